This is an optimization exercise on Yosys and OpenROAD, whose aim is a short achievable clock period and few clock cycles, not a production implementation. At most, simulation tests tie the RTL to the original design; equivalence was not proved. Order is by start time. A run may have started before the one above it ended, and the first run may already hold edits. Some runs may be left out. An edit can pass the tests and still lose a function that they never use. Function not checked in run 2: the RTL went through the layout flow alone. No driver is modelled on the clock port, so clocking that relies on it looks cheaper here than on a real chip.

### config.mk
export PLATFORM = sky130hd
export DESIGN_NAME = hankel_column_generator
export DESIGN_NICKNAME = hankel_column_generator
export VERILOG_FILES = /design/flow/design.v
export SDC_FILE = /design/flow/constraint.sdc
export NUM_CORES = 4
export LEC_CHECK = 0
export CAP_MARGIN = 20
export CORE_MARGIN = 2
export CORE_UTILIZATION = 40
export SLEW_MARGIN = 20
### constraint.sdc
create_clock -name core_clock -period 4.5 [get_ports {clock}]
set_input_delay 0.9000 -clock core_clock [delete_from_list [all_inputs] [get_ports {clock}]]
set_output_delay 0.9000 -clock core_clock [all_outputs]
set_load 0.01 [all_outputs]
### design.v
package hcg_pkg;
   localparam int COORD_BITS      = 16;
   localparam int WINDOW_BITS     = 6;
   localparam int ROW_BITS        = 6;
   localparam int COL_BITS        = 16;
   localparam int SEEN_BITS       = 17;
   localparam int CSR_INDEX_BITS  = 2;
   localparam int CSR_DATA_BITS   = 6;
   localparam int DEFAULT_MAX_WINDOW = 32;
   localparam logic [SEEN_BITS-1:0]   SEEN_MAX      = '1;
   localparam logic [COL_BITS-1:0]    COL_MAX       = '1;
   localparam logic [WINDOW_BITS-1:0] WINDOW_RESET  = 6'd8;
   localparam logic [CSR_INDEX_BITS-1:0] REG_WINDOW_LENGTH = 2'd0;
   localparam logic [CSR_INDEX_BITS-1:0] REG_LAYOUT_MODE   = 2'd1;
   localparam logic LAYOUT_INTERLEAVED = 1'b0;
   localparam logic LAYOUT_STACKED     = 1'b1;
endpackage
module hcg_window_ram #(
   parameter int DEPTH     = hcg_pkg::DEFAULT_MAX_WINDOW,
   parameter int ADDR_BITS = 5,
   parameter int DATA_BITS = 2 * hcg_pkg::COORD_BITS
) (
   input  logic                 clock,
   input  logic                 wr_en,
   input  logic [ADDR_BITS-1:0] wr_addr,
   input  logic [DATA_BITS-1:0] wr_data,
   input  logic                 rd_en,
   input  logic [ADDR_BITS-1:0] rd_addr,
   output logic [DATA_BITS-1:0] rd_data
);
   logic [DATA_BITS-1:0] mem_ff [DEPTH];
   logic [DATA_BITS-1:0] rd_data_ff;
   always_ff @(posedge clock) begin
      if (wr_en) begin
         mem_ff[wr_addr] <= wr_data;
      end
   end
   always_ff @(posedge clock) begin
      if (rd_en) begin
         rd_data_ff <= mem_ff[rd_addr];
      end
   end
   assign rd_data = rd_data_ff;
endmodule
import hcg_pkg::*;
module hankel_column_generator #(
   parameter int MAX_WINDOW = hcg_pkg::DEFAULT_MAX_WINDOW
) (
   input  logic                                clock,
   input  logic                                reset,
   input  logic                                req_valid,
   output logic                                req_ready,
   input  logic [hcg_pkg::COORD_BITS-1:0]      req_x_coord,
   input  logic [hcg_pkg::COORD_BITS-1:0]      req_y_coord,
   input  logic                                req_starts_track,
   output logic                                rsp_valid,
   input  logic                                rsp_ready,
   output logic [hcg_pkg::COORD_BITS-1:0]      rsp_element,
   output logic [hcg_pkg::ROW_BITS-1:0]        rsp_row_index,
   output logic [hcg_pkg::COL_BITS-1:0]        rsp_column_index,
   output logic                                rsp_column_end,
   input  logic                                csr_write_en,
   input  logic [hcg_pkg::CSR_INDEX_BITS-1:0]  csr_index,
   input  logic [hcg_pkg::CSR_DATA_BITS-1:0]   csr_write_data
);
   localparam int IDX_BITS  = (MAX_WINDOW > 1) ? $clog2(MAX_WINDOW) : 1;
   localparam int ENTRY_BITS = 2 * COORD_BITS;
   localparam int SUM_BITS  = WINDOW_BITS + 1;
   localparam logic [WINDOW_BITS-1:0] MAX_W     = WINDOW_BITS'(MAX_WINDOW);
   localparam logic [IDX_BITS-1:0]    LAST_SLOT = IDX_BITS'(MAX_WINDOW - 1);
   localparam logic [SUM_BITS-1:0]    DEPTH_S   = SUM_BITS'(MAX_WINDOW);
   typedef enum logic {ST_IDLE, ST_EMIT} state_type;
   state_type              state_ff,      state_in;
   logic [IDX_BITS-1:0]    wp_ff,         wp_in;
   logic [SEEN_BITS-1:0]   seen_ff,       seen_in;
   logic [WINDOW_BITS-1:0] win_len_ff,    win_len_in;
   logic                   layout_ff,     layout_in;
   logic                   mode_ff,       mode_in;
   logic [WINDOW_BITS-1:0] w_ff,          w_in;
   logic [IDX_BITS-1:0]    oldest_ff,     oldest_in;
   logic [IDX_BITS-1:0]    slot_ff,       slot_in;
   logic [ROW_BITS-1:0]    row_ff,        row_in;
   logic [ROW_BITS-1:0]    last_row_ff,   last_row_in;
   logic [COL_BITS-1:0]    col_ff,        col_in;
   logic                   out_valid_ff,  out_valid_in;
   logic [ROW_BITS-1:0]    out_row_ff,    out_row_in;
   logic [COL_BITS-1:0]    out_col_ff,    out_col_in;
   logic                   out_end_ff,    out_end_in;
   logic                   out_take_x_ff, out_take_x_in;
   logic                   accept;
   logic                   issue;
   logic                   take_x;
   logic                   at_last;
   logic [IDX_BITS-1:0]    slot_inc;
   logic [IDX_BITS-1:0]    wp_next;
   logic [WINDOW_BITS-1:0] eff_w;
   logic [SEEN_BITS-1:0]   seen_base;
   logic [SEEN_BITS-1:0]   seen_next;
   logic [SEEN_BITS-1:0]   col_wide;
   logic [SUM_BITS-1:0]    oldest_sum;
   logic [SUM_BITS-1:0]    oldest_mod;
   logic [SUM_BITS-1:0]    rows_m1;
   logic                   has_col;
   logic [ENTRY_BITS-1:0]  rd_data;
   assign accept = req_valid && req_ready;
   assign issue  = (state_ff == ST_EMIT) && (!out_valid_ff || rsp_ready);
   hcg_window_ram #(
      .DEPTH     (MAX_WINDOW),
      .ADDR_BITS (IDX_BITS),
      .DATA_BITS (ENTRY_BITS)
   ) u_store (
      .clock   (clock),
      .wr_en   (accept),
      .wr_addr (wp_ff),
      .wr_data ({req_x_coord, req_y_coord}),
      .rd_en   (issue),
      .rd_addr (slot_ff),
      .rd_data (rd_data)
   );
   always_comb begin
      wp_next = (wp_ff == LAST_SLOT) ? '0 : wp_ff + 1'b1;
      if (win_len_ff == '0) begin
         eff_w = WINDOW_BITS'(1);
      end else if (win_len_ff > MAX_W) begin
         eff_w = MAX_W;
      end else begin
         eff_w = win_len_ff;
      end
      seen_base = req_starts_track ? '0 : seen_ff;
      seen_next = (seen_base == SEEN_MAX) ? seen_base : seen_base + 1'b1;
      has_col   = seen_next >= SEEN_BITS'(eff_w);
      col_wide  = seen_next - SEEN_BITS'(eff_w);
      oldest_sum = SUM_BITS'(wp_next) + DEPTH_S - SUM_BITS'(eff_w);
      oldest_mod = (oldest_sum >= DEPTH_S) ? oldest_sum - DEPTH_S : oldest_sum;
      rows_m1    = {eff_w, 1'b0} - SUM_BITS'(1);
   end
   always_comb begin
      slot_inc = (slot_ff == LAST_SLOT) ? '0 : slot_ff + 1'b1;
      at_last  = (row_ff == last_row_ff);
      if (mode_ff == LAYOUT_INTERLEAVED) begin
         take_x = ~row_ff[0];
      end else begin
         take_x = row_ff < w_ff;
      end
   end
   always_comb begin
      state_in      = state_ff;
      wp_in         = wp_ff;
      seen_in       = seen_ff;
      win_len_in    = win_len_ff;
      layout_in     = layout_ff;
      mode_in       = mode_ff;
      w_in          = w_ff;
      oldest_in     = oldest_ff;
      slot_in       = slot_ff;
      row_in        = row_ff;
      last_row_in   = last_row_ff;
      col_in        = col_ff;
      out_valid_in  = out_valid_ff;
      out_row_in    = out_row_ff;
      out_col_in    = out_col_ff;
      out_end_in    = out_end_ff;
      out_take_x_in = out_take_x_ff;
      if (csr_write_en) begin
         unique case (csr_index)
            REG_WINDOW_LENGTH: win_len_in = csr_write_data;
            REG_LAYOUT_MODE:   layout_in  = csr_write_data[0];
            default:           ;
         endcase
      end
      if (rsp_ready) begin
         out_valid_in = 1'b0;
      end
      unique case (state_ff)
         ST_IDLE: begin
            if (accept) begin
               wp_in   = wp_next;
               seen_in = seen_next;
               if (has_col) begin
                  state_in    = ST_EMIT;
                  mode_in     = layout_ff;
                  w_in        = eff_w;
                  oldest_in   = oldest_mod[IDX_BITS-1:0];
                  slot_in     = oldest_mod[IDX_BITS-1:0];
                  row_in      = '0;
                  last_row_in = rows_m1[ROW_BITS-1:0];
                  col_in      = (col_wide > SEEN_BITS'(COL_MAX)) ? COL_MAX
                                                                 : col_wide[COL_BITS-1:0];
               end
            end
         end
         ST_EMIT: begin
            if (issue) begin
               out_valid_in  = 1'b1;
               out_row_in    = row_ff;
               out_col_in    = col_ff;
               out_end_in    = at_last;
               out_take_x_in = take_x;
               row_in        = row_ff + 1'b1;
               if (mode_ff == LAYOUT_INTERLEAVED) begin
                  slot_in = row_ff[0] ? slot_inc : slot_ff;
               end else begin
                  slot_in = (row_ff == w_ff - 1'b1) ? oldest_ff : slot_inc;
               end
               if (at_last) begin
                  state_in = ST_IDLE;
               end
            end
         end
         default: state_in = ST_IDLE;
      endcase
   end
   always_ff @(posedge clock) begin
      if (reset) begin
         state_ff     <= ST_IDLE;
         wp_ff        <= '0;
         seen_ff      <= '0;
         win_len_ff   <= WINDOW_RESET;
         layout_ff    <= LAYOUT_INTERLEAVED;
         out_valid_ff <= 1'b0;
      end else begin
         state_ff     <= state_in;
         wp_ff        <= wp_in;
         seen_ff      <= seen_in;
         win_len_ff   <= win_len_in;
         layout_ff    <= layout_in;
         out_valid_ff <= out_valid_in;
      end
      mode_ff       <= mode_in;
      w_ff          <= w_in;
      oldest_ff     <= oldest_in;
      slot_ff       <= slot_in;
      row_ff        <= row_in;
      last_row_ff   <= last_row_in;
      col_ff        <= col_in;
      out_row_ff    <= out_row_in;
      out_col_ff    <= out_col_in;
      out_end_ff    <= out_end_in;
      out_take_x_ff <= out_take_x_in;
   end
   assign req_ready        = (state_ff == ST_IDLE);
   assign rsp_valid        = out_valid_ff;
   assign rsp_element      = out_take_x_ff ? rd_data[ENTRY_BITS-1:COORD_BITS]
                                               : rd_data[COORD_BITS-1:0];
   assign rsp_row_index    = out_row_ff;
   assign rsp_column_index = out_col_ff;
   assign rsp_column_end   = out_end_ff;
endmodule
### run.sh
#!/bin/bash
# synth_recipe.tcl (not shown) runs the flow's synth.tcl, then flattens the netlist and writes it again
# the make line also repeats each setting of config.mk as NAME=value (left out here)
make -C /OpenROAD-flow-scripts/flow DESIGN_CONFIG=/design/flow/config.mk WORK_HOME=/design/flow/orfs CLKGATE_MAP_FILE= SYNTH_SCRIPT=/design/flow/synth_recipe.tcl finish
==> results of run 1 <==
Yosys cell counts (all sizes together), types with 27 or more instances:
master / instances / share of area (%)
mux2: 49 / 1.2
clkbuf: 68 / 0.57
nor2: 85 / 0.70
dfxtp: 31 / 1.4
nand2: 60 / 0.50
mux4: 320 / 16
inv: 31 / 0.26
ha: 27 / 0.75
a21oi: 28 / 0.31
buf: 37 / 0.34
edfxtp: 1124 / 75
xnor2: 29 / 0.56
metal layers:
metal / routed length, um / vias up / track usage (%)
met4: 2430 / 16 / 4.58
met1: 45800 / 11800 / 26.2
met3: 7310 / 169 / 3.85
met2: 53700 / 746 / 30.7
li1: - / 9070 / -
met5: 86 / - / 0
worst register-to-register path, delay by kind of cell (launching register included):
| kind | cells | cell delay [ns] |
|---|---|---|
| flip-flops | 1 | 0.32 |
| AND/OR/NAND/NOR | 7 | 1.83 |
| AO/OA/AOI/OAI | 3 | 0.60 |
| buffers and inverters | 4 | 0.50 |
| multiplexers | 1 | 0.21 |
| adder cells (fa/ha/maj) | 2 | 0.49 |
layout make-up:
| class | count | area (um^2) | share of cell area (%) |
|---|---|---|---|
| tap | 1500 | 1880 | 3.55 |
| antenna | 1 | 2.50 | 0.00474 |
| multi-input combinational | 779 | 10700 | 20.2 |
| inverter | 31 | 121 | 0.230 |
| sequential | 1155 | 34400 | 65.1 |
| timing repair buffer | 198 | 2030 | 3.83 |
| clock inverter | 70 | 722 | 1.37 |
| clock buffer | 142 | 3020 | 5.72 |
timing repair:
| action | 4_1_cts | 5_1_grt |
|---|---|---|
| setup buffers | 1 | 3 |
| resized for setup | 5 | 6 |
| setup endpoints to repair | 44 | 44 |
| pin swaps | 0 | 7 |
| hold endpoints to repair | 0 | 0 |
worst max-delay path by stage:
stage                               to             start  depth (start not counted)
final                     oldest_ff[1]  req_starts_track                         18
after global routing      oldest_ff[4]        seen_ff[0]                         17
after CTS                      mode_ff  req_starts_track                         17
after detailed placement  oldest_ff[3]  req_starts_track                         17
after global placement      col_ff[13]  req_starts_track                         17
after floorplan              col_ff[0]  req_starts_track                         18
through the flow:
stage | std cells | setup TNS [ns] | hold slack, ns
finish | 3876 | 0 | 0.423
global route | 3876 | 0 | 0.427
CTS | 3871 | 0 | 0.421
detailed placement | 3658 | -50.09 | 0.405
global placement | 3658 | -45.93 | 0.426
floorplan | 2070 | -37.00 | 0.400
sequential cells by signal, indices dropped and copies added, names as in the netlist:
register            count
u_store.mem_ff       1024
u_store.rd_data_ff     32
seen_ff                17
col_ff                 16
out_col_ff             16
out_row_ff              6
row_ff                  6
w_ff                    6
win_len_ff              6
last_row_ff             5
oldest_ff               5
slot_ff                 5
wp_ff                   5
layout_ff               1
mode_ff                 1
out_end_ff              1
out_take_x_ff           1
out_valid_ff            1
state_ff                1
logic make-up after synthesis:
logic type	Yosys count	share of synthesized area (%)
AND/OR/NAND/NOR	236	2.55
adder cells (fa/ha/maj)	29	0.834
AO/OA/AOI/OAI	88	1.29
flip-flops	1155	75.9
buffers and inverters	136	1.17
XOR/XNOR	42	0.812
multiplexers	384	17.5
layout by cell type (no fill, tap or decap), drive strengths merged, types with 3 or more instances in the layout:
| master | instances |
|---|---|
| o2111ai | 3 |
| nor3 | 17 |
| nand3 | 13 |
| buf | 120 |
| or3 | 7 |
| mux4 | 320 |
| nand2 | 60 |
| and3 | 3 |
| inv | 31 |
| o31ai | 3 |
| a21o | 4 |
| bufinv | 11 |
| o22ai | 4 |
| clkinv | 52 |
| nor2b | 13 |
| o21a | 6 |
| mux2 | 49 |
| clkbuf | 143 |
| nand3b | 5 |
| nor4 | 5 |
| mux2i | 15 |
| ha | 27 |
| xor2 | 13 |
| edfxtp | 1124 |
| nand2b | 5 |
| nand4 | 7 |
| a211oi | 7 |
| clkdlybuf4s50 | 77 |
| o21ai | 18 |
| dfxtp | 31 |
| xnor2 | 29 |
| nand4b | 3 |
| clkinvlp | 7 |
| a21oi | 28 |
| nor2 | 85 |
==> summary.md, run 1 <==
| Metric | Value |
|---|---|
| Status | `timing/DRC/antenna clean` |
| Number of flops mapped to enable cells by yosys | `around 1100` |
| WP data required | `4.92 ns` |
| CP arrival | `between 4 and 5 ns` |
| Reg-to-reg startpoint | `seen_ff[0]` |
| Worst hold start | `col_ff[15]` |
| TritonCTS Buffers | `between 100 and 150` |
| Max-Cap Viols | `0` |
| Die X | `around 340 um` |
| Critical setup path kind | `in2reg` |
| Final period utilization | `between 90% and 100%` |
| Sequence of cells on the critical path | `clkbuf_2 -> nor2b_2 -> ha_2 -> nand2b_1 -> nor3_2 -> nand2_2 -> mux2i_2 -> inv_1 -> ha_1 -> nor2b_1 -> o211ai_1 -> a31oi_1 -> or4b_1 -> or4b_4 -> o31ai_4 -> buf_6 -> clkinvlp_4 -> buf_6` |
| Total grt overflow | `0` |
| Die H | `between 300 and 400 um` |
| Post-layout util | `47.0%` |
| Post-placement setup slack | `-0.986 ns` |
| Relative slew slack | `26.3%` |
| CP Buf/Inv Count | `5` |
| Crit end category | `flip-flop` |
| Worst hold stages | `0` |
| Placer Congestion | `roughly 0.81` |
| Final count of pins violating max slew | `0` |
| Die ar. | `0.116 mm^2` |
| DRC marker count from the first detailed-route iteration | `about 2100` |
| Syn Inst Count | `2070` |
| Cells on worst reg2reg path | `17` |
| Standard-cell rows | `roughly 120` |
| Number of global-route vias before repair | `around 22000` |
| Clock Root Buffer | `clkbuf_16` |
| Final Cell Area | `about 0.053 mm^2` |
| Setup ws final | `about 0.27 ns` |
| Detailed-route DRC error count | `0` |
| Crit Reg-Reg Endpoint | `oldest_ff[1]` |
| Synthesis-to-layout area growth | `16.6%` |
| Number of iterations in the first detailed-routing pass | `5` |
| Tmin final | `4.23 ns` |
| Critical Path Most Common Cell | `buf_6` |
| Wire per inst | `about 28 um` |
| Worst clock skew | `0.0433 ns` |
| Mapped cell area | `between 0.04 and 0.05 mm^2` |
| Filler cells | `just over 9000` |
| Synth Warn # | `2` |
| Vias/cell | `between 5 and 6` |
| Total core area | `0.112 mm^2` |
| Reg clk slew, reported paths | `~0.070 ns` |
| Number of I/O port buffers | `between 80 and 90` |
| Distinct cells, synth | `65` |
| Worst Tran Pin Value | `~1.1 ns` |
| CTS tree | `done` |
| Sinks on Clock Net | `1155` |
| Top cell family by delay on the critical path | `simple AND/OR/NAND/NOR gates` |
| Worst hold path class | `reg2reg` |
| Top Ports | `87` |
| Fin. Hold Viols | `0` |
| RSZ-0062 raised after global routing | `false` |
| FFs w/ async S/R, synth | `0%` |
| Global router's overall resource usage | `18.8%` |
| Syn_area_per_cell | `21.9 um^2` |
| Clock Tree Buf Depth | `3` |
| Hold endpoint | `out_col_ff[15]` |
| Share of layout cells above drive strength 1 | `between 30 and 40%` |
| CP Launch Type | `primary input` |
| Initial core utilization | `approximately two fifths` |
| Reg2reg setup slack | `0.29 ns` |
| Final net count | `between 2000 and 2500` |
| Placed Area | `between 0.04 and 0.05 mm^2` |
| Largest net degree at the start of global routing | `120` |
| Slowest-stage cell, CP | `or4b_4` |
| Worst-Skew Late Latency | `approximately 0.70 ns` |
| Delay of the slowest cell on the worst path | `around 0.51 ns` |
| Detailed placement HPWL | `between 50 and 60 mm` |
| Post-route ant nets | `0` |
| Maximum clock frequency | `roughly 240 MHz` |
| Initial antenna violation count | `12` |
| Register bit total from synthesis | `1155` |
| Ys flop type | `edfxtp_1` |
| H-tree levels | `3` |
| Cts hold-fix bufs | `0` |
| Global-route wire length before repair | `around 160 mm` |
| Total number of vias | `21800` |
| Setup Viol. Count Final | `0` |
| Final wirelength | `109 mm` |
| Worst-path fanout max | `17` |
| Post-synthesis sequential area ratio | `about 76%` |
Testbench counts, summed over its fixed seeds: cycles 61,927.
Power of run 1 is not shown: the default activity estimate is doubtful for this run.
==> run 2: changes to the inputs <==
==> design.v (replaced) <==
package hcg_pkg;
   localparam int COORD_BITS      = 16;
   localparam int WINDOW_BITS     = 6;
   localparam int ROW_BITS        = 6;
   localparam int COL_BITS        = 16;
   localparam int SEEN_BITS       = 17;
   localparam int CSR_INDEX_BITS  = 2;
   localparam int CSR_DATA_BITS   = 6;
   localparam int DEFAULT_MAX_WINDOW = 32;
   localparam logic [SEEN_BITS-1:0]   SEEN_MAX      = '1;
   localparam logic [COL_BITS-1:0]    COL_MAX       = '1;
   localparam logic [WINDOW_BITS-1:0] WINDOW_RESET  = 6'd8;
   localparam logic [CSR_INDEX_BITS-1:0] REG_WINDOW_LENGTH = 2'd0;
   localparam logic [CSR_INDEX_BITS-1:0] REG_LAYOUT_MODE   = 2'd1;
   localparam logic LAYOUT_INTERLEAVED = 1'b0;
   localparam logic LAYOUT_STACKED     = 1'b1;
endpackage
module hcg_window_ram #(
   parameter int DEPTH      = 64,
   parameter int ADDR_BITS  = 6,
   parameter int COORD_BITS = 16
) (
   input  logic                      clock,
   input  logic                      wr_en,
   input  logic [ADDR_BITS-1:0]      wr_addr,
   input  logic [2*COORD_BITS-1:0]   wr_data,
   input  logic [ADDR_BITS-1:0]      rd_addr,
   input  logic                      rd_half,
   output logic [8*COORD_BITS-1:0]   cand_data
);
   localparam int GROUPS = DEPTH / 8;
   logic [2*COORD_BITS-1:0] mem_ff [DEPTH];
   logic [8*COORD_BITS-1:0] cand_ff;
   always_ff @(posedge clock) begin
      if (wr_en) begin
         mem_ff[wr_addr] <= wr_data;
      end
   end
   always_ff @(posedge clock) begin
      for (int g = 0; g < GROUPS; g++) begin
         cand_ff[g*COORD_BITS +: COORD_BITS] <=
            rd_half ? mem_ff[{3'(g), rd_addr[2:0]}][COORD_BITS-1:0]
                    : mem_ff[{3'(g), rd_addr[2:0]}][2*COORD_BITS-1:COORD_BITS];
      end
   end
   assign cand_data = cand_ff;
endmodule
import hcg_pkg::*;
module hankel_column_generator #(
   parameter int MAX_WINDOW = hcg_pkg::DEFAULT_MAX_WINDOW
) (
   input  logic                                clock,
   input  logic                                reset,
   input  logic                                req_valid,
   output logic                                req_ready,
   input  logic [hcg_pkg::COORD_BITS-1:0]      req_x_coord,
   input  logic [hcg_pkg::COORD_BITS-1:0]      req_y_coord,
   input  logic                                req_starts_track,
   output logic                                rsp_valid,
   input  logic                                rsp_ready,
   output logic [hcg_pkg::COORD_BITS-1:0]      rsp_element,
   output logic [hcg_pkg::ROW_BITS-1:0]        rsp_row_index,
   output logic [hcg_pkg::COL_BITS-1:0]        rsp_column_index,
   output logic                                rsp_column_end,
   input  logic                                csr_write_en,
   input  logic [hcg_pkg::CSR_INDEX_BITS-1:0]  csr_index,
   input  logic [hcg_pkg::CSR_DATA_BITS-1:0]   csr_write_data
);
   localparam int SLOT_BITS = 6;                  
   localparam int PTR_BITS  = SLOT_BITS + 1;      
   localparam int DQ_DEPTH  = 16;                 
   localparam int OQ_DEPTH  = 4;                  
   localparam int CM_BITS   = 5;
   localparam logic [PTR_BITS-1:0] MAX_LEAD = PTR_BITS'(28);
   localparam logic [WINDOW_BITS-1:0] MAX_W = WINDOW_BITS'(MAX_WINDOW);
   typedef struct packed {
      logic [PTR_BITS-1:0]    p;        
      logic [SLOT_BITS-1:0]   oldest;   
      logic [COL_BITS-1:0]    col;
      logic                   lay;
      logic                   w1;       
      logic [ROW_BITS-1:0]    wm2;      
      logic [ROW_BITS-1:0]    e2;       
   } desc_t;
   typedef struct packed {
      logic [COORD_BITS-1:0]  el;
      logic [ROW_BITS-1:0]    row;
      logic [COL_BITS-1:0]    col;
      logic                   last;
   } entry_t;
   logic                      ready_ff;
   logic                      s1_v;
   logic [COORD_BITS-1:0]     s1_x, s1_y;
   logic                      s1_st;
   logic                      c1_we;
   logic [CSR_INDEX_BITS-1:0] c1_idx;
   logic [CSR_DATA_BITS-1:0]  c1_data;
   always_ff @(posedge clock) begin
      if (reset) begin
         s1_v  <= 1'b0;
         c1_we <= 1'b0;
      end else begin
         s1_v  <= req_valid & ready_ff;
         c1_we <= csr_write_en;
      end
      s1_x    <= req_x_coord;
      s1_y    <= req_y_coord;
      s1_st   <= req_starts_track;
      c1_idx  <= csr_index;
      c1_data <= csr_write_data;
   end
   logic [WINDOW_BITS-1:0] cfg_w;
   logic                   cfg_lay;
   logic [WINDOW_BITS-1:0] clamp_w;
   always_comb begin
      if (c1_data == '0)        clamp_w = WINDOW_BITS'(1);
      else if (c1_data > MAX_W) clamp_w = MAX_W;
      else                      clamp_w = c1_data;
   end
   always_ff @(posedge clock) begin
      if (reset) begin
         cfg_w   <= WINDOW_RESET;
         cfg_lay <= LAYOUT_INTERLEAVED;
      end else if (c1_we) begin
         if (c1_idx == REG_WINDOW_LENGTH) cfg_w   <= clamp_w;
         if (c1_idx == REG_LAYOUT_MODE)   cfg_lay <= c1_data[0];
      end
   end
   logic [SEEN_BITS-1:0]   seen_ff;
   logic [SEEN_BITS-1:0]   seen_next;
   logic [PTR_BITS-1:0]    wp_ff;
   logic                   s2_v;
   logic [SEEN_BITS-1:0]   s2_seen;
   logic [WINDOW_BITS-1:0] s2_w;
   logic                   s2_lay;
   logic [PTR_BITS-1:0]    s2_p;
   always_comb begin
      if (s1_st)                  seen_next = SEEN_BITS'(1);
      else if (seen_ff == SEEN_MAX) seen_next = seen_ff;
      else                        seen_next = seen_ff + 1'b1;
   end
   always_ff @(posedge clock) begin
      if (reset) begin
         seen_ff <= '0;
         wp_ff   <= '0;
         s2_v    <= 1'b0;
      end else begin
         s2_v <= s1_v;
         if (s1_v) begin
            seen_ff <= seen_next;
            wp_ff   <= wp_ff + 1'b1;
         end
      end
      s2_seen <= seen_next;
      s2_w    <= cfg_w;
      s2_lay  <= cfg_lay;
      s2_p    <= wp_ff;
   end
   logic [SEEN_BITS:0]     diff;
   logic                   s3_v;
   logic                   s3_has;
   desc_t                  s3_d;
   assign diff = {1'b0, s2_seen} - {{(SEEN_BITS+1-WINDOW_BITS){1'b0}}, s2_w};
   always_ff @(posedge clock) begin
      if (reset) begin
         s3_v <= 1'b0;
      end else begin
         s3_v <= s2_v;
      end
      s3_has      <= ~diff[SEEN_BITS];
      s3_d.p      <= s2_p;
      s3_d.oldest <= s2_p[SLOT_BITS-1:0] - SLOT_BITS'(s2_w) + 1'b1;
      s3_d.col    <= diff[SEEN_BITS-1] ? COL_MAX : diff[COL_BITS-1:0];
      s3_d.lay    <= s2_lay;
      s3_d.w1     <= (s2_w == WINDOW_BITS'(1));
      s3_d.wm2    <= ROW_BITS'(s2_w) - ROW_BITS'(2);
      s3_d.e2     <= {s2_w[ROW_BITS-2:0], 1'b0} - ROW_BITS'(2);
   end
   desc_t                  dq    [DQ_DEPTH];
   logic [DQ_DEPTH-1:0]    dq_v;
   logic                   dq_push;
   logic                   dq_pop;
   logic [CM_BITS-1:0]     cm_ff;       
   assign dq_push = s3_v & s3_has;
   always_ff @(posedge clock) begin
      for (int i = 0; i < DQ_DEPTH; i++) begin
         if (dq_pop) begin
            if (i == DQ_DEPTH - 1 || !dq_v[(i+1) % DQ_DEPTH]) dq[i] <= s3_d;
            else                                              dq[i] <= dq[(i+1) % DQ_DEPTH];
         end else begin
            if (!dq_v[i]) dq[i] <= s3_d;
         end
      end
      if (reset) begin
         dq_v  <= '0;
         cm_ff <= '0;
      end else begin
         for (int i = 0; i < DQ_DEPTH; i++) begin
            if (dq_pop) begin
               dq_v[i] <= ((i == DQ_DEPTH - 1) ? 1'b0 : dq_v[(i+1) % DQ_DEPTH])
                          | (dq_push & dq_v[i]);
            end else begin
               dq_v[i] <= dq_v[i] | (dq_push & ((i == 0) ? 1'b1 : dq_v[(i+DQ_DEPTH-1) % DQ_DEPTH]));
            end
         end
         cm_ff <= cm_ff + CM_BITS'(s1_v) - CM_BITS'(dq_pop) - CM_BITS'(s3_v & ~s3_has);
      end
   end
   logic                   cv;
   logic [PTR_BITS-1:0]    c_p;
   logic [SLOT_BITS-1:0]   c_slot;
   logic [SLOT_BITS-1:0]   c_oldest;
   logic                   c_half;
   logic [ROW_BITS-1:0]    c_row;
   logic [COL_BITS-1:0]    c_col;
   logic                   c_lay;
   logic                   c_end;
   logic                   c_wrap;
   logic [ROW_BITS-1:0]    c_wm2;
   logic [ROW_BITS-1:0]    c_e2;
   logic                   cred_ff;
   logic                   issue;
   assign issue  = cv & cred_ff;
   assign dq_pop = dq_v[0] & (~cv | (issue & c_end));
   always_ff @(posedge clock) begin
      if (dq_pop) begin
         c_p      <= dq[0].p;
         c_slot   <= dq[0].oldest;
         c_oldest <= dq[0].oldest;
         c_half   <= 1'b0;
         c_row    <= '0;
         c_col    <= dq[0].col;
         c_lay    <= dq[0].lay;
         c_end    <= 1'b0;
         c_wrap   <= dq[0].lay & dq[0].w1;
         c_wm2    <= dq[0].wm2;
         c_e2     <= dq[0].e2;
      end else if (issue) begin
         c_row  <= c_row + 1'b1;
         c_end  <= (c_row == c_e2);
         c_wrap <= c_lay & (c_row == c_wm2);
         if (c_lay == LAYOUT_INTERLEAVED) begin
            c_half <= ~c_half;
            if (c_half) c_slot <= c_slot + 1'b1;
         end else if (c_wrap) begin
            c_half <= 1'b1;
            c_slot <= c_oldest;
         end else begin
            c_slot <= c_slot + 1'b1;
         end
      end
      if (reset) begin
         cv <= 1'b0;
      end else if (dq_pop) begin
         cv <= 1'b1;
      end else if (issue & c_end) begin
         cv <= 1'b0;
      end
   end
   logic                   a_v;
   logic [SLOT_BITS-1:0]   a_slot;
   logic                   a_half;
   logic [ROW_BITS-1:0]    a_row;
   logic [COL_BITS-1:0]    a_col;
   logic                   a_last;
   logic                   b_v;
   logic [2:0]             b_grp;
   logic [ROW_BITS-1:0]    b_row;
   logic [COL_BITS-1:0]    b_col;
   logic                   b_last;
   logic [8*COORD_BITS-1:0] cand;
   entry_t                 b_entry;
   hcg_window_ram #(
      .DEPTH      (64),
      .ADDR_BITS  (SLOT_BITS),
      .COORD_BITS (COORD_BITS)
   ) u_store (
      .clock     (clock),
      .wr_en     (s1_v),
      .wr_addr   (wp_ff[SLOT_BITS-1:0]),
      .wr_data   ({s1_x, s1_y}),
      .rd_addr   (a_slot),
      .rd_half   (a_half),
      .cand_data (cand)
   );
   always_ff @(posedge clock) begin
      if (reset) begin
         a_v <= 1'b0;
         b_v <= 1'b0;
      end else begin
         a_v <= issue;
         b_v <= a_v;
      end
      a_slot <= c_slot;
      a_half <= c_half;
      a_row  <= c_row;
      a_col  <= c_col;
      a_last <= c_end;
      b_grp  <= a_slot[SLOT_BITS-1:3];
      b_row  <= a_row;
      b_col  <= a_col;
      b_last <= a_last;
   end
   assign b_entry.el   = cand[b_grp*COORD_BITS +: COORD_BITS];
   assign b_entry.row  = b_row;
   assign b_entry.col  = b_col;
   assign b_entry.last = b_last;
   entry_t                 oq    [OQ_DEPTH];
   logic [OQ_DEPTH-1:0]    oq_v;
   logic                   take;
   logic [2:0]             occ_ff;
   logic [2:0]             occ_next;
   assign take     = oq_v[0] & rsp_ready;
   assign occ_next = occ_ff + 3'(issue) - 3'(take);
   always_ff @(posedge clock) begin
      for (int i = 0; i < OQ_DEPTH; i++) begin
         if (take) begin
            if (i == OQ_DEPTH - 1 || !oq_v[(i+1) % OQ_DEPTH]) oq[i] <= b_entry;
            else                                              oq[i] <= oq[(i+1) % OQ_DEPTH];
         end else begin
            if (!oq_v[i]) oq[i] <= b_entry;
         end
      end
      if (reset) begin
         oq_v    <= '0;
         occ_ff  <= '0;
         cred_ff <= 1'b0;
      end else begin
         for (int i = 0; i < OQ_DEPTH; i++) begin
            if (take) begin
               oq_v[i] <= ((i == OQ_DEPTH - 1) ? 1'b0 : oq_v[(i+1) % OQ_DEPTH])
                          | (b_v & oq_v[i]);
            end else begin
               oq_v[i] <= oq_v[i] | (b_v & ((i == 0) ? 1'b1 : oq_v[(i+OQ_DEPTH-1) % OQ_DEPTH]));
            end
         end
         occ_ff  <= occ_next;
         cred_ff <= (occ_next < 3'(OQ_DEPTH));
      end
   end
   logic [PTR_BITS-1:0]    p_low;
   logic [PTR_BITS-1:0]    lead;
   always_comb begin
      if (cv)           p_low = c_p;
      else if (dq_v[0]) p_low = dq[0].p;
      else              p_low = wp_ff - PTR_BITS'(2);
      lead = wp_ff - p_low;
   end
   always_ff @(posedge clock) begin
      if (reset) begin
         ready_ff <= 1'b0;
      end else begin
         ready_ff <= (lead <= MAX_LEAD) &&
                     ({1'b0, cm_ff} + (CM_BITS+1)'(s1_v) <= (CM_BITS+1)'(DQ_DEPTH - 2));
      end
   end
   assign req_ready        = ready_ff;
   assign rsp_valid        = oq_v[0];
   assign rsp_element      = oq[0].el;
   assign rsp_row_index    = oq[0].row;
   assign rsp_column_index = oq[0].col;
   assign rsp_column_end   = oq[0].last;
endmodule
--- a/config.mk
+++ b/config.mk
@@ -5,7 +5,9 @@
 export SDC_FILE = /design/flow/constraint.sdc
 export NUM_CORES = 4
 export LEC_CHECK = 0
+export ABC_CLOCK_PERIOD_IN_PS = 2000
 export CAP_MARGIN = 20
 export CORE_MARGIN = 2
 export CORE_UTILIZATION = 40
+export SETUP_SLACK_MARGIN = 2.5
 export SLEW_MARGIN = 20
==> summary.md, run 2 <==
| Metric | Value |
|---|---|
| Status | `timing/DRC/antenna clean (unchanged)` |
| Synth top area share | `42.0% (was 74.5%)` |
| Largest regs | `s2_seen (17), seen_ff (17), dq_v (16) (was u_store.mem_ff (1024), u_store.rd_data_ff (32), seen_ff (17))` |
| Placer Congestion | `0.854 (was 0.815)` |
| Cts hold-fix bufs | `0 (unchanged)` |
| RSZ-0062 raised after global routing | `true (was false)` |
| Global router's overall resource usage | `14.9% (was 18.8%)` |
| Fin. Hold Viols | `0 (unchanged)` |
| Maximum clock frequency | `440 MHz (was 236 MHz)` |
| CP Launch Type | `flip-flop (was primary input)` |
| Setup Viol. Count Final | `0 (unchanged)` |
| Initial core utilization | `40.7% (was 40.3%)` |
| Worst-path fanout max | `4 (was 17)` |
| Wire per inst | `13.0 um (was 28.2 um)` |
| Tmin final | `2.27 ns (was 4.23 ns)` |
| Die ar. | `0.0137 mm^2 (was 0.116 mm^2)` |
| Die X | `117 um (was 341 um)` |
| Final count of pins violating max slew | `0 (unchanged)` |
| Syn_area_per_cell | `8.73 um^2 (was 21.9 um^2)` |
| Global-route wire length before repair | `16.3 mm (was 157 mm)` |
| Final net count | `686 (was 2353)` |
| Filler cells | `1204 (was 9204)` |
| Area leader, netlist | `dfxtp_1 (was edfxtp_1)` |
| Post-synthesis sequential area ratio | `42.0% (was 75.9%)` |
| FFs w/ async S/R, synth | `0% (unchanged)` |
| Ant diodes | `0 (was 1)` |
| DRC marker count from the first detailed-route iteration | `285 (was 2120)` |
| Detailed placement HPWL | `6.68 mm (was 59.4 mm)` |
| H-tree levels | `3 (unchanged)` |
| Reg clk slew, reported paths | `0.07 ns (about the same)` |
| Worst Tran Pin Value | `0.626 ns (was 1.10 ns)` |
| Mapped cell area | `0.00510 mm^2 (was 0.0453 mm^2)` |
| Die H | `117 um (was 341 um)` |
| Crit end category | `flip-flop (unchanged)` |
| Worst clock skew | `0.0106 ns (was 0.0433 ns)` |
| Vias/cell | `4.99 (was 5.61)` |
| Relative slew slack | `58.2% (was 26.3%)` |
| Most common cell after layout, fill and taps aside | `dfxtp_1 (was edfxtp_1)` |
| Ys flop type | `dfxtp_1 (was edfxtp_1)` |
| Worst hold path class | `reg2reg (unchanged)` |
| Critical setup path kind | `reg2reg (was in2reg)` |
| WP data required | `4.72 ns (was 4.92 ns)` |
| Detailed-route DRC error count | `0 (unchanged)` |
| Sinks on Clock Net | `107 (was 1155)` |
| Standard-cell rows | `41 (was 123)` |
| Most frequent cells in the layout | `dfxtp_1, nor2_1, nand2_1 (was edfxtp_1, mux4_2, clkbuf_16)` |
| Register bit total from synthesis | `107 (was 1155)` |
| Largest net degree at the start of global routing | `59 (was 120)` |
| Reg2reg setup slack | `2.23 ns (was 0.29 ns)` |
| Clock Root Buffer | `clkbuf_16 (unchanged)` |
| Syn Inst Count | `584 (was 2070)` |
| Number of iterations in the first detailed-routing pass | `5 (unchanged)` |
| Final wirelength | `10.2 mm (was 109 mm)` |
| Synthesis-to-layout area growth | `17.4% (was 16.6%)` |
| Number of global-route vias before repair | `3688 (was 22500)` |
| CTS tree | `done (unchanged)` |
| Most frequent cell after synthesis | `dfxtp_1 (was edfxtp_1)` |
| Total number of vias | `3912 (was 21800)` |
| Total grt overflow | `0 (unchanged)` |
| Number of flops mapped to enable cells by yosys | `0 (was 1124)` |
| Final period utilization | `50.5% (was 94.1%)` |
| Number of I/O port buffers | `15 (was 86)` |
| Total core area | `0.0125 mm^2 (was 0.112 mm^2)` |
| Share of layout cells above drive strength 1 | `17.0% (was 30.3%)` |
| Post-route ant nets | `0 (unchanged)` |
| Top Ports | `87 (unchanged)` |
| Total negative setup slack | `0 ns (unchanged)` |
| Post-layout util | `47.8% (was 47.0%)` |
| CP arrival | `2.49 ns (was 4.66 ns)` |
| Synth Warn # | `19 (was 2)` |
| Clock Tree Buf Depth | `2 (was 3)` |
| Synth area leaders | `dfxtp_1, ha_1, buf_4, nor2_1, xor2_1 (was edfxtp_1, mux4_2, dfxtp_1, mux2_2, ha_1)` |
| Initial antenna violation count | `0 (was 12)` |
| Distinct cells, synth | `52 (was 65)` |
| Worst-Skew Late Latency | `0.34 ns (was 0.70 ns)` |
| Top cells by count, synth | `dfxtp_1, nor2_1, nand2_1, buf_4, inv_1 (was edfxtp_1, mux4_2, nor2_1, clkbuf_1, nand2_1)` |
| Max-Cap Viols | `0 (unchanged)` |
| TritonCTS Buffers | `9 (was 113)` |
-- run 2: cell type report --
class                           count  area (um^2)  share of cell area [%]
Tap cell                          172          215                    3.60
Clock buffer                       11          253                    4.22
Inverter                           32          128                    2.13
Sequential cell                   107         2170                    36.3
Clock inverter                      4         35.0                   0.586
Multi-Input combinational cell    416         2830                    47.3
Timing Repair Buffer               42          352                    5.88
-- run 2: repair_timing --
| action | in CTS | in global routing |
|---|---|---|
| cloned | 1 | 0 |
| endpoints found under the setup margin | 43 | 20 |
| pin swaps | 12 | 10 |
| setup buffers | 11 | 15 |
| resized for setup | 38 | 24 |
-- run 2: cells by family after synthesis --
logic type | count (synthesis) | synth area share, %
flip-flops | 107 | 42.0
AO/OA/AOI/OAI | 96 | 12.8
multiplexers | 1 | 0.196
AND/OR/NAND/NOR | 213 | 20.3
XOR/XNOR | 34 | 5.84
adder cells (fa/ha/maj) | 32 | 8.30
other | 1 | 0.0736
buffers and inverters | 100 | 10.5
-- run 2: path summary, 6_finish.rpt --
check / from / to / cells after the start
worst min-delay path: cfg_w[5] / s2_w[5] / 0
worst min register to register: cfg_w[5] / s2_w[5] / 0
worst max register to register: wp_ff[2] / ready_ff / 10
worst max-delay path: wp_ff[2] / ready_ff / 10
-- run 2: metrics by stage --
stage | hold slack, ns | std cells | area (um^2) | setup slack, ns
finish | 0.355 | 784 | 5980 | 2.23
global route | 0.360 | 784 | 5980 | 2.17
CTS | 0.356 | 769 | 5780 | 2.24
detailed placement | 0.342 | 742 | 5300 | 1.52
global placement | 0.337 | 742 | 5300 | 1.54
floorplan | 0.331 | 622 | 5360 | 2.21
-- run 2: worst max-delay path, stage by stage, from the launching register on --
cell	delay (ns)
dfxtp_4	0.36
inv_4	0.05
ha_4	0.22
or3_4	0.34
ha_4	0.24
o21ai_4	0.13
a21oi_2	0.07
buf_4	0.14
o21a_1	0.17
o311ai_1	0.35
nor4_2	0.09
-- run 2: per-layer routing --
metal	vias to the layer above	global-route usage, %	wire [um]
met2	58	27.4	5190
li1	1985	-	-
met4	0	4.78	181
met1	1853	16.9	4480
met5	-	0	0
met3	16	3.50	321
Power of run 2 is not shown: the default activity estimate is doubtful for this run.
==> run 3: changes to the inputs <==
--- a/design.v
+++ b/design.v
@@ -73,21 +73,15 @@
    localparam int CM_BITS   = 5;
    localparam logic [PTR_BITS-1:0] MAX_LEAD = PTR_BITS'(28);
    localparam logic [WINDOW_BITS-1:0] MAX_W = WINDOW_BITS'(MAX_WINDOW);
-   typedef struct packed {
-      logic [PTR_BITS-1:0]    p;        
-      logic [SLOT_BITS-1:0]   oldest;   
-      logic [COL_BITS-1:0]    col;
-      logic                   lay;
-      logic                   w1;       
-      logic [ROW_BITS-1:0]    wm2;      
-      logic [ROW_BITS-1:0]    e2;       
-   } desc_t;
-   typedef struct packed {
-      logic [COORD_BITS-1:0]  el;
-      logic [ROW_BITS-1:0]    row;
-      logic [COL_BITS-1:0]    col;
-      logic                   last;
-   } entry_t;
+   localparam int D_E2   = 0;
+   localparam int D_WM2  = D_E2 + ROW_BITS;
+   localparam int D_W1   = D_WM2 + ROW_BITS;
+   localparam int D_LAY  = D_W1 + 1;
+   localparam int D_COL  = D_LAY + 1;
+   localparam int D_OLD  = D_COL + COL_BITS;
+   localparam int D_P    = D_OLD + SLOT_BITS;
+   localparam int DW     = D_P + PTR_BITS;
+   localparam int EW     = COORD_BITS + ROW_BITS + COL_BITS + 1;
    logic                      ready_ff;
    logic                      s1_v;
    logic [COORD_BITS-1:0]     s1_x, s1_y;
@@ -159,7 +153,7 @@
    logic [SEEN_BITS:0]     diff;
    logic                   s3_v;
    logic                   s3_has;
-   desc_t                  s3_d;
+   logic [DW-1:0]          s3_d;
    assign diff = {1'b0, s2_seen} - {{(SEEN_BITS+1-WINDOW_BITS){1'b0}}, s2_w};
    always_ff @(posedge clock) begin
       if (reset) begin
@@ -168,27 +162,29 @@
          s3_v <= s2_v;
       end
       s3_has      <= ~diff[SEEN_BITS];
-      s3_d.p      <= s2_p;
-      s3_d.oldest <= s2_p[SLOT_BITS-1:0] - SLOT_BITS'(s2_w) + 1'b1;
-      s3_d.col    <= diff[SEEN_BITS-1] ? COL_MAX : diff[COL_BITS-1:0];
-      s3_d.lay    <= s2_lay;
-      s3_d.w1     <= (s2_w == WINDOW_BITS'(1));
-      s3_d.wm2    <= ROW_BITS'(s2_w) - ROW_BITS'(2);
-      s3_d.e2     <= {s2_w[ROW_BITS-2:0], 1'b0} - ROW_BITS'(2);
+      s3_d[D_P +: PTR_BITS]     <= s2_p;
+      s3_d[D_OLD +: SLOT_BITS]  <= s2_p[SLOT_BITS-1:0] - SLOT_BITS'(s2_w) + 1'b1;
+      s3_d[D_COL +: COL_BITS]   <= diff[SEEN_BITS-1] ? COL_MAX : diff[COL_BITS-1:0];
+      s3_d[D_LAY]               <= s2_lay;
+      s3_d[D_W1]                <= (s2_w == WINDOW_BITS'(1));
+      s3_d[D_WM2 +: ROW_BITS]   <= ROW_BITS'(s2_w) - ROW_BITS'(2);
+      s3_d[D_E2 +: ROW_BITS]    <= {s2_w[ROW_BITS-2:0], 1'b0} - ROW_BITS'(2);
    end
-   desc_t                  dq    [DQ_DEPTH];
+   logic [DQ_DEPTH*DW-1:0] dq;
+   logic [DW-1:0]          dq0;
    logic [DQ_DEPTH-1:0]    dq_v;
    logic                   dq_push;
    logic                   dq_pop;
    logic [CM_BITS-1:0]     cm_ff;       
    assign dq_push = s3_v & s3_has;
+   assign dq0     = dq[DW-1:0];
    always_ff @(posedge clock) begin
       for (int i = 0; i < DQ_DEPTH; i++) begin
          if (dq_pop) begin
-            if (i == DQ_DEPTH - 1 || !dq_v[(i+1) % DQ_DEPTH]) dq[i] <= s3_d;
-            else                                              dq[i] <= dq[(i+1) % DQ_DEPTH];
+            if (i == DQ_DEPTH - 1 || !dq_v[(i+1) % DQ_DEPTH]) dq[i*DW +: DW] <= s3_d;
+            else dq[i*DW +: DW] <= dq[((i+1) % DQ_DEPTH)*DW +: DW];
          end else begin
-            if (!dq_v[i]) dq[i] <= s3_d;
+            if (!dq_v[i]) dq[i*DW +: DW] <= s3_d;
          end
       end
       if (reset) begin
@@ -224,17 +220,17 @@
    assign dq_pop = dq_v[0] & (~cv | (issue & c_end));
    always_ff @(posedge clock) begin
       if (dq_pop) begin
-         c_p      <= dq[0].p;
-         c_slot   <= dq[0].oldest;
-         c_oldest <= dq[0].oldest;
+         c_p      <= dq0[D_P +: PTR_BITS];
+         c_slot   <= dq0[D_OLD +: SLOT_BITS];
+         c_oldest <= dq0[D_OLD +: SLOT_BITS];
          c_half   <= 1'b0;
          c_row    <= '0;
-         c_col    <= dq[0].col;
-         c_lay    <= dq[0].lay;
+         c_col    <= dq0[D_COL +: COL_BITS];
+         c_lay    <= dq0[D_LAY];
          c_end    <= 1'b0;
-         c_wrap   <= dq[0].lay & dq[0].w1;
-         c_wm2    <= dq[0].wm2;
-         c_e2     <= dq[0].e2;
+         c_wrap   <= dq0[D_LAY] & dq0[D_W1];
+         c_wm2    <= dq0[D_WM2 +: ROW_BITS];
+         c_e2     <= dq0[D_E2 +: ROW_BITS];
       end else if (issue) begin
          c_row  <= c_row + 1'b1;
          c_end  <= (c_row == c_e2);
@@ -269,7 +265,7 @@
    logic [COL_BITS-1:0]    b_col;
    logic                   b_last;
    logic [8*COORD_BITS-1:0] cand;
-   entry_t                 b_entry;
+   logic [EW-1:0]          b_entry;
    hcg_window_ram #(
       .DEPTH      (64),
       .ADDR_BITS  (SLOT_BITS),
@@ -301,11 +297,8 @@
       b_col  <= a_col;
       b_last <= a_last;
    end
-   assign b_entry.el   = cand[b_grp*COORD_BITS +: COORD_BITS];
-   assign b_entry.row  = b_row;
-   assign b_entry.col  = b_col;
-   assign b_entry.last = b_last;
-   entry_t                 oq    [OQ_DEPTH];
+   assign b_entry = {cand[b_grp*COORD_BITS +: COORD_BITS], b_row, b_col, b_last};
+   logic [OQ_DEPTH*EW-1:0] oq;
    logic [OQ_DEPTH-1:0]    oq_v;
    logic                   take;
    logic [2:0]             occ_ff;
@@ -315,10 +308,10 @@
    always_ff @(posedge clock) begin
       for (int i = 0; i < OQ_DEPTH; i++) begin
          if (take) begin
-            if (i == OQ_DEPTH - 1 || !oq_v[(i+1) % OQ_DEPTH]) oq[i] <= b_entry;
-            else                                              oq[i] <= oq[(i+1) % OQ_DEPTH];
+            if (i == OQ_DEPTH - 1 || !oq_v[(i+1) % OQ_DEPTH]) oq[i*EW +: EW] <= b_entry;
+            else oq[i*EW +: EW] <= oq[((i+1) % OQ_DEPTH)*EW +: EW];
          end else begin
-            if (!oq_v[i]) oq[i] <= b_entry;
+            if (!oq_v[i]) oq[i*EW +: EW] <= b_entry;
          end
       end
       if (reset) begin
@@ -342,7 +335,7 @@
    logic [PTR_BITS-1:0]    lead;
    always_comb begin
       if (cv)           p_low = c_p;
-      else if (dq_v[0]) p_low = dq[0].p;
+      else if (dq_v[0]) p_low = dq0[D_P +: PTR_BITS];
       else              p_low = wp_ff - PTR_BITS'(2);
       lead = wp_ff - p_low;
    end
@@ -356,8 +349,5 @@
    end
    assign req_ready        = ready_ff;
    assign rsp_valid        = oq_v[0];
-   assign rsp_element      = oq[0].el;
-   assign rsp_row_index    = oq[0].row;
-   assign rsp_column_index = oq[0].col;
-   assign rsp_column_end   = oq[0].last;
+   assign {rsp_element, rsp_row_index, rsp_column_index, rsp_column_end} = oq[EW-1:0];
 endmodule
==> summary.md, run 3 <==
| Metric | Value |
|---|---|
| Status | `timing/DRC/antenna clean (unchanged)` |
| Relative slew slack | `22.0% (was 58.2%)` |
| FFs w/ async S/R, synth | `0% (unchanged)` |
| CP Buf/Inv Count | `1 (was 2)` |
| TritonCTS Buffers | `342 (was 9)` |
| Clock Root Buffer | `clkbuf_16 (unchanged)` |
| Post-layout util | `49.3% (was 47.8%)` |
| Final wirelength | `334 mm (was 10.2 mm)` |
| Maximum clock frequency | `412 MHz (was 440 MHz)` |
| Placed cells | `11500 (was 742)` |
| Synth top area share | `53.6% (was 42.0%)` |
| Die ar. | `0.309 mm^2 (was 0.0137 mm^2)` |
| Number of iterations in the first detailed-routing pass | `6 (was 5)` |
| H-tree levels | `5 (was 3)` |
| Standard-cell rows | `202 (was 41)` |
| Initial antenna violation count | `26 (was 0)` |
| Distinct cells, synth | `72 (was 52)` |
| Total grt overflow | `0 (unchanged)` |
| Post-route ant nets | `0 (unchanged)` |
| Placer Congestion | `0.808 (was 0.854)` |
| Most frequent cells in the layout | `edfxtp_1, nor2_1, dfxtp_1 (was dfxtp_1, nor2_1, nand2_1)` |
| Most frequent cell after synthesis | `edfxtp_1 (was dfxtp_1)` |
| Tmin final | `2.43 ns (was 2.27 ns)` |
| Number of global-route vias before repair | `70500 (was 3688)` |
| Vias/cell | `5.62 (was 4.99)` |
| Detailed-route DRC error count | `0 (unchanged)` |
| Clock Tree Buf Depth | `4 (was 2)` |
| Top Ports | `87 (unchanged)` |
| Max-Cap Viols | `0 (unchanged)` |
| Final net count | `8400 (was 686)` |
| Number of flops mapped to enable cells by yosys | `2179 (was 0)` |
| Area leader, netlist | `edfxtp_1 (was dfxtp_1)` |
| Detailed placement HPWL | `178 mm (was 6.68 mm)` |
| Detail Route met2 WL | `166 mm (was 5.19 mm)` |
| Setup Viol. Count Final | `0 (unchanged)` |
| Largest net degree at the start of global routing | `71 (was 59)` |
| Wire per inst | `26.6 um (was 13.0 um)` |
| Total negative setup slack | `0 ns (unchanged)` |
| WP data required | `3.60 ns (was 4.72 ns)` |
| Die H | `556 um (was 117 um)` |
| Largest reg by FF count | `u_store.mem_ff` |
| Final count of pins violating max slew | `0 (unchanged)` |
| Top cell family by delay on the critical path | `flip-flops (was compound AO/OA/AOI/OAI gates)` |
| Worst Tran Pin Value | `1.17 ns (was 0.626 ns)` |
| M1 wire length | `135 mm (was 4.48 mm)` |
| Initial core utilization | `40.2% (was 40.7%)` |
| Share of layout cells above drive strength 1 | `28.8% (was 17.0%)` |
| Final period utilization | `54.0% (was 50.5%)` |
| RSZ-0062 raised after global routing | `true (unchanged)` |
| CTS tree | `done (unchanged)` |
| Filler cells | `24600 (was 1204)` |
| DR top layer | `met5 (was met4)` |
| Worst clock skew | `0.0727 ns (was 0.0106 ns)` |
| Top cells by count, synth | `edfxtp_1, nor2_1, dfxtp_1, o22ai_1, mux4_2 (was dfxtp_1, nor2_1, nand2_1, buf_4, inv_1)` |
| Non-Filler Instances | `12600 (was 784)` |
| CP arrival | `1.53 ns (was 2.49 ns)` |
| Sinks on Clock Net | `3316 (was 107)` |
| Worst-path fanout max | `1 (was 4)` |
| Reg clk slew, reported paths | `0.06 ns (was 0.07 ns)` |
| Total core area | `0.303 mm^2 (was 0.0125 mm^2)` |
| Max reg flops | `around 2000` |
| Post-synthesis sequential area ratio | `72.3% (was 42.0%)` |
| Ys flop type | `edfxtp_1 (was dfxtp_1)` |
| Most common cell after layout, fill and taps aside | `edfxtp_1 (was dfxtp_1)` |
| Critical setup path kind | `reg2out (was reg2reg)` |
| Total number of vias | `70600 (was 3912)` |
| Synth Warn # | `2 (was 19)` |
| Syn Inst Count | `7713 (was 584)` |
| Crit end category | `output pin (was flip-flop)` |
| Number of I/O port buffers | `86 (was 15)` |
| Global-route wire length before repair | `480 mm (was 16.3 mm)` |
| Metal3 WL | `20.1 mm (was 321 um)` |
| Slowest-stage cell, CP | `edfxtp_1 (was dfxtp_4)` |
| Synthesis-to-layout area growth | `22.5% (was 17.4%)` |
| DRC marker count from the first detailed-route iteration | `7138 (was 285)` |
| Register bit total from synthesis | `3316 (was 107)` |
| Global router's overall resource usage | `20.8% (was 14.9%)` |
| Mapped cell area | `0.122 mm^2 (was 0.00510 mm^2)` |
| Die X | `556 um (was 117 um)` |
| Worst hold path class | `reg2reg (unchanged)` |
| Worst-Skew Late Latency | `0.94 ns (was 0.34 ns)` |
| CP Launch Type | `flip-flop (unchanged)` |
| Syn_area_per_cell | `15.8 um^2 (was 8.73 um^2)` |
| Delay of the slowest cell on the worst path | `0.43 ns (was 0.36 ns)` |
| Largest regs | `u_store.mem_ff (2048), dq (688), oq (156) (was s2_seen (17), seen_ff (17), dq_v (16))` |
| Synth area leaders | `edfxtp_1, dfxtp_1, mux4_2, nor2_1, o22ai_1 (was dfxtp_1, ha_1, buf_4, nor2_1, xor2_1)` |
| Fin. Hold Viols | `0 (unchanged)` |
| Sequence of cells on the critical path | `buf_2 (was inv_4 -> ha_4 -> or3_4 -> ha_4 -> o21ai_4 -> a21oi_2 -> buf_4 -> o21a_1 -> o311ai_1 -> nor4_2)` |
run 3: cell types whose count changed after synthesis, moves of 124 or more:
cell,change
edfxtp_1,+2179
clkbuf_1,+311
o22ai_1,+634
mux2_2,+130
nor2_1,+1353
mux4_2,+610
a21oi_1,+131
buf_2,+124
dfxtp_1,+1030
run 3: worst paths after layout:
check / slack (ns) / startpoint / endpoint / cells past startpoint
hold / removal: 0.33 / a_col[12] / b_col[12] / 0
setup reg to reg: 2.15 / wp_ff[1] / ready_ff / 10
setup / recovery: 2.07 / oq[20] / rsp_row_index[3] / 1
hold reg to reg: 0.33 / a_col[12] / b_col[12] / 0
run 3: cell families after synthesis:
kind of cell | share of synthesized area [%]
flip-flops | 72.3
AND/OR/NAND/NOR | 6.02
AO/OA/AOI/OAI | 5.34
multiplexers | 13.2
buffers and inverters | 2.09
XOR/XNOR | 0.510
adder cells (fa/ha/maj) | 0.544
run 3: what timing repair did:
item	CTS	global route
resized for setup	785	314
setup buffers	269	85
cloned	78	27
pin swaps	119	97
hold buffers	0	0
endpoints found under the setup margin	3230	1939
run 3: cell type report:
type / count / area, um^2 / area share (%)
antenna: 7 / 17.5 / 0.0117
clock buffer: 473 / 9670 / 6.47
clock inverter: 156 / 1800 / 1.21
inverter: 45 / 226 / 0.152
multi-input combinational: 3833 / 34000 / 22.7
sequential: 3316 / 88300 / 59.1
tap: 3978 / 4980 / 3.33
timing repair buffer: 764 / 10400 / 6.95
timing repair inverter: 2 / 17.5 / 0.0117
run 3: metal layers:
layer | GRT usage [%] | vias to the layer above
met3 | 2.59 | 580
met4 | 7.67 | 12
met5 | 0 | -
met1 | 27.6 | 36700
li1 | - | 30700
met2 | 35.2 | 2569
run 3: through the flow:
stage	hold WS (ns)	area [um^2]	setup WS, ns
finish	0.326	149000	2.07
global route	0.328	149000	2.02
CTS	0.317	147000	1.99
detailed placement	0.312	128000	1.05
global placement	0.311	128000	1.06
floorplan	0.310	123000	2.10
Testbench counts for the RTL of run 3, summed over its fixed seeds: cycles 56,215.
Power of run 3 is not shown: the default activity estimate is doubtful for this run.
==> run 4: changes to the inputs <==
==> design.v (replaced) <==
package hcg_pkg;
   localparam int COORD_BITS      = 16;
   localparam int WINDOW_BITS     = 6;
   localparam int ROW_BITS        = 6;
   localparam int COL_BITS        = 16;
   localparam int SEEN_BITS       = 17;
   localparam int CSR_INDEX_BITS  = 2;
   localparam int CSR_DATA_BITS   = 6;
   localparam int DEFAULT_MAX_WINDOW = 32;
   localparam logic [SEEN_BITS-1:0]   SEEN_MAX      = '1;
   localparam logic [COL_BITS-1:0]    COL_MAX       = '1;
   localparam logic [WINDOW_BITS-1:0] WINDOW_RESET  = 6'd8;
   localparam logic [CSR_INDEX_BITS-1:0] REG_WINDOW_LENGTH = 2'd0;
   localparam logic [CSR_INDEX_BITS-1:0] REG_LAYOUT_MODE   = 2'd1;
   localparam logic LAYOUT_INTERLEAVED = 1'b0;
   localparam logic LAYOUT_STACKED     = 1'b1;
endpackage
module hcg_window_ram #(
   parameter int DEPTH      = 64,
   parameter int COORD_BITS = 16
) (
   input  logic                      clock,
   input  logic                      wr_en,
   input  logic [DEPTH-1:0]          wr_sel,
   input  logic [2*COORD_BITS-1:0]   wr_data,
   input  logic [2*DEPTH-1:0]        rd_sel,
   output logic [8*COORD_BITS-1:0]   cand_data
);
   localparam int GROUPS = DEPTH / 8;
   localparam int PW     = 2 * COORD_BITS;
   logic [DEPTH*PW-1:0]     mem_ff;       
   logic [8*COORD_BITS-1:0] cand_ff;
   logic [COORD_BITS-1:0]   pick [GROUPS];
   always_ff @(posedge clock) begin
      for (int i = 0; i < DEPTH; i++) begin
         if (wr_en && wr_sel[i]) begin
            mem_ff[PW*i +: PW] <= wr_data;
         end
      end
   end
   always_comb begin
      for (int g = 0; g < GROUPS; g++) begin
         pick[g] = '0;
         for (int k = 0; k < 8; k++) begin
            pick[g] = pick[g]
                    | ({COORD_BITS{rd_sel[16*g + k]}}     & mem_ff[PW*(8*g + k) + COORD_BITS +: COORD_BITS])
                    | ({COORD_BITS{rd_sel[16*g + 8 + k]}} & mem_ff[PW*(8*g + k) +: COORD_BITS]);
         end
      end
   end
   always_ff @(posedge clock) begin
      for (int g = 0; g < GROUPS; g++) begin
         cand_ff[g*COORD_BITS +: COORD_BITS] <= pick[g];
      end
   end
   assign cand_data = cand_ff;
endmodule
import hcg_pkg::*;
module hankel_column_generator #(
   parameter int MAX_WINDOW = hcg_pkg::DEFAULT_MAX_WINDOW
) (
   input  logic                                clock,
   input  logic                                reset,
   input  logic                                req_valid,
   output logic                                req_ready,
   input  logic [hcg_pkg::COORD_BITS-1:0]      req_x_coord,
   input  logic [hcg_pkg::COORD_BITS-1:0]      req_y_coord,
   input  logic                                req_starts_track,
   output logic                                rsp_valid,
   input  logic                                rsp_ready,
   output logic [hcg_pkg::COORD_BITS-1:0]      rsp_element,
   output logic [hcg_pkg::ROW_BITS-1:0]        rsp_row_index,
   output logic [hcg_pkg::COL_BITS-1:0]        rsp_column_index,
   output logic                                rsp_column_end,
   input  logic                                csr_write_en,
   input  logic [hcg_pkg::CSR_INDEX_BITS-1:0]  csr_index,
   input  logic [hcg_pkg::CSR_DATA_BITS-1:0]   csr_write_data
);
   localparam int SLOT_BITS = 6;                  
   localparam int PTR_BITS  = SLOT_BITS + 1;      
   localparam int STORE_SLOTS = 1 << SLOT_BITS;
   localparam int DQ_DEPTH  = 8;                  
   localparam int OQ_DEPTH  = 3;                  
   localparam logic [WINDOW_BITS-1:0] MAX_W = WINDOW_BITS'(MAX_WINDOW);
   localparam int D_W    = 0;
   localparam int D_LAY  = D_W + WINDOW_BITS;
   localparam int D_COL  = D_LAY + 1;
   localparam int D_OLD  = D_COL + COL_BITS;
   localparam int D_P    = D_OLD + SLOT_BITS;
   localparam int DW     = D_P + PTR_BITS;
   localparam int EW     = COORD_BITS + ROW_BITS + COL_BITS + 1;
   logic                      ready_ff;
   logic                      s1_v;
   logic [COORD_BITS-1:0]     s1_x, s1_y;
   logic                      s1_st;
   logic                      c1_we;
   logic [CSR_INDEX_BITS-1:0] c1_idx;
   logic [CSR_DATA_BITS-1:0]  c1_data;
   always_ff @(posedge clock) begin
      if (reset) begin
         s1_v  <= 1'b0;
         c1_we <= 1'b0;
      end else begin
         s1_v  <= req_valid & ready_ff;
         c1_we <= csr_write_en;
      end
      s1_x    <= req_x_coord;
      s1_y    <= req_y_coord;
      s1_st   <= req_starts_track;
      c1_idx  <= csr_index;
      c1_data <= csr_write_data;
   end
   logic [WINDOW_BITS-1:0] cfg_w;
   logic                   cfg_lay;
   logic [WINDOW_BITS-1:0] clamp_w;
   always_comb begin
      if (c1_data == '0)        clamp_w = WINDOW_BITS'(1);
      else if (c1_data > MAX_W) clamp_w = MAX_W;
      else                      clamp_w = c1_data;
   end
   always_ff @(posedge clock) begin
      if (reset) begin
         cfg_w   <= WINDOW_RESET;
         cfg_lay <= LAYOUT_INTERLEAVED;
      end else if (c1_we) begin
         if (c1_idx == REG_WINDOW_LENGTH) cfg_w   <= clamp_w;
         if (c1_idx == REG_LAYOUT_MODE)   cfg_lay <= c1_data[0];
      end
   end
   logic [SEEN_BITS-1:0]   seen_ff;
   logic [SEEN_BITS-1:0]   seen_next;
   logic [PTR_BITS-1:0]    wp_ff;
   logic [STORE_SLOTS-1:0] wsel_ff;     
   logic                   s2_v;
   logic [SEEN_BITS-1:0]   s2_seen;
   logic [WINDOW_BITS-1:0] s2_w;
   logic                   s2_lay;
   logic [PTR_BITS-1:0]    s2_p;
   always_comb begin
      if (s1_st)                  seen_next = SEEN_BITS'(1);
      else if (seen_ff == SEEN_MAX) seen_next = seen_ff;
      else                        seen_next = seen_ff + 1'b1;
   end
   always_ff @(posedge clock) begin
      if (reset) begin
         seen_ff <= '0;
         wp_ff   <= '0;
         wsel_ff <= STORE_SLOTS'(1);
         s2_v    <= 1'b0;
      end else begin
         s2_v <= s1_v;
         if (s1_v) begin
            seen_ff <= seen_next;
            wp_ff   <= wp_ff + 1'b1;
            wsel_ff <= {wsel_ff[STORE_SLOTS-2:0], wsel_ff[STORE_SLOTS-1]};
         end
      end
      s2_seen <= seen_next;
      s2_w    <= cfg_w;
      s2_lay  <= cfg_lay;
      s2_p    <= wp_ff;
   end
   logic                   t_v;
   logic                   t_has;
   logic [SEEN_BITS-7:0]   t_hi;
   logic [6:0]             t_lo;
   logic [PTR_BITS-1:0]    t_p;
   logic [SLOT_BITS-1:0]   t_old;
   logic                   t_lay;
   logic [WINDOW_BITS-1:0] t_w;
   always_ff @(posedge clock) begin
      if (reset) begin
         t_v <= 1'b0;
      end else begin
         t_v <= s2_v;
      end
      t_has <= (|s2_seen[SEEN_BITS-1:6]) || (s2_seen[5:0] >= s2_w);
      t_hi  <= s2_seen[SEEN_BITS-1:6];
      t_lo  <= {1'b0, s2_seen[5:0]} - {1'b0, s2_w};
      t_p   <= s2_p;
      t_old <= s2_p[SLOT_BITS-1:0] - SLOT_BITS'(s2_w) + 1'b1;
      t_lay <= s2_lay;
      t_w   <= s2_w;
   end
   logic [SEEN_BITS-7:0]   hi_adj;
   logic                   s3_v;
   logic                   s3_has;
   logic [DW-1:0]          s3_d;
   assign hi_adj = t_hi - (SEEN_BITS-6)'(t_lo[6]);
   always_ff @(posedge clock) begin
      if (reset) begin
         s3_v <= 1'b0;
      end else begin
         s3_v <= t_v;
      end
      s3_has                    <= t_has;
      s3_d[D_P +: PTR_BITS]     <= t_p;
      s3_d[D_OLD +: SLOT_BITS]  <= t_old;
      s3_d[D_COL +: COL_BITS]   <= hi_adj[SEEN_BITS-7] ? COL_MAX : {hi_adj[SEEN_BITS-8:0], t_lo[5:0]};
      s3_d[D_LAY]               <= t_lay;
      s3_d[D_W +: WINDOW_BITS]  <= t_w;
   end
   logic [DQ_DEPTH*DW-1:0] dq;
   logic [DW-1:0]          dq0;
   logic [DQ_DEPTH-1:0]    dq_v;
   logic                   dq_push;
   logic                   dq_pop;
   assign dq_push = s3_v & s3_has;
   assign dq0     = dq[DW-1:0];
   always_ff @(posedge clock) begin
      for (int i = 0; i < DQ_DEPTH; i++) begin
         if (dq_pop) begin
            if (i == DQ_DEPTH - 1 || !dq_v[(i+1) % DQ_DEPTH]) dq[i*DW +: DW] <= s3_d;
            else dq[i*DW +: DW] <= dq[((i+1) % DQ_DEPTH)*DW +: DW];
         end else begin
            if (!dq_v[i]) dq[i*DW +: DW] <= s3_d;
         end
      end
      if (reset) begin
         dq_v  <= '0;
      end else begin
         for (int i = 0; i < DQ_DEPTH; i++) begin
            if (dq_pop) begin
               dq_v[i] <= ((i == DQ_DEPTH - 1) ? 1'b0 : dq_v[(i+1) % DQ_DEPTH])
                          | (dq_push & dq_v[i]);
            end else begin
               dq_v[i] <= dq_v[i] | (dq_push & ((i == 0) ? 1'b1 : dq_v[(i+DQ_DEPTH-1) % DQ_DEPTH]));
            end
         end
      end
   end
   localparam int GROUPS = STORE_SLOTS / 8;
   function automatic logic [7:0] onehot8(input logic [2:0] v);
      onehot8 = 8'd1 << v;
   endfunction
   logic                   cv;
   logic [PTR_BITS-1:0]    c_p;
   logic [SLOT_BITS-1:0]   c_slot;
   logic [SLOT_BITS-1:0]   c_slot2;     
   logic [SLOT_BITS-1:0]   c_oldest;
   logic [7:0]             c_old_oh;    
   logic [ROW_BITS-1:0]    c_row;
   logic [COL_BITS-1:0]    c_col;
   logic                   c_lay;
   logic                   c_end;
   logic                   c_wrap;
   logic [ROW_BITS-1:0]    c_wm2;
   logic [ROW_BITS-1:0]    c_e2;
   logic [16*GROUPS-1:0]   g_sel;       
   logic [GROUPS-1:0]      g_half;      
   logic                   cred_ff;
   logic                   issue;
   logic [7:0]             d_old_oh;
   assign issue    = cv & cred_ff;
   assign dq_pop   = dq_v[0] & (~cv | (issue & c_end));
   assign d_old_oh = onehot8(dq0[D_OLD +: 3]);
   always_ff @(posedge clock) begin
      if (dq_pop) begin
         c_p      <= dq0[D_P +: PTR_BITS];
         c_slot   <= dq0[D_OLD +: SLOT_BITS];
         c_slot2  <= dq0[D_OLD +: SLOT_BITS];
         c_oldest <= dq0[D_OLD +: SLOT_BITS];
         c_old_oh <= d_old_oh;
         c_row    <= '0;
         c_col    <= dq0[D_COL +: COL_BITS];
         c_lay    <= dq0[D_LAY];
         c_end    <= 1'b0;
         c_wrap   <= dq0[D_LAY] & (dq0[D_W +: WINDOW_BITS] == WINDOW_BITS'(1));
         c_wm2    <= ROW_BITS'(dq0[D_W +: WINDOW_BITS]) - ROW_BITS'(2);
         c_e2     <= {dq0[D_W +: ROW_BITS-1], 1'b0} - ROW_BITS'(2);
      end else if (issue) begin
         c_row  <= c_row + 1'b1;
         c_end  <= (c_row == c_e2);
         c_wrap <= c_lay & (c_row == c_wm2);
         if (c_lay == LAYOUT_INTERLEAVED) begin
            if (g_half[0]) c_slot <= c_slot + 1'b1;
            if (g_half[1]) c_slot2 <= c_slot2 + 1'b1;
         end else if (c_wrap) begin
            c_slot  <= c_oldest;
            c_slot2 <= c_oldest;
         end else begin
            c_slot  <= c_slot + 1'b1;
            c_slot2 <= c_slot2 + 1'b1;
         end
      end
      for (int g = 0; g < GROUPS; g++) begin
         if (dq_pop) begin
            g_sel[16*g +: 16] <= {8'b0, d_old_oh};
            g_half[g]         <= 1'b0;
         end else if (issue) begin
            if (c_lay == LAYOUT_INTERLEAVED) begin
               g_half[g] <= ~g_half[g];
               if (g_half[g]) begin
                  g_sel[16*g +: 16] <= {8'b0, g_sel[16*g + 8 +: 7], g_sel[16*g + 15]};
               end else begin
                  g_sel[16*g +: 16] <= {g_sel[16*g +: 8], 8'b0};
               end
            end else if (c_wrap) begin
               g_half[g]         <= 1'b1;
               g_sel[16*g +: 16] <= {c_old_oh, 8'b0};
            end else begin
               g_sel[16*g +: 16] <= {g_sel[16*g + 8 +: 7], g_sel[16*g + 15],
                                     g_sel[16*g +: 7],     g_sel[16*g + 7]};
            end
         end
      end
      if (reset) begin
         cv <= 1'b0;
      end else if (dq_pop) begin
         cv <= 1'b1;
      end else if (issue & c_end) begin
         cv <= 1'b0;
      end
   end
   logic                   b_v;
   logic [GROUPS-1:0]      b_goh;       
   logic [GROUPS-1:0]      b_goh2;      
   logic [ROW_BITS-1:0]    b_row;
   logic [COL_BITS-1:0]    b_col;
   logic                   b_last;
   logic [8*COORD_BITS-1:0] cand;
   logic [COORD_BITS-1:0]  b_el;
   logic [EW-1:0]          b_entry;
   hcg_window_ram #(
      .DEPTH      (STORE_SLOTS),
      .COORD_BITS (COORD_BITS)
   ) u_store (
      .clock     (clock),
      .wr_en     (s1_v),
      .wr_sel    (wsel_ff),
      .wr_data   ({s1_x, s1_y}),
      .rd_sel    (g_sel),
      .cand_data (cand)
   );
   always_ff @(posedge clock) begin
      if (reset) begin
         b_v <= 1'b0;
      end else begin
         b_v <= issue;
      end
      b_goh  <= onehot8(c_slot[SLOT_BITS-1:3]);
      b_goh2 <= onehot8(c_slot2[SLOT_BITS-1:3]);
      b_row  <= c_row;
      b_col  <= c_col;
      b_last <= c_end;
   end
   always_comb begin
      b_el = '0;
      for (int g = 0; g < GROUPS; g++) begin
         b_el = b_el | ({{(COORD_BITS/2){b_goh2[g]}}, {(COORD_BITS/2){b_goh[g]}}}
                        & cand[g*COORD_BITS +: COORD_BITS]);
      end
   end
   assign b_entry = {b_el, b_row, b_col, b_last};
   logic [EW-1:0]          e0;
   logic                   v0;
   logic                   rv_ff;       
   logic [EW-1:0]          f0, f1;
   logic                   f_rd, f_wr;
   logic [1:0]             f_cnt;
   logic                   take;
   logic                   take_r;
   logic                   to_fifo;
   logic [EW-1:0]          f_head;
   logic                   e_sel_f, e_sel_b, e_sel_h;
   logic [2:0]             occ_ff;
   logic [2:0]             occ_up;
   assign take    = v0 & rsp_ready;
   assign take_r  = rv_ff & rsp_ready;
   assign to_fifo = take ? (f_cnt != 2'd0) : v0;
   assign f_head  = f_rd ? f1 : f0;
   assign e_sel_f = take & (f_cnt != 2'd0);
   assign e_sel_b = (take & (f_cnt == 2'd0)) | (~take & ~v0);
   assign e_sel_h = ~take & v0;
   assign occ_up  = occ_ff + 3'(issue);
   always_ff @(posedge clock) begin
      e0 <= ({EW{e_sel_f}} & f_head) | ({EW{e_sel_b}} & b_entry) | ({EW{e_sel_h}} & e0);
      if (b_v && !f_wr) f0 <= b_entry;
      if (b_v &&  f_wr) f1 <= b_entry;
      if (reset) begin
         v0      <= 1'b0;
         rv_ff   <= 1'b0;
         f_rd    <= 1'b0;
         f_wr    <= 1'b0;
         f_cnt   <= '0;
         occ_ff  <= '0;
         cred_ff <= 1'b0;
      end else begin
         if (take)      v0 <= (f_cnt != 2'd0) | b_v;
         else           v0 <= v0 | b_v;
         if (take_r)    rv_ff <= (f_cnt != 2'd0) | b_v;
         else           rv_ff <= rv_ff | b_v;
         if (b_v & to_fifo) f_wr <= ~f_wr;
         if (take && f_cnt != 2'd0) f_rd <= ~f_rd;
         f_cnt <= f_cnt + 2'(b_v & to_fifo) - 2'(take && f_cnt != 2'd0);
         if (take) begin
            occ_ff  <= occ_up - 3'd1;
            cred_ff <= (occ_up - 3'd1 < 3'(OQ_DEPTH));
         end else begin
            occ_ff  <= occ_up;
            cred_ff <= (occ_up < 3'(OQ_DEPTH));
         end
      end
   end
   logic [PTR_BITS-1:0]    wp_next;
   logic [PTR_BITS-1:0]    dist_ff;
   logic [2:0]             infl;
   logic                   acc;
   logic                   room0, room1;
   logic                   lead0, lead1, lead2;
   assign wp_next = wp_ff + PTR_BITS'(s1_v);
   assign acc     = req_valid & ready_ff;
   always_comb begin
      infl  = 3'(s1_v) + 3'(s2_v) + 3'(t_v) + 3'(s3_v);
      room0 = 1'b0;
      room1 = 1'b0;
      for (int k = 0; k <= 4; k++) begin
         if (infl == 3'(k)) begin
            room0 = !dq_v[DQ_DEPTH - 1 - k];
            room1 = !dq_v[DQ_DEPTH - 2 - k];
         end
      end
      lead0 = (dist_ff <= PTR_BITS'(32));
      lead1 = (dist_ff <= PTR_BITS'(31));
      lead2 = (dist_ff <= PTR_BITS'(30));
   end
   always_ff @(posedge clock) begin
      if (cv)           dist_ff <= wp_next - c_p;
      else if (dq_v[0]) dist_ff <= wp_next - dq0[D_P +: PTR_BITS];
      else              dist_ff <= PTR_BITS'(4);
      if (reset) begin
         ready_ff <= 1'b0;
      end else begin
         case ({s1_v, acc})
            2'b00:   ready_ff <= room0 & lead0;
            2'b01:   ready_ff <= room1 & lead1;
            2'b10:   ready_ff <= room0 & lead1;
            default: ready_ff <= room1 & lead2;
         endcase
      end
   end
   assign req_ready        = ready_ff;
   assign rsp_valid        = rv_ff;
   assign {rsp_element, rsp_row_index, rsp_column_index, rsp_column_end} = e0;
endmodule
==> flow/run.sh (new file) <==
#!/bin/bash
set -euo pipefail
R=orfs/results/${FLOW_PLATFORM}/hankel_column_generator/base
bash standard.sh synth > standard_synth.log 2>&1
bash standard.sh cts > standard_cts.log 2>&1
ODB_IN=$R/4_cts.odb ODB_OUT=$R/4_cts_cttop.odb \
   openroad -no_init -exit flow/cttop.tcl > cttop.log 2>&1
cp $R/4_cts_cttop.odb $R/4_cts.odb
touch $R/4_cts.sdc
bash standard.sh finish > standard_finish.log 2>&1
test -f out/final.def
==> flow/cttop.tcl (new file) <==
read_db $::env(ODB_IN)
set block [ord::get_db_block]
set db [ord::get_db]
set cnet [[$block findBTerm clock] getNet]

proc out_iterm {inst} {
  foreach it [$inst getITerms] { if {[$it isOutputSignal]} { return $it } }
  return ""
}
proc in_iterm {inst} {
  foreach it [$inst getITerms] { if {[$it isInputSignal]} { return $it } }
  return ""
}
proc is_clkcell {inst} {
  return [string match "sky130_fd_sc_hd__clkbuf_*" [[$inst getMaster] getName]]
}

set ok 0
set iterms [$cnet getITerms]
if {[llength $iterms] == 1 && [llength [$cnet getBTerms]] == 1} {
  set root [[lindex $iterms 0] getInst]
  set o [out_iterm $root]
  if {[is_clkcell $root] && $o ne ""} {
    set onet [$o getNet]
    set leaves {}
    set ok 1
    foreach l [$onet getITerms] {
      if {![$l isInputSignal]} { continue }
      if {![is_clkcell [$l getInst]]} { set ok 0 }
      lappend leaves [$l getInst]
    }
    if {[llength [$onet getBTerms]] != 0} { set ok 0 }
  }
}
if {!$ok} {
  puts "quadroot: tree kept"
} elseif {[llength $leaves] <= 4} {
  foreach b $leaves {
    set i [in_iterm $b]
    $i disconnect
    $i connect $cnet
  }
  puts "quadroot: removed [$root getName], the port drives [llength $leaves] buffers"
  [in_iterm $root] disconnect
  $o disconnect
  odb::dbInst_destroy $root
  odb::dbNet_destroy $onet
} else {
  set internal [list $root]
  set dummies {}
  # Split the leaves into 4 groups by position: halves by x, then each by y.
  set pts {}
  foreach b $leaves {
    set bb [$b getBBox]
    lappend pts [list $b [expr {([$bb xMin] + [$bb xMax]) / 2}] [expr {([$bb yMin] + [$bb yMax]) / 2}]]
  }
  set pts [lsort -integer -index 1 $pts]
  set h [expr {[llength $pts] / 2}]
  set groups {}
  foreach half [list [lrange $pts 0 [expr {$h - 1}]] [lrange $pts $h end]] {
    set half [lsort -integer -index 2 $half]
    set q [expr {[llength $half] / 2}]
    lappend groups [lrange $half 0 [expr {$q - 1}]] [lrange $half $q end]
  }
  # Detach the leaves, then delete the upper buffers, their nets and unloaded cells.
  set oldnets {}
  foreach b $leaves {
    set i [in_iterm $b]
    set n [$i getNet]
    if {$n ne $cnet} { lappend oldnets $n }
    $i disconnect
  }
  foreach b $internal {
    set o [out_iterm $b]
    lappend oldnets [$o getNet]
  }
  foreach b [concat $internal $dummies] {
    foreach it [$b getITerms] { if {[$it getNet] ne "NULL" && [$it getNet] ne ""} { if {![$it isSpecial]} { $it disconnect } } }
  }
  foreach b [concat $internal $dummies] { odb::dbInst_destroy $b }
  foreach n [lsort -unique $oldnets] {
    if {$n ne $cnet && [llength [$n getITerms]] == 0 && [llength [$n getBTerms]] == 0} { odb::dbNet_destroy $n }
  }
  set master [$db findMaster sky130_fd_sc_hd__clkbuf_16]
  set k 0
  foreach g $groups {
    set sx 0; set sy 0
    foreach p $g { incr sx [lindex $p 1]; incr sy [lindex $p 2] }
    set cx [expr {$sx / [llength $g]}]
    set cy [expr {$sy / [llength $g]}]
    set inst [odb::dbInst_create $block $master "clkroot_$k"]
    $inst setLocation $cx $cy
    $inst setPlacementStatus PLACED
    set net [odb::dbNet_create $block "clknet_root_$k"]
    $net setSigType CLOCK
    [$inst findITerm A] connect $cnet
    [$inst findITerm X] connect $net
    foreach p $g { [in_iterm [lindex $p 0]] connect $net }
    puts "quadroot: clkroot_$k at $cx $cy drives [llength $g] leaf buffers"
    incr k
  }
  global_connect
  detailed_placement
  check_placement
}

# Drop thin levels: buffers fed by a clock buffer that drive at most 2 clock buffers.
set n 0
foreach inst [$block getInsts] {
  if {![is_clkcell $inst]} { continue }
  set i [in_iterm $inst]; set o [out_iterm $inst]
  if {$i eq "" || $o eq ""} { continue }
  set inet [$i getNet]; set onet [$o getNet]
  if {$inet eq "NULL" || $onet eq "NULL"} { continue }
  # driver of inet must be a clock buffer
  set drv ""
  foreach it [$inet getITerms] { if {[$it isOutputSignal]} { set drv [$it getInst] } }
  if {$drv eq "" || ![is_clkcell $drv]} { continue }
  set loads {}
  set ok 1
  foreach l [$onet getITerms] {
    if {![$l isInputSignal]} { continue }
    if {![is_clkcell [$l getInst]]} { set ok 0 }
    lappend loads $l
  }
  if {!$ok || [llength $loads] > 2 || [llength $loads] == 0} { continue }
  foreach l $loads { $l disconnect; $l connect $inet }
  $i disconnect; $o disconnect
  odb::dbInst_destroy $inst
  odb::dbNet_destroy $onet
  incr n
}
puts "quadroot: collapse removed $n thin buffers"
write_db $::env(ODB_OUT)
==> standard.sh (new file) <==
#!/bin/bash
# synth_recipe.tcl (not shown) runs the flow's synth.tcl, then flattens the netlist and writes it again
# the make line also repeats each setting of config.mk as NAME=value (left out here)
make -C /OpenROAD-flow-scripts/flow DESIGN_CONFIG=/design/flow/config.mk WORK_HOME=/design/flow/orfs CLKGATE_MAP_FILE= SYNTH_SCRIPT=/design/flow/synth_recipe.tcl "${@:-finish}"
--- a/config.mk
+++ b/config.mk
@@ -8,6 +8,7 @@
 export ABC_CLOCK_PERIOD_IN_PS = 2000
 export CAP_MARGIN = 20
 export CORE_MARGIN = 2
-export CORE_UTILIZATION = 40
-export SETUP_SLACK_MARGIN = 2.5
+export CORE_UTILIZATION = 50
+export SETUP_SLACK_MARGIN = 2.4
 export SLEW_MARGIN = 20
+export TNS_END_PERCENT = 100
removed: run.sh
==> summary.md, run 4 <==
| Metric | Value |
|---|---|
| Status | `timing/DRC/antenna clean (unchanged)` |
| Number of I/O port buffers | `86 (unchanged)` |
| Initial antenna violation count | `25 (was 26)` |
| Detailed-route DRC error count | `0 (unchanged)` |
| Area leader, netlist | `edfxtp_1 (unchanged)` |
| Synth top area share | `62.8% (was 53.6%)` |
| Synthesis-to-layout area growth | `14.3% (was 22.5%)` |
| Top cells by count, synth | `edfxtp_1, dfxtp_1, nor2_1, a221oi_1, a22o_1 (was edfxtp_1, nor2_1, dfxtp_1, o22ai_1, mux4_2)` |
| Relative slew slack | `18.6% (was 22.0%)` |
| Fraction of the mapped netlist area in simple logic gates | `4.77% (was 6.02%)` |
| Syn_area_per_cell | `15.9 um^2 (was 15.8 um^2)` |
| Crit end category | `flip-flop (was output pin)` |
| TritonCTS Buffers | `325 (was 342)` |
| Post-route ant nets | `0 (unchanged)` |
| Total negative setup slack | `0 ns (unchanged)` |
| Synth Warn # | `3 (was 2)` |
| Final wirelength | `320 mm (was 334 mm)` |
| Post-synthesis sequential area ratio | `77.6% (was 72.3%)` |
| Number of flops mapped to enable cells by yosys | `2288 (was 2179)` |
| Die ar. | `0.223 mm^2 (was 0.309 mm^2)` |
| Worst-Skew Late Latency | `0.66 ns (was 0.94 ns)` |
| Wire per inst | `31.4 um (was 26.6 um)` |
| Die H | `472 um (was 556 um)` |
| CP Buf/Inv Count | `2 (was 1)` |
| Mapped cell area | `0.109 mm^2 (was 0.122 mm^2)` |
| Final net count | `7188 (was 8400)` |
| Distinct cells, synth | `72 (unchanged)` |
| Total core area | `0.217 mm^2 (was 0.303 mm^2)` |
| Most frequent cell after synthesis | `edfxtp_1 (unchanged)` |
| Total grt overflow | `0 (unchanged)` |
| CTS tree | `done (unchanged)` |
| Post-synthesis xor/xnor area fraction | `0.665% (was 0.510%)` |
| Compound-Gate Fraction of Synth Area | `13.1% (was 5.34%)` |
| Placer Congestion | `0.874 (was 0.808)` |
| Max-Cap Viols | `0 (unchanged)` |
| Worst-path fanout max | `5 (was 1)` |
| Number of global-route vias before repair | `63000 (was 70500)` |
| Most common cell after layout, fill and taps aside | `edfxtp_1 (unchanged)` |
| DRC marker count from the first detailed-route iteration | `8873 (was 7138)` |
| H-tree levels | `5 (unchanged)` |
| Sinks on Clock Net | `3101 (was 3316)` |
| WHS | `0.324 ns (was 0.326 ns)` |
| Largest regs | `u_store.mem_ff (2048), dq (288) (was u_store.mem_ff (2048), dq (688), oq (156))` |
| Non-Filler Instances | `10200 (was 12600)` |
| Largest family of logic cells by synthesized area | `compound AO/OA/AOI/OAI gates (was multiplexers)` |
| Sequence of cells on the critical path | `clkinv_4 -> fa_1 -> inv_2 -> ha_4 -> mux4_2 -> o21ai_2 -> o211ai_1 -> a21oi_1 (was buf_2)` |
| Initial core utilization | `50.4% (was 40.2%)` |
| Standard-cell rows | `171 (was 202)` |
| Worst Tran Pin Value | `1.22 ns (was 1.17 ns)` |
| Mux contribution to synthesized area | `1.19% (was 13.2%)` |
| Number of iterations in the first detailed-routing pass | `8 (was 6)` |
| Most frequent cells in the layout | `edfxtp_1, dfxtp_1, nor2_1 (was edfxtp_1, nor2_1, dfxtp_1)` |
| Area share of fa/ha/maj cells after synthesis | `0.629% (was 0.544%)` |
| Setup Viol. Count Final | `0 (unchanged)` |
| Ys flop type | `edfxtp_1 (unchanged)` |
| Global router's overall resource usage | `28.0% (was 20.8%)` |
| RSZ-0062 raised after global routing | `true (unchanged)` |
| Final count of pins violating max slew | `0 (unchanged)` |
| Top cell family by delay on the critical path | `adder cells (was flip-flops)` |
| Vias/cell | `6.46 (was 5.62)` |
| Reg2reg setup slack | `2.23 ns (was 2.15 ns)` |
| Final Cell Area | `0.125 mm^2 (was 0.149 mm^2)` |
| Critical setup path kind | `reg2reg (was reg2out)` |
| Worst hold path class | `reg2reg (unchanged)` |
| Register bit total from synthesis | `3101 (was 3316)` |
| Clock Tree Buf Depth | `4 (unchanged)` |
| Placed Area | `0.114 mm^2 (was 0.128 mm^2)` |
| Fin. Hold Viols | `0 (unchanged)` |
| Detailed placement HPWL | `178 mm (about the same)` |
| CP arrival | `2.77 ns (was 1.53 ns)` |
| Max reg flops | `2048 (unchanged)` |
| Total number of vias | `65900 (was 70600)` |
| Top Ports | `87 (unchanged)` |
| Worst clock skew | `0.0859 ns (was 0.0727 ns)` |
| Syn Inst Count | `6904 (was 7713)` |
| Maximum clock frequency | `441 MHz (was 412 MHz)` |
| Slowest-stage cell, CP | `mux4_2 (was edfxtp_1)` |
| Placed cells | `9547 (was 11500)` |
| Die X | `472 um (was 556 um)` |
| Reg clk slew, reported paths | `0.06 ns (about the same)` |
| Largest net degree at the start of global routing | `81 (was 71)` |
| Delay of the slowest cell on the worst path | `0.51 ns (was 0.43 ns)` |
| Tmin final | `2.27 ns (was 2.43 ns)` |
| Synth area leaders | `edfxtp_1, dfxtp_1, a221oi_1, a22o_1, nor2_1 (was edfxtp_1, dfxtp_1, mux4_2, nor2_1, o22ai_1)` |
| Global-route wire length before repair | `456 mm (was 480 mm)` |
| Share of layout cells above drive strength 1 | `14.8% (was 28.8%)` |
| Final period utilization | `50.3% (was 54.0%)` |
| Largest reg by FF count | `u_store.mem_ff (unchanged)` |
| CP Launch Type | `flip-flop (unchanged)` |
| WP data required | `5.01 ns (was 3.60 ns)` |
| Clock Root Buffer | `clkbuf_16 (unchanged)` |
| FFs w/ async S/R, synth | `0% (unchanged)` |
[run 4: repair_timing]
action / CTS / global route
resized for setup: 409 / 46
setup endpoints to repair: 2569 / 368
gates cloned: 4 / 1
pin swaps: 24 / 19
setup buffers: 51 / 26
hold buffers: 0 / 0
[run 4: routing by layer]
| layer | global-route usage [%] | routed length, um | up-vias |
|---|---|---|---|
| li1 | - | - | 27900 |
| met1 | 40.4 | 133000 | 34100 |
| met2 | 43.5 | 147000 | 3265 |
| met3 | 4.63 | 28800 | 556 |
| met4 | 9.36 | 12200 | 12 |
| met5 | 0 | 123 | - |
[run 4: final timing paths]
path / from / end / cells past startpoint
max: s1_v / ready_ff / 8
min: t_p[0] / s3_d[29] / 0
max reg2reg: s1_v / ready_ff / 8
min reg2reg: t_p[0] / s3_d[29] / 0
[run 4: area by class of cell]
class                      count  area [um^2]
clock inverter               149         1080
buffer                         4          100
sequential                  3101        85100
timing repair buffer         372         3370
multi-input combinational   3245        23100
tap                         2854         3570
timing repair inverter         2         17.5
fill                       16600        92300
antenna                       11         27.5
clock buffer                 407         8500
inverter                      56          243
[run 4: cells by family (layout without fill, tap and decap cells)]
kind of cell,count (synthesis),after routing
buf+inv,560,990
mux,120,120
other cells,0,11
compound gates,1864,1864
xor+xnor,80,80
simple gates,1127,1129
flops,3101,3101
fa+ha+maj,52,52
[run 4: through the flow]
| step | utilization [%] | setup WS (ns) |
|---|---|---|
| after global routing | 57.5 | 2.15 |
| final | 57.6 | 2.23 |
| after floorplan | - | 2.03 |
| after CTS | 57.5 | 1.99 |
| after detailed placement | 52.4 | 1.17 |
| after global placement | 52.4 | 1.21 |
Testbench counts for the RTL of run 4, summed over its fixed seeds: cycles 55,993.
Power of run 4 is not shown: the default activity estimate is doubtful for this run.
==> run 5: changes to the inputs <==
--- a/design.v
+++ b/design.v
@@ -20,7 +20,6 @@
    parameter int COORD_BITS = 16
 ) (
    input  logic                      clock,
-   input  logic                      wr_en,
    input  logic [DEPTH-1:0]          wr_sel,
    input  logic [2*COORD_BITS-1:0]   wr_data,
    input  logic [2*DEPTH-1:0]        rd_sel,
@@ -33,7 +32,7 @@
    logic [COORD_BITS-1:0]   pick [GROUPS];
    always_ff @(posedge clock) begin
       for (int i = 0; i < DEPTH; i++) begin
-         if (wr_en && wr_sel[i]) begin
+         if (wr_sel[i]) begin
             mem_ff[PW*i +: PW] <= wr_data;
          end
       end
@@ -131,6 +130,8 @@
    logic [SEEN_BITS-1:0]   seen_next;
    logic [PTR_BITS-1:0]    wp_ff;
    logic [STORE_SLOTS-1:0] wsel_ff;     
+   logic [STORE_SLOTS-1:0] we1_ff;      
+   logic                   acc;         
    logic                   s2_v;
    logic [SEEN_BITS-1:0]   s2_seen;
    logic [WINDOW_BITS-1:0] s2_w;
@@ -146,9 +147,13 @@
          seen_ff <= '0;
          wp_ff   <= '0;
          wsel_ff <= STORE_SLOTS'(1);
+         we1_ff  <= '0;
          s2_v    <= 1'b0;
       end else begin
          s2_v <= s1_v;
+         if (!acc)      we1_ff <= '0;
+         else if (s1_v) we1_ff <= {wsel_ff[STORE_SLOTS-2:0], wsel_ff[STORE_SLOTS-1]};
+         else           we1_ff <= wsel_ff;
          if (s1_v) begin
             seen_ff <= seen_next;
             wp_ff   <= wp_ff + 1'b1;
@@ -326,8 +331,7 @@
       .COORD_BITS (COORD_BITS)
    ) u_store (
       .clock     (clock),
-      .wr_en     (s1_v),
-      .wr_sel    (wsel_ff),
+      .wr_sel    (we1_ff),
       .wr_data   ({s1_x, s1_y}),
       .rd_sel    (g_sel),
       .cand_data (cand)
@@ -362,6 +366,7 @@
    logic                   take_r;
    logic                   to_fifo;
    logic [EW-1:0]          f_head;
+   logic [1:0]             f_cnt_tk, f_cnt_nt;
    logic                   e_sel_f, e_sel_b, e_sel_h;
    logic [2:0]             occ_ff;
    logic [2:0]             occ_up;
@@ -369,6 +374,8 @@
    assign take_r  = rv_ff & rsp_ready;
    assign to_fifo = take ? (f_cnt != 2'd0) : v0;
    assign f_head  = f_rd ? f1 : f0;
+   assign f_cnt_tk = (f_cnt != 2'd0) ? f_cnt - 2'd1 + 2'(b_v) : 2'd0;
+   assign f_cnt_nt = f_cnt + 2'(b_v & v0);
    assign e_sel_f = take & (f_cnt != 2'd0);
    assign e_sel_b = (take & (f_cnt == 2'd0)) | (~take & ~v0);
    assign e_sel_h = ~take & v0;
@@ -392,7 +399,7 @@
          else           rv_ff <= rv_ff | b_v;
          if (b_v & to_fifo) f_wr <= ~f_wr;
          if (take && f_cnt != 2'd0) f_rd <= ~f_rd;
-         f_cnt <= f_cnt + 2'(b_v & to_fifo) - 2'(take && f_cnt != 2'd0);
+         f_cnt <= take ? f_cnt_tk : f_cnt_nt;
          if (take) begin
             occ_ff  <= occ_up - 3'd1;
             cred_ff <= (occ_up - 3'd1 < 3'(OQ_DEPTH));
@@ -402,41 +409,50 @@
          end
       end
    end
-   logic [PTR_BITS-1:0]    wp_next;
    logic [PTR_BITS-1:0]    dist_ff;
+   logic                   s1p_ff;
    logic [2:0]             infl;
-   logic                   acc;
-   logic                   room0, room1;
-   logic                   lead0, lead1, lead2;
-   assign wp_next = wp_ff + PTR_BITS'(s1_v);
-   assign acc     = req_valid & ready_ff;
+   logic                   t_le5, t_le6, t_le7;
+   logic                   room_a_ff, room_b_ff;
+   logic [3:0]             lead_le;     
+   logic                   lead_a, lead_b;
+   assign acc = req_valid & ready_ff;
    always_comb begin
       infl  = 3'(s1_v) + 3'(s2_v) + 3'(t_v) + 3'(s3_v);
-      room0 = 1'b0;
-      room1 = 1'b0;
+      t_le5 = 1'b0;
+      t_le6 = 1'b0;
+      t_le7 = 1'b0;
       for (int k = 0; k <= 4; k++) begin
          if (infl == 3'(k)) begin
-            room0 = !dq_v[DQ_DEPTH - 1 - k];
-            room1 = !dq_v[DQ_DEPTH - 2 - k];
+            t_le5 = !dq_v[DQ_DEPTH - 3 - k];
+            t_le6 = !dq_v[DQ_DEPTH - 2 - k];
+            t_le7 = !dq_v[DQ_DEPTH - 1 - k];
          end
       end
-      lead0 = (dist_ff <= PTR_BITS'(32));
-      lead1 = (dist_ff <= PTR_BITS'(31));
-      lead2 = (dist_ff <= PTR_BITS'(30));
+      for (int j = 0; j < 4; j++) begin
+         lead_le[j] = (dist_ff <= PTR_BITS'(32 - j));
+      end
+      case ({s1p_ff, s1_v})
+         2'b00:          begin lead_a = lead_le[0]; lead_b = lead_le[1]; end
+         2'b01, 2'b10:   begin lead_a = lead_le[1]; lead_b = lead_le[2]; end
+         default:        begin lead_a = lead_le[2]; lead_b = lead_le[3]; end
+      endcase
    end
    always_ff @(posedge clock) begin
-      if (cv)           dist_ff <= wp_next - c_p;
-      else if (dq_v[0]) dist_ff <= wp_next - dq0[D_P +: PTR_BITS];
-      else              dist_ff <= PTR_BITS'(4);
+      if (cv)           dist_ff <= wp_ff - c_p;
+      else if (dq_v[0]) dist_ff <= wp_ff - dq0[D_P +: PTR_BITS];
+      else              dist_ff <= PTR_BITS'(3);
       if (reset) begin
-         ready_ff <= 1'b0;
+         ready_ff  <= 1'b0;
+         s1p_ff    <= 1'b0;
+         room_a_ff <= 1'b0;
+         room_b_ff <= 1'b0;
       end else begin
-         case ({s1_v, acc})
-            2'b00:   ready_ff <= room0 & lead0;
-            2'b01:   ready_ff <= room1 & lead1;
-            2'b10:   ready_ff <= room0 & lead1;
-            default: ready_ff <= room1 & lead2;
-         endcase
+         s1p_ff    <= s1_v;
+         room_a_ff <= acc ? t_le6 : t_le7;
+         room_b_ff <= acc ? t_le5 : t_le6;
+         if (acc) ready_ff <= room_b_ff & lead_b;
+         else     ready_ff <= room_a_ff & lead_a;
       end
    end
    assign req_ready        = ready_ff;
==> summary.md, run 5 <==
| Metric | Value |
|---|---|
| Status | `timing/DRC/antenna clean (unchanged)` |
| Number of I/O port buffers | `86 (unchanged)` |
| Max reg flops | `2048 (unchanged)` |
| Number of iterations in the first detailed-routing pass | `6 (was 8)` |
| CP Launch Type | `primary input (was flip-flop)` |
| Top cell family by delay on the critical path | `buffers and inverters (was adder cells)` |
| Syn Inst Count | `6971 (was 6904)` |
| Multi-input logic area | `0.0229 mm^2 (was 0.0231 mm^2)` |
| Worst-path fanout max | `35 (was 5)` |
| Sinks on Clock Net | `3167 (was 3101)` |
| Post-route ant nets | `0 (unchanged)` |
| Relative slew slack | `22.1% (was 18.6%)` |
| Clock Tree Buf Depth | `4 (unchanged)` |
| Initial antenna violation count | `22 (was 25)` |
| Sequence of cells on the critical path | `clkdlybuf4s50_1 -> nand2_4 -> buf_4 -> nor3_1 (was clkinv_4 -> fa_1 -> inv_2 -> ha_4 -> mux4_2 -> o21ai_2 -> o211ai_1 -> a21oi_1)` |
| Die ar. | `0.226 mm^2 (was 0.223 mm^2)` |
| Final net count | `7262 (was 7188)` |
| Fin. Hold Viols | `0 (unchanged)` |
| Die X | `475 um (was 472 um)` |
| Clock Root Buffer | `clkbuf_16 (unchanged)` |
| Worst-Skew Late Latency | `0.67 ns (was 0.66 ns)` |
| DRC marker count from the first detailed-route iteration | `8006 (was 8873)` |
| Storage cell area | `0.0865 mm^2 (was 0.0851 mm^2)` |
| H-tree levels | `5 (unchanged)` |
| Delay of the slowest cell on the worst path | `0.60 ns (was 0.51 ns)` |
| Vias/cell | `6.38 (was 6.46)` |
| Global-route wire length before repair | `456 mm (about the same)` |
| Distinct cells, synth | `70 (was 72)` |
| Share of layout cells above drive strength 1 | `14.7% (was 14.8%)` |
| Most frequent cell after synthesis | `edfxtp_1 (unchanged)` |
| CP arrival | `2.76 ns (was 2.77 ns)` |
| Total core area | `0.220 mm^2 (was 0.217 mm^2)` |
| Global router's overall resource usage | `27.8% (was 28.0%)` |
| Slowest-stage cell, CP | `clkdlybuf4s50_1 (was mux4_2)` |
| Placer Congestion | `0.885 (was 0.874)` |
| CP Buf/Inv Count | `2 (unchanged)` |
| Final Cell Area | `0.127 mm^2 (was 0.125 mm^2)` |
| Mapped cell area | `0.111 mm^2 (was 0.109 mm^2)` |
| Largest reg by FF count | `u_store.mem_ff (unchanged)` |
| Worst hold path class | `reg2reg (unchanged)` |
| Final wirelength | `321 mm (was 320 mm)` |
| Ys flop type | `edfxtp_1 (unchanged)` |
| Synth area leaders | `edfxtp_1, dfxtp_1, a221oi_1, a22o_1, nor2_1 (unchanged)` |
| FFs w/ async S/R, synth | `0% (unchanged)` |
| Top Ports | `87 (unchanged)` |
| Setup Viol. Count Final | `0 (unchanged)` |
| Wire per inst | `30.9 um (was 31.4 um)` |
| Top cells by count, synth | `edfxtp_1, dfxtp_1, nor2_1, a221oi_1, a22o_1 (unchanged)` |
| Synthesis-to-layout area growth | `14.8% (was 14.3%)` |
| Placed Area | `0.115 mm^2 (was 0.114 mm^2)` |
| Area leader, netlist | `edfxtp_1 (unchanged)` |
| Post-synthesis sequential area ratio | `77.8% (was 77.6%)` |
| WP data required | `5.00 ns (was 5.01 ns)` |
| Number of global-route vias before repair | `63300 (was 63000)` |
| Synth Warn # | `3 (unchanged)` |
| Die H | `475 um (was 472 um)` |
| Filler cells | `16700 (was 16600)` |
| Final count of pins violating max slew | `0 (unchanged)` |
| Total negative setup slack | `0 ns (unchanged)` |
| Total grt overflow | `0 (unchanged)` |
| Maximum clock frequency | `441 MHz (about the same)` |
| Max-Cap Viols | `0 (unchanged)` |
| TritonCTS Buffers | `331 (was 325)` |
| Crit end category | `flip-flop (unchanged)` |
| Worst clock skew | `0.0859 ns (about the same)` |
| Register bit total from synthesis | `3167 (was 3101)` |
| Synth top area share | `62.0% (was 62.8%)` |
| Tmin final | `2.27 ns (about the same)` |
| Total number of vias | `66300 (was 65900)` |
| Largest regs | `u_store.mem_ff (2048), dq (288) (unchanged)` |
| Syn_area_per_cell | `15.9 um^2 (about the same)` |
| Detailed placement HPWL | `178 mm (about the same)` |
| Most frequent cells in the layout | `edfxtp_1, dfxtp_1, nor2_1 (unchanged)` |
| CTS tree | `done (unchanged)` |
| WHS | `0.283 ns (was 0.324 ns)` |
| Worst Tran Pin Value | `1.17 ns (was 1.22 ns)` |
| Reg clk slew, reported paths | `0.06 ns (about the same)` |
| Largest net degree at the start of global routing | `83 (was 81)` |
| Critical setup path kind | `in2reg (was reg2reg)` |
| Number of flops mapped to enable cells by yosys | `2288 (unchanged)` |
| Initial core utilization | `50.4% (about the same)` |
| Most common cell after layout, fill and taps aside | `edfxtp_1 (unchanged)` |
| Standard-cell rows | `172 (was 171)` |
| Final period utilization | `50.3% (about the same)` |
| RSZ-0062 raised after global routing | `true (unchanged)` |
| Detailed-route DRC error count | `0 (unchanged)` |
[run 5: cell families after synthesis]
logic type               synth area share, %
XOR/XNOR                               0.608
multiplexers                            1.70
flip-flops                              77.8
adder cells (fa/ha/maj)                0.621
AND/OR/NAND/NOR                         4.60
buffers and inverters                   1.95
AO/OA/AOI/OAI                           12.7
[run 5: worst reg2reg max path, stage by stage, from the launching register on]
cell	delay [ns]
dfxtp_4	0.38
inv_8	0.04
fa_1	0.49
inv_1	0.04
ha_2	0.17
ha_4	0.31
nor2b_1	0.06
a211o_1	0.29
o21ai_2	0.08
o211ai_1	0.12
a21oi_2	0.18
[run 5: stage by stage]
stage / std cells / util [%] / setup WS [ns]
floorplan: 6971 / - / 2.21
global placement: 9719 / 52.4 / 1.41
detailed placement: 9721 / 52.4 / 1.34
CTS: 10400 / 57.8 / 2.03
global route: 10400 / 57.8 / 2.18
finish: 10400 / 57.8 / 2.23
[run 5: timing repair]
item / 4_1_cts / 5_1_grt
setup buffers: 46 / 23
endpoints found under the setup margin: 709 / 369
gates cloned: 8 / 3
hold buffers: 0 / 0
pin swaps: 18 / 9
resized for setup: 342 / 54
[run 5: final timing paths]
kind         startpoint    endpoint  slack (ns)  cells after the start
min              t_p[6]    s3_d[35]        0.28                      0
max reg2reg        s1_v   room_b_ff        2.28                     10
max           req_valid  we1_ff[47]        2.23                      4
min reg2reg      t_p[6]    s3_d[35]        0.28                      0
[run 5: layer usage]
| layer | global-route usage (%) | vias to the layer above | share of wire (%) |
|---|---|---|---|
| met5 | 0 | - | 0.0059 |
| met4 | 9.35 | 4 | 3.7 |
| met3 | 4.77 | 539 | 9.3 |
| met2 | 43.7 | 3414 | 46 |
| met1 | 39.6 | 34200 | 41 |
| li1 | - | 28200 | - |
[run 5: final cells by class]
type	instances	area share, %
Antenna cell	7	0.0138
Tap cell	2958	2.91
Inverter	55	0.212
Multi-Input combinational cell	3243	18.0
Timing Repair inverter	8	0.0678
Clock buffer	447	7.19
Sequential cell	3167	68.0
Timing Repair Buffer	371	2.60
Buffer	4	0.0786
Clock inverter	128	0.977
Testbench counts for the RTL of run 5, summed over its fixed seeds: cycles 55,993.
Power of run 5 is not shown: the default activity estimate is doubtful for this run.
==> run 6: changes to the inputs <==
--- a/design.v
+++ b/design.v
@@ -130,7 +130,8 @@
    logic [SEEN_BITS-1:0]   seen_next;
    logic [PTR_BITS-1:0]    wp_ff;
    logic [STORE_SLOTS-1:0] wsel_ff;     
-   logic [STORE_SLOTS-1:0] we1_ff;      
+   logic [STORE_SLOTS-1:0] we2_ff;      
+   logic [COORD_BITS-1:0]  s2_x, s2_y;
    logic                   acc;         
    logic                   s2_v;
    logic [SEEN_BITS-1:0]   s2_seen;
@@ -147,13 +148,11 @@
          seen_ff <= '0;
          wp_ff   <= '0;
          wsel_ff <= STORE_SLOTS'(1);
-         we1_ff  <= '0;
+         we2_ff  <= '0;
          s2_v    <= 1'b0;
       end else begin
          s2_v <= s1_v;
-         if (!acc)      we1_ff <= '0;
-         else if (s1_v) we1_ff <= {wsel_ff[STORE_SLOTS-2:0], wsel_ff[STORE_SLOTS-1]};
-         else           we1_ff <= wsel_ff;
+         we2_ff <= s1_v ? wsel_ff : '0;
          if (s1_v) begin
             seen_ff <= seen_next;
             wp_ff   <= wp_ff + 1'b1;
@@ -161,6 +160,8 @@
          end
       end
       s2_seen <= seen_next;
+      s2_x    <= s1_x;
+      s2_y    <= s1_y;
       s2_w    <= cfg_w;
       s2_lay  <= cfg_lay;
       s2_p    <= wp_ff;
@@ -256,7 +257,13 @@
    logic                   cred_ff;
    logic                   issue;
    logic [7:0]             d_old_oh;
+   logic                   m_pop, m_hold, m_il, m_stw, m_stn;
    assign issue    = cv & cred_ff;
+   assign m_pop    = dq_pop;
+   assign m_hold   = ~dq_pop & ~issue;
+   assign m_il     = ~dq_pop & issue & (c_lay == LAYOUT_INTERLEAVED);
+   assign m_stw    = ~dq_pop & issue & (c_lay != LAYOUT_INTERLEAVED) & c_wrap;
+   assign m_stn    = ~dq_pop & issue & (c_lay != LAYOUT_INTERLEAVED) & ~c_wrap;
    assign dq_pop   = dq_v[0] & (~cv | (issue & c_end));
    assign d_old_oh = onehot8(dq0[D_OLD +: 3]);
    always_ff @(posedge clock) begin
@@ -289,25 +296,15 @@
          end
       end
       for (int g = 0; g < GROUPS; g++) begin
-         if (dq_pop) begin
-            g_sel[16*g +: 16] <= {8'b0, d_old_oh};
-            g_half[g]         <= 1'b0;
-         end else if (issue) begin
-            if (c_lay == LAYOUT_INTERLEAVED) begin
-               g_half[g] <= ~g_half[g];
-               if (g_half[g]) begin
-                  g_sel[16*g +: 16] <= {8'b0, g_sel[16*g + 8 +: 7], g_sel[16*g + 15]};
-               end else begin
-                  g_sel[16*g +: 16] <= {g_sel[16*g +: 8], 8'b0};
-               end
-            end else if (c_wrap) begin
-               g_half[g]         <= 1'b1;
-               g_sel[16*g +: 16] <= {c_old_oh, 8'b0};
-            end else begin
-               g_sel[16*g +: 16] <= {g_sel[16*g + 8 +: 7], g_sel[16*g + 15],
-                                     g_sel[16*g +: 7],     g_sel[16*g + 7]};
-            end
-         end
+         g_sel[16*g +: 16] <=
+              ({16{m_pop}}  & {8'b0, d_old_oh})
+            | ({16{m_il &  g_half[g]}} & {8'b0, g_sel[16*g + 8 +: 7], g_sel[16*g + 15]})
+            | ({16{m_il & ~g_half[g]}} & {g_sel[16*g +: 8], 8'b0})
+            | ({16{m_stw}}  & {c_old_oh, 8'b0})
+            | ({16{m_stn}}  & {g_sel[16*g + 8 +: 7], g_sel[16*g + 15],
+                               g_sel[16*g +: 7],     g_sel[16*g + 7]})
+            | ({16{m_hold}} & g_sel[16*g +: 16]);
+         g_half[g] <= (m_il & ~g_half[g]) | m_stw | ((m_stn | m_hold) & g_half[g]);
       end
       if (reset) begin
          cv <= 1'b0;
@@ -331,8 +328,8 @@
       .COORD_BITS (COORD_BITS)
    ) u_store (
       .clock     (clock),
-      .wr_sel    (we1_ff),
-      .wr_data   ({s1_x, s1_y}),
+      .wr_sel    (we2_ff),
+      .wr_data   ({s2_x, s2_y}),
       .rd_sel    (g_sel),
       .cand_data (cand)
    );
@@ -411,14 +408,13 @@
    end
    logic [PTR_BITS-1:0]    dist_ff;
    logic                   s1p_ff;
-   logic [2:0]             infl;
+   logic [2:0]             infl;        
    logic                   t_le5, t_le6, t_le7;
    logic                   room_a_ff, room_b_ff;
    logic [3:0]             lead_le;     
    logic                   lead_a, lead_b;
    assign acc = req_valid & ready_ff;
    always_comb begin
-      infl  = 3'(s1_v) + 3'(s2_v) + 3'(t_v) + 3'(s3_v);
       t_le5 = 1'b0;
       t_le6 = 1'b0;
       t_le7 = 1'b0;
@@ -445,10 +441,12 @@
       if (reset) begin
          ready_ff  <= 1'b0;
          s1p_ff    <= 1'b0;
+         infl      <= '0;
          room_a_ff <= 1'b0;
          room_b_ff <= 1'b0;
       end else begin
          s1p_ff    <= s1_v;
+         infl      <= 3'(acc) + 3'(s1_v) + 3'(s2_v) + 3'(t_v);
          room_a_ff <= acc ? t_le6 : t_le7;
          room_b_ff <= acc ? t_le5 : t_le6;
          if (acc) ready_ff <= room_b_ff & lead_b;
==> summary.md, run 6 <==
| Metric | Value |
|---|---|
| Status | `timing/DRC/antenna clean (unchanged)` |
| Most frequent cell after synthesis | `edfxtp_1 (unchanged)` |
| Maximum clock frequency | `474 MHz (was 441 MHz)` |
| Worst-path fanout max | `8 (was 35)` |
| Total number of vias | `65900 (was 66300)` |
| Mapped cell area | `0.111 mm^2 (about the same)` |
| Met2 Use GR | `42.0% (was 43.7%)` |
| RSZ-0062 raised after global routing | `true (unchanged)` |
| Initial core utilization | `50.2% (was 50.4%)` |
| Largest regs | `u_store.mem_ff (2048), dq (288) (unchanged)` |
| Most frequent cells in the layout | `edfxtp_1, dfxtp_1, nor2_1 (unchanged)` |
| Top Ports | `87 (unchanged)` |
| Ys flop type | `edfxtp_1 (unchanged)` |
| Final period utilization | `46.9% (was 50.3%)` |
| Initial antenna violation count | `25 (was 22)` |
| Largest net degree at the start of global routing | `91 (was 83)` |
| Fin. Hold Viols | `0 (unchanged)` |
| Register bit total from synthesis | `3202 (was 3167)` |
| Clock Tree Buf Depth | `4 (unchanged)` |
| Global-route wire length before repair | `451 mm (was 456 mm)` |
| H-tree levels | `5 (unchanged)` |
| Worst hold path class | `reg2reg (unchanged)` |
| Wire per inst | `30.4 um (was 30.9 um)` |
| Die H | `476 um (was 475 um)` |
| Post-synthesis sequential area ratio | `77.6% (was 77.8%)` |
| Vias/cell | `6.35 (was 6.38)` |
| Setup Viol. Count Final | `0 (unchanged)` |
| Post-route ant nets | `0 (unchanged)` |
| CP Launch Type | `flip-flop (was primary input)` |
| Syn_area_per_cell | `15.9 um^2 (about the same)` |
| Top cells by count, synth | `edfxtp_1, dfxtp_1, nor2_1, a22o_1, a221oi_1 (was edfxtp_1, dfxtp_1, nor2_1, a221oi_1, a22o_1)` |
| Total grt overflow | `0 (unchanged)` |
| Share of layout cells above drive strength 1 | `13.8% (was 14.7%)` |
| TritonCTS Buffers | `336 (was 331)` |
| Number of I/O port buffers | `86 (unchanged)` |
| Placer Congestion | `0.884 (was 0.885)` |
| Largest reg by FF count | `u_store.mem_ff (unchanged)` |
| Standard-cell rows | `173 (was 172)` |
| Most Crowded Layer GR | `met2 (unchanged)` |
| Reg clk slew, reported paths | `0.06 ns (about the same)` |
| Tmin final | `2.11 ns (was 2.27 ns)` |
| Worst-Skew Late Latency | `0.64 ns (was 0.67 ns)` |
| CTS tree | `done (unchanged)` |
| WP data required | `5.00 ns (about the same)` |
| Number of iterations in the first detailed-routing pass | `12 (was 6)` |
| Die X | `476 um (was 475 um)` |
| Met1 Resource Use GR | `39.6% (about the same)` |
| Detailed-route DRC error count | `0 (unchanged)` |
| Max reg flops | `2048 (unchanged)` |
| Global Route met3 Usage | `4.59% (was 4.77%)` |
| Clock Root Buffer | `clkbuf_16 (unchanged)` |
| Total negative setup slack | `0 ns (unchanged)` |
| Global router's overall resource usage | `27.3% (was 27.8%)` |
| CP arrival | `2.61 ns (was 2.76 ns)` |
| Area leader, netlist | `edfxtp_1 (unchanged)` |
| Number of flops mapped to enable cells by yosys | `2224 (was 2288)` |
| Most common cell after layout, fill and taps aside | `edfxtp_1 (unchanged)` |
| Synth Warn # | `3 (unchanged)` |
| Crit end category | `flip-flop (unchanged)` |
| Syn Inst Count | `6997 (was 6971)` |
| Final count of pins violating max slew | `0 (unchanged)` |
| Max-Cap Viols | `0 (unchanged)` |
| Critical setup path kind | `reg2reg (was in2reg)` |
| Final wirelength | `316 mm (was 321 mm)` |
| Sinks on Clock Net | `3202 (was 3167)` |
| Worst Tran Pin Value | `1.18 ns (was 1.17 ns)` |
| Final net count | `7247 (was 7262)` |
| Total core area | `0.222 mm^2 (was 0.220 mm^2)` |
| Cells on worst reg2reg path | `4 (was 10)` |
| Number of global-route vias before repair | `63200 (was 63300)` |
| Worst clock skew | `0.0452 ns (was 0.0859 ns)` |
| Relative slew slack | `21.4% (was 22.1%)` |
| Die ar. | `0.226 mm^2 (about the same)` |
| FFs w/ async S/R, synth | `0% (unchanged)` |
| Synth top area share | `60.0% (was 62.0%)` |
| DRC marker count from the first detailed-route iteration | `8836 (was 8006)` |
| Distinct cells, synth | `72 (was 70)` |
| Worst hold stages | `0 (unchanged)` |
| Detailed placement HPWL | `177 mm (was 178 mm)` |
| Synthesis-to-layout area growth | `14.1% (was 14.8%)` |
| Synth area leaders | `edfxtp_1, dfxtp_1, a22o_1, a221oi_1, nor2_1 (was edfxtp_1, dfxtp_1, a221oi_1, a22o_1, nor2_1)` |
==> run 6: worst max-delay path, stage by stage (launching register included) <==
cell     delay [ns]
dfxtp_1        0.58
a22oi_1        0.70
nand4_1        0.16
buf_4          0.20
a221o_1        0.31
==> run 6: cell families (layout without fill, tap and decap cells) <==
logic type	Yosys count	count (layout)	synth area share, %
AND/OR/NAND/NOR	1292	1295	5.26
flip-flops	3202	3202	77.6
buffers and inverters	558	965	2.00
XOR/XNOR	73	73	0.575
adder cells (fa/ha/maj)	52	52	0.619
multiplexers	184	184	1.77
other	0	8	0
AO/OA/AOI/OAI	1636	1636	12.1
==> run 6: stage by stage <==
| stage | hold WS (ns) | setup WS (ns) | cells | utilization (%) | cell area, um^2 |
|---|---|---|---|---|---|
| detailed placement | 0.312 | 1.29 | 9759 | 52.1 | 116000 |
| global route | 0.324 | 2.28 | 10400 | 57.3 | 127000 |
| floorplan | 0.310 | 2.39 | 6997 | - | 111000 |
| CTS | 0.313 | 2.13 | 10400 | 57.3 | 127000 |
| finish | 0.312 | 2.39 | 10400 | 57.3 | 127000 |
| global placement | 0.310 | 1.46 | 9759 | 52.1 | 116000 |
==> run 6: worst paths after layout <==
kind	startpoint	end	slack [ns]
max	b_goh[2]	e0[25]	2.39
min	t_p[6]	s3_d[35]	0.31
max reg2reg	b_goh[2]	e0[25]	2.39
min reg2reg	t_p[6]	s3_d[35]	0.31
==> run 6: layout make-up <==
class                           count  area (um^2)
Fill cell                       17100        94700
Sequential cell                  3202        86600
Multi-Input combinational cell   3240        23100
Clock buffer                      452         9200
Tap cell                         2975         3720
Timing Repair Buffer              330         2940
Clock inverter                    127         1140
Inverter                           52          208
Buffer                              4          100
Antenna cell                        8         20.0
==> run 6: per-layer routing <==
metal	wire length (um)	vias to the layer above
met5	47	-
met4	10800	8
met3	31400	550
met2	143000	3525
met1	130000	33700
li1	-	28200
==> run 6: repair_timing <==
| action | 4_1_cts | 5_1_grt |
|---|---|---|
| hold buffers | 0 | 0 |
| gates resized for setup | 351 | 28 |
| endpoints found under the hold margin | 0 | 0 |
| setup buffers | 25 | 9 |
| pin swaps | 16 | 6 |
| setup endpoints to repair | 713 | 426 |
| gates cloned | 2 | 3 |
Testbench counts for the RTL of run 6, summed over its fixed seeds: cycles 55,993.
Power of run 6 is not shown: the default activity estimate is doubtful for this run.
==> run 7: changes to the inputs <==
--- a/design.v
+++ b/design.v
@@ -406,47 +406,58 @@
          end
       end
    end
-   logic [PTR_BITS-1:0]    dist_ff;
-   logic                   s1p_ff;
-   logic [2:0]             infl;        
+   logic [PTR_BITS-1:0]    plow_ff;
+   logic [PTR_BITS-1:0]    wp_d_ff;
+   logic                   fb_ff;
+   logic [PTR_BITS-1:0]    dist2_ff;
+   logic                   s1p_ff, s1pp_ff;
+   logic [1:0]             base_ff;     
    logic                   t_le5, t_le6, t_le7;
    logic                   room_a_ff, room_b_ff;
-   logic [3:0]             lead_le;     
+   logic [4:0]             lead_le;     
+   logic [1:0]             ks;
    logic                   lead_a, lead_b;
    assign acc = req_valid & ready_ff;
    always_comb begin
       t_le5 = 1'b0;
       t_le6 = 1'b0;
       t_le7 = 1'b0;
-      for (int k = 0; k <= 4; k++) begin
-         if (infl == 3'(k)) begin
-            t_le5 = !dq_v[DQ_DEPTH - 3 - k];
-            t_le6 = !dq_v[DQ_DEPTH - 2 - k];
-            t_le7 = !dq_v[DQ_DEPTH - 1 - k];
+      for (int k = 0; k <= 3; k++) begin
+         if (base_ff == 2'(k)) begin
+            t_le5 = s1_v ? !dq_v[DQ_DEPTH - 4 - k] : !dq_v[DQ_DEPTH - 3 - k];
+            t_le6 = s1_v ? !dq_v[DQ_DEPTH - 3 - k] : !dq_v[DQ_DEPTH - 2 - k];
+            t_le7 = s1_v ? !dq_v[DQ_DEPTH - 2 - k] : !dq_v[DQ_DEPTH - 1 - k];
          end
       end
+      for (int j = 0; j < 5; j++) begin
+         lead_le[j] = (dist2_ff <= PTR_BITS'(32 - j));
+      end
+      ks = 2'(s1pp_ff) + 2'(s1p_ff) + 2'(s1_v);
+      lead_a = 1'b0;
+      lead_b = 1'b0;
       for (int j = 0; j < 4; j++) begin
-         lead_le[j] = (dist_ff <= PTR_BITS'(32 - j));
+         if (ks == 2'(j)) begin
+            lead_a = lead_le[j];
+            lead_b = lead_le[j + 1];
+         end
       end
-      case ({s1p_ff, s1_v})
-         2'b00:          begin lead_a = lead_le[0]; lead_b = lead_le[1]; end
-         2'b01, 2'b10:   begin lead_a = lead_le[1]; lead_b = lead_le[2]; end
-         default:        begin lead_a = lead_le[2]; lead_b = lead_le[3]; end
-      endcase
    end
    always_ff @(posedge clock) begin
-      if (cv)           dist_ff <= wp_ff - c_p;
-      else if (dq_v[0]) dist_ff <= wp_ff - dq0[D_P +: PTR_BITS];
-      else              dist_ff <= PTR_BITS'(3);
+      plow_ff  <= cv ? c_p : dq0[D_P +: PTR_BITS];
+      fb_ff    <= ~cv & ~dq_v[0];
+      wp_d_ff  <= wp_ff;
+      dist2_ff <= fb_ff ? PTR_BITS'(3) : wp_d_ff - plow_ff;
       if (reset) begin
          ready_ff  <= 1'b0;
          s1p_ff    <= 1'b0;
-         infl      <= '0;
+         s1pp_ff   <= 1'b0;
+         base_ff   <= '0;
          room_a_ff <= 1'b0;
          room_b_ff <= 1'b0;
       end else begin
          s1p_ff    <= s1_v;
-         infl      <= 3'(acc) + 3'(s1_v) + 3'(s2_v) + 3'(t_v);
+         s1pp_ff   <= s1p_ff;
+         base_ff   <= 2'(s1_v) + 2'(s2_v) + 2'(t_v);
          room_a_ff <= acc ? t_le6 : t_le7;
          room_b_ff <= acc ? t_le5 : t_le6;
          if (acc) ready_ff <= room_b_ff & lead_b;
--- a/flow/cttop.tcl
+++ b/flow/cttop.tcl
@@ -131,4 +131,16 @@
   incr n
 }
 puts "quadroot: collapse removed $n thin buffers"
+# The input ports' buffers come out of placement as slow delay buffers
+# (clkdlybuf4s50_1); give them the plain buf_4, which is smaller, so the
+# placement stays legal.
+set bufm [$db findMaster sky130_fd_sc_hd__buf_4]
+set nswap 0
+foreach inst [$block getInsts] {
+  if {[string match "input*" [$inst getName]] && [[$inst getMaster] getName] eq "sky130_fd_sc_hd__clkdlybuf4s50_1"} {
+    $inst swapMaster $bufm
+    incr nswap
+  }
+}
+puts "quadroot: $nswap input buffers made buf_4"
 write_db $::env(ODB_OUT)
==> summary.md, run 7 <==
| Metric | Value |
|---|---|
| Global-route wire length before repair | `449 mm (was 451 mm)` |
| Worst-Skew Late Latency | `0.67 ns (was 0.64 ns)` |
| Most common cell after layout, fill and taps aside | `edfxtp_1 (unchanged)` |
| Synth Warn # | `3 (unchanged)` |
| FFs w/ async S/R, synth | `0% (unchanged)` |
| Filler cells | `16900 (was 17100)` |
| Final net count | `7228 (was 7247)` |
| Mapped cell area | `0.111 mm^2 (about the same)` |
| Critical setup path kind | `reg2reg (unchanged)` |
| Die H | `475 um (was 476 um)` |
| Global router's overall resource usage | `27.1% (was 27.3%)` |
| Area leader, netlist | `edfxtp_1 (unchanged)` |
| Final count of pins violating max slew | `0 (unchanged)` |
| Top cells by count, synth | `edfxtp_1, dfxtp_1, nor2_1, a221oi_1, a22o_1 (was edfxtp_1, dfxtp_1, nor2_1, a22o_1, a221oi_1)` |
| Most frequent cell after synthesis | `edfxtp_1 (unchanged)` |
| H-tree levels | `5 (unchanged)` |
| Synth top area share | `60.2% (was 60.0%)` |
| Post-synthesis sequential area ratio | `77.9% (was 77.6%)` |
| Total grt overflow | `0 (unchanged)` |
| Total negative setup slack | `0 ns (unchanged)` |
| Placer Congestion | `0.861 (was 0.884)` |
| Vias/cell | `6.31 (was 6.35)` |
| Number of iterations in the first detailed-routing pass | `9 (was 12)` |
| Max-Cap Viols | `0 (unchanged)` |
| Distinct cells, synth | `69 (was 72)` |
| Cts hold-fix bufs | `0 (unchanged)` |
| Largest net degree at the start of global routing | `67 (was 91)` |
| Total number of vias | `65400 (was 65900)` |
| TritonCTS Buffers | `333 (was 336)` |
| Status | `timing/DRC/antenna clean (unchanged)` |
| Reg clk slew, reported paths | `0.06 ns (about the same)` |
| Detailed-route DRC error count | `0 (unchanged)` |
| CP Launch Type | `flip-flop (unchanged)` |
| Worst Tran Pin Value | `1.20 ns (was 1.18 ns)` |
| Relative slew slack | `20.0% (was 21.4%)` |
| Final period utilization | `48.2% (was 46.9%)` |
| Setup Viol. Count Final | `0 (unchanged)` |
| Number of global-route vias before repair | `63500 (was 63200)` |
| CTS tree | `done (unchanged)` |
| Syn_area_per_cell | `15.9 um^2 (about the same)` |
| Number of flops mapped to enable cells by yosys | `2224 (unchanged)` |
| Synth area leaders | `edfxtp_1, dfxtp_1, a221oi_1, a22o_1, nor2_1 (was edfxtp_1, dfxtp_1, a22o_1, a221oi_1, nor2_1)` |
| Die ar. | `0.226 mm^2 (about the same)` |
| Sinks on Clock Net | `3209 (was 3202)` |
| Most frequent cells in the layout | `edfxtp_1, dfxtp_1, nor2_1 (unchanged)` |
| Register bit total from synthesis | `3209 (was 3202)` |
| Clock Root Buffer | `clkbuf_16 (unchanged)` |
| Ys flop type | `edfxtp_1 (unchanged)` |
| Top Ports | `87 (unchanged)` |
| Syn Inst Count | `6984 (was 6997)` |
| Die X | `475 um (was 476 um)` |
| Largest reg by FF count | `u_store.mem_ff (unchanged)` |
| Post-route ant nets | `0 (unchanged)` |
| Wire per inst | `30.1 um (was 30.4 um)` |
| Tmin final | `2.17 ns (was 2.11 ns)` |
| Number of I/O port buffers | `86 (unchanged)` |
| DRC marker count from the first detailed-route iteration | `7891 (was 8836)` |
| Largest regs | `u_store.mem_ff (2048), dq (288) (unchanged)` |
| RSZ-0062 raised after global routing | `true (unchanged)` |
| CP arrival | `2.65 ns (was 2.61 ns)` |
| Synthesis-to-layout area growth | `14.0% (was 14.1%)` |
| Share of layout cells above drive strength 1 | `14.3% (was 13.8%)` |
| Worst clock skew | `0.0673 ns (was 0.0452 ns)` |
| Standard-cell rows | `172 (was 173)` |
| Crit end category | `flip-flop (unchanged)` |
| Worst hold path class | `reg2reg (unchanged)` |
| Fin. Hold Viols | `0 (unchanged)` |
| Clock Tree Buf Depth | `4 (unchanged)` |
| Detailed placement HPWL | `174 mm (was 177 mm)` |
| Total core area | `0.220 mm^2 (was 0.222 mm^2)` |
| Worst-path fanout max | `7 (was 8)` |
| Initial antenna violation count | `11 (was 25)` |
| Initial core utilization | `50.4% (was 50.2%)` |
| Final wirelength | `312 mm (was 316 mm)` |
| Max reg flops | `2048 (unchanged)` |
| Maximum clock frequency | `461 MHz (was 474 MHz)` |
| WP data required | `4.98 ns (was 5.00 ns)` |
## run 7: changes by cell type after synthesis, moves of 10 or more
cell / before / now
a222oi_1: 128 / 48
a22oi_1: 70 / 150
nand3_1: 33 / 108
buf_2: 60 / 1
nand2_1: 260 / 210
mux2_2: 43 / 79
buf_1: 62 / 95
clkbuf_1: 372 / 403
mux2_1: 30 / 0
nor2_1: 638 / 621
a21oi_1: 56 / 46
ha_1: 47 / 37
## run 7: stage by stage
step	worst slack, ns	hold slack [ns]	instances	area [um^2]	utilization (%)
6_report	2.33	0.286	10400	127000	57.5
5_1_grt	2.26	0.297	10400	127000	57.5
4_1_cts	2.05	0.289	10400	127000	57.6
3_5_place_dp	1.44	0.312	9744	115000	52.5
3_3_place_gp	1.54	0.310	9744	115000	52.5
2_1_floorplan	2.35	0.310	6984	111000	-
## run 7: worst paths after layout
check | slack [ns] | cells after the start | to | startpoint
worst min register to register | 0.29 | 0 | s2_y[4] | s1_y[4]
worst min-delay path | 0.29 | 0 | s2_y[4] | s1_y[4]
worst max-delay path | 2.33 | 4 | s3_d[11] | t_hi[4]
worst max register to register | 2.33 | 4 | s3_d[11] | t_hi[4]
## run 7: critical path: stages, from the launching register on
cell     delay (ns)
dfxtp_2        0.31
or4_4          0.53
or4b_4         0.50
o31a_1         0.31
or3_1          0.39
## run 7: cells by family (layout without fill, tap and decap cells)
group	count (synthesis)	in the layout	synth area share (%)
other	0	6	0
muxes	194	194	1.87
buffers and inverters	543	960	1.84
xor gates and xnor gates	63	63	0.497
AOI/OAI and AO/OA	1632	1635	12.0
and+or+nand+nor	1302	1302	5.40
adders and majority gates	41	41	0.489
DFF	3209	3209	77.9
## run 7: repair_timing
action / 4_1_cts / 5_1_grt
gates cloned: 4 / 1
pin swaps: 14 / 10
hold endpoints to repair: 0 / 0
setup endpoints to repair: 616 / 267
setup buffers: 21 / 6
gates resized for setup: 345 / 17
## run 7: cell type report
type                       count  area [um^2]  area share [%]
timing repair buffer         331         2790            2.20
antenna                        6         15.0          0.0119
sequential                  3209        86700            68.5
multi-input combinational   3235        22800            18.0
tap                         2958         3700            2.92
clock inverter               124         1300            1.03
inverter                      44          178           0.140
clock buffer                 457         8990            7.10
buffer                         4          100          0.0791
## run 7: metal layers
layer | track usage, % | vias to the layer above | part of all wire, % | wire (um)
met5 | 0 | - | 0 | 0
met4 | 8.53 | 0 | 3.4 | 10400
met3 | 3.88 | 528 | 8.7 | 27200
met2 | 42.6 | 3129 | 46 | 143000
met1 | 39.2 | 33700 | 42 | 131000
li1 | - | 28100 | - | -
Testbench counts for the RTL of run 7, summed over its fixed seeds: cycles 55,994.
Power of run 7 is not shown: the default activity estimate is doubtful for this run.
==> run 8: changes to the inputs <==
--- a/design.v
+++ b/design.v
@@ -207,24 +207,31 @@
       s3_d[D_W +: WINDOW_BITS]  <= t_w;
    end
    logic [DQ_DEPTH*DW-1:0] dq;
+   logic [2:0]             dq_wr, dq_rd, dq_rd1;    
    logic [DW-1:0]          dq0;
+   logic [DW-1:0]          dq_nxt;
    logic [DQ_DEPTH-1:0]    dq_v;
    logic                   dq_push;
    logic                   dq_pop;
    assign dq_push = s3_v & s3_has;
-   assign dq0     = dq[DW-1:0];
+   assign dq_nxt  = dq_v[1] ? dq[dq_rd1*DW +: DW] : s3_d;
    always_ff @(posedge clock) begin
       for (int i = 0; i < DQ_DEPTH; i++) begin
-         if (dq_pop) begin
-            if (i == DQ_DEPTH - 1 || !dq_v[(i+1) % DQ_DEPTH]) dq[i*DW +: DW] <= s3_d;
-            else dq[i*DW +: DW] <= dq[((i+1) % DQ_DEPTH)*DW +: DW];
-         end else begin
-            if (!dq_v[i]) dq[i*DW +: DW] <= s3_d;
-         end
+         if (dq_push && dq_wr == 3'(i)) dq[i*DW +: DW] <= s3_d;
       end
+      if (dq_pop)        dq0 <= dq_nxt;
+      else if (!dq_v[0]) dq0 <= s3_d;
       if (reset) begin
-         dq_v  <= '0;
+         dq_v   <= '0;
+         dq_wr  <= '0;
+         dq_rd  <= '0;
+         dq_rd1 <= 3'd1;
       end else begin
+         if (dq_push) dq_wr <= dq_wr + 1'b1;
+         if (dq_pop) begin
+            dq_rd  <= dq_rd + 1'b1;
+            dq_rd1 <= dq_rd1 + 1'b1;
+         end
          for (int i = 0; i < DQ_DEPTH; i++) begin
             if (dq_pop) begin
                dq_v[i] <= ((i == DQ_DEPTH - 1) ? 1'b0 : dq_v[(i+1) % DQ_DEPTH])
@@ -257,10 +264,11 @@
    logic                   cred_ff;
    logic                   issue;
    logic [7:0]             d_old_oh;
-   logic                   m_pop, m_hold, m_il, m_stw, m_stn;
+   logic                   m_pop, m_hold, m_iss, m_il, m_stw, m_stn;
    assign issue    = cv & cred_ff;
    assign m_pop    = dq_pop;
    assign m_hold   = ~dq_pop & ~issue;
+   assign m_iss    = ~dq_pop & issue;
    assign m_il     = ~dq_pop & issue & (c_lay == LAYOUT_INTERLEAVED);
    assign m_stw    = ~dq_pop & issue & (c_lay != LAYOUT_INTERLEAVED) & c_wrap;
    assign m_stn    = ~dq_pop & issue & (c_lay != LAYOUT_INTERLEAVED) & ~c_wrap;
@@ -276,14 +284,10 @@
          c_row    <= '0;
          c_col    <= dq0[D_COL +: COL_BITS];
          c_lay    <= dq0[D_LAY];
-         c_end    <= 1'b0;
-         c_wrap   <= dq0[D_LAY] & (dq0[D_W +: WINDOW_BITS] == WINDOW_BITS'(1));
          c_wm2    <= ROW_BITS'(dq0[D_W +: WINDOW_BITS]) - ROW_BITS'(2);
          c_e2     <= {dq0[D_W +: ROW_BITS-1], 1'b0} - ROW_BITS'(2);
       end else if (issue) begin
          c_row  <= c_row + 1'b1;
-         c_end  <= (c_row == c_e2);
-         c_wrap <= c_lay & (c_row == c_wm2);
          if (c_lay == LAYOUT_INTERLEAVED) begin
             if (g_half[0]) c_slot <= c_slot + 1'b1;
             if (g_half[1]) c_slot2 <= c_slot2 + 1'b1;
@@ -295,6 +299,10 @@
             c_slot2 <= c_slot2 + 1'b1;
          end
       end
+      c_end  <= (m_iss & (c_row == c_e2)) | (m_hold & c_end);
+      c_wrap <= (m_pop & dq0[D_LAY] & (dq0[D_W +: WINDOW_BITS] == WINDOW_BITS'(1)))
+              | (m_iss & c_lay & (c_row == c_wm2))
+              | (m_hold & c_wrap);
       for (int g = 0; g < GROUPS; g++) begin
          g_sel[16*g +: 16] <=
               ({16{m_pop}}  & {8'b0, d_old_oh})
==> summary.md, run 8 <==
| Metric | Value |
|---|---|
| Setup Viol. Count Final | `0 (unchanged)` |
| Most common cell after layout, fill and taps aside | `edfxtp_1 (unchanged)` |
| Detailed placement HPWL | `179 mm (was 174 mm)` |
| Detailed-route DRC error count | `0 (unchanged)` |
| Most frequent cell after synthesis | `edfxtp_1 (unchanged)` |
| CP Launch Type | `flip-flop (unchanged)` |
| Initial core utilization | `50.4% (about the same)` |
| Wire per inst | `32.3 um (was 30.1 um)` |
| Top cells by count, synth | `edfxtp_1, dfxtp_1, a22o_1, a221oi_1, nand2_1 (was edfxtp_1, dfxtp_1, nor2_1, a221oi_1, a22o_1)` |
| Worst hold path class | `reg2reg (unchanged)` |
| Crit end category | `flip-flop (unchanged)` |
| Post-synthesis sequential area ratio | `79.6% (was 77.9%)` |
| Global-route wire length before repair | `453 mm (was 449 mm)` |
| WHS | `0.324 ns (was 0.286 ns)` |
| Maximum clock frequency | `473 MHz (was 461 MHz)` |
| Final period utilization | `46.9% (was 48.2%)` |
| DRC marker count from the first detailed-route iteration | `9075 (was 7891)` |
| Distinct cells, synth | `71 (was 69)` |
| Worst clock skew | `0.0590 ns (was 0.0673 ns)` |
| Mapped cell area | `0.113 mm^2 (was 0.111 mm^2)` |
| Number of iterations in the first detailed-routing pass | `11 (was 9)` |
| Worst-path fanout max | `13 (was 7)` |
| Critical setup path kind | `reg2reg (unchanged)` |
| Number of flops mapped to enable cells by yosys | `2511 (was 2224)` |
| Fin. Hold Viols | `0 (unchanged)` |
| Number of global-route vias before repair | `62100 (was 63500)` |
| FFs w/ async S/R, synth | `0% (unchanged)` |
| Global router's overall resource usage | `27.1% (about the same)` |
| Largest net degree at the start of global routing | `86 (was 67)` |
| Largest reg by FF count | `u_store.mem_ff (unchanged)` |
| H-tree levels | `5 (unchanged)` |
| Final net count | `6752 (was 7228)` |
| Filler cells | `17100 (was 16900)` |
| Syn_area_per_cell | `17.6 um^2 (was 15.9 um^2)` |
| Synth area leaders | `edfxtp_1, dfxtp_1, a22o_1, a221oi_1, mux4_2 (was edfxtp_1, dfxtp_1, a221oi_1, a22o_1, nor2_1)` |
| Clock Tree Buf Depth | `4 (unchanged)` |
| Standard-cell rows | `174 (was 172)` |
| Post-placement setup slack | `1.48 ns (was 1.44 ns)` |
| Status | `timing/DRC/antenna clean (unchanged)` |
| Share of layout cells above drive strength 1 | `15.5% (was 14.3%)` |
| Relative slew slack | `18.2% (was 20.0%)` |
| Worst Tran Pin Value | `1.23 ns (was 1.20 ns)` |
| Synthesis-to-layout area growth | `13.7% (was 14.0%)` |
| Max reg flops | `2048 (unchanged)` |
| RSZ-0062 raised after global routing | `true (unchanged)` |
| Reg clk slew, reported paths | `0.06 ns (about the same)` |
| Final count of pins violating max slew | `0 (unchanged)` |
| Setup ws final | `2.39 ns (was 2.33 ns)` |
| CTS tree | `done (unchanged)` |
| TritonCTS Buffers | `336 (was 333)` |
| Top Ports | `87 (unchanged)` |
| Clock Root Buffer | `clkbuf_16 (unchanged)` |
| Post-route ant nets | `0 (unchanged)` |
| Die ar. | `0.231 mm^2 (was 0.226 mm^2)` |
| Number of I/O port buffers | `86 (unchanged)` |
| Final wirelength | `320 mm (was 312 mm)` |
| Synth top area share | `66.5% (was 60.2%)` |
| Initial antenna violation count | `15 (was 11)` |
| Post-layout util | `57.3% (was 57.5%)` |
| Largest regs | `u_store.mem_ff (2048), dq (288) (unchanged)` |
| Tmin final | `2.11 ns (was 2.17 ns)` |
| WP data required | `4.82 ns (was 4.98 ns)` |
| Sinks on Clock Net | `3251 (was 3209)` |
| Worst-Skew Late Latency | `0.64 ns (was 0.67 ns)` |
| Ys flop type | `edfxtp_1 (unchanged)` |
| Vias/cell | `6.43 (was 6.31)` |
| CP arrival | `2.44 ns (was 2.65 ns)` |
| Max-Cap Viols | `0 (unchanged)` |
| Die X | `480 um (was 475 um)` |
| Syn Inst Count | `6436 (was 6984)` |
| Area leader, netlist | `edfxtp_1 (unchanged)` |
| Total core area | `0.225 mm^2 (was 0.220 mm^2)` |
| Synth Warn # | `3 (unchanged)` |
| Register bit total from synthesis | `3251 (was 3209)` |
| Total negative setup slack | `0 ns (unchanged)` |
| Most frequent cells in the layout | `edfxtp_1, dfxtp_1, a22o_1 (was edfxtp_1, dfxtp_1, nor2_1)` |
| Placer Congestion | `0.878 (was 0.861)` |
| Total number of vias | `63800 (was 65400)` |
| Total grt overflow | `0 (unchanged)` |
| Die H | `480 um (was 475 um)` |
[run 8: cell types whose count changed in the layout (fill, tap and decap cells not counted), moves of 70 or more]
cell	before	now
mux2_2	79	8
nand3_1	106	19
mux4_2	3	73
edfxtp_1	2224	2511
a222oi_1	48	128
nand2_1	191	312
dfxtp_1	862	609
o22ai_1	217	1
nor2_1	609	189
a22oi_1	146	64
[run 8: final cells by class]
cell class                 count  area (um^2)  share of cell area, %
sequential                  3251        90400                   70.1
multi-input combinational   2702        21500                   16.7
clock buffer                 461         9050                   7.02
tap                         2992         3740                   2.90
timing repair buffer         332         2870                   2.23
clock inverter               122         1010                  0.784
inverter                      47          184                  0.143
buffer                         4          100                 0.0776
antenna                        7         17.5                 0.0136
timing repair inverter         1         5.00                0.00388
[run 8: per-layer routing]
metal  part of all wire, %  wire length [um]  up-vias  global-route usage, %
li1                      -                 -    26700                      -
met2                    47            150000     3305                   43.3
met3                   9.8             31300      486                   5.34
met1                    40            129000    33300                   38.2
met5                 0.013                42        -                      0
met4                   3.1              9810        6                   7.51
[run 8: cells by family after synthesis]
logic type | Yosys count | synth area share [%]
adders and majority gates | 48 | 0.556
xor gates and xnor gates | 74 | 0.572
AOI/OAI and AO/OA | 1440 | 10.8
DFF | 3251 | 79.6
muxes | 229 | 2.84
and+or+nand+nor | 909 | 3.94
buffers and inverters | 485 | 1.72
[run 8: path summary, 6_finish.rpt]
path,cells after the start,endpoint,startpoint,slack [ns]
max,4,u_store.cand_ff[127],g_sel[127],2.39
min,0,s2_x[15],s1_x[15],0.32
max reg2reg,4,u_store.cand_ff[127],g_sel[127],2.39
min reg2reg,0,s2_x[15],s1_x[15],0.32
[run 8: worst max-delay path, stage by stage, from the launching register on]
cell      delay, ns
dfxtp_1        0.58
buf_4          0.33
a22o_1         0.21
a221oi_1       0.26
nand4_1        0.44
[run 8: per-stage QoR]
step	cells	cell area, um^2
3_5_place_dp	9287	118000
6_report	9919	129000
5_1_grt	9912	129000
3_3_place_gp	9286	118000
2_1_floorplan	6436	113000
4_1_cts	9914	129000
[run 8: what timing repair did]
action	in CTS	in global routing
setup endpoints to repair	509	285
hold endpoints to repair	0	0
gates resized for setup	308	35
hold buffers	0	0
pin swaps	7	8
setup buffers	22	10
cloned	5	1
Testbench counts for the RTL of run 8, summed over its fixed seeds: cycles 55,994.
Power of run 8 is not shown: the default activity estimate is doubtful for this run.
==> run 9: changes to the inputs <==
==> design.v: back to that of run 6 <==
==> run.sh (new file) <==
#!/bin/bash
# synth_recipe.tcl (not shown) runs the flow's synth.tcl, then flattens the netlist and writes it again
# the make line also repeats each setting of config.mk as NAME=value (left out here)
make -C /OpenROAD-flow-scripts/flow DESIGN_CONFIG=/design/flow/config.mk WORK_HOME=/design/flow/orfs CLKGATE_MAP_FILE= SYNTH_SCRIPT=/design/flow/synth_recipe.tcl finish
removed: flow/run.sh
removed: flow/cttop.tcl
removed: standard.sh
==> summary.md, run 9 <==
| Metric | Value |
|---|---|
| Mapped cell area | `0.111 mm^2 (was 0.113 mm^2)` |
| Global router's overall resource usage | `27.4% (was 27.1%)` |
| Number of iterations in the first detailed-routing pass | `17 (was 11)` |
| Reg-to-reg startpoint | `b_goh[2] (was g_sel[127])` |
| Number of I/O port buffers | `86 (unchanged)` |
| Clock Root Buffer | `clkbuf_16 (unchanged)` |
| Global-route wire length before repair | `452 mm (was 453 mm)` |
| Total grt overflow | `0 (unchanged)` |
| Initial antenna violation count | `24 (was 15)` |
| Syn Inst Count | `6997 (was 6436)` |
| Crit Reg-Reg Endpoint | `e0[25] (was u_store.cand_ff[127])` |
| Share of layout cells above drive strength 1 | `14.0% (was 15.5%)` |
| Final period utilization | `51.3% (was 46.9%)` |
| RSZ-0062 raised after global routing | `true (unchanged)` |
| Worst hold start | `t_p[6] (was s1_x[15])` |
| Die ar. | `0.226 mm^2 (was 0.231 mm^2)` |
| Post-route ant nets | `0 (unchanged)` |
| Most common cell after layout, fill and taps aside | `edfxtp_1 (unchanged)` |
| Synthesis-to-layout area growth | `14.4% (was 13.7%)` |
| Worst-path fanout max | `2 (was 13)` |
| CP Buf/Inv Count | `1 (unchanged)` |
| H-tree levels | `5 (unchanged)` |
| Worst-Skew Late Latency | `0.93 ns (was 0.64 ns)` |
| Number of flops mapped to enable cells by yosys | `2224 (was 2511)` |
| Most frequent cell after synthesis | `edfxtp_1 (unchanged)` |
| Register bit total from synthesis | `3202 (was 3251)` |
| Detailed placement HPWL | `177 mm (was 179 mm)` |
| Number of global-route vias before repair | `63200 (was 62100)` |
| Detailed-route DRC error count | `0 (unchanged)` |
| Largest regs | `u_store.mem_ff (2048), dq (288) (unchanged)` |
| Worst clock skew | `0.0403 ns (was 0.0590 ns)` |
| Status | `timing/DRC/antenna clean (unchanged)` |
| Reg clk slew, reported paths | `0.06 ns (about the same)` |
| Placer Congestion | `0.884 (was 0.878)` |
| Post-synthesis sequential area ratio | `77.6% (was 79.6%)` |
| Clock Tree Buf Depth | `4 (unchanged)` |
| DRC marker count from the first detailed-route iteration | `8961 (was 9075)` |
| Cells on worst reg2reg path | `4 (unchanged)` |
| Critical setup path kind | `reg2out (was reg2reg)` |
| Post-placement setup slack | `1.29 ns (was 1.48 ns)` |
| Setup ws final | `2.19 ns (was 2.39 ns)` |
| Most frequent cells in the layout | `edfxtp_1, dfxtp_1, nor2_1 (was edfxtp_1, dfxtp_1, a22o_1)` |
| Maximum clock frequency | `433 MHz (was 473 MHz)` |
| Top cells by count, synth | `edfxtp_1, dfxtp_1, nor2_1, a22o_1, a221oi_1 (was edfxtp_1, dfxtp_1, a22o_1, a221oi_1, nand2_1)` |
| Ys flop type | `edfxtp_1 (unchanged)` |
| CP arrival | `1.41 ns (was 2.44 ns)` |
| Final count of pins violating max slew | `0 (unchanged)` |
| Wire per inst | `30.3 um (was 32.3 um)` |
| WP data required | `3.60 ns (was 4.82 ns)` |
| Crit end category | `output pin (was flip-flop)` |
| Total core area | `0.222 mm^2 (was 0.225 mm^2)` |
| Vias/cell | `6.35 (was 6.43)` |
| Synth Warn # | `3 (unchanged)` |
| Fin. Hold Viols | `0 (unchanged)` |
| Setup Viol. Count Final | `0 (unchanged)` |
| Total number of vias | `66100 (was 63800)` |
| Cts hold-fix bufs | `0 (unchanged)` |
| Relative slew slack | `20.0% (was 18.2%)` |
| Syn_area_per_cell | `15.9 um^2 (was 17.6 um^2)` |
| CTS tree | `done (unchanged)` |
| Final net count | `7263 (was 6752)` |
| Max-Cap Viols | `0 (unchanged)` |
| Standard-cell rows | `173 (was 174)` |
| Top cell family by delay on the critical path | `flip-flops (unchanged)` |
| Slowest-stage cell, CP | `dfxtp_4 (was dfxtp_1)` |
| Final wirelength | `315 mm (was 320 mm)` |
| Worst Tran Pin Value | `1.20 ns (was 1.23 ns)` |
| Worst hold stages | `0 (unchanged)` |
| Sequence of cells on the critical path | `buf_6 (was buf_4 -> a22o_1 -> a221oi_1 -> nand4_1)` |
| Die H | `476 um (was 480 um)` |
| Hold endpoint | `s3_d[35] (was s2_x[15])` |
| Total negative setup slack | `0 ns (unchanged)` |
| CP Launch Type | `flip-flop (unchanged)` |
| Synth top area share | `60.0% (was 66.5%)` |
| Initial core utilization | `50.2% (was 50.4%)` |
| TritonCTS Buffers | `336 (unchanged)` |
| Area leader, netlist | `edfxtp_1 (unchanged)` |
| Worst hold path class | `reg2reg (unchanged)` |
| Max reg flops | `2048 (unchanged)` |
| Synth area leaders | `edfxtp_1, dfxtp_1, a22o_1, a221oi_1, nor2_1 (was edfxtp_1, dfxtp_1, a22o_1, a221oi_1, mux4_2)` |
| Die X | `476 um (was 480 um)` |
| Largest reg by FF count | `u_store.mem_ff (unchanged)` |
| Top Ports | `87 (unchanged)` |
| Largest net degree at the start of global routing | `91 (was 86)` |
| Distinct cells, synth | `72 (was 71)` |
| Sinks on Clock Net | `3202 (was 3251)` |
| Tmin final | `2.31 ns (was 2.11 ns)` |
| FFs w/ async S/R, synth | `0% (unchanged)` |
| Reg2reg setup slack | `2.38 ns (was 2.39 ns)` |
| Delay of the slowest cell on the worst path | `0.36 ns (was 0.58 ns)` |
run 9: kinds of logic after synthesis:
group / Yosys count / synth area share, %
compound gates: 1636 / 12.1
mux: 184 / 1.77
simple gates: 1292 / 5.26
xor+xnor: 73 / 0.575
fa+ha+maj: 52 / 0.619
buf+inv: 558 / 2.00
flops: 3202 / 77.6
run 9: how the worst max path moves through the flow:
stage	start	to	slack, ns	cells past startpoint
after global placement	cv	dq[67]	1.46	6
after floorplan	req_valid	infl[1]	2.39	6
final	e0[22]	rsp_row_index[5]	2.19	1
after detailed placement	cv	g_sel[98]	1.29	6
after global routing	e0[22]	rsp_row_index[5]	2.15	1
after CTS	e0[22]	rsp_row_index[5]	2.13	1
run 9: per-layer routing:
layer / part of all wire [%] / wire length (um) / global-route usage, % / up-vias
li1: - / - / - / 28200
met1: 42 / 131000 / 39.8 / 33900
met2: 45 / 143000 / 42.0 / 3472
met3: 9.5 / 30100 / 4.95 / 563
met4: 3.4 / 10900 / 9.24 / 8
met5: 0.018 / 56 / 0 / -
run 9: cell type report:
class	count	area, um^2
fill	17100	94300
inverter	52	208
clock buffer	469	9630
sequential	3202	86600
tap	2975	3720
clock inverter	127	1140
multi-input combinational	3237	23000
antenna	11	27.5
timing repair buffer	336	2970
run 9: repair_timing:
| item | CTS | global route |
|---|---|---|
| pin swaps | 16 | 7 |
| setup buffers | 25 | 15 |
| gates resized for setup | 351 | 23 |
| setup endpoints to repair | 713 | 405 |
| gates cloned | 2 | 0 |
| hold endpoints to repair | 0 | 0 |
run 9: through the flow:
stage	std cells	hold WS, ns	util, %	area [um^2]
floorplan	6997	0.310	-	111000
global placement	9759	0.310	52.1	116000
detailed placement	9759	0.312	52.1	116000
CTS	10400	0.313	57.3	127000
global route	10400	0.326	57.4	127000
finish	10400	0.312	57.4	127000
Testbench counts for the RTL of run 9, summed over its fixed seeds: cycles 55,993.
Power of run 9 is not shown: the default activity estimate is doubtful for this run.
==> run 10: changes to the inputs <==
--- a/design.v
+++ b/design.v
@@ -169,6 +169,7 @@
    logic                   t_v;
    logic                   t_has;
    logic [SEEN_BITS-7:0]   t_hi;
+   logic [SEEN_BITS-7:0]   t_hi1;       
    logic [6:0]             t_lo;
    logic [PTR_BITS-1:0]    t_p;
    logic [SLOT_BITS-1:0]   t_old;
@@ -182,6 +183,7 @@
       end
       t_has <= (|s2_seen[SEEN_BITS-1:6]) || (s2_seen[5:0] >= s2_w);
       t_hi  <= s2_seen[SEEN_BITS-1:6];
+      t_hi1 <= s2_seen[SEEN_BITS-1:6] - 1'b1;
       t_lo  <= {1'b0, s2_seen[5:0]} - {1'b0, s2_w};
       t_p   <= s2_p;
       t_old <= s2_p[SLOT_BITS-1:0] - SLOT_BITS'(s2_w) + 1'b1;
@@ -192,7 +194,7 @@
    logic                   s3_v;
    logic                   s3_has;
    logic [DW-1:0]          s3_d;
-   assign hi_adj = t_hi - (SEEN_BITS-6)'(t_lo[6]);
+   assign hi_adj = t_lo[6] ? t_hi1 : t_hi;
    always_ff @(posedge clock) begin
       if (reset) begin
          s3_v <= 1'b0;
@@ -358,6 +360,7 @@
    logic                   rv_ff;       
    logic [EW-1:0]          f0, f1;
    logic                   f_rd, f_wr;
+   logic                   f_rd2;       
    logic [1:0]             f_cnt;
    logic                   take;
    logic                   take_r;
@@ -370,7 +373,8 @@
    assign take    = v0 & rsp_ready;
    assign take_r  = rv_ff & rsp_ready;
    assign to_fifo = take ? (f_cnt != 2'd0) : v0;
-   assign f_head  = f_rd ? f1 : f0;
+   assign f_head  = {f_rd2 ? f1[EW-1:EW/2] : f0[EW-1:EW/2],
+                     f_rd  ? f1[EW/2-1:0]  : f0[EW/2-1:0]};
    assign f_cnt_tk = (f_cnt != 2'd0) ? f_cnt - 2'd1 + 2'(b_v) : 2'd0;
    assign f_cnt_nt = f_cnt + 2'(b_v & v0);
    assign e_sel_f = take & (f_cnt != 2'd0);
@@ -385,6 +389,7 @@
          v0      <= 1'b0;
          rv_ff   <= 1'b0;
          f_rd    <= 1'b0;
+         f_rd2   <= 1'b0;
          f_wr    <= 1'b0;
          f_cnt   <= '0;
          occ_ff  <= '0;
@@ -396,6 +401,7 @@
          else           rv_ff <= rv_ff | b_v;
          if (b_v & to_fifo) f_wr <= ~f_wr;
          if (take && f_cnt != 2'd0) f_rd <= ~f_rd;
+         if (take && f_cnt != 2'd0) f_rd2 <= ~f_rd2;
          f_cnt <= take ? f_cnt_tk : f_cnt_nt;
          if (take) begin
             occ_ff  <= occ_up - 3'd1;
==> flow/run.sh (new file) <==
#!/bin/bash
set -euo pipefail
R=orfs/results/${FLOW_PLATFORM}/hankel_column_generator/base
bash standard.sh synth > standard_synth.log 2>&1
bash standard.sh cts > standard_cts.log 2>&1
ODB_IN=$R/4_cts.odb ODB_OUT=$R/4_cts_cttop.odb \
   openroad -no_init -exit flow/cttop.tcl > cttop.log 2>&1
cp $R/4_cts_cttop.odb $R/4_cts.odb
touch $R/4_cts.sdc
bash standard.sh finish > standard_finish.log 2>&1
test -f out/final.def
==> flow/cttop.tcl: back to that of run 4 <==
==> standard.sh (new file) <==
#!/bin/bash
# synth_recipe.tcl (not shown) runs the flow's synth.tcl, then flattens the netlist and writes it again
# the make line also repeats each setting of config.mk as NAME=value (left out here)
make -C /OpenROAD-flow-scripts/flow DESIGN_CONFIG=/design/flow/config.mk WORK_HOME=/design/flow/orfs CLKGATE_MAP_FILE= SYNTH_SCRIPT=/design/flow/synth_recipe.tcl "${@:-finish}"
removed: run.sh
==> summary.md, run 10 <==
| Metric | Value |
|---|---|
| Die X | `477 um (was 476 um)` |
| Worst Tran Pin Value | `1.26 ns (was 1.20 ns)` |
| FFs w/ async S/R, synth | `0% (unchanged)` |
| Share of layout cells above drive strength 1 | `13.8% (was 14.0%)` |
| Final Cell Area | `0.127 mm^2 (about the same)` |
| Area leader, netlist | `edfxtp_1 (unchanged)` |
| Maximum clock frequency | `445 MHz (was 433 MHz)` |
| Final wirelength | `318 mm (was 315 mm)` |
| Number of flops mapped to enable cells by yosys | `2224 (unchanged)` |
| Max reg flops | `2048 (unchanged)` |
| Mapped cell area | `0.112 mm^2 (was 0.111 mm^2)` |
| Top cells by count, synth | `edfxtp_1, dfxtp_1, nor2_1, a22o_1, a221oi_1 (unchanged)` |
| Clock Root Buffer | `clkbuf_16 (unchanged)` |
| Worst-path fanout max | `8 (was 2)` |
| Die ar. | `0.227 mm^2 (was 0.226 mm^2)` |
| Top Ports | `87 (unchanged)` |
| Placer Congestion | `0.935 (was 0.884)` |
| Initial core utilization | `50.3% (was 50.2%)` |
| Synthesis-to-layout area growth | `13.6% (was 14.4%)` |
| Synth Warn # | `3 (unchanged)` |
| Number of I/O port buffers | `86 (unchanged)` |
| Syn_area_per_cell | `15.9 um^2 (about the same)` |
| Tmin final | `2.25 ns (was 2.31 ns)` |
| Initial antenna violation count | `18 (was 24)` |
| Largest net degree at the start of global routing | `73 (was 91)` |
| WP data required | `4.98 ns (was 3.60 ns)` |
| Status | `timing/DRC/antenna clean (unchanged)` |
| Setup Viol. Count Final | `0 (unchanged)` |
| CTS tree | `done (unchanged)` |
| Vias/cell | `6.36 (was 6.35)` |
| Global-route wire length before repair | `455 mm (was 452 mm)` |
| Relative slew slack | `15.7% (was 20.0%)` |
| Register bit total from synthesis | `3214 (was 3202)` |
| Distinct cells, synth | `79 (was 72)` |
| CP arrival | `2.73 ns (was 1.41 ns)` |
| Total core area | `0.222 mm^2 (about the same)` |
| Number of iterations in the first detailed-routing pass | `14 (was 17)` |
| RSZ-0062 raised after global routing | `true (unchanged)` |
| Total number of vias | `65900 (was 66100)` |
| Final period utilization | `49.9% (was 51.3%)` |
| TritonCTS Buffers | `334 (was 336)` |
| Worst hold path class | `reg2reg (unchanged)` |
| Reg clk slew, reported paths | `0.06 ns (about the same)` |
| Most frequent cells in the layout | `edfxtp_1, dfxtp_1, nor2_1 (unchanged)` |
| Worst clock skew | `0.0771 ns (was 0.0403 ns)` |
| Ys flop type | `edfxtp_1 (unchanged)` |
| Synth top area share | `59.7% (was 60.0%)` |
| Wire per inst | `30.7 um (was 30.3 um)` |
| Final net count | `7227 (was 7263)` |
| Most frequent cell after synthesis | `edfxtp_1 (unchanged)` |
| Detailed-route DRC error count | `0 (unchanged)` |
| Total negative setup slack | `0 ns (unchanged)` |
| Placed Area | `0.116 mm^2 (about the same)` |
| Final count of pins violating max slew | `0 (unchanged)` |
| Syn Inst Count | `7036 (was 6997)` |
| Fin. Hold Viols | `0 (unchanged)` |
| Crit end category | `flip-flop (was output pin)` |
| Global router's overall resource usage | `27.2% (was 27.4%)` |
| Max-Cap Viols | `0 (unchanged)` |
| Most common cell after layout, fill and taps aside | `edfxtp_1 (unchanged)` |
| Detailed placement HPWL | `177 mm (about the same)` |
| Standard-cell rows | `173 (unchanged)` |
| Critical setup path kind | `reg2reg (was reg2out)` |
| Clock Tree Buf Depth | `4 (unchanged)` |
| Post-synthesis sequential area ratio | `77.5% (was 77.6%)` |
| Synth area leaders | `edfxtp_1, dfxtp_1, a22o_1, a221oi_1, nor2_1 (unchanged)` |
| Post-route ant nets | `0 (unchanged)` |
| H-tree levels | `5 (unchanged)` |
| Die H | `477 um (was 476 um)` |
| Sinks on Clock Net | `3214 (was 3202)` |
| Post-layout util | `57.1% (was 57.4%)` |
| Number of global-route vias before repair | `63600 (was 63200)` |
| CP Launch Type | `flip-flop (unchanged)` |
| Cts hold-fix bufs | `0 (unchanged)` |
| Worst-Skew Late Latency | `0.65 ns (was 0.93 ns)` |
| Largest reg by FF count | `u_store.mem_ff (unchanged)` |
| Largest regs | `u_store.mem_ff (2048), dq (288) (unchanged)` |
| DRC marker count from the first detailed-route iteration | `8583 (was 8961)` |
| Total grt overflow | `0 (unchanged)` |
==> run 10: cell families after synthesis <==
group	Yosys count	share of synthesized area (%)
xor gates and xnor gates	74	0.580
AOI/OAI and AO/OA	1629	12.1
and+or+nand+nor	1294	5.30
DFF	3214	77.5
adders and majority gates	51	0.604
buffers and inverters	579	2.12
muxes	195	1.86
==> run 10: final timing paths <==
kind                            cells after the start     start        to  slack (ns)
worst max-delay path                                3  b_goh[1]    e0[25]        2.25
worst min-delay path                                0  s1_x[10]  s2_x[10]        0.29
worst max register to register                      3  b_goh[1]    e0[25]        2.25
worst min register to register                      0  s1_x[10]  s2_x[10]        0.29
==> run 10: per-stage QoR <==
stage	worst slack [ns]	std cells	hold WS (ns)
6_report	2.25	10400	0.293
5_1_grt	2.38	10400	0.313
4_1_cts	1.99	10400	0.307
3_5_place_dp	1.42	9754	0.312
3_3_place_gp	1.47	9754	0.310
2_1_floorplan	2.39	7036	0.310
==> run 10: worst max-delay path: stages, from the launching register on <==
cell,delay [ns]
dfxtp_1,0.55
a22oi_1,0.56
nand4_1,0.51
a221o_1,0.47
==> run 10: what timing repair did <==
item / CTS / global route
gates cloned: 0 / 3
setup buffers: 12 / 12
gates resized for setup: 340 / 49
hold endpoints to repair: 0 / 0
setup endpoints to repair: 578 / 473
pin swaps: 6 / 12
==> run 10: cell type report <==
type                    count  area, um^2
fillers                 17100       95300
flip-flops and latches   3214       86800
multi-input cells        3246       23300
clock buffers             452        9070
well taps                2975        3720
repair buffers            291        2590
clock inverters           124        1080
inverters                  56         229
plain buffers               4         100
diodes                     12        30.0
==> run 10: metal layers <==
metal	vias to the layer above	share of wire, %	global-route usage, %
met3	551	9.8	5.40
li1	28200	-	-
met5	-	0.041	0.336
met1	33800	41	38.5
met2	3377	45	41.9
met4	6	4.0	9.75
Testbench counts for the RTL of run 10, summed over its fixed seeds: cycles 55,993.
Power of run 10 is not shown: the default activity estimate is doubtful for this run.

-- what the ideal ports hide --
In the flow no input, the clock included, has a driving cell. The finished layouts below were timed again as built, in two steps. Step 1, drivers: a clkbuf_16 drives clock and a buf_2 each remaining input, both assumed. Step 2 times the ports against the registers' clock, not the clock port: input delays grow and output delays shrink by t, the midpoint of the rising clock arrivals with the driver on. a / b / c = ideal ports / drivers / drivers and shift; a / b = the first two.
run	t (ns)	slack for setup (ns)	cell pins on the clock port's net
run 1	0.750	0.267 / 0.292 / -0.443	1
run 2	0.378	2.230 / 2.230 / 2.107	1
run 3	0.999	2.071 / 1.972 / 1.673	1
run 4	0.804	2.235 / 2.184 / 1.751	4
run 5	0.802	2.235 / 2.198 / 1.571	4
run 6	0.806	2.390 / 2.299 / 2.006	4
run 7	0.825	2.331 / 2.202 / 1.953	4
run 8	0.805	2.388 / 2.207 / 1.911	4
run 9	1.000	2.193 / 2.106 / 1.617	1
run 10	0.802	2.253 / 2.176 / 1.881	4
Met with ideal ports but missed after step 2: setup timing in run 1. The setup slack of run 1, which loses most, moves by +0.025 ns with the drivers and by -0.710 ns with both steps.
